Context: an optimization exercise on an open-source flow, tuned for small area. The choices shown serve that exercise and are no tape-out recipe.
Where RTL was checked, it was by simulation tests only, not by an equivalence proof against the original.
The runs stand in the order in which they began. Some may have run side by side, so a run need not build on the results above it, and the first need not be the original design.
The series may have gaps, and a smaller design here may also do less where the tests do not look.
No functional check of the RTL was part of runs 9, 13 and 14.

==> flow/constraint.sdc <==
create_clock -name core_clock -period 5.0 [get_ports {clk}]
set_input_delay 1.0000 -clock core_clock [delete_from_list [all_inputs] [get_ports {clk}]]
set_output_delay 1.0000 -clock core_clock [all_outputs]
set_load 0.01 [all_outputs]
==> flow/design.v <==
package cordic_pkg;
  localparam int PW_DEF      = 12;
  localparam int IW_DEF      = 31;
  localparam int OW_DEF      = 32;
  localparam int NSTAGES_DEF = 11;
  localparam int GUARD       = 3;
  function automatic logic [31:0] atan_base(input int i);
    unique case (i)
      0:       atan_base = 32'h2000_0000;
      1:       atan_base = 32'h12e4_051e;
      2:       atan_base = 32'h09fb_385b;
      3:       atan_base = 32'h0511_11d4;
      4:       atan_base = 32'h028b_0d43;
      5:       atan_base = 32'h0145_d7e1;
      6:       atan_base = 32'h00a2_f61e;
      7:       atan_base = 32'h0051_7c55;
      8:       atan_base = 32'h0028_be53;
      9:       atan_base = 32'h0014_5f2f;
      10:      atan_base = 32'h000a_2f98;
      11:      atan_base = 32'h0005_17cc;
      12:      atan_base = 32'h0002_8be6;
      13:      atan_base = 32'h0001_45f3;
      14:      atan_base = 32'h0000_a2f9;
      15:      atan_base = 32'h0000_517d;
      default: atan_base = 32'd683565276 >> i;
    endcase
  endfunction
  function automatic logic [63:0] atan_val(input int i, input int piw);
    logic [63:0] t;
    t = {32'd0, atan_base(i)};
    if (piw >= 32)
      atan_val = t << (piw - 32);
    else
      atan_val = (t + (64'd1 << (31 - piw))) >> (32 - piw);
  endfunction
endpackage
module cordic_stage
#(
  parameter int WW  = 35,
  parameter int PIW = 16,
  parameter int IDX = 0
) (
  input  logic                  clk,
  input  logic                  reset,
  input  logic                  enable,
  input  logic signed [WW-1:0]  x,
  input  logic signed [WW-1:0]  y,
  input  logic        [PIW-1:0] ph,
  output logic signed [WW-1:0]  xr,
  output logic signed [WW-1:0]  yr,
  output logic        [PIW-1:0] phr
);
  localparam logic [63:0]    A64  = cordic_pkg::atan_val(IDX, PIW);
  localparam logic [PIW-1:0] ATAN = A64[PIW-1:0];
  logic signed [WW-1:0] xs;
  logic signed [WW-1:0] ys;
  assign xs = x >>> IDX;
  assign ys = y >>> IDX;
  always_ff @(posedge clk) begin
    if (reset) begin
      xr  <= '0;
      yr  <= '0;
      phr <= '0;
    end else if (enable) begin
      if (!ph[PIW-1]) begin
        xr  <= x - ys;
        yr  <= y + xs;
        phr <= ph - ATAN;
      end else begin
        xr  <= x + ys;
        yr  <= y - xs;
        phr <= ph + ATAN;
      end
    end
  end
endmodule
module cordic
#(
  parameter int PW      = cordic_pkg::PW_DEF,
  parameter int IW      = cordic_pkg::IW_DEF,
  parameter int OW      = cordic_pkg::OW_DEF,
  parameter int NSTAGES = cordic_pkg::NSTAGES_DEF
) (
  input  logic                 clk,
  input  logic                 reset,
  input  logic                 enable,
  input  logic signed [IW-1:0] i_xval,
  input  logic signed [IW-1:0] i_yval,
  input  logic        [PW-1:0] i_phase,
  output logic signed [OW-1:0] o_xval,
  output logic signed [OW-1:0] o_yval
);
  localparam int WW  = OW + cordic_pkg::GUARD;
  localparam int PIW = PW + 4;
  logic signed [WW-1:0]  xe;
  logic signed [WW-1:0]  ye;
  logic signed [WW-1:0]  x0;
  logic signed [WW-1:0]  y0;
  logic        [PIW-1:0] p0;
  logic signed [WW-1:0]  xv [0:NSTAGES];
  logic signed [WW-1:0]  yv [0:NSTAGES];
  logic        [PIW-1:0] pv [0:NSTAGES];
  logic signed [WW-1:0]  xf;
  logic signed [WW-1:0]  yf;
  logic                  unused_ok;
  assign xe = {{(WW-IW-cordic_pkg::GUARD){i_xval[IW-1]}}, i_xval, {cordic_pkg::GUARD{1'b0}}};
  assign ye = {{(WW-IW-cordic_pkg::GUARD){i_yval[IW-1]}}, i_yval, {cordic_pkg::GUARD{1'b0}}};
  always_ff @(posedge clk) begin
    if (reset) begin
      x0 <= '0;
      y0 <= '0;
      p0 <= '0;
    end else if (enable) begin
      p0 <= {2'b00, i_phase[PW-3:0], 4'b0000};
      unique case (i_phase[PW-1:PW-2])
        2'b00: begin
          x0 <= xe;
          y0 <= ye;
        end
        2'b01: begin
          x0 <= -ye;
          y0 <= xe;
        end
        2'b10: begin
          x0 <= -xe;
          y0 <= -ye;
        end
        2'b11: begin
          x0 <= ye;
          y0 <= -xe;
        end
      endcase
    end
  end
  assign xv[0] = x0;
  assign yv[0] = y0;
  assign pv[0] = p0;
  for (genvar k = 0; k < NSTAGES; k++) begin : g_stage
    cordic_stage #(
      .WW (WW),
      .PIW(PIW),
      .IDX(k)
    ) u_stage (
      .clk   (clk),
      .reset (reset),
      .enable(enable),
      .x     (xv[k]),
      .y     (yv[k]),
      .ph    (pv[k]),
      .xr    (xv[k+1]),
      .yr    (yv[k+1]),
      .phr   (pv[k+1])
    );
  end
  assign xf = xv[NSTAGES];
  assign yf = yv[NSTAGES];
  always_ff @(posedge clk) begin
    if (reset) begin
      o_xval <= '0;
      o_yval <= '0;
    end else if (enable) begin
      o_xval <= xf[WW-1:cordic_pkg::GUARD] + {{(OW-1){1'b0}}, xf[cordic_pkg::GUARD-1]};
      o_yval <= yf[WW-1:cordic_pkg::GUARD] + {{(OW-1){1'b0}}, yf[cordic_pkg::GUARD-1]};
    end
  end
  assign unused_ok = &{1'b0, xf[cordic_pkg::GUARD-2:0], yf[cordic_pkg::GUARD-2:0], pv[NSTAGES]};
endmodule
==> flow/config.mk <==
export PLATFORM = sky130hd
export DESIGN_NAME = cordic
export DESIGN_NICKNAME = cordic
export VERILOG_FILES = /design/flow/design.v
export SDC_FILE = /design/flow/constraint.sdc
export NUM_CORES = 4
export LEC_CHECK = 0
export CAP_MARGIN = 20
export CORE_MARGIN = 2
export CORE_UTILIZATION = 40
export SLEW_MARGIN = 20
==> flow/run.sh <==
#!/bin/bash
# synth_recipe.tcl (not shown) runs the flow's synth.tcl, then flattens the netlist and writes it again
# the make line also repeats each setting of config.mk as NAME=value (left out here)
make -C /OpenROAD-flow-scripts/flow DESIGN_CONFIG=/design/flow/config.mk WORK_HOME=/design/flow/orfs CLKGATE_MAP_FILE= SYNTH_SCRIPT=/design/flow/synth_recipe.tcl finish
==> impl_metrics.yaml, run 1 <==
floorplanning:
  fp.dieW_um: 480
  start_util_pct: 40.3
  dieArea_mm2: 0.230
  ioPinCount: 141
  die_h_um: 480
  fp-row-count: 174
  core_mm2: 0.225
synthesis:
  synth_top_area_share_pct: 22.7
  synth_edf_count: 0
  avgSynthCellArea_um2: 7.65
  synth.most_common_cell: "nor2_1"
  ys_seq_elements: 1025
  synth_ff_type: "dfxtp_1"
  postSynthCellCount: 11842
  ys.warnings.count: 18
  yosys.area.top_type: "dfxtp_1"
  async_reset_ff_share_pct: 0
  netlist_top_cells_count: "nor2_1, a21oi_1, dfxtp_1, ha_1, nand2_1"
  synth_area_mm2: 0.0905
  ys_types: 93
  yosysSeqAreaShare_pct: 22.7
  yosys-top-cells-area: "dfxtp_1, ha_1, xnor2_1"
layout:
  fillers: 22633
  fin_nets: 12828
  drive_above_1_share_pct: 5.00
  final_cells: 14934
  area_growth_pct: 10.8
placement:
  place_worst_setup_slack_ns: -0.00592
  gp_congestion: 0.918
  dp_hpwl_mm: 227
  io_buffers: 140
  dp.cells: 14706
sta:
  layout_worst_path_cycle_share_pct: 94.2
  hold_slack_ns: 0.449
  hold_viol: 0
  drv_slew: 0
  skew_ns: 0.0543
  relSlewSlack_pct: 32.1
  max_clock_freq_mhz: 212
  setup_viol: 0
  setup_slack_ns: 0.289
  worst_pin_slew_ns: 1.02
  period_minus_slack_ns: 4.71
setup_path:
  crit_chain: "or4_4 -> or3_4 -> or4_4 -> or4_4 -> nor4b_4 -> nor2_1 -> xnor2_1 -> ha_1 -> and3_1 -> and2_1 -> a31oi_1 -> o21ai_0 -> a21oi_1 -> a21bo_2 -> a21oi_1 -> xor2_1 -> o21ai_0"
  crit_path_end_kind: "flop"
  start_kind: "flop"
  slowest_stage: "or4_4"
  arrival_ns: 5.36
  critPathRequiredTime_ns: 5.65
  worst-setup-path-type: "flop to flop"
  crit_buf_inv: 0
  critPathMaxFanout: 6
  cp_common_cell: "or4_4"
  slowest_delay_ns: 0.55
  cpLargestDelayFamily: "simple AND/OR/NAND/NOR gates"
hold_path:
  hp-class: "flop to flop"
global_route:
  grt_pass1_vias: 80992
  antenna_found_initial: 14
  grt_max_degree: 173
  grt_pass1_wl_mm: 459
  grt_usage_pct: 24.4
  globalRoute.totalOverflow: 0
status:
  status: "timing/DRC/antenna clean"
drt:
  routed_wl_mm: 292
  antenna_left: 0
  dr_total_vias: 85441
  wl_per_cell_um: 19.6
  viasPerCell: 5.72
  drt_iter0_markers: 6536
  firstDrtPassIters: 10
  drc_errors: 0
clock_tree:
  htreeDepth: 3
  clock_path_buffers: 3
  tritoncts: "done"
  cts_root_buf: "clkbuf_16"
  cts_sinks: 1025
  clkTransAtPathRegs_ns: 0.06
  numCtsBuffers: 121
  clock_latency_ns: 0.80
job:
  maxCapViolCount: 0
[cell usage in the layout, fill, tap and decap left out, types with 404 or more instances in the layout]
cell	n
a21oi_1	1145
dfxtp_1	1015
ha_1	884
inv_1	408
mux2i_1	404
nand2_1	861
nor2_1	1451
o21ai_0	678
xnor2_1	779
xor2_1	560
[per-layer routing]
metal | wire length [um] | vias to the layer above | GRT usage (%)
li1 | - | 42515 | -
met1 | 138000 | 40684 | 33.6
met2 | 135000 | 1879 | 40.7
met3 | 13300 | 357 | 2.71
met4 | 6400 | 6 | 5.46
met5 | 41 | - | 0
[kinds of logic after synthesis]
kind of cell | count (synthesis) | share of synthesized area, %
and+or+nand+nor | 3731 | 18.9
xor gates and xnor gates | 1340 | 13.0
buffers and inverters | 911 | 3.78
muxes | 429 | 4.80
adders and majority gates | 909 | 12.8
DFF | 1025 | 22.7
AOI/OAI and AO/OA | 3497 | 24.1
[worst register-to-register path, stage by stage, from the launching register on]
cell	delay (ns)
dfxtp_1	0.36
or4_4	0.55
or3_4	0.36
or4_4	0.45
or4_4	0.47
nor4b_4	0.29
nor2_1	0.09
xnor2_1	0.14
ha_1	0.34
and3_1	0.22
and2_1	0.19
a31oi_1	0.16
o21ai_0	0.10
a21oi_1	0.17
a21bo_2	0.24
a21oi_1	0.17
xor2_1	0.16
o21ai_0	0.08
[flip-flops by register name, summed over array words and instances (netlist names)]
register / flops
g_stage.u_stage.xr: 378
g_stage.u_stage.yr: 375
g_stage.u_stage.phr: 134
o_xval: 32
o_yval: 32
x0: 32
y0: 32
g_stage.u_stage.ph: 10
[final cells by class]
type,instances,area (um2),share of cell area [%]
timing repair buffer,370,3320,3.31
sequential,1025,20500,20.5
clock inverter,61,923,0.920
tap,2992,3740,3.73
clock buffer,158,3400,3.38
inverter,418,1580,1.57
multi-input combinational,9906,66900,66.6
antenna,4,10.0,0.00997
[path summary, 6_finish.rpt]
| kind | slack (ns) | depth (start not counted) | startpoint | to |
|---|---|---|---|---|
| max | 0.29 | 17 | g_stage[4].u_stage.yr[17] | g_stage[5].u_stage.xr[31] |
| max reg2reg | 0.29 | 17 | g_stage[4].u_stage.yr[17] | g_stage[5].u_stage.xr[31] |
| min reg2reg | 0.45 | 2 | g_stage[1].u_stage.phr[13] | g_stage[1].u_stage.phr[13] |
| min | 0.45 | 2 | g_stage[1].u_stage.phr[13] | g_stage[1].u_stage.phr[13] |
[repair_timing]
action	in CTS	in global routing
cloned	0	0
pin swaps	0	6
resized for setup	0	47
hold buffers	0	0
setup endpoints to repair	2	54
setup buffers	0	5
[through the flow]
step	setup TNS, ns	util, %	instance area [um2]
3_5_place_dp	-0.00592	42.6	95800
2_1_floorplan	0	-	90500
4_1_cts	-0.0170	44.5	100000
6_report	0	44.6	100000
5_1_grt	-0.0268	44.6	100000
3_3_place_gp	-0.165	42.6	95800
Power of run 1 is not shown: the default activity estimate is doubtful for this run.
==> inputs of run 2 (changes only) <==
==> flow/design.v (replaced) <==
package cordic_pkg;
  localparam int NSTAGES_DEF = 11;
endpackage
module cordic_stage (input logic a, output logic y);
  assign y = a;
endmodule
module cordic
(
  input  logic               clk,
  input  logic               reset,
  input  logic               enable,
  input  logic signed [30:0] i_xval,
  input  logic signed [30:0] i_yval,
  input  logic        [11:0] i_phase,
  output logic signed [31:0] o_xval,
  output logic signed [31:0] o_yval
);
  logic [3:0] cnt;
  always_ff @(posedge clk) begin
    if (reset) cnt <= '0;
    else if (enable && cnt != 4'd12) cnt <= cnt + 4'd1;
  end
  logic [31:0] ax, ay;
  logic [1:0]  aq;
  logic [9:0]  ap;
  logic        qd_x, qd_y;
  assign qd_x = (i_phase[11:10] == 2'd2);
  assign qd_y = (i_phase[11:10] == 2'd1);
  always_ff @(posedge clk) begin
    if (enable) begin
      ax <= {i_xval[30], i_xval} - {31'd0, qd_x};
      ay <= {i_yval[30], i_yval} - {31'd0, qd_y};
      aq <= i_phase[11:10];
      ap <= i_phase[9:0];
    end
  end
  logic        n1;
  logic        mx_x, my_x, c_x, mx_y, my_y, c_y;
  logic [31:0] hx, hy;
  logic signed [15:0] r1, r2;
  assign r1 = {2'b00, ap, 4'b0000} - 16'd8192;
  assign n1 = r1[15];
  assign r2 = n1 ? r1 + 16'sd4836 : r1 - 16'sd4836;
  always_comb begin
    case ({aq, n1})
      3'd0: {mx_x, my_x, c_x} = 3'b011;
      3'd1: {mx_x, my_x, c_x} = 3'b100;
      3'd2: {mx_x, my_x, c_x} = 3'b111;
      3'd3: {mx_x, my_x, c_x} = 3'b000;
      3'd4: {mx_x, my_x, c_x} = 3'b100;
      3'd5: {mx_x, my_x, c_x} = 3'b011;
      3'd6: {mx_x, my_x, c_x} = 3'b000;
      3'd7: {mx_x, my_x, c_x} = 3'b111;
      default: {mx_x, my_x, c_x} = 3'b000;
    endcase
    case (aq)
      2'd0: {mx_y, my_y, c_y} = 3'b000;
      2'd1: {mx_y, my_y, c_y} = 3'b010;
      2'd2: {mx_y, my_y, c_y} = 3'b111;
      2'd3: {mx_y, my_y, c_y} = 3'b101;
      default: {mx_y, my_y, c_y} = 3'b000;
    endcase
  end
  assign hx = (ax ^ {32{mx_x}}) + (ay ^ {32{my_x}}) + {31'd0, c_x};
  assign hy = (ax ^ {32{mx_y}}) + (ay ^ {32{my_y}}) + {31'd0, c_y};
  logic [34:0] xr [1:10];
  logic [34:0] yr [1:10];
  logic        nr [1:10];
  logic [32:0] fx, fy;   
  logic [11:0] rr2;   
  logic [12:0] rr3;   
  logic [10:0] rr4;   
  logic [10:0] rr5;   
  logic [9:0] rr6;   
  logic [7:0] rr7;   
  logic [7:0] rr8;   
  logic [5:0] rr9;   
  logic [4:0] rr10;   
  always_ff @(posedge clk) begin
    if (enable) begin
      xr[1] <= {hx, {3{n1}}};
      yr[1] <= {hy, 3'b000};
      nr[1] <= n1;
      rr2   <= r2[13:2];
    end
  end
  logic signed [13:0] rf2;
  assign rf2 = {rr2, 2'd0};
  logic nn1;
  assign nn1 = rf2[13];
  logic signed [14:0] rn3;
  assign rn3 = nn1 ? rf2 + 15'sd2555 : rf2 - 15'sd2555;
  logic signed [34:0] xq1, yq1;
  logic [34:0] xs1, ys1, xn1, yn1;
  assign xq1 = xr[1];
  assign yq1 = yr[1];
  assign xs1 = xq1 >>> 1;
  assign ys1 = yq1 >>> 1;
  assign xn1 = xr[1] - ys1;
  assign yn1 = yr[1] + xs1 + {34'd0, nr[1]};
  always_ff @(posedge clk) begin
    if (enable) begin
      xr[2] <= xn1 ^ {35{nr[1] ^ nn1}};
      yr[2] <= yn1;
      nr[2] <= nn1;
      rr3 <= rn3[12:0];
    end
  end
  logic signed [12:0] rf3;
  assign rf3 = rr3;
  logic nn2;
  assign nn2 = rf3[12];
  logic signed [13:0] rn4;
  assign rn4 = nn2 ? rf3 + 14'sd1297 : rf3 - 14'sd1297;
  logic signed [34:0] xq2, yq2;
  logic [34:0] xs2, ys2, xn2, yn2;
  assign xq2 = xr[2];
  assign yq2 = yr[2];
  assign xs2 = xq2 >>> 2;
  assign ys2 = yq2 >>> 2;
  assign xn2 = xr[2] - ys2;
  assign yn2 = yr[2] + xs2 + {34'd0, nr[2]};
  always_ff @(posedge clk) begin
    if (enable) begin
      xr[3] <= xn2 ^ {35{nr[2] ^ nn2}};
      yr[3] <= yn2;
      nr[3] <= nn2;
      rr4 <= rn4[11:1];
    end
  end
  logic signed [11:0] rf4;
  assign rf4 = {rr4, 1'd0};
  logic nn3;
  assign nn3 = rf4[11];
  logic signed [12:0] rn5;
  assign rn5 = nn3 ? rf4 + 13'sd651 : rf4 - 13'sd651;
  logic signed [34:0] xq3, yq3;
  logic [34:0] xs3, ys3, xn3, yn3;
  assign xq3 = xr[3];
  assign yq3 = yr[3];
  assign xs3 = xq3 >>> 3;
  assign ys3 = yq3 >>> 3;
  assign xn3 = xr[3] - ys3;
  assign yn3 = yr[3] + xs3 + {34'd0, nr[3]};
  always_ff @(posedge clk) begin
    if (enable) begin
      xr[4] <= xn3 ^ {35{nr[3] ^ nn3}};
      yr[4] <= yn3;
      nr[4] <= nn3;
      rr5 <= rn5[10:0];
    end
  end
  logic signed [10:0] rf5;
  assign rf5 = rr5;
  logic nn4;
  assign nn4 = rf5[10];
  logic signed [11:0] rn6;
  assign rn6 = nn4 ? rf5 + 12'sd326 : rf5 - 12'sd326;
  logic signed [34:0] xq4, yq4;
  logic [34:0] xs4, ys4, xn4, yn4;
  assign xq4 = xr[4];
  assign yq4 = yr[4];
  assign xs4 = xq4 >>> 4;
  assign ys4 = yq4 >>> 4;
  assign xn4 = xr[4] - ys4;
  assign yn4 = yr[4] + xs4 + {34'd0, nr[4]};
  always_ff @(posedge clk) begin
    if (enable) begin
      xr[5] <= xn4 ^ {35{nr[4] ^ nn4}};
      yr[5] <= yn4;
      nr[5] <= nn4;
      rr6 <= rn6[9:0];
    end
  end
  logic signed [9:0] rf6;
  assign rf6 = rr6;
  logic nn5;
  assign nn5 = rf6[9];
  logic signed [10:0] rn7;
  assign rn7 = nn5 ? rf6 + 11'sd163 : rf6 - 11'sd163;
  logic signed [34:0] xq5, yq5;
  logic [34:0] xs5, ys5, xn5, yn5;
  assign xq5 = xr[5];
  assign yq5 = yr[5];
  assign xs5 = xq5 >>> 5;
  assign ys5 = yq5 >>> 5;
  assign xn5 = xr[5] - ys5;
  assign yn5 = yr[5] + xs5 + {34'd0, nr[5]};
  always_ff @(posedge clk) begin
    if (enable) begin
      xr[6] <= xn5 ^ {35{nr[5] ^ nn5}};
      yr[6] <= yn5;
      nr[6] <= nn5;
      rr7 <= rn7[8:1];
    end
  end
  logic signed [8:0] rf7;
  assign rf7 = {rr7, 1'd0};
  logic nn6;
  assign nn6 = rf7[8];
  logic signed [9:0] rn8;
  assign rn8 = nn6 ? rf7 + 10'sd81 : rf7 - 10'sd81;
  logic signed [34:0] xq6, yq6;
  logic [34:0] xs6, ys6, xn6, yn6;
  assign xq6 = xr[6];
  assign yq6 = yr[6];
  assign xs6 = xq6 >>> 6;
  assign ys6 = yq6 >>> 6;
  assign xn6 = xr[6] - ys6;
  assign yn6 = yr[6] + xs6 + {34'd0, nr[6]};
  always_ff @(posedge clk) begin
    if (enable) begin
      xr[7] <= xn6 ^ {35{nr[6] ^ nn6}};
      yr[7] <= yn6;
      nr[7] <= nn6;
      rr8 <= rn8[7:0];
    end
  end
  logic signed [7:0] rf8;
  assign rf8 = rr8;
  logic nn7;
  assign nn7 = rf8[7];
  logic signed [8:0] rn9;
  assign rn9 = nn7 ? rf8 + 9'sd41 : rf8 - 9'sd41;
  logic signed [34:0] xq7, yq7;
  logic [34:0] xs7, ys7, xn7, yn7;
  assign xq7 = xr[7];
  assign yq7 = yr[7];
  assign xs7 = xq7 >>> 7;
  assign ys7 = yq7 >>> 7;
  assign xn7 = xr[7] - ys7;
  assign yn7 = yr[7] + xs7 + {34'd0, nr[7]};
  always_ff @(posedge clk) begin
    if (enable) begin
      xr[8] <= xn7 ^ {35{nr[7] ^ nn7}};
      yr[8] <= yn7;
      nr[8] <= nn7;
      rr9 <= rn9[6:1];
    end
  end
  logic signed [6:0] rf9;
  assign rf9 = {rr9, 1'd0};
  logic nn8;
  assign nn8 = rf9[6];
  logic signed [7:0] rn10;
  assign rn10 = nn8 ? rf9 + 8'sd20 : rf9 - 8'sd20;
  logic signed [34:0] xq8, yq8;
  logic [34:0] xs8, ys8, xn8, yn8;
  assign xq8 = xr[8];
  assign yq8 = yr[8];
  assign xs8 = xq8 >>> 8;
  assign ys8 = yq8 >>> 8;
  assign xn8 = xr[8] - ys8;
  assign yn8 = yr[8] + xs8 + {34'd0, nr[8]};
  always_ff @(posedge clk) begin
    if (enable) begin
      xr[9] <= xn8 ^ {35{nr[8] ^ nn8}};
      yr[9] <= yn8;
      nr[9] <= nn8;
      rr10 <= rn10[5:1];
    end
  end
  logic signed [5:0] rf10;
  assign rf10 = {rr10, 1'd0};
  logic nn9;
  assign nn9 = rf10[5];
  logic signed [34:0] xq9, yq9;
  logic [34:0] xs9, ys9, xn9, yn9;
  assign xq9 = xr[9];
  assign yq9 = yr[9];
  assign xs9 = xq9 >>> 9;
  assign ys9 = yq9 >>> 9;
  assign xn9 = xr[9] - ys9;
  assign yn9 = yr[9] + xs9 + {34'd0, nr[9]};
  always_ff @(posedge clk) begin
    if (enable) begin
      xr[10] <= xn9 ^ {35{nr[9] ^ nn9}};
      yr[10] <= yn9;
      nr[10] <= nn9;
    end
  end
  logic signed [34:0] xq10, yq10;
  logic [34:0] xs10, ys10, xn10, yn10;
  assign xq10 = xr[10];
  assign yq10 = yr[10];
  assign xs10 = xq10 >>> 10;
  assign ys10 = yq10 >>> 10;
  assign xn10 = xr[10] - ys10;
  assign yn10 = yr[10] + xs10 + {34'd0, nr[10]};
  always_ff @(posedge clk) begin
    if (enable) begin
      fx <= xn10[34:2] ^ {33{nr[10]}};
      fy <= yn10[34:2];
    end
  end
  always_ff @(posedge clk) begin
    if (reset) begin
      o_xval <= '0;
      o_yval <= '0;
    end else if (enable) begin
      if (cnt == 4'd12) begin
        o_xval <= fx[32:1] + {31'd0, fx[0]};
        o_yval <= fy[32:1] + {31'd0, fy[0]};
      end else begin
        o_xval <= '0;
        o_yval <= '0;
      end
    end
  end
endmodule
==> run 2 against run 1 <==
Against the previous run:
- still clean
- count of clock-buffer cells in the layout fell by 9
- synthesized cell count is 38% lower
- critical path depth increased by 2
- first-iteration DRC count is 71% lower
- register-to-register slack gained 0.03 ns
- global-route usage is 5.7 points lower
- setup slack better by 0.034 ns
- cell count is 32% lower
- die area shrank 18%
- flip-flop and latch count decreased by 42
- via count decreased by 38%
- critical endpoint is now yr[1][31]
- highest routed layer is now met4
==> impl_metrics.yaml, run 2 <==
layout:
  top_register: "xr"
  final_cells: 10123
  layout_top_registers: "xr: 347 flops, yr: 345 flops"
  num_antenna_cells: 0
  largest_register_ffs: 347
  final_common_cell: "xnor2_1"
  fin_nets: 8450
  fin_area_mm2: 0.0828
  drive_above_1_share_pct: 4.33
  final_cell_mix: "xnor2_1, edfxtp_1, ha_1"
  area_growth_pct: 11.8
placement:
  gp_congestion: 1.00
  dp.cells: 9905
  placed_area_mm2: 0.0789
  dp_hpwl_mm: 147
  io_buffers: 140
sta:
  period_minus_slack_ns: 4.68
  relSlewSlack_pct: 40.3
  drv_slew: 0
  skew_ns: 0.0427
  layout_worst_path_cycle_share_pct: 93.5
  max_clock_freq_mhz: 214
  rsz0062_at_grt: "false"
  hold_slack_ns: 0.451
  tns_ns: 0
  hold_viol: 0
  setup_viol: 0
  worst_pin_slew_ns: 0.889
floorplanning:
  start_util_pct: 40.3
  fp.dieW_um: 434
  ioPinCount: 141
  die_h_um: 434
  fp-row-count: 157
  core_mm2: 0.183
  dieArea_mm2: 0.188
setup_path:
  start_kind: "flop"
  arrival_ns: 5.19
  worst-setup-path-type: "flop to flop"
  crit_path_end_kind: "flop"
  r2r_slack_ns: 0.32
  slowest_delay_ns: 0.45
  critPathMaxFanout: 11
  slowest_stage: "edfxtp_1"
  crit_chain: "inv_1 -> ha_2 -> buf_4 -> xnor2_1 -> fa_1 -> a21o_1 -> a21oi_1 -> nand2b_1 -> a211oi_1 -> buf_4 -> nor3_1 -> o31ai_1 -> buf_4 -> o311ai_0 -> a41oi_1 -> buf_4 -> o31a_1 -> mux2i_1 -> nand2_1"
  cp_common_cell: "buf_4"
  critPathRequiredTime_ns: 5.51
synthesis:
  yosysSeqAreaShare_pct: 39.0
  ys_types: 95
  postSynthCellCount: 7338
  synth_edf_count: 915
  async_reset_ff_share_pct: 0
  yosys.area.top_type: "edfxtp_1"
  ys_seq_elements: 983
  synth_top_area_share_pct: 37.1
  netlist_top_cells_count: "xnor2_1, edfxtp_1, ha_1, a21oi_1, inv_1"
  synth_area_mm2: 0.0740
  synth_ff_type: "edfxtp_1"
  ys.warnings.count: 4
  synth.most_common_cell: "xnor2_1"
  avgSynthCellArea_um2: 10.1
  yosys-top-cells-area: "edfxtp_1, ha_1, xnor2_1"
clock_tree:
  clock_latency_ns: 0.77
  tritoncts: "done"
  numCtsBuffers: 118
  cts_setup_buffers: 0
  htreeDepth: 3
  clkTransAtPathRegs_ns: 0.06
  cts_resized: 0
  cts_sinks: 983
  clock_path_buffers: 3
  cts_root_buf: "clkbuf_16"
  ctsHoldBuffers: 0
drt:
  wl_per_cell_um: 17.7
  firstDrtPassIters: 7
  drc_errors: 0
  antenna_left: 0
  routed_wl_mm: 179
  viasPerCell: 5.22
  drt_iter0_markers: 1878
  dr_total_vias: 52830
global_route:
  globalRoute.totalOverflow: 0
  grt_usage_pct: 18.7
  grt_max_degree: 154
  grt_pass1_wl_mm: 278
  grt_pass1_vias: 54073
  antenna_found_initial: 0
status:
  status: "timing/DRC/antenna clean"
hold_path:
  hp-class: "flop to flop"
job:
  maxCapViolCount: 0
-- run 2: critical path, delay by kind of cell, from the launching register on --
| family | cells | cell delay, ns |
|---|---|---|
| compound gates | 7 | 1.48 |
| xor+xnor | 1 | 0.18 |
| fa+ha+maj | 2 | 0.73 |
| buf+inv | 5 | 0.88 |
| flops | 1 | 0.45 |
| mux | 1 | 0.15 |
| simple gates | 3 | 0.57 |
-- run 2: per-layer routing --
layer / part of all wire (%) / GRT usage (%) / routed length, um
met1: 34 / 16.3 / 60500
met4: 7.9 / 13.3 / 14200
met5: 0 / 0 / 0
met3: 2.3 / 2.09 / 4040
met2: 56 / 38.7 / 100000
-- run 2: cell type report --
class	instances	area (um2)
Clock buffer	149	3170
Timing Repair Buffer	195	1930
Multi-Input combinational cell	5751	43100
Clock inverter	69	744
Sequential cell	983	28800
Tap cell	2464	3080
Fill cell	17450	101000
Inverter	512	1920
-- run 2: through the flow --
stage               utilization, %  worst slack [ns]
floorplan                        -             0.737
global placement              43.0             0.198
detailed placement            43.0             0.258
CTS                           45.1             0.285
global route                  45.1            0.0726
finish                        45.1             0.323
-- run 2: path summary, 6_finish.rpt --
path	from	endpoint	cells after the start
min	o_yval[31]	o_yval[31]	2
max reg2reg	aq[0]	yr[1][31]	19
max	aq[0]	yr[1][31]	19
min reg2reg	o_yval[31]	o_yval[31]	2
-- run 2: kinds of logic (layout without fill, tap and decap cells) --
group                    Yosys count  count (layout)  share of synthesized area [%]
AO/OA/AOI/OAI                   1973            1973                           17.3
XOR/XNOR                        1326            1326                           15.7
adder cells (fa/ha/maj)          812             812                           14.0
buffers and inverters            604             925                           3.07
flip-flops                       983             983                           39.0
multiplexers                       4               4                         0.0541
AND/OR/NAND/NOR                 1636            1636                           11.0
Power of run 2 is left out: the tool's default activity adds up to more than one toggle a clock period on the data nets, which glitch-free logic cannot reach.
==> inputs of run 3 (changes only) <==
--- a/flow/design.v
+++ b/flow/design.v
@@ -1,8 +1,28 @@
 package cordic_pkg;
   localparam int NSTAGES_DEF = 11;
 endpackage
-module cordic_stage (input logic a, output logic y);
-  assign y = a;
+module cordic_add #(parameter int N = 35) (
+  input  logic [N-1:0] a,
+  input  logic [N-1:0] b,
+  input  logic         ci,
+  output logic [N-1:0] s
+);
+  logic [N-1:0] p0, g0, G, P;
+  integer i, j, l;
+  assign p0 = a ^ b;
+  assign g0 = a & b;
+  always_comb begin
+    G = g0;
+    P = p0;
+    G[0] = g0[0] | (p0[0] & ci);
+    for (l = 1; l < N; l = l * 2)
+      for (j = 0; j < N; j = j + 1)
+        if ((j / l) % 2 == 1) begin
+          G[j] = G[j] | (P[j] & G[(j/l)*l-1]);
+          P[j] = P[j] & P[(j/l)*l-1];
+        end
+  end
+  assign s = p0 ^ {G[N-2:0], ci};
 endmodule
 module cordic
 (
@@ -96,8 +116,8 @@
   assign yq1 = yr[1];
   assign xs1 = xq1 >>> 1;
   assign ys1 = yq1 >>> 1;
-  assign xn1 = xr[1] - ys1;
-  assign yn1 = yr[1] + xs1 + {34'd0, nr[1]};
+  cordic_add #(.N(35)) u_ax1 (.a(xr[1]), .b(~ys1), .ci(1'b1), .s(xn1));
+  cordic_add #(.N(35)) u_ay1 (.a(yr[1]), .b(xs1), .ci(nr[1]), .s(yn1));
   always_ff @(posedge clk) begin
     if (enable) begin
       xr[2] <= xn1 ^ {35{nr[1] ^ nn1}};
@@ -118,8 +138,8 @@
   assign yq2 = yr[2];
   assign xs2 = xq2 >>> 2;
   assign ys2 = yq2 >>> 2;
-  assign xn2 = xr[2] - ys2;
-  assign yn2 = yr[2] + xs2 + {34'd0, nr[2]};
+  cordic_add #(.N(35)) u_ax2 (.a(xr[2]), .b(~ys2), .ci(1'b1), .s(xn2));
+  cordic_add #(.N(35)) u_ay2 (.a(yr[2]), .b(xs2), .ci(nr[2]), .s(yn2));
   always_ff @(posedge clk) begin
     if (enable) begin
       xr[3] <= xn2 ^ {35{nr[2] ^ nn2}};
@@ -140,8 +160,8 @@
   assign yq3 = yr[3];
   assign xs3 = xq3 >>> 3;
   assign ys3 = yq3 >>> 3;
-  assign xn3 = xr[3] - ys3;
-  assign yn3 = yr[3] + xs3 + {34'd0, nr[3]};
+  cordic_add #(.N(35)) u_ax3 (.a(xr[3]), .b(~ys3), .ci(1'b1), .s(xn3));
+  cordic_add #(.N(35)) u_ay3 (.a(yr[3]), .b(xs3), .ci(nr[3]), .s(yn3));
   always_ff @(posedge clk) begin
     if (enable) begin
       xr[4] <= xn3 ^ {35{nr[3] ^ nn3}};
@@ -162,8 +182,8 @@
   assign yq4 = yr[4];
   assign xs4 = xq4 >>> 4;
   assign ys4 = yq4 >>> 4;
-  assign xn4 = xr[4] - ys4;
-  assign yn4 = yr[4] + xs4 + {34'd0, nr[4]};
+  cordic_add #(.N(35)) u_ax4 (.a(xr[4]), .b(~ys4), .ci(1'b1), .s(xn4));
+  cordic_add #(.N(35)) u_ay4 (.a(yr[4]), .b(xs4), .ci(nr[4]), .s(yn4));
   always_ff @(posedge clk) begin
     if (enable) begin
       xr[5] <= xn4 ^ {35{nr[4] ^ nn4}};
@@ -184,8 +204,8 @@
   assign yq5 = yr[5];
   assign xs5 = xq5 >>> 5;
   assign ys5 = yq5 >>> 5;
-  assign xn5 = xr[5] - ys5;
-  assign yn5 = yr[5] + xs5 + {34'd0, nr[5]};
+  cordic_add #(.N(35)) u_ax5 (.a(xr[5]), .b(~ys5), .ci(1'b1), .s(xn5));
+  cordic_add #(.N(35)) u_ay5 (.a(yr[5]), .b(xs5), .ci(nr[5]), .s(yn5));
   always_ff @(posedge clk) begin
     if (enable) begin
       xr[6] <= xn5 ^ {35{nr[5] ^ nn5}};
@@ -206,8 +226,8 @@
   assign yq6 = yr[6];
   assign xs6 = xq6 >>> 6;
   assign ys6 = yq6 >>> 6;
-  assign xn6 = xr[6] - ys6;
-  assign yn6 = yr[6] + xs6 + {34'd0, nr[6]};
+  cordic_add #(.N(35)) u_ax6 (.a(xr[6]), .b(~ys6), .ci(1'b1), .s(xn6));
+  cordic_add #(.N(35)) u_ay6 (.a(yr[6]), .b(xs6), .ci(nr[6]), .s(yn6));
   always_ff @(posedge clk) begin
     if (enable) begin
       xr[7] <= xn6 ^ {35{nr[6] ^ nn6}};
@@ -228,8 +248,8 @@
   assign yq7 = yr[7];
   assign xs7 = xq7 >>> 7;
   assign ys7 = yq7 >>> 7;
-  assign xn7 = xr[7] - ys7;
-  assign yn7 = yr[7] + xs7 + {34'd0, nr[7]};
+  cordic_add #(.N(35)) u_ax7 (.a(xr[7]), .b(~ys7), .ci(1'b1), .s(xn7));
+  cordic_add #(.N(35)) u_ay7 (.a(yr[7]), .b(xs7), .ci(nr[7]), .s(yn7));
   always_ff @(posedge clk) begin
     if (enable) begin
       xr[8] <= xn7 ^ {35{nr[7] ^ nn7}};
@@ -250,8 +270,8 @@
   assign yq8 = yr[8];
   assign xs8 = xq8 >>> 8;
   assign ys8 = yq8 >>> 8;
-  assign xn8 = xr[8] - ys8;
-  assign yn8 = yr[8] + xs8 + {34'd0, nr[8]};
+  cordic_add #(.N(35)) u_ax8 (.a(xr[8]), .b(~ys8), .ci(1'b1), .s(xn8));
+  cordic_add #(.N(35)) u_ay8 (.a(yr[8]), .b(xs8), .ci(nr[8]), .s(yn8));
   always_ff @(posedge clk) begin
     if (enable) begin
       xr[9] <= xn8 ^ {35{nr[8] ^ nn8}};
@@ -270,8 +290,8 @@
   assign yq9 = yr[9];
   assign xs9 = xq9 >>> 9;
   assign ys9 = yq9 >>> 9;
-  assign xn9 = xr[9] - ys9;
-  assign yn9 = yr[9] + xs9 + {34'd0, nr[9]};
+  cordic_add #(.N(35)) u_ax9 (.a(xr[9]), .b(~ys9), .ci(1'b1), .s(xn9));
+  cordic_add #(.N(35)) u_ay9 (.a(yr[9]), .b(xs9), .ci(nr[9]), .s(yn9));
   always_ff @(posedge clk) begin
     if (enable) begin
       xr[10] <= xn9 ^ {35{nr[9] ^ nn9}};
@@ -285,8 +305,8 @@
   assign yq10 = yr[10];
   assign xs10 = xq10 >>> 10;
   assign ys10 = yq10 >>> 10;
-  assign xn10 = xr[10] - ys10;
-  assign yn10 = yr[10] + xs10 + {34'd0, nr[10]};
+  cordic_add #(.N(35)) u_ax10 (.a(xr[10]), .b(~ys10), .ci(1'b1), .s(xn10));
+  cordic_add #(.N(35)) u_ay10 (.a(yr[10]), .b(xs10), .ci(nr[10]), .s(yn10));
   always_ff @(posedge clk) begin
     if (enable) begin
       fx <= xn10[34:2] ^ {33{nr[10]}};
==> run 3 against run 2 <==
Against the previous run:
- flip-flop and latch count unchanged
- via count shrank 19%
- critical path type unchanged
- cell count down 15%
- still clean on timing, DRC and antenna
- largest cell class unchanged
- critical endpoint unchanged
==> impl_metrics.yaml, run 3 <==
synthesis:
  ys_seq_elements: 983
  avgSynthCellArea_um2: 11.2
  async_reset_ff_share_pct: 0
  synth_top_area_share_pct: 40.3
  synth_ff_type: "edfxtp_1"
  synth_edf_count: 915
  synth.most_common_cell: "edfxtp_1"
  netlist_top_cells_count: "edfxtp_1, xnor2_1, ha_1, inv_1, xor2_1"
  yosys.area.top_type: "edfxtp_1"
  ys_types: 90
  postSynthCellCount: 6103
  synth_area_mm2: 0.0681
  ys.warnings.count: 8
  yosysSeqAreaShare_pct: 42.3
  yosys-top-cells-area: "edfxtp_1, ha_1, xnor2_1"
layout:
  layout_top_registers: "xr: 347 flops, yr: 345 flops"
  final_common_cell: "edfxtp_1"
  largest_register_ffs: 347
  num_antenna_cells: 0
  drive_above_1_share_pct: 4.50
  top_register: "xr"
  final_cell_mix: "edfxtp_1, xnor2_1, ha_1"
  fin_nets: 7289
  fillers: 15754
  area_growth_pct: 11.9
global_route:
  antenna_found_initial: 0
  grt_max_degree: 190
  grt_usage_pct: 15.7
  grt_pass1_wl_mm: 221
  grt_pass1_vias: 44065
  globalRoute.totalOverflow: 0
sta:
  layout_worst_path_cycle_share_pct: 89.9
  max_clock_freq_mhz: 222
  worst_pin_slew_ns: 1.03
  period_minus_slack_ns: 4.50
  setup_viol: 0
  drv_slew: 0
  skew_ns: 0.0309
  hold_viol: 0
  tns_ns: 0
  relSlewSlack_pct: 31.0
  rsz0062_at_grt: "false"
drt:
  viasPerCell: 4.96
  firstDrtPassIters: 5
  routed_wl_mm: 136
  drc_errors: 0
  wl_per_cell_um: 15.7
  drt_iter0_markers: 1445
  dr_total_vias: 42805
  antenna_left: 0
clock_tree:
  clock_latency_ns: 0.74
  cts_root_buf: "clkbuf_16"
  cts_setup_buffers: 0
  cts_resized: 0
  numCtsBuffers: 114
  htreeDepth: 3
  ctsHoldBuffers: 0
  tritoncts: "done"
  clkTransAtPathRegs_ns: 0.06
  clock_path_buffers: 3
  cts_sinks: 983
setup_path:
  critPathRequiredTime_ns: 5.48
  crit_path_end_kind: "flop"
  critPathMaxFanout: 25
  r2r-end: "yr[1][31]"
  r2r_slack_ns: 0.50
  arrival_ns: 4.98
  start_kind: "flop"
  reg2reg_depth: 16
  worst-setup-path-type: "flop to flop"
  reg2reg_from: "aq[0]"
floorplanning:
  dieArea_mm2: 0.174
  die_h_um: 417
  core_mm2: 0.169
  start_util_pct: 40.2
  fp.dieW_um: 417
  fp-row-count: 151
  ioPinCount: 141
hold_path:
  min_from: "cnt[1]"
  hold_path_depth: 2
  hold_end: "cnt[1]"
  hp-class: "flop to flop"
status:
  status: "timing/DRC/antenna clean"
placement:
  io_buffers: 140
  dp_hpwl_mm: 109
  gp_congestion: 0.928
job:
  maxCapViolCount: 0
==> run 3: worst max path at each step <==
| stage | start | slack [ns] | endpoint | depth (start not counted) |
|---|---|---|---|---|
| 2_1_floorplan | ap[9] | 0.71 | xr[1][34] | 16 |
| 3_3_place_gp | ap[9] | 0.35 | xr[1][33] | 16 |
| 3_5_place_dp | aq[1] | 0.27 | xr[1][33] | 16 |
| 4_1_cts | aq[1] | 0.28 | xr[1][33] | 16 |
| 5_1_grt | aq[1] | 0.21 | xr[1][31] | 16 |
| 6_report | aq[0] | 0.50 | yr[1][31] | 16 |
==> run 3: logic make-up (layout without fill, tap and decap cells) <==
kind of cell,count (synthesis),after routing,synth area share [%]
DFF,983,983,42.3
muxes,4,4,0.0588
AOI/OAI and AO/OA,1277,1277,12.6
xor gates and xnor gates,1235,1235,15.9
buffers and inverters,619,932,3.42
adders and majority gates,894,894,17.8
and+or+nand+nor,1091,1091,7.92
==> run 3: per-stage QoR <==
stage	util [%]	setup WS [ns]	hold slack (ns)	cell area (um2)	instances
finish	45.0	0.505	0.499	76200	8634
global route	45.0	0.214	0.523	76200	8634
CTS	45.0	0.282	0.501	76200	8634
detailed placement	42.9	0.268	0.493	72500	8420
global placement	42.8	0.350	0.479	72500	8420
floorplan	-	0.706	0.421	68100	6103
==> run 3: layout make-up <==
class,instances,area (um2),area share (%)
multi-input combinational,4501,37100,48.7
sequential,983,28800,37.9
clock buffer,149,3110,4.08
tap,2218,2780,3.64
inverter,540,2030,2.66
timing repair buffer,178,1780,2.33
clock inverter,65,529,0.695
==> run 3: per-layer routing <==
layer	part of all wire, %	GRT usage [%]	routed length (um)	up-vias
met3	2.7	2.17	3680	342
li1	-	-	-	22295
met2	54	31.0	73600	621
met1	37	15.5	50500	19547
met4	5.8	8.51	7830	0
met5	0	0	0	-
==> run 3: critical path, cell delays in order, from the launching register on <==
cell and delay [ns]:
edfxtp_1 0.43, inv_1 0.13, ha_1 0.33, buf_4 0.18
buf_4 0.38, xnor2_1 0.15, ha_1 0.40, a21oi_1 0.17
o21ai_0 0.15, a211o_1 0.31, a221o_1 0.37, o31ai_1 0.32
or2_2 0.19, a31oi_1 0.17, a21o_1 0.23, a21oi_1 0.23
xnor2_1 0.10
Power of run 3 is left out for the same reason.
==> inputs of run 4 (changes only) <==
--- a/flow/config.mk
+++ b/flow/config.mk
@@ -8,4 +8,5 @@
 export CAP_MARGIN = 20
 export CORE_MARGIN = 2
 export CORE_UTILIZATION = 40
+export CTS_BUF_LIST = sky130_fd_sc_hd__clkbuf_4 sky130_fd_sc_hd__clkbuf_8
 export SLEW_MARGIN = 20
==> run 4 against run 3 <==
Against the previous run:
- core utilization shrank 0.067 points
- area after synthesis stayed put
- die area unchanged
- count of clock-buffer cells in the layout up 89
==> impl_metrics.yaml, run 4 <==
sta:
  drv_slew: 0
  layout_worst_path_cycle_share_pct: 90.6
  tns_ns: 0
  relSlewSlack_pct: 31.7
  worst_pin_slew_ns: 1.02
  skew_ns: 0.0412
  rsz0062_at_grt: "false"
  hold_viol: 0
  setup_viol: 0
  period_minus_slack_ns: 4.53
  max_clock_freq_mhz: 221
setup_path:
  worst-setup-path-type: "flop to flop"
  arrival_ns: 5.15
  start_kind: "flop"
  reg2reg_from: "aq[0]"
  critPathMaxFanout: 25
  reg2reg_depth: 16
  r2r_slack_ns: 0.47
  critPathRequiredTime_ns: 5.62
  r2r-end: "yr[1][31]"
  crit_path_end_kind: "flop"
floorplanning:
  core_mm2: 0.169
  fp.dieW_um: 417
  dieArea_mm2: 0.174
  ioPinCount: 141
  fp-row-count: 151
  start_util_pct: 40.2
  die_h_um: 417
clock_tree:
  cts_resized: 0
  clock_latency_ns: 0.88
  cts_root_buf: "clkbuf_8"
  clkTransAtPathRegs_ns: 0.05
  cts_sinks: 983
  htreeDepth: 4
  clock_path_buffers: 3
  ctsHoldBuffers: 0
  numCtsBuffers: 175
  tritoncts: "done"
  cts_setup_buffers: 0
drt:
  drt_iter0_markers: 1466
  routed_wl_mm: 137
  drc_errors: 0
  firstDrtPassIters: 5
  dr_total_vias: 43186
  antenna_left: 0
  wl_per_cell_um: 15.6
  viasPerCell: 4.94
placement:
  dp_hpwl_mm: 109
  io_buffers: 140
  gp_congestion: 0.928
synthesis:
  synth_edf_count: 915
  synth_top_area_share_pct: 40.3
  synth.most_common_cell: "edfxtp_1"
  avgSynthCellArea_um2: 11.2
  ys_seq_elements: 983
  yosys-top-cells-area: "edfxtp_1, ha_1, xnor2_1"
  postSynthCellCount: 6103
  synth_area_mm2: 0.0681
  ys_types: 90
  async_reset_ff_share_pct: 0
  netlist_top_cells_count: "edfxtp_1, xnor2_1, ha_1, inv_1, xor2_1"
  ys.warnings.count: 8
  yosys.area.top_type: "edfxtp_1"
  synth_ff_type: "edfxtp_1"
  yosysSeqAreaShare_pct: 42.3
job:
  maxCapViolCount: 0
hold_path:
  min_from: "cnt[1]"
  hold_end: "cnt[1]"
  hold_path_depth: 2
  hp-class: "flop to flop"
layout:
  layout_top_registers: "xr: 347 flops, yr: 345 flops"
  fillers: 15834
  largest_register_ffs: 347
  final_cell_mix: "edfxtp_1, xnor2_1, ha_1"
  drive_above_1_share_pct: 6.21
  top_register: "xr"
  fin_nets: 7350
  final_common_cell: "edfxtp_1"
  area_growth_pct: 11.7
  finish.utilization_pct: 44.9
global_route:
  grt_usage_pct: 15.8
  globalRoute.totalOverflow: 0
  antenna_found_initial: 2
  grt_max_degree: 190
  grt_pass1_vias: 44681
  grt_pass1_wl_mm: 222
status:
  status: "timing/DRC/antenna clean"
## run 4: cell counts after synthesis
No cell type changed its count.
## run 4: area by class of cell
cell class              count  area [um2]  area share [%]
inverters                 540        2030            2.66
diodes                      3        7.51         0.00987
repair buffers            178        1780            2.34
clock inverters            77         584           0.768
multi-input cells        4501       37100            48.8
flip-flops and latches    983       28800            37.9
clock buffers             238        2930            3.85
well taps                2218        2780            3.65
## run 4: worst max-delay path: stages (launching register included)
cell,delay (ns)
edfxtp_1,0.43
inv_1,0.13
ha_1,0.33
buf_4,0.18
buf_4,0.38
xnor2_1,0.15
ha_1,0.40
a21oi_1,0.17
o21ai_0,0.14
a211o_1,0.31
a221o_1,0.38
o31ai_1,0.33
or2_2,0.19
a31oi_1,0.18
a21o_1,0.23
a21oi_1,0.23
xnor2_1,0.10
## run 4: cell families after synthesis
logic type      synth area share (%)
xor+xnor                        15.9
fa+ha+maj                       17.8
mux                           0.0588
flops                           42.3
simple gates                    7.92
compound gates                  12.6
buf+inv                         3.42
## run 4: routing by layer
layer  global-route usage (%)  wire, um  vias up
met5                        0         0        -
met4                     8.87      7280        0
met3                     2.53      3950      355
met2                     31.2     74800      689
met1                     15.4     50500    19695
li1                         -         -    22447
## run 4: worst max path at each step
stage | from | endpoint | slack (ns) | depth (start not counted)
2_1_floorplan | ap[9] | xr[1][34] | 0.71 | 16
3_3_place_gp | ap[9] | xr[1][33] | 0.35 | 16
3_5_place_dp | aq[1] | xr[1][33] | 0.27 | 16
4_1_cts | aq[1] | xr[1][33] | 0.29 | 16
5_1_grt | aq[1] | xr[1][33] | 0.22 | 16
6_report | aq[0] | yr[1][31] | 0.47 | 16
## run 4: stage by stage
stage	hold slack (ns)	cell area (um2)	worst slack, ns	instances
2_1_floorplan	0.421	68100	0.706	6103
3_3_place_gp	0.479	72500	0.350	8420
3_5_place_dp	0.493	72500	0.268	8420
4_1_cts	0.462	76100	0.290	8735
5_1_grt	0.497	76100	0.221	8738
6_report	0.497	76100	0.468	8738
Power of run 4 is left out for the same reason.
==> inputs of run 5 (changes only) <==
--- a/flow/config.mk
+++ b/flow/config.mk
@@ -7,6 +7,6 @@
 export LEC_CHECK = 0
 export CAP_MARGIN = 20
 export CORE_MARGIN = 2
-export CORE_UTILIZATION = 40
-export CTS_BUF_LIST = sky130_fd_sc_hd__clkbuf_4 sky130_fd_sc_hd__clkbuf_8
+export CORE_UTILIZATION = 60
+export CTS_BUF_LIST = sky130_fd_sc_hd__clkbuf_8
 export SLEW_MARGIN = 20
==> run 5 against run 4 <==
Against the previous run:
- still clean
- area after synthesis is the same
- flip-flop and latch count unchanged
- cell count down 8.2%
- critical path type unchanged
==> impl_metrics.yaml, run 5 <==
layout:
  drive_above_1_share_pct: 5.52
  layout_top_registers: "xr: 347 flops, yr: 345 flops"
  largest_register_ffs: 347
  fin_nets: 7356
  final_cell_mix: "edfxtp_1, xnor2_1, ha_1"
  area_growth_pct: 10.3
  final_common_cell: "edfxtp_1"
  top_register: "xr"
synthesis:
  async_reset_ff_share_pct: 0
  yosys-top-cells-area: "edfxtp_1, ha_1, xnor2_1"
  synth_edf_count: 915
  netlist_top_cells_count: "edfxtp_1, xnor2_1, ha_1, inv_1, xor2_1"
  ys_types: 90
  synth.most_common_cell: "edfxtp_1"
  synth_top_area_share_pct: 40.3
  synth_area_mm2: 0.0681
  yosysSeqAreaShare_pct: 42.3
  avgSynthCellArea_um2: 11.2
  postSynthCellCount: 6103
  ys.warnings.count: 8
  yosys.area.top_type: "edfxtp_1"
  ys_seq_elements: 983
  synth_ff_type: "edfxtp_1"
setup_path:
  crit_chain: "xnor2_2 -> buf_4 -> xnor2_1 -> ha_1 -> a21o_1 -> a21o_1 -> a2111oi_0 -> o31ai_1 -> a21oi_1 -> o21ai_1 -> o22ai_1 -> nor4b_1 -> o31a_1 -> nor2_1 -> xor2_1"
  cpLargestDelayFamily: "compound AO/OA/AOI/OAI gates"
  crit_path_end_kind: "flop"
  slowest_delay_ns: 0.65
  cp_common_cell: "a21o_1"
  crit_buf_inv: 1
  reg2reg_depth: 15
  critPathMaxFanout: 33
  r2r_slack_ns: 0.39
  arrival_ns: 5.16
  worst-setup-path-type: "flop to flop"
  reg2reg_from: "ap[9]"
  slowest_stage: "a2111oi_0"
  r2r-end: "xr[1][34]"
  start_kind: "flop"
  critPathRequiredTime_ns: 5.55
drt:
  firstDrtPassIters: 5
  drt_iter0_markers: 1506
  routed_wl_mm: 140
  wl_per_cell_um: 17.5
  viasPerCell: 5.44
  antenna_left: 0
  dr_total_vias: 43649
  drc_errors: 0
global_route:
  globalRoute.totalOverflow: 0
  grt_pass1_wl_mm: 224
  grt_usage_pct: 24.6
  antenna_found_initial: 1
  grt_max_degree: 143
  grt_pass1_vias: 45498
clock_tree:
  cts_root_buf: "clkbuf_8"
  cts_sinks: 983
  cts_resized: 0
  tritoncts: "done"
  ctsHoldBuffers: 0
  clock_latency_ns: 0.85
  clkTransAtPathRegs_ns: 0.06
  htreeDepth: 4
  clock_path_buffers: 3
  cts_setup_buffers: 0
  numCtsBuffers: 175
floorplanning:
  fp-row-count: 123
  dieArea_mm2: 0.116
  ioPinCount: 141
  die_h_um: 341
  core_mm2: 0.112
  fp.dieW_um: 341
  start_util_pct: 60.5
sta:
  skew_ns: 0.0352
  max_clock_freq_mhz: 217
  setup_slack_ns: 0.392
  hold_viol: 0
  hold_slack_ns: 0.504
  rsz0062_at_grt: "false"
  layout_worst_path_cycle_share_pct: 92.2
  worst_pin_slew_ns: 0.967
  drv_slew: 0
  relSlewSlack_pct: 35.3
  period_minus_slack_ns: 4.61
  setup_viol: 0
  tns_ns: 0
hold_path:
  hp-class: "flop to flop"
  hold_end: "cnt[1]"
  min_from: "cnt[1]"
  hold_path_depth: 2
placement:
  dp_hpwl_mm: 114
  gp_congestion: 0.994
  io_buffers: 140
  place_worst_setup_slack_ns: 0.426
status:
  status: "timing/DRC/antenna clean"
job:
  maxCapViolCount: 0
run 5: kinds of logic after synthesis:
group	after synthesis	synth area share, %
buf+inv	619	3.42
xor+xnor	1235	15.9
simple gates	1091	7.92
compound gates	1277	12.6
fa+ha+maj	894	17.8
mux	4	0.0588
flops	983	42.3
run 5: metrics by stage:
| stage | cell area [um2] | cells | util [%] |
|---|---|---|---|
| finish | 75100 | 8025 | 66.8 |
| global route | 75100 | 8025 | 66.8 |
| CTS | 75100 | 8024 | 66.8 |
| detailed placement | 71700 | 7708 | 63.7 |
| global placement | 71700 | 7708 | 63.7 |
| floorplan | 68100 | 6103 | - |
run 5: worst register-to-register path: stages (launching register included):
cell	delay [ns]
edfxtp_1	0.43
xnor2_2	0.24
buf_4	0.48
xnor2_1	0.17
ha_1	0.36
a21o_1	0.21
a21o_1	0.20
a2111oi_0	0.66
o31ai_1	0.12
a21oi_1	0.39
o21ai_1	0.19
o22ai_1	0.26
nor4b_1	0.13
o31a_1	0.29
nor2_1	0.11
xor2_1	0.08
run 5: layout make-up:
| type | instances | area [um2] |
|---|---|---|
| sequential | 983 | 28800 |
| timing repair buffer | 184 | 1820 |
| clock inverter | 128 | 827 |
| inverter | 540 | 2030 |
| clock buffer | 188 | 2590 |
| multi-input combinational | 4501 | 37100 |
| tap | 1500 | 1880 |
| antenna | 1 | 2.50 |
| fill | 8820 | 37400 |
run 5: worst max-delay path by stage:
stage / slack [ns] / end / from / depth (start not counted)
global placement: 0.53 / xr[1][33] / aq[1] / 17
global route: 0.0004 / xr[1][34] / aq[1] / 15
floorplan: 0.71 / xr[1][34] / ap[9] / 16
CTS: 0.38 / xr[1][34] / aq[1] / 15
finish: 0.39 / xr[1][34] / ap[9] / 15
detailed placement: 0.43 / xr[1][33] / aq[1] / 17
run 5: metal layers:
layer  vias up  global-route usage (%)  wire length (um)
li1      22449                       -                 -
met1     20099                    20.6             44700
met2       715                    51.0             81300
met3       386                    3.60              3760
met4         0                    17.1             10500
met5         -                       0                 0
Power of run 5 is left out for the same reason.
==> inputs of run 6 (changes only) <==
==> flow/design.v (replaced) <==
package cordic_pkg;
  localparam int NSTAGES_DEF = 11;
endpackage
module cc_xor (input logic a, input logic b, output logic y);
  assign y = a ^ b;
endmodule
module cc_xnor (input logic a, input logic b, output logic y);
  assign y = ~(a ^ b);
endmodule
module cc_nand (input logic a, input logic b, output logic y);
  assign y = ~(a & b);
endmodule
module cc_nand2b (input logic an, input logic b, output logic y);
  assign y = ~(~an & b);
endmodule
module cordic_add #(parameter int N = 18, parameter bit INVB = 1'b0) (
  input  logic [N-1:0] a,
  input  logic [N-1:0] b,
  input  logic         ci,
  output logic [N-1:0] s,
  output logic         co
);
  logic [N:0]   c;
  logic [N-1:0] p, ng, t;
  assign c[0] = ci;
  for (genvar i = 0; i < N; i++) begin : g_bit
    if (INVB) begin : g_inv
      cc_xnor   u_p (.a(a[i]), .b(b[i]), .y(p[i]));
      cc_nand2b u_g (.an(b[i]), .b(a[i]), .y(ng[i]));
    end else begin : g_pos
      cc_xor    u_p (.a(a[i]), .b(b[i]), .y(p[i]));
      cc_nand   u_g (.a(a[i]), .b(b[i]), .y(ng[i]));
    end
    cc_nand u_t (.a(p[i]), .b(c[i]), .y(t[i]));
    cc_nand u_c (.a(ng[i]), .b(t[i]), .y(c[i+1]));
    cc_xor  u_s (.a(p[i]), .b(c[i]), .y(s[i]));
  end
  assign co = c[N];
endmodule
module cordic
(
  input  logic               clk,
  input  logic               reset,
  input  logic               enable,
  input  logic signed [30:0] i_xval,
  input  logic signed [30:0] i_yval,
  input  logic        [11:0] i_phase,
  output logic signed [31:0] o_xval,
  output logic signed [31:0] o_yval
);
  logic [3:0] cnt;
  always_ff @(posedge clk) begin
    if (reset) cnt <= '0;
    else if (enable && cnt != 4'd12) cnt <= cnt + 4'd1;
  end
  logic [31:0] ax, ay;
  logic [1:0]  aq;
  logic [9:0]  ap;
  logic        qd_x, qd_y;
  assign qd_x = (i_phase[11:10] == 2'd2);
  assign qd_y = (i_phase[11:10] == 2'd1);
  always_ff @(posedge clk) begin
    if (enable) begin
      ax <= {i_xval[30], i_xval} - {31'd0, qd_x};
      ay <= {i_yval[30], i_yval} - {31'd0, qd_y};
      aq <= i_phase[11:10];
      ap <= i_phase[9:0];
    end
  end
  logic        n1;
  logic        mx_x, my_x, c_x, mx_y, my_y, c_y;
  logic signed [15:0] r1, r2;
  assign r1 = {2'b00, ap, 4'b0000} - 16'd8192;
  assign n1 = r1[15];
  assign r2 = n1 ? r1 + 16'sd4836 : r1 - 16'sd4836;
  always_comb begin
    case ({aq, n1})
      3'd0: {mx_x, my_x, c_x} = 3'b011;
      3'd1: {mx_x, my_x, c_x} = 3'b100;
      3'd2: {mx_x, my_x, c_x} = 3'b111;
      3'd3: {mx_x, my_x, c_x} = 3'b000;
      3'd4: {mx_x, my_x, c_x} = 3'b100;
      3'd5: {mx_x, my_x, c_x} = 3'b011;
      3'd6: {mx_x, my_x, c_x} = 3'b000;
      3'd7: {mx_x, my_x, c_x} = 3'b111;
      default: {mx_x, my_x, c_x} = 3'b000;
    endcase
    case (aq)
      2'd0: {mx_y, my_y, c_y} = 3'b000;
      2'd1: {mx_y, my_y, c_y} = 3'b010;
      2'd2: {mx_y, my_y, c_y} = 3'b111;
      2'd3: {mx_y, my_y, c_y} = 3'b101;
      default: {mx_y, my_y, c_y} = 3'b000;
    endcase
  end
  logic [14:0] hxl, hyl;
  logic        hxc, hyc;
  cordic_add #(.N(15), .INVB(1'b0)) u_p0xl (.a(ax[14:0] ^ {15{mx_x}}), .b(ay[14:0] ^ {15{my_x}}), .ci(c_x), .s(hxl), .co(hxc));
  cordic_add #(.N(15), .INVB(1'b0)) u_p0yl (.a(ax[14:0] ^ {15{mx_y}}), .b(ay[14:0] ^ {15{my_y}}), .ci(c_y), .s(hyl), .co(hyc));
  logic [17:0] xl [1:11];
  logic [17:0] yl [1:11];
  logic [16:0] xh [0:10];
  logic [16:0] yh [0:10];
  logic        cx [1:11];
  logic        cy [1:11];
  logic        nr [1:10];    
  logic        fd [2:11];    
  logic [11:0] rr2;   
  logic [12:0] rr3;   
  logic [10:0] rr4;   
  logic [10:0] rr5;   
  logic [9:0] rr6;   
  logic [7:0] rr7;   
  logic [7:0] rr8;   
  logic [5:0] rr9;   
  logic [4:0] rr10;   
  logic        m_xx, m_xy, m_yx, m_yy;   
  always_ff @(posedge clk) begin
    if (enable) begin
      xl[1] <= {hxl, {3{n1}}};
      yl[1] <= {hyl, 3'b000};
      cx[1] <= hxc;
      cy[1] <= hyc;
      xh[0] <= ax[31:15];
      yh[0] <= ay[31:15];
      {m_xx, m_xy, m_yx, m_yy} <= {mx_x, my_x, mx_y, my_y};
      nr[1] <= n1;
      rr2   <= r2[13:2];
    end
  end
  logic [16:0] xh1n, yh1n;
  cordic_add #(.N(17), .INVB(1'b0)) u_p0xh (.a(xh[0] ^ {17{m_xx}}), .b(yh[0] ^ {17{m_xy}}), .ci(cx[1]), .s(xh1n), .co());
  cordic_add #(.N(17), .INVB(1'b0)) u_p0yh (.a(xh[0] ^ {17{m_yx}}), .b(yh[0] ^ {17{m_yy}}), .ci(cy[1]), .s(yh1n), .co());
  logic [17:0] xl1s, yl1s, xl1a, yl1n;
  logic        xl1c, yl1c;
  assign xl1s = {xh1n[0:0], xl[1][17:1]};
  assign yl1s = {yh1n[0:0], yl[1][17:1]};
  cordic_add #(.N(18), .INVB(1'b1)) u_xl1 (.a(xl[1]), .b(yl1s), .ci(1'b1), .s(xl1a), .co(xl1c));
  cordic_add #(.N(18), .INVB(1'b0)) u_yl1 (.a(yl[1]), .b(xl1s), .ci(nr[1]), .s(yl1n), .co(yl1c));
  logic signed [13:0] rf2;
  assign rf2 = {rr2, 2'd0};
  logic nn1, ff1;
  assign nn1 = rf2[13];
  assign ff1 = nr[1] ^ nn1;
  logic signed [14:0] rn3;
  assign rn3 = nn1 ? rf2 + 15'sd2555 : rf2 - 15'sd2555;
  always_ff @(posedge clk) begin
    if (enable) begin
      xl[2] <= xl1a ^ {18{ff1}};
      yl[2] <= yl1n;
      cx[2] <= xl1c;
      cy[2] <= yl1c;
      xh[1] <= xh1n;
      yh[1] <= yh1n;
      fd[2] <= ff1;
      nr[2] <= nn1;
      rr3 <= rn3[12:0];
    end
  end
  logic [16:0] xh2n, yh2n, xh2s, yh2s, xh2a;
  logic signed [16:0] xh2q, yh2q;
  assign xh2q = xh[1];
  assign yh2q = yh[1];
  assign xh2s = xh2q >>> 1;
  assign yh2s = yh2q >>> 1;
  cordic_add #(.N(17), .INVB(1'b1)) u_xh2 (.a(xh[1]), .b(yh2s), .ci(cx[2]), .s(xh2a), .co());
  cordic_add #(.N(17), .INVB(1'b0)) u_yh2 (.a(yh[1]), .b(xh2s), .ci(cy[2]), .s(yh2n), .co());
  assign xh2n = xh2a ^ {17{fd[2]}};
  logic [17:0] xl2s, yl2s, xl2a, yl2n;
  logic        xl2c, yl2c;
  assign xl2s = {xh2n[1:0], xl[2][17:2]};
  assign yl2s = {yh2n[1:0], yl[2][17:2]};
  cordic_add #(.N(18), .INVB(1'b1)) u_xl2 (.a(xl[2]), .b(yl2s), .ci(1'b1), .s(xl2a), .co(xl2c));
  cordic_add #(.N(18), .INVB(1'b0)) u_yl2 (.a(yl[2]), .b(xl2s), .ci(nr[2]), .s(yl2n), .co(yl2c));
  logic signed [12:0] rf3;
  assign rf3 = rr3;
  logic nn2, ff2;
  assign nn2 = rf3[12];
  assign ff2 = nr[2] ^ nn2;
  logic signed [13:0] rn4;
  assign rn4 = nn2 ? rf3 + 14'sd1297 : rf3 - 14'sd1297;
  always_ff @(posedge clk) begin
    if (enable) begin
      xl[3] <= xl2a ^ {18{ff2}};
      yl[3] <= yl2n;
      cx[3] <= xl2c;
      cy[3] <= yl2c;
      xh[2] <= xh2n;
      yh[2] <= yh2n;
      fd[3] <= ff2;
      nr[3] <= nn2;
      rr4 <= rn4[11:1];
    end
  end
  logic [16:0] xh3n, yh3n, xh3s, yh3s, xh3a;
  logic signed [16:0] xh3q, yh3q;
  assign xh3q = xh[2];
  assign yh3q = yh[2];
  assign xh3s = xh3q >>> 2;
  assign yh3s = yh3q >>> 2;
  cordic_add #(.N(17), .INVB(1'b1)) u_xh3 (.a(xh[2]), .b(yh3s), .ci(cx[3]), .s(xh3a), .co());
  cordic_add #(.N(17), .INVB(1'b0)) u_yh3 (.a(yh[2]), .b(xh3s), .ci(cy[3]), .s(yh3n), .co());
  assign xh3n = xh3a ^ {17{fd[3]}};
  logic [17:0] xl3s, yl3s, xl3a, yl3n;
  logic        xl3c, yl3c;
  assign xl3s = {xh3n[2:0], xl[3][17:3]};
  assign yl3s = {yh3n[2:0], yl[3][17:3]};
  cordic_add #(.N(18), .INVB(1'b1)) u_xl3 (.a(xl[3]), .b(yl3s), .ci(1'b1), .s(xl3a), .co(xl3c));
  cordic_add #(.N(18), .INVB(1'b0)) u_yl3 (.a(yl[3]), .b(xl3s), .ci(nr[3]), .s(yl3n), .co(yl3c));
  logic signed [11:0] rf4;
  assign rf4 = {rr4, 1'd0};
  logic nn3, ff3;
  assign nn3 = rf4[11];
  assign ff3 = nr[3] ^ nn3;
  logic signed [12:0] rn5;
  assign rn5 = nn3 ? rf4 + 13'sd651 : rf4 - 13'sd651;
  always_ff @(posedge clk) begin
    if (enable) begin
      xl[4] <= xl3a ^ {18{ff3}};
      yl[4] <= yl3n;
      cx[4] <= xl3c;
      cy[4] <= yl3c;
      xh[3] <= xh3n;
      yh[3] <= yh3n;
      fd[4] <= ff3;
      nr[4] <= nn3;
      rr5 <= rn5[10:0];
    end
  end
  logic [16:0] xh4n, yh4n, xh4s, yh4s, xh4a;
  logic signed [16:0] xh4q, yh4q;
  assign xh4q = xh[3];
  assign yh4q = yh[3];
  assign xh4s = xh4q >>> 3;
  assign yh4s = yh4q >>> 3;
  cordic_add #(.N(17), .INVB(1'b1)) u_xh4 (.a(xh[3]), .b(yh4s), .ci(cx[4]), .s(xh4a), .co());
  cordic_add #(.N(17), .INVB(1'b0)) u_yh4 (.a(yh[3]), .b(xh4s), .ci(cy[4]), .s(yh4n), .co());
  assign xh4n = xh4a ^ {17{fd[4]}};
  logic [17:0] xl4s, yl4s, xl4a, yl4n;
  logic        xl4c, yl4c;
  assign xl4s = {xh4n[3:0], xl[4][17:4]};
  assign yl4s = {yh4n[3:0], yl[4][17:4]};
  cordic_add #(.N(18), .INVB(1'b1)) u_xl4 (.a(xl[4]), .b(yl4s), .ci(1'b1), .s(xl4a), .co(xl4c));
  cordic_add #(.N(18), .INVB(1'b0)) u_yl4 (.a(yl[4]), .b(xl4s), .ci(nr[4]), .s(yl4n), .co(yl4c));
  logic signed [10:0] rf5;
  assign rf5 = rr5;
  logic nn4, ff4;
  assign nn4 = rf5[10];
  assign ff4 = nr[4] ^ nn4;
  logic signed [11:0] rn6;
  assign rn6 = nn4 ? rf5 + 12'sd326 : rf5 - 12'sd326;
  always_ff @(posedge clk) begin
    if (enable) begin
      xl[5] <= xl4a ^ {18{ff4}};
      yl[5] <= yl4n;
      cx[5] <= xl4c;
      cy[5] <= yl4c;
      xh[4] <= xh4n;
      yh[4] <= yh4n;
      fd[5] <= ff4;
      nr[5] <= nn4;
      rr6 <= rn6[9:0];
    end
  end
  logic [16:0] xh5n, yh5n, xh5s, yh5s, xh5a;
  logic signed [16:0] xh5q, yh5q;
  assign xh5q = xh[4];
  assign yh5q = yh[4];
  assign xh5s = xh5q >>> 4;
  assign yh5s = yh5q >>> 4;
  cordic_add #(.N(17), .INVB(1'b1)) u_xh5 (.a(xh[4]), .b(yh5s), .ci(cx[5]), .s(xh5a), .co());
  cordic_add #(.N(17), .INVB(1'b0)) u_yh5 (.a(yh[4]), .b(xh5s), .ci(cy[5]), .s(yh5n), .co());
  assign xh5n = xh5a ^ {17{fd[5]}};
  logic [17:0] xl5s, yl5s, xl5a, yl5n;
  logic        xl5c, yl5c;
  assign xl5s = {xh5n[4:0], xl[5][17:5]};
  assign yl5s = {yh5n[4:0], yl[5][17:5]};
  cordic_add #(.N(18), .INVB(1'b1)) u_xl5 (.a(xl[5]), .b(yl5s), .ci(1'b1), .s(xl5a), .co(xl5c));
  cordic_add #(.N(18), .INVB(1'b0)) u_yl5 (.a(yl[5]), .b(xl5s), .ci(nr[5]), .s(yl5n), .co(yl5c));
  logic signed [9:0] rf6;
  assign rf6 = rr6;
  logic nn5, ff5;
  assign nn5 = rf6[9];
  assign ff5 = nr[5] ^ nn5;
  logic signed [10:0] rn7;
  assign rn7 = nn5 ? rf6 + 11'sd163 : rf6 - 11'sd163;
  always_ff @(posedge clk) begin
    if (enable) begin
      xl[6] <= xl5a ^ {18{ff5}};
      yl[6] <= yl5n;
      cx[6] <= xl5c;
      cy[6] <= yl5c;
      xh[5] <= xh5n;
      yh[5] <= yh5n;
      fd[6] <= ff5;
      nr[6] <= nn5;
      rr7 <= rn7[8:1];
    end
  end
  logic [16:0] xh6n, yh6n, xh6s, yh6s, xh6a;
  logic signed [16:0] xh6q, yh6q;
  assign xh6q = xh[5];
  assign yh6q = yh[5];
  assign xh6s = xh6q >>> 5;
  assign yh6s = yh6q >>> 5;
  cordic_add #(.N(17), .INVB(1'b1)) u_xh6 (.a(xh[5]), .b(yh6s), .ci(cx[6]), .s(xh6a), .co());
  cordic_add #(.N(17), .INVB(1'b0)) u_yh6 (.a(yh[5]), .b(xh6s), .ci(cy[6]), .s(yh6n), .co());
  assign xh6n = xh6a ^ {17{fd[6]}};
  logic [17:0] xl6s, yl6s, xl6a, yl6n;
  logic        xl6c, yl6c;
  assign xl6s = {xh6n[5:0], xl[6][17:6]};
  assign yl6s = {yh6n[5:0], yl[6][17:6]};
  cordic_add #(.N(18), .INVB(1'b1)) u_xl6 (.a(xl[6]), .b(yl6s), .ci(1'b1), .s(xl6a), .co(xl6c));
  cordic_add #(.N(18), .INVB(1'b0)) u_yl6 (.a(yl[6]), .b(xl6s), .ci(nr[6]), .s(yl6n), .co(yl6c));
  logic signed [8:0] rf7;
  assign rf7 = {rr7, 1'd0};
  logic nn6, ff6;
  assign nn6 = rf7[8];
  assign ff6 = nr[6] ^ nn6;
  logic signed [9:0] rn8;
  assign rn8 = nn6 ? rf7 + 10'sd81 : rf7 - 10'sd81;
  always_ff @(posedge clk) begin
    if (enable) begin
      xl[7] <= xl6a ^ {18{ff6}};
      yl[7] <= yl6n;
      cx[7] <= xl6c;
      cy[7] <= yl6c;
      xh[6] <= xh6n;
      yh[6] <= yh6n;
      fd[7] <= ff6;
      nr[7] <= nn6;
      rr8 <= rn8[7:0];
    end
  end
  logic [16:0] xh7n, yh7n, xh7s, yh7s, xh7a;
  logic signed [16:0] xh7q, yh7q;
  assign xh7q = xh[6];
  assign yh7q = yh[6];
  assign xh7s = xh7q >>> 6;
  assign yh7s = yh7q >>> 6;
  cordic_add #(.N(17), .INVB(1'b1)) u_xh7 (.a(xh[6]), .b(yh7s), .ci(cx[7]), .s(xh7a), .co());
  cordic_add #(.N(17), .INVB(1'b0)) u_yh7 (.a(yh[6]), .b(xh7s), .ci(cy[7]), .s(yh7n), .co());
  assign xh7n = xh7a ^ {17{fd[7]}};
  logic [17:0] xl7s, yl7s, xl7a, yl7n;
  logic        xl7c, yl7c;
  assign xl7s = {xh7n[6:0], xl[7][17:7]};
  assign yl7s = {yh7n[6:0], yl[7][17:7]};
  cordic_add #(.N(18), .INVB(1'b1)) u_xl7 (.a(xl[7]), .b(yl7s), .ci(1'b1), .s(xl7a), .co(xl7c));
  cordic_add #(.N(18), .INVB(1'b0)) u_yl7 (.a(yl[7]), .b(xl7s), .ci(nr[7]), .s(yl7n), .co(yl7c));
  logic signed [7:0] rf8;
  assign rf8 = rr8;
  logic nn7, ff7;
  assign nn7 = rf8[7];
  assign ff7 = nr[7] ^ nn7;
  logic signed [8:0] rn9;
  assign rn9 = nn7 ? rf8 + 9'sd41 : rf8 - 9'sd41;
  always_ff @(posedge clk) begin
    if (enable) begin
      xl[8] <= xl7a ^ {18{ff7}};
      yl[8] <= yl7n;
      cx[8] <= xl7c;
      cy[8] <= yl7c;
      xh[7] <= xh7n;
      yh[7] <= yh7n;
      fd[8] <= ff7;
      nr[8] <= nn7;
      rr9 <= rn9[6:1];
    end
  end
  logic [16:0] xh8n, yh8n, xh8s, yh8s, xh8a;
  logic signed [16:0] xh8q, yh8q;
  assign xh8q = xh[7];
  assign yh8q = yh[7];
  assign xh8s = xh8q >>> 7;
  assign yh8s = yh8q >>> 7;
  cordic_add #(.N(17), .INVB(1'b1)) u_xh8 (.a(xh[7]), .b(yh8s), .ci(cx[8]), .s(xh8a), .co());
  cordic_add #(.N(17), .INVB(1'b0)) u_yh8 (.a(yh[7]), .b(xh8s), .ci(cy[8]), .s(yh8n), .co());
  assign xh8n = xh8a ^ {17{fd[8]}};
  logic [17:0] xl8s, yl8s, xl8a, yl8n;
  logic        xl8c, yl8c;
  assign xl8s = {xh8n[7:0], xl[8][17:8]};
  assign yl8s = {yh8n[7:0], yl[8][17:8]};
  cordic_add #(.N(18), .INVB(1'b1)) u_xl8 (.a(xl[8]), .b(yl8s), .ci(1'b1), .s(xl8a), .co(xl8c));
  cordic_add #(.N(18), .INVB(1'b0)) u_yl8 (.a(yl[8]), .b(xl8s), .ci(nr[8]), .s(yl8n), .co(yl8c));
  logic signed [6:0] rf9;
  assign rf9 = {rr9, 1'd0};
  logic nn8, ff8;
  assign nn8 = rf9[6];
  assign ff8 = nr[8] ^ nn8;
  logic signed [7:0] rn10;
  assign rn10 = nn8 ? rf9 + 8'sd20 : rf9 - 8'sd20;
  always_ff @(posedge clk) begin
    if (enable) begin
      xl[9] <= xl8a ^ {18{ff8}};
      yl[9] <= yl8n;
      cx[9] <= xl8c;
      cy[9] <= yl8c;
      xh[8] <= xh8n;
      yh[8] <= yh8n;
      fd[9] <= ff8;
      nr[9] <= nn8;
      rr10 <= rn10[5:1];
    end
  end
  logic [16:0] xh9n, yh9n, xh9s, yh9s, xh9a;
  logic signed [16:0] xh9q, yh9q;
  assign xh9q = xh[8];
  assign yh9q = yh[8];
  assign xh9s = xh9q >>> 8;
  assign yh9s = yh9q >>> 8;
  cordic_add #(.N(17), .INVB(1'b1)) u_xh9 (.a(xh[8]), .b(yh9s), .ci(cx[9]), .s(xh9a), .co());
  cordic_add #(.N(17), .INVB(1'b0)) u_yh9 (.a(yh[8]), .b(xh9s), .ci(cy[9]), .s(yh9n), .co());
  assign xh9n = xh9a ^ {17{fd[9]}};
  logic [17:0] xl9s, yl9s, xl9a, yl9n;
  logic        xl9c, yl9c;
  assign xl9s = {xh9n[8:0], xl[9][17:9]};
  assign yl9s = {yh9n[8:0], yl[9][17:9]};
  cordic_add #(.N(18), .INVB(1'b1)) u_xl9 (.a(xl[9]), .b(yl9s), .ci(1'b1), .s(xl9a), .co(xl9c));
  cordic_add #(.N(18), .INVB(1'b0)) u_yl9 (.a(yl[9]), .b(xl9s), .ci(nr[9]), .s(yl9n), .co(yl9c));
  logic signed [5:0] rf10;
  assign rf10 = {rr10, 1'd0};
  logic nn9, ff9;
  assign nn9 = rf10[5];
  assign ff9 = nr[9] ^ nn9;
  always_ff @(posedge clk) begin
    if (enable) begin
      xl[10] <= xl9a ^ {18{ff9}};
      yl[10] <= yl9n;
      cx[10] <= xl9c;
      cy[10] <= yl9c;
      xh[9] <= xh9n;
      yh[9] <= yh9n;
      fd[10] <= ff9;
      nr[10] <= nn9;
    end
  end
  logic [16:0] xh10n, yh10n, xh10s, yh10s, xh10a;
  logic signed [16:0] xh10q, yh10q;
  assign xh10q = xh[9];
  assign yh10q = yh[9];
  assign xh10s = xh10q >>> 9;
  assign yh10s = yh10q >>> 9;
  cordic_add #(.N(17), .INVB(1'b1)) u_xh10 (.a(xh[9]), .b(yh10s), .ci(cx[10]), .s(xh10a), .co());
  cordic_add #(.N(17), .INVB(1'b0)) u_yh10 (.a(yh[9]), .b(xh10s), .ci(cy[10]), .s(yh10n), .co());
  assign xh10n = xh10a ^ {17{fd[10]}};
  logic [17:0] xl10s, yl10s, xl10a, yl10n;
  logic        xl10c, yl10c;
  assign xl10s = {xh10n[9:0], xl[10][17:10]};
  assign yl10s = {yh10n[9:0], yl[10][17:10]};
  cordic_add #(.N(18), .INVB(1'b1)) u_xl10 (.a(xl[10]), .b(yl10s), .ci(1'b1), .s(xl10a), .co(xl10c));
  cordic_add #(.N(18), .INVB(1'b0)) u_yl10 (.a(yl[10]), .b(xl10s), .ci(nr[10]), .s(yl10n), .co(yl10c));
  logic ff10;
  assign ff10 = nr[10];   
  always_ff @(posedge clk) begin
    if (enable) begin
      xl[11] <= xl10a ^ {18{ff10}};
      yl[11] <= yl10n;
      cx[11] <= xl10c;
      cy[11] <= yl10c;
      xh[10] <= xh10n;
      yh[10] <= yh10n;
      fd[11] <= ff10;
    end
  end
  logic [16:0] xh11s, yh11s, xh11a, xh11n, yh11n;
  logic signed [16:0] xh11q, yh11q;
  assign xh11q = xh[10];
  assign yh11q = yh[10];
  assign xh11s = xh11q >>> 10;
  assign yh11s = yh11q >>> 10;
  cordic_add #(.N(17), .INVB(1'b1)) u_xh11 (.a(xh[10]), .b(yh11s), .ci(cx[11]), .s(xh11a), .co());
  cordic_add #(.N(17), .INVB(1'b0)) u_yh11 (.a(yh[10]), .b(xh11s), .ci(cy[11]), .s(yh11n), .co());
  assign xh11n = xh11a ^ {17{fd[11]}};
  logic [15:0] rxl, ryl;
  logic [16:0] rxh, ryh;
  assign rxl = {1'b0, xl[11][17:3]} + {15'd0, xl[11][2]};
  assign ryl = {1'b0, yl[11][17:3]} + {15'd0, yl[11][2]};
  assign rxh = xh11n + {16'd0, rxl[15]};
  assign ryh = yh11n + {16'd0, ryl[15]};
  always_ff @(posedge clk) begin
    if (reset) begin
      o_xval <= '0;
      o_yval <= '0;
    end else if (enable) begin
      if (cnt == 4'd12) begin
        o_xval <= {rxh, rxl[14:0]};
        o_yval <= {ryh, ryl[14:0]};
      end else begin
        o_xval <= '0;
        o_yval <= '0;
      end
    end
  end
endmodule
--- a/flow/config.mk
+++ b/flow/config.mk
@@ -7,6 +7,10 @@
 export LEC_CHECK = 0
 export CAP_MARGIN = 20
 export CORE_MARGIN = 2
-export CORE_UTILIZATION = 60
-export CTS_BUF_LIST = sky130_fd_sc_hd__clkbuf_8
+export CORE_UTILIZATION = 40
+export CTS_BUF_LIST = sky130_fd_sc_hd__clkbuf_16
+export CTS_CLUSTER_DIAMETER = 100
+export CTS_CLUSTER_SIZE = 30
 export SLEW_MARGIN = 20
+export SYNTH_HIERARCHICAL = 1
+export SYNTH_MINIMUM_KEEP_SIZE = 0
==> run 6 against run 5 <==
Against the previous run:
- still clean
- critical path depth is 22 higher
- hold slack got worse by 0.075 ns
- via count fell by 15%
- sequential share of layout area rose by 5.2 points
- critical path type unchanged
- critical endpoint is now o_xval[31]
==> impl_metrics.yaml, run 6 <==
layout:
  num_antenna_cells: 0
  area_growth_pct: 9.62
  final_common_cell: "nand2_1"
  largest_register_ffs: 194
  final_cells: 8449
  drive_above_1_share_pct: 2.58
  final_cell_mix: "nand2_1, xor2_1, edfxtp_1"
  finish.utilization_pct: 44.1
  layout_top_registers: "xl: 194 flops, yl: 193 flops"
  fin_area_mm2: 0.0688
  fin_nets: 6498
  top_register: "xl"
setup_path:
  start_kind: "flop"
  slowest_stage: "or4_1"
  reg2reg_from: "yh[10][10]"
  critPathRequiredTime_ns: 5.58
  slowest_delay_ns: 0.53
  critPathMaxFanout: 4
  cp-startpoint: "yh[10][10]"
  worst-setup-path-type: "flop to flop"
  crit_path_end_kind: "flop"
  r2r_slack_ns: 0.50
  arrival_ns: 5.08
  cp_common_cell: "nand2_1"
sta:
  period_minus_slack_ns: 4.50
  max_clock_freq_mhz: 222
  setup_viol: 0
  layout_worst_path_cycle_share_pct: 89.9
  relSlewSlack_pct: 32.8
  hold_viol: 0
  drv_slew: 0
  worst_pin_slew_ns: 1.01
  skew_ns: 0.0584
  setup_slack_ns: 0.503
drt:
  firstDrtPassIters: 7
  dr_total_vias: 37188
  routed_wl_mm: 104
  viasPerCell: 4.40
  wl_per_cell_um: 12.3
  drt_iter0_markers: 1030
  drc_errors: 0
  antenna_left: 0
placement:
  dp_hpwl_mm: 84.3
  placed_area_mm2: 0.0670
  place_worst_setup_slack_ns: 0.334
  dp.cells: 8365
  io_buffers: 140
  gp_congestion: 0.818
clock_tree:
  clkTransAtPathRegs_ns: 0.11
  cts_root_buf: "clkbuf_16"
  htreeDepth: 2
  ctsHoldBuffers: 0
  clock_latency_ns: 0.71
  numCtsBuffers: 48
  tritoncts: "done"
  cts_sinks: 1021
  clock_path_buffers: 3
global_route:
  met2_usage_pct: 27.8
  antenna_found_initial: 0
  grt_busiest_layer: "met2"
  grt_max_degree: 156
  globalRoute.totalOverflow: 0
  grt_pass1_wl_mm: 174
  grt_pass1_vias: 36669
  grt_use_met1_pct: 13.0
  use_met3_pct: 1.40
  grt_usage_pct: 13.3
floorplanning:
  fp-row-count: 145
  start_util_pct: 40.2
  core_mm2: 0.156
  ioPinCount: 141
  die_h_um: 400
  dieArea_mm2: 0.160
  fp.dieW_um: 400
status:
  status: "timing/DRC/antenna clean"
synthesis:
  synth_area_mm2: 0.0627
  avgSynthCellArea_um2: 10.2
  ys.warnings.count: 23
  postSynthCellCount: 6168
hold_path:
  min_from: "ay[18]"
  hp-class: "flop to flop"
job:
  maxCapViolCount: 0
-- run 6: worst max-delay path, delay by kind of cell, from the launching register on --
family                    cells  cell delay [ns]
DFF                           1             0.48
and+or+nand+nor              31             2.81
AOI/OAI and AO/OA             3             0.63
xor gates and xnor gates      3             0.48
-- run 6: layer usage --
| layer | share of wire (%) | wire [um] |
|---|---|---|
| met2 | 57 | 59300 |
| met1 | 37 | 38900 |
| met4 | 3.6 | 3740 |
| met3 | 2.1 | 2240 |
| met5 | 0 | 0 |
-- run 6: worst paths after layout --
check / end / cells past startpoint
min reg2reg: yh[0][3] / 0
max reg2reg: o_xval[31] / 37
max: o_xval[31] / 37
min: yh[0][3] / 0
-- run 6: area by class of cell --
| class | instances | area, um2 |
|---|---|---|
| fill | 14874 | 87200 |
| multi-input combinational | 5043 | 32500 |
| sequential | 1021 | 30000 |
| tap | 2058 | 2570 |
| timing repair buffer | 189 | 1820 |
| clock buffer | 49 | 1230 |
| clock inverter | 33 | 499 |
| inverter | 56 | 210 |
-- run 6: stage by stage --
step	hold WS (ns)	setup TNS [ns]
after floorplan	0.400	0
after global placement	0.400	0
after detailed placement	0.405	0
after CTS	0.431	0
after global routing	0.437	-0.00700
final	0.429	0
-- run 6: repair_timing --
item                       CTS  global route
gates resized for setup      0             1
setup endpoints to repair    0             3
setup buffers                0             2
Power of run 6 is left out for the same reason.
==> inputs of run 7 (changes only) <==
--- a/flow/config.mk
+++ b/flow/config.mk
@@ -8,9 +8,9 @@
 export CAP_MARGIN = 20
 export CORE_MARGIN = 2
 export CORE_UTILIZATION = 40
-export CTS_BUF_LIST = sky130_fd_sc_hd__clkbuf_16
-export CTS_CLUSTER_DIAMETER = 100
-export CTS_CLUSTER_SIZE = 30
+export CTS_BUF_LIST = sky130_fd_sc_hd__clkbuf_8
+export CTS_CLUSTER_DIAMETER = 60
+export CTS_CLUSTER_SIZE = 16
 export SLEW_MARGIN = 20
 export SYNTH_HIERARCHICAL = 1
 export SYNTH_MINIMUM_KEEP_SIZE = 0
==> run 7 against run 6 <==
Against the previous run:
- critical endpoint unchanged
- setup slack got worse by 0.00072 ns
- largest cell class unchanged
- clock skew increased by 0.031 ns
- synthesized cell count unchanged
- via count increased by 1.4%
- still clean
==> impl_metrics.yaml, run 7 <==
setup_path:
  arrival_ns: 5.21
  crit_path_end_kind: "flop"
  reg2reg_depth: 37
  start_kind: "flop"
  worst-setup-path-type: "flop to flop"
  slowest_delay_ns: 0.53
  slowest_stage: "or4_1"
  reg2reg_from: "yh[10][10]"
  critPathMaxFanout: 4
  critPathRequiredTime_ns: 5.71
  cp-startpoint: "yh[10][10]"
  cp_common_cell: "nand2_1"
placement:
  io_buffers: 140
  dp_hpwl_mm: 84.3
  gp_congestion: 0.818
synthesis:
  synth_area_mm2: 0.0627
  ys.warnings.count: 23
  avgSynthCellArea_um2: 10.2
  postSynthCellCount: 6168
floorplanning:
  fp-row-count: 145
  fp.dieW_um: 400
  dieArea_mm2: 0.160
  die_h_um: 400
  ioPinCount: 141
  core_mm2: 0.156
  start_util_pct: 40.2
sta:
  relSlewSlack_pct: 32.7
  layout_worst_path_cycle_share_pct: 89.9
  drv_slew: 0
  setup_viol: 0
  worst_pin_slew_ns: 1.01
  tns_ns: 0
  skew_ns: 0.0894
  max_clock_freq_mhz: 222
  period_minus_slack_ns: 4.50
  hold_viol: 0
drt:
  drt_iter0_markers: 1078
  routed_wl_mm: 106
  dr_total_vias: 37696
  antenna_left: 0
  firstDrtPassIters: 6
  wl_per_cell_um: 12.3
  viasPerCell: 4.40
  drc_errors: 0
layout:
  largest_register_ffs: 194
  drive_above_1_share_pct: 4.19
  fin_nets: 6560
  finish.utilization_pct: 44.7
  top_register: "xl"
  fillers: 14839
  layout_top_registers: "xl: 194 flops, yl: 193 flops"
  area_growth_pct: 11.1
  final_common_cell: "nand2_1"
  final_cell_mix: "nand2_1, xor2_1, edfxtp_1"
global_route:
  grt_busiest_layer: "met2"
  grt_pass1_vias: 37265
  grt_pass1_wl_mm: 177
  antenna_found_initial: 1
  met2_usage_pct: 27.9
  grt_max_degree: 156
  use_met3_pct: 2.18
  globalRoute.totalOverflow: 0
  grt_use_met1_pct: 13.0
  grt_usage_pct: 13.5
clock_tree:
  clkTransAtPathRegs_ns: 0.10
  cts_sinks: 1021
  clock_path_buffers: 3
  ctsHoldBuffers: 0
  numCtsBuffers: 110
  cts_root_buf: "clkbuf_8"
  tritoncts: "done"
  htreeDepth: 3
  clock_latency_ns: 0.88
job:
  maxCapViolCount: 0
hold_path:
  hold_path_depth: 0
  hp-class: "flop to flop"
  min_from: "ay[24]"
status:
  status: "timing/DRC/antenna clean"
==> run 7: path summary, 6_finish.rpt <==
| check | to | slack [ns] |
|---|---|---|
| max | o_xval[31] | 0.50 |
| min | yh[0][9] | 0.41 |
| max reg2reg | o_xval[31] | 0.50 |
| min reg2reg | yh[0][9] | 0.41 |
==> run 7: final cells by class <==
type | instances | area, um2 | area share (%)
Timing Repair Buffer | 189 | 1820 | 2.61
Inverter | 56 | 210 | 0.302
Clock buffer | 112 | 1540 | 2.21
Antenna cell | 1 | 2.50 | 0.00359
Clock inverter | 95 | 1100 | 1.58
Sequential cell | 1021 | 30000 | 43.0
Multi-Input combinational cell | 5043 | 32500 | 46.6
Tap cell | 2058 | 2570 | 3.69
==> run 7: stage by stage <==
stage / cells / worst slack, ns / hold slack (ns) / instance area (um2)
after detailed placement: 8365 / 0.334 / 0.405 / 67000
after global routing: 8575 / -0.00598 / 0.422 / 69700
after global placement: 8365 / 0.397 / 0.400 / 67000
final: 8575 / 0.503 / 0.407 / 69700
after CTS: 8572 / 0.336 / 0.411 / 69700
after floorplan: 6195 / 0.882 / 0.400 / 62800
==> run 7: routing by layer <==
layer	share of wire, %	routed length [um]
met1	37	38900
met2	57	59800
met3	2.8	2910
met4	3.8	4030
met5	0	0
==> run 7: what timing repair did <==
item	CTS	global route
setup buffers	0	2
setup endpoints to repair	0	3
gates resized for setup	0	1
==> run 7: critical path: cells and delay by family (launching register included) <==
kind	cells	cell delay (ns)
and+or+nand+nor	31	2.81
AOI/OAI and AO/OA	3	0.63
xor gates and xnor gates	3	0.50
DFF	1	0.47
Power of run 7 is left out for the same reason.
==> inputs of run 8 (changes only) <==
--- a/flow/config.mk
+++ b/flow/config.mk
@@ -8,9 +8,9 @@
 export CAP_MARGIN = 20
 export CORE_MARGIN = 2
 export CORE_UTILIZATION = 40
-export CTS_BUF_LIST = sky130_fd_sc_hd__clkbuf_8
-export CTS_CLUSTER_DIAMETER = 60
-export CTS_CLUSTER_SIZE = 16
+export CTS_BUF_LIST = sky130_fd_sc_hd__clkbuf_16
+export CTS_CLUSTER_DIAMETER = 80
+export CTS_CLUSTER_SIZE = 20
 export SLEW_MARGIN = 20
 export SYNTH_HIERARCHICAL = 1
 export SYNTH_MINIMUM_KEEP_SIZE = 0
==> run 8 against run 7 <==
Against the previous run:
- design area decreased by 0.31%
- non-clock buffer count unchanged
- sequential share of layout area grew 0.13 points
- via count is 0.63% lower
- maximum frequency is 1.6% higher
- count of clock-buffer cells in the layout is 36 lower
- critical path type unchanged
- critical endpoint unchanged
- largest cell class unchanged
==> impl_metrics.yaml, run 8 <==
layout:
  top_register: "xl"
  largest_register_ffs: 194
  fin_area_mm2: 0.0695
  area_growth_pct: 10.7
  num_antenna_cells: 0
  fin_nets: 6525
  final_cells: 8491
  final_cell_mix: "nand2_1, xor2_1, edfxtp_1"
  layout_top_registers: "xl: 194 flops, yl: 193 flops"
  drive_above_1_share_pct: 3.16
  final_common_cell: "nand2_1"
setup_path:
  arrival_ns: 4.98
  worst-setup-path-type: "flop to flop"
  start_kind: "flop"
  critPathMaxFanout: 4
  slowest_delay_ns: 0.55
  cp_common_cell: "nand2_1"
  slowest_stage: "or4_1"
  critPathRequiredTime_ns: 5.56
  crit_path_end_kind: "flop"
global_route:
  grt_pass1_vias: 36966
  grt_usage_pct: 13.4
  antenna_found_initial: 0
  globalRoute.totalOverflow: 0
  grt_pass1_wl_mm: 175
  grt_use_met1_pct: 13.0
  use_met3_pct: 1.88
  grt_max_degree: 156
  met2_usage_pct: 27.9
  grt_busiest_layer: "met2"
drt:
  dr_total_vias: 37459
  drc_errors: 0
  viasPerCell: 4.41
  routed_wl_mm: 105
  firstDrtPassIters: 5
  wl_per_cell_um: 12.3
  drt_iter0_markers: 1081
  antenna_left: 0
floorplanning:
  die_h_um: 400
  dieArea_mm2: 0.160
  ioPinCount: 141
  fp.dieW_um: 400
  start_util_pct: 40.2
  fp-row-count: 145
  core_mm2: 0.156
placement:
  gp_congestion: 0.818
  io_buffers: 140
  dp_hpwl_mm: 84.3
  dp.cells: 8365
  placed_area_mm2: 0.0670
hold_path:
  hp-class: "flop to flop"
clock_tree:
  clock_path_buffers: 3
  htreeDepth: 3
  tritoncts: "done"
  cts_sinks: 1021
  cts_root_buf: "clkbuf_16"
  clkTransAtPathRegs_ns: 0.09
  clock_latency_ns: 0.67
  numCtsBuffers: 75
  ctsHoldBuffers: 0
synthesis:
  synth_area_mm2: 0.0627
  ys.warnings.count: 23
  avgSynthCellArea_um2: 10.2
  postSynthCellCount: 6168
sta:
  tns_ns: 0
  rsz0062_at_grt: "false"
  relSlewSlack_pct: 32.6
  skew_ns: 0.0345
  period_minus_slack_ns: 4.43
  layout_worst_path_cycle_share_pct: 88.5
  hold_viol: 0
  hold_slack_ns: 0.419
  drv_slew: 0
  max_clock_freq_mhz: 226
  worst_pin_slew_ns: 1.01
  setup_viol: 0
job:
  maxCapViolCount: 0
status:
  status: "timing/DRC/antenna clean"
## run 8: critical path: cells and delay by family, from the launching register on
kind	cells	cell delay (ns)
AND/OR/NAND/NOR	31	2.82
AO/OA/AOI/OAI	3	0.55
flip-flops	1	0.47
XOR/XNOR	3	0.47
## run 8: per-layer routing
| metal | vias up | part of all wire, % |
|---|---|---|
| met4 | 0 | 3.6 |
| li1 | 20450 | - |
| met1 | 16484 | 37 |
| met3 | 170 | 2.3 |
| met5 | - | 0 |
| met2 | 355 | 57 |
## run 8: layout make-up
class | instances | area [um2]
Fill cell | 14831 | 86500
Timing Repair Buffer | 189 | 1820
Tap cell | 2058 | 2570
Clock inverter | 48 | 520
Inverter | 56 | 210
Clock buffer | 76 | 1900
Sequential cell | 1021 | 30000
Multi-Input combinational cell | 5043 | 32500
## run 8: final timing paths
path                     end  cells past startpoint       start  slack (ns)
setup / recovery  o_xval[31]                     37  yh[10][10]        0.57
hold / removal      xh[0][6]                      0      ax[21]        0.42
setup reg to reg  o_xval[31]                     37  yh[10][10]        0.57
hold reg to reg     xh[0][6]                      0      ax[21]        0.42
## run 8: timing repair
item / CTS / global route
endpoints found under the hold margin: 0 / 0
setup buffers: 0 / 2
gates resized for setup: 0 / 2
endpoints found under the setup margin: 0 / 3
## run 8: stage by stage
| step | worst slack, ns | utilization, % |
|---|---|---|
| CTS | 0.333 | 44.5 |
| global route | 0.0698 | 44.5 |
| finish | 0.574 | 44.5 |
| global placement | 0.397 | 43.0 |
| detailed placement | 0.334 | 43.0 |
| floorplan | 0.882 | - |
Power of run 8 is left out for the same reason.
==> inputs of run 9 (changes only) <==
--- a/flow/design.v
+++ b/flow/design.v
@@ -97,8 +97,10 @@
   logic        hxc, hyc;
   cordic_add #(.N(15), .INVB(1'b0)) u_p0xl (.a(ax[14:0] ^ {15{mx_x}}), .b(ay[14:0] ^ {15{my_x}}), .ci(c_x), .s(hxl), .co(hxc));
   cordic_add #(.N(15), .INVB(1'b0)) u_p0yl (.a(ax[14:0] ^ {15{mx_y}}), .b(ay[14:0] ^ {15{my_y}}), .ci(c_y), .s(hyl), .co(hyc));
-  logic [17:0] xl [1:11];
-  logic [17:0] yl [1:11];
+  logic [17:3] xl1, yl1;   
+  logic [17:2] xl2, yl2;   
+  logic [17:0] xl [3:11];
+  logic [17:0] yl [3:11];
   logic [16:0] xh [0:10];
   logic [16:0] yh [0:10];
   logic        cx [1:11];
@@ -117,8 +119,8 @@
   logic        m_xx, m_xy, m_yx, m_yy;   
   always_ff @(posedge clk) begin
     if (enable) begin
-      xl[1] <= {hxl, {3{n1}}};
-      yl[1] <= {hyl, 3'b000};
+      xl1 <= hxl;
+      yl1 <= hyl;
       cx[1] <= hxc;
       cy[1] <= hyc;
       xh[0] <= ax[31:15];
@@ -131,12 +133,12 @@
   logic [16:0] xh1n, yh1n;
   cordic_add #(.N(17), .INVB(1'b0)) u_p0xh (.a(xh[0] ^ {17{m_xx}}), .b(yh[0] ^ {17{m_xy}}), .ci(cx[1]), .s(xh1n), .co());
   cordic_add #(.N(17), .INVB(1'b0)) u_p0yh (.a(xh[0] ^ {17{m_yx}}), .b(yh[0] ^ {17{m_yy}}), .ci(cy[1]), .s(yh1n), .co());
-  logic [17:0] xl1s, yl1s, xl1a, yl1n;
+  logic [17:2] xl1s, yl1s, xl1a, yl1n;
   logic        xl1c, yl1c;
-  assign xl1s = {xh1n[0:0], xl[1][17:1]};
-  assign yl1s = {yh1n[0:0], yl[1][17:1]};
-  cordic_add #(.N(18), .INVB(1'b1)) u_xl1 (.a(xl[1]), .b(yl1s), .ci(1'b1), .s(xl1a), .co(xl1c));
-  cordic_add #(.N(18), .INVB(1'b0)) u_yl1 (.a(yl[1]), .b(xl1s), .ci(nr[1]), .s(yl1n), .co(yl1c));
+  assign xl1s = {xh1n[0], xl1[17:3]};
+  assign yl1s = {yh1n[0], yl1[17:3]};
+  cordic_add #(.N(16), .INVB(1'b1)) u_xl1 (.a({xl1, nr[1]}), .b(yl1s), .ci(1'b1), .s(xl1a), .co(xl1c));
+  cordic_add #(.N(16), .INVB(1'b0)) u_yl1 (.a({yl1, 1'b0}), .b(xl1s), .ci(nr[1]), .s(yl1n), .co(yl1c));
   logic signed [13:0] rf2;
   assign rf2 = {rr2, 2'd0};
   logic nn1, ff1;
@@ -146,8 +148,8 @@
   assign rn3 = nn1 ? rf2 + 15'sd2555 : rf2 - 15'sd2555;
   always_ff @(posedge clk) begin
     if (enable) begin
-      xl[2] <= xl1a ^ {18{ff1}};
-      yl[2] <= yl1n;
+      xl2 <= xl1a ^ {16{ff1}};
+      yl2 <= yl1n;
       cx[2] <= xl1c;
       cy[2] <= yl1c;
       xh[1] <= xh1n;
@@ -168,10 +170,10 @@
   assign xh2n = xh2a ^ {17{fd[2]}};
   logic [17:0] xl2s, yl2s, xl2a, yl2n;
   logic        xl2c, yl2c;
-  assign xl2s = {xh2n[1:0], xl[2][17:2]};
-  assign yl2s = {yh2n[1:0], yl[2][17:2]};
-  cordic_add #(.N(18), .INVB(1'b1)) u_xl2 (.a(xl[2]), .b(yl2s), .ci(1'b1), .s(xl2a), .co(xl2c));
-  cordic_add #(.N(18), .INVB(1'b0)) u_yl2 (.a(yl[2]), .b(xl2s), .ci(nr[2]), .s(yl2n), .co(yl2c));
+  assign xl2s = {xh2n[1:0], xl2};
+  assign yl2s = {yh2n[1:0], yl2};
+  cordic_add #(.N(18), .INVB(1'b1)) u_xl2 (.a({xl2, {2{nr[2]}}}), .b(yl2s), .ci(1'b1), .s(xl2a), .co(xl2c));
+  cordic_add #(.N(18), .INVB(1'b0)) u_yl2 (.a({yl2, 2'b00}), .b(xl2s), .ci(nr[2]), .s(yl2n), .co(yl2c));
   logic signed [12:0] rf3;
   assign rf3 = rr3;
   logic nn2, ff2;
--- a/flow/config.mk
+++ b/flow/config.mk
@@ -9,8 +9,8 @@
 export CORE_MARGIN = 2
 export CORE_UTILIZATION = 40
 export CTS_BUF_LIST = sky130_fd_sc_hd__clkbuf_16
-export CTS_CLUSTER_DIAMETER = 80
-export CTS_CLUSTER_SIZE = 20
+export CTS_CLUSTER_DIAMETER = 90
+export CTS_CLUSTER_SIZE = 24
 export SLEW_MARGIN = 20
 export SYNTH_HIERARCHICAL = 1
 export SYNTH_MINIMUM_KEEP_SIZE = 0
==> run 9 against run 8 <==
Against the previous run:
- global-route usage down 0.12 points
- critical path type unchanged
- maximum frequency up 1.3%
- hold slack gained 0.0053 ns
- die area down 0.42%
- design area down 1.6%
- register-to-register slack improved by 0.06 ns
- synthesized cell count shrank 0.41%
- flip-flop and latch count down 4
- via count is 1.2% lower
- cell count down 0.85%
- critical path depth down 3
==> impl_metrics.yaml, run 9 <==
floorplanning:
  dieArea_mm2: 0.159
  ioPinCount: 141
  fp.dieW_um: 399
  core_mm2: 0.156
  die_h_um: 399
  fp-row-count: 145
  start_util_pct: 40.1
layout:
  layout_top_registers: "xh: 187 flops, yh: 187 flops"
  fin_nets: 6468
  fillers: 14765
  final_cell_mix: "nand2_1, xor2_1, edfxtp_1"
  area_growth_pct: 9.42
  ff_latch_area_mm2: 0.0299
  final_common_cell: "nand2_1"
  multi_input_area_mm2: 0.0323
  num_antenna_cells: 0
  drive_above_1_share_pct: 2.33
clock_tree:
  cts_root_buf: "clkbuf_16"
  numCtsBuffers: 53
  tritoncts: "done"
  clock_path_buffers: 3
  ctsHoldBuffers: 0
  clock_latency_ns: 0.70
  htreeDepth: 2
  cts_sinks: 1017
  clkTransAtPathRegs_ns: 0.10
drt:
  viasPerCell: 4.40
  firstDrtPassIters: 5
  drc_errors: 0
  routed_wl_mm: 105
  drt_iter0_markers: 1103
  dr_total_vias: 37008
  wl_per_cell_um: 12.5
  antenna_left: 0
sta:
  tns_ns: 0
  layout_worst_path_cycle_share_pct: 87.3
  max_clock_freq_mhz: 229
  rsz0062_at_grt: "false"
  relSlewSlack_pct: 29.2
  period_minus_slack_ns: 4.37
  skew_ns: 0.0452
  drv_slew: 0
  setup_viol: 0
  worst_pin_slew_ns: 1.06
  hold_viol: 0
setup_path:
  critPathRequiredTime_ns: 5.57
  cp_common_cell: "nand2_1"
  arrival_ns: 4.93
  reg2reg_from: "yh[10][10]"
  slowest_delay_ns: 0.46
  r2r_slack_ns: 0.63
  worst-setup-path-type: "flop to flop"
  crit_path_end_kind: "flop"
  start_kind: "flop"
  critPathMaxFanout: 5
  cp-startpoint: "yh[10][10]"
  slowest_stage: "edfxtp_1"
global_route:
  grt_pass1_wl_mm: 173
  grt_max_degree: 178
  grt_usage_pct: 13.3
  grt_pass1_vias: 35487
  antenna_found_initial: 0
  globalRoute.totalOverflow: 0
hold_path:
  min_from: "ay[31]"
  hp-class: "flop to flop"
placement:
  dp_hpwl_mm: 84.8
  gp_congestion: 0.846
  io_buffers: 140
synthesis:
  synth_area_mm2: 0.0625
  ys.warnings.count: 23
  postSynthCellCount: 6143
  avgSynthCellArea_um2: 10.2
job:
  maxCapViolCount: 0
status:
  status: "timing/DRC/antenna clean"
[run 9: path summary, 6_finish.rpt]
path | end | cells after the start
setup / recovery | o_xval[31] | 34
hold / removal | yh[0][16] | 0
setup reg to reg | o_xval[31] | 34
hold reg to reg | yh[0][16] | 0
[run 9: final cells by class]
class,instances,share of cell area (%)
well taps,2058,3.77
clock buffers,54,1.98
inverters,54,0.297
repair buffers,185,2.68
clock inverters,33,0.412
multi-input cells,5018,47.2
flip-flops and latches,1017,43.7
[run 9: timing repair]
item,4_1_cts,5_1_grt
hold endpoints to repair,0,0
setup buffers,0,0
resized for setup,0,1
setup endpoints to repair,0,1
[run 9: worst max-delay path: cells and delay by family, from the launching register on]
kind | cells | cell delay [ns]
and+or+nand+nor | 28 | 2.69
DFF | 1 | 0.46
xor gates and xnor gates | 3 | 0.69
AOI/OAI and AO/OA | 3 | 0.39
[run 9: metrics by stage]
step           setup WS [ns]  utilization, %  instances  area [um2]  hold WS, ns
2_1_floorplan          0.915               -       6166       62600        0.400
3_3_place_gp           0.597            42.9       8332       66700        0.402
3_5_place_dp           0.664            42.9       8332       66700        0.405
4_1_cts                0.644            43.9       8419       68400        0.427
5_1_grt               0.0682            43.9       8419       68400        0.432
6_report               0.633            43.9       8419       68400        0.424
[run 9: metal layers]
metal,share of wire [%],track usage (%),up-vias
met5,0,0,-
met4,3.1,4.28,0
met3,2.1,1.44,129
met2,57,27.8,299
met1,37,13.2,16284
li1,-,-,20296
Power of run 9 is left out for the same reason.
==> inputs of run 10 (changes only) <==
--- a/flow/design.v
+++ b/flow/design.v
@@ -111,11 +111,11 @@
   logic [12:0] rr3;   
   logic [10:0] rr4;   
   logic [10:0] rr5;   
-  logic [9:0] rr6;   
-  logic [7:0] rr7;   
-  logic [7:0] rr8;   
-  logic [5:0] rr9;   
-  logic [4:0] rr10;   
+  logic [4:0] dq5;   
+  logic [3:0] dq6;   
+  logic [2:0] dq7;   
+  logic [1:0] dq8;   
+  logic [0:0] dq9;   
   logic        m_xx, m_xy, m_yx, m_yy;   
   always_ff @(posedge clk) begin
     if (enable) begin
@@ -249,8 +249,26 @@
   logic nn4, ff4;
   assign nn4 = rf5[10];
   assign ff4 = nr[4] ^ nn4;
-  logic signed [11:0] rn6;
-  assign rn6 = nn4 ? rf5 + 12'sd326 : rf5 - 12'sd326;
+  logic signed [11:0] rc6;
+  assign rc6 = nn4 ? rf5 + 12'sd326 : rf5 - 12'sd326;
+  logic nc6;
+  assign nc6 = rc6[11];
+  logic signed [10:0] rc7;
+  assign rc7 = nc6 ? rc6 + 11'sd163 : rc6 - 11'sd163;
+  logic nc7;
+  assign nc7 = rc7[10];
+  logic signed [9:0] rc8;
+  assign rc8 = nc7 ? rc7 + 10'sd81 : rc7 - 10'sd81;
+  logic nc8;
+  assign nc8 = rc8[9];
+  logic signed [8:0] rc9;
+  assign rc9 = nc8 ? rc8 + 9'sd41 : rc8 - 9'sd41;
+  logic nc9;
+  assign nc9 = rc9[8];
+  logic signed [7:0] rc10;
+  assign rc10 = nc9 ? rc9 + 8'sd20 : rc9 - 8'sd20;
+  logic nc10;
+  assign nc10 = rc10[7];
   always_ff @(posedge clk) begin
     if (enable) begin
       xl[5] <= xl4a ^ {18{ff4}};
@@ -261,7 +279,7 @@
       yh[4] <= yh4n;
       fd[5] <= ff4;
       nr[5] <= nn4;
-      rr6 <= rn6[9:0];
+      dq5 <= {nc10, nc9, nc8, nc7, nc6};
     end
   end
   logic [16:0] xh5n, yh5n, xh5s, yh5s, xh5a;
@@ -279,13 +297,9 @@
   assign yl5s = {yh5n[4:0], yl[5][17:5]};
   cordic_add #(.N(18), .INVB(1'b1)) u_xl5 (.a(xl[5]), .b(yl5s), .ci(1'b1), .s(xl5a), .co(xl5c));
   cordic_add #(.N(18), .INVB(1'b0)) u_yl5 (.a(yl[5]), .b(xl5s), .ci(nr[5]), .s(yl5n), .co(yl5c));
-  logic signed [9:0] rf6;
-  assign rf6 = rr6;
   logic nn5, ff5;
-  assign nn5 = rf6[9];
+  assign nn5 = dq5[0];
   assign ff5 = nr[5] ^ nn5;
-  logic signed [10:0] rn7;
-  assign rn7 = nn5 ? rf6 + 11'sd163 : rf6 - 11'sd163;
   always_ff @(posedge clk) begin
     if (enable) begin
       xl[6] <= xl5a ^ {18{ff5}};
@@ -296,7 +310,7 @@
       yh[5] <= yh5n;
       fd[6] <= ff5;
       nr[6] <= nn5;
-      rr7 <= rn7[8:1];
+      dq6 <= dq5[4:1];
     end
   end
   logic [16:0] xh6n, yh6n, xh6s, yh6s, xh6a;
@@ -314,13 +328,9 @@
   assign yl6s = {yh6n[5:0], yl[6][17:6]};
   cordic_add #(.N(18), .INVB(1'b1)) u_xl6 (.a(xl[6]), .b(yl6s), .ci(1'b1), .s(xl6a), .co(xl6c));
   cordic_add #(.N(18), .INVB(1'b0)) u_yl6 (.a(yl[6]), .b(xl6s), .ci(nr[6]), .s(yl6n), .co(yl6c));
-  logic signed [8:0] rf7;
-  assign rf7 = {rr7, 1'd0};
   logic nn6, ff6;
-  assign nn6 = rf7[8];
+  assign nn6 = dq6[0];
   assign ff6 = nr[6] ^ nn6;
-  logic signed [9:0] rn8;
-  assign rn8 = nn6 ? rf7 + 10'sd81 : rf7 - 10'sd81;
   always_ff @(posedge clk) begin
     if (enable) begin
       xl[7] <= xl6a ^ {18{ff6}};
@@ -331,7 +341,7 @@
       yh[6] <= yh6n;
       fd[7] <= ff6;
       nr[7] <= nn6;
-      rr8 <= rn8[7:0];
+      dq7 <= dq6[3:1];
     end
   end
   logic [16:0] xh7n, yh7n, xh7s, yh7s, xh7a;
@@ -349,13 +359,9 @@
   assign yl7s = {yh7n[6:0], yl[7][17:7]};
   cordic_add #(.N(18), .INVB(1'b1)) u_xl7 (.a(xl[7]), .b(yl7s), .ci(1'b1), .s(xl7a), .co(xl7c));
   cordic_add #(.N(18), .INVB(1'b0)) u_yl7 (.a(yl[7]), .b(xl7s), .ci(nr[7]), .s(yl7n), .co(yl7c));
-  logic signed [7:0] rf8;
-  assign rf8 = rr8;
   logic nn7, ff7;
-  assign nn7 = rf8[7];
+  assign nn7 = dq7[0];
   assign ff7 = nr[7] ^ nn7;
-  logic signed [8:0] rn9;
-  assign rn9 = nn7 ? rf8 + 9'sd41 : rf8 - 9'sd41;
   always_ff @(posedge clk) begin
     if (enable) begin
       xl[8] <= xl7a ^ {18{ff7}};
@@ -366,7 +372,7 @@
       yh[7] <= yh7n;
       fd[8] <= ff7;
       nr[8] <= nn7;
-      rr9 <= rn9[6:1];
+      dq8 <= dq7[2:1];
     end
   end
   logic [16:0] xh8n, yh8n, xh8s, yh8s, xh8a;
@@ -384,13 +390,9 @@
   assign yl8s = {yh8n[7:0], yl[8][17:8]};
   cordic_add #(.N(18), .INVB(1'b1)) u_xl8 (.a(xl[8]), .b(yl8s), .ci(1'b1), .s(xl8a), .co(xl8c));
   cordic_add #(.N(18), .INVB(1'b0)) u_yl8 (.a(yl[8]), .b(xl8s), .ci(nr[8]), .s(yl8n), .co(yl8c));
-  logic signed [6:0] rf9;
-  assign rf9 = {rr9, 1'd0};
   logic nn8, ff8;
-  assign nn8 = rf9[6];
+  assign nn8 = dq8[0];
   assign ff8 = nr[8] ^ nn8;
-  logic signed [7:0] rn10;
-  assign rn10 = nn8 ? rf9 + 8'sd20 : rf9 - 8'sd20;
   always_ff @(posedge clk) begin
     if (enable) begin
       xl[9] <= xl8a ^ {18{ff8}};
@@ -401,7 +403,7 @@
       yh[8] <= yh8n;
       fd[9] <= ff8;
       nr[9] <= nn8;
-      rr10 <= rn10[5:1];
+      dq9 <= dq8[1:1];
     end
   end
   logic [16:0] xh9n, yh9n, xh9s, yh9s, xh9a;
@@ -419,10 +421,8 @@
   assign yl9s = {yh9n[8:0], yl[9][17:9]};
   cordic_add #(.N(18), .INVB(1'b1)) u_xl9 (.a(xl[9]), .b(yl9s), .ci(1'b1), .s(xl9a), .co(xl9c));
   cordic_add #(.N(18), .INVB(1'b0)) u_yl9 (.a(yl[9]), .b(xl9s), .ci(nr[9]), .s(yl9n), .co(yl9c));
-  logic signed [5:0] rf10;
-  assign rf10 = {rr10, 1'd0};
   logic nn9, ff9;
-  assign nn9 = rf10[5];
+  assign nn9 = dq9[0];
   assign ff9 = nr[9] ^ nn9;
   always_ff @(posedge clk) begin
     if (enable) begin
==> run 10 against run 9 <==
Against the previous run:
- now fails the layout checks on setup timing
- clock skew rose by 0.031 ns
- area after synthesis rose by 0.16%
- flip-flop and latch count fell by 15
- wire length rose by 1.4%
==> impl_metrics.yaml, run 10 <==
status:
  status: "complete, but fails checks"
  check.faults: "setup timing"
placement:
  io_buffers: 140
  placed_area_mm2: 0.0678
  gp_congestion: 0.811
  dp_hpwl_mm: 85.2
floorplanning:
  core_mm2: 0.156
  fp.dieW_um: 400
  ioPinCount: 141
  die_h_um: 400
  start_util_pct: 40.2
  dieArea_mm2: 0.160
  fp-row-count: 145
setup_path:
  crit_path_end_kind: "flop"
  r2r-end: "dq5[4]"
  critPathRequiredTime_ns: 5.44
  start_kind: "flop"
  slowest_stage: "edfxtp_1"
  reg2reg_from: "rr5[10]"
  reg2reg_depth: 36
  worst-setup-path-type: "flop to flop"
  slowest_delay_ns: 0.47
  r2r_slack_ns: -2.36
  arrival_ns: 7.80
  critPathMaxFanout: 5
clock_tree:
  numCtsBuffers: 56
  clkTransAtPathRegs_ns: 0.09
  clock_latency_ns: 0.71
  htreeDepth: 2
  cts_sinks: 1002
  tritoncts: "done"
  clock_path_buffers: 3
  cts_root_buf: "clkbuf_16"
  ctsHoldBuffers: 0
job:
  maxCapViolCount: 0
global_route:
  grt_pass1_wl_mm: 176
  antenna_found_initial: 0
  grt_pass1_vias: 36359
  grt_usage_pct: 13.4
  globalRoute.totalOverflow: 0
  grt_max_degree: 168
synthesis:
  synth_area_mm2: 0.0626
  postSynthCellCount: 6222
  ys.warnings.count: 23
  avgSynthCellArea_um2: 10.1
sta:
  drv_slew: 0
  rsz0062_at_grt: "true"
  skew_ns: 0.0762
  tns_ns: -4.44
  worst_pin_slew_ns: 1.07
  period_minus_slack_ns: 7.36
  relSlewSlack_pct: 28.5
  setup_viol: 3
  layout_worst_path_cycle_share_pct: 147
  hold_viol: 0
  max_clock_freq_mhz: 136
  setup_slack_ns: -2.36
  hold_slack_ns: 0.415
layout:
  layout_top_registers: "xh: 187 flops, yh: 187 flops"
  area_growth_pct: 11.8
  final_common_cell: "nand2_1"
  fin_nets: 6672
  drive_above_1_share_pct: 4.98
  num_antenna_cells: 0
  final_cell_mix: "nand2_1, xor2_1, edfxtp_1"
  fin_area_mm2: 0.0700
hold_path:
  hold_end: "xh[0][7]"
  hold_path_depth: 0
  hp-class: "flop to flop"
  min_from: "ax[22]"
drt:
  routed_wl_mm: 107
  firstDrtPassIters: 5
  dr_total_vias: 37939
  wl_per_cell_um: 12.4
  drc_errors: 0
  drt_iter0_markers: 1103
  viasPerCell: 4.40
  antenna_left: 0
run 10: layout make-up:
type                       count  area [um2]
timing repair buffer         307        2790
inverter                      64         245
clock inverter                37         465
tap                         2058        2570
multi-input combinational   5099       33100
sequential                  1002       29400
clock buffer                  57        1430
fill                       14748       85900
run 10: layer usage:
metal / GRT usage, % / part of all wire (%) / up-vias
li1: - / - / 20870
met1: 14.0 / 39 / 16692
met2: 28.0 / 57 / 267
met3: 1.41 / 2.0 / 110
met4: 3.25 / 2.2 / 0
met5: 0 / 0 / -
run 10: timing repair:
action                                  in CTS  in global routing
cloned                                       0                  0
pin swaps                                   31                  7
endpoints found under the setup margin       3                  5
setup buffers                               15                  7
resized for setup                           14                 14
run 10: critical path: cells and delay by family (launching register included):
kind / cells / cell delay [ns]
buffers and inverters: 5 / 0.47
XOR/XNOR: 3 / 0.47
AND/OR/NAND/NOR: 4 / 1.04
multiplexers: 1 / 0.13
flip-flops: 1 / 0.47
adder cells (fa/ha/maj): 5 / 1.21
AO/OA/AOI/OAI: 18 / 3.31
run 10: worst max path at each step:
stage / endpoint / slack (ns) / depth (start not counted) / from
after floorplan: dq5[4] / -2.63 / 36 / rr5[10]
after CTS: dq5[4] / -2.40 / 37 / rr5[10]
after detailed placement: dq5[4] / -2.68 / 37 / rr5[10]
after global placement: dq5[4] / -2.69 / 37 / rr5[10]
final: dq5[4] / -2.36 / 36 / rr5[10]
after global routing: dq5[4] / -2.77 / 35 / rr5[10]
run 10: stage by stage:
stage / cells / setup WS [ns] / util, %
2_1_floorplan: 6245 / -2.63 / -
3_3_place_gp: 8509 / -2.69 / 43.5
3_5_place_dp: 8509 / -2.68 / 43.5
4_1_cts: 8618 / -2.40 / 44.8
5_1_grt: 8624 / -2.77 / 44.9
6_report: 8624 / -2.36 / 44.9
Power of run 10 is left out for the same reason.
==> inputs of run 11 (changes only) <==
==> flow/design.v (replaced) <==
package cordic_pkg;
  localparam int NSTAGES_DEF = 11;
endpackage
module cc_xor (input logic a, input logic b, output logic y);
  assign y = a ^ b;
endmodule
module cc_xnor (input logic a, input logic b, output logic y);
  assign y = ~(a ^ b);
endmodule
module cc_nand (input logic a, input logic b, output logic y);
  assign y = ~(a & b);
endmodule
module cc_nand2b (input logic an, input logic b, output logic y);
  assign y = ~(~an & b);
endmodule
module cc_fa (input logic a, input logic b, input logic c, output logic s, output logic co);
  assign s  = a ^ b ^ c;
  assign co = (a & b) | (a & c) | (b & c);
endmodule
module cordic_add #(parameter int N = 18, parameter bit INVB = 1'b0, parameter int NFA = 0) (
  input  logic [N-1:0] a,
  input  logic [N-1:0] b,
  input  logic         ci,
  output logic [N-1:0] s,
  output logic         co
);
  logic [N:0]   c;
  logic [N-1:0] bb;
  assign c[0] = ci;
  assign bb = INVB ? ~b : b;
  for (genvar i = 0; i < N; i++) begin : g_bit
    if (i < NFA) begin : g_fa
      cc_fa u_fa (.a(a[i]), .b(bb[i]), .c(c[i]), .s(s[i]), .co(c[i+1]));
    end else begin : g_nand
      logic p, ng, t;
      if (INVB) begin : g_inv
        cc_xnor   u_p (.a(a[i]), .b(b[i]), .y(p));
        cc_nand2b u_g (.an(b[i]), .b(a[i]), .y(ng));
      end else begin : g_pos
        cc_xor    u_p (.a(a[i]), .b(b[i]), .y(p));
        cc_nand   u_g (.a(a[i]), .b(b[i]), .y(ng));
      end
      cc_nand u_t (.a(p), .b(c[i]), .y(t));
      cc_nand u_c (.a(ng), .b(t), .y(c[i+1]));
      cc_xor  u_s (.a(p), .b(c[i]), .y(s[i]));
    end
  end
  assign co = c[N];
endmodule
module cordic
(
  input  logic               clk,
  input  logic               reset,
  input  logic               enable,
  input  logic signed [30:0] i_xval,
  input  logic signed [30:0] i_yval,
  input  logic        [11:0] i_phase,
  output logic signed [31:0] o_xval,
  output logic signed [31:0] o_yval
);
  logic [3:0] cnt;
  always_ff @(posedge clk) begin
    if (reset) cnt <= '0;
    else if (enable && cnt != 4'd12) cnt <= cnt + 4'd1;
  end
  logic [31:0] ax, ay;
  logic [1:0]  aq;
  logic [9:0]  ap;
  logic        qd_x, qd_y;
  assign qd_x = (i_phase[11:10] == 2'd2);
  assign qd_y = (i_phase[11:10] == 2'd1);
  always_ff @(posedge clk) begin
    if (enable) begin
      ax <= {i_xval[30], i_xval} - {31'd0, qd_x};
      ay <= {i_yval[30], i_yval} - {31'd0, qd_y};
      aq <= i_phase[11:10];
      ap <= i_phase[9:0];
    end
  end
  logic        n1;
  logic        mx_x, my_x, c_x, mx_y, my_y, c_y;
  logic signed [15:0] r1, r2;
  assign r1 = {2'b00, ap, 4'b0000} - 16'd8192;
  assign n1 = r1[15];
  assign r2 = n1 ? r1 + 16'sd4836 : r1 - 16'sd4836;
  always_comb begin
    case ({aq, n1})
      3'd0: {mx_x, my_x, c_x} = 3'b011;
      3'd1: {mx_x, my_x, c_x} = 3'b100;
      3'd2: {mx_x, my_x, c_x} = 3'b111;
      3'd3: {mx_x, my_x, c_x} = 3'b000;
      3'd4: {mx_x, my_x, c_x} = 3'b100;
      3'd5: {mx_x, my_x, c_x} = 3'b011;
      3'd6: {mx_x, my_x, c_x} = 3'b000;
      3'd7: {mx_x, my_x, c_x} = 3'b111;
      default: {mx_x, my_x, c_x} = 3'b000;
    endcase
    case (aq)
      2'd0: {mx_y, my_y, c_y} = 3'b000;
      2'd1: {mx_y, my_y, c_y} = 3'b010;
      2'd2: {mx_y, my_y, c_y} = 3'b111;
      2'd3: {mx_y, my_y, c_y} = 3'b101;
      default: {mx_y, my_y, c_y} = 3'b000;
    endcase
  end
  logic [14:0] hxl, hyl;
  logic        hxc, hyc;
  cordic_add #(.NFA(2), .N(15), .INVB(1'b0)) u_p0xl (.a(ax[14:0] ^ {15{mx_x}}), .b(ay[14:0] ^ {15{my_x}}), .ci(c_x), .s(hxl), .co(hxc));
  cordic_add #(.NFA(2), .N(15), .INVB(1'b0)) u_p0yl (.a(ax[14:0] ^ {15{mx_y}}), .b(ay[14:0] ^ {15{my_y}}), .ci(c_y), .s(hyl), .co(hyc));
  logic [17:3] xl1, yl1;   
  logic [17:2] xl2, yl2;   
  logic [17:0] xl [3:11];
  logic [17:0] yl [3:11];
  logic [16:0] xh [0:10];
  logic [16:0] yh [0:10];
  logic        cx [1:11];
  logic        cy [1:11];
  logic        nr [1:10];    
  logic        fd [2:11];    
  logic [11:0] rr2;   
  logic [12:0] rr3;   
  logic [10:0] rr4;   
  logic [10:0] rr5;   
  logic [9:0] rr6;   
  logic [7:0] rr7;   
  logic [7:0] rr8;   
  logic [1:0] dq8;   
  logic [0:0] dq9;   
  logic        m_xx, m_xy, m_yx, m_yy;   
  always_ff @(posedge clk) begin
    if (enable) begin
      xl1 <= hxl;
      yl1 <= hyl;
      cx[1] <= hxc;
      cy[1] <= hyc;
      xh[0] <= ax[31:15];
      yh[0] <= ay[31:15];
      {m_xx, m_xy, m_yx, m_yy} <= {mx_x, my_x, mx_y, my_y};
      nr[1] <= n1;
      rr2   <= r2[13:2];
    end
  end
  logic [16:0] xh1n, yh1n;
  cordic_add #(.NFA(2), .N(17), .INVB(1'b0)) u_p0xh (.a(xh[0] ^ {17{m_xx}}), .b(yh[0] ^ {17{m_xy}}), .ci(cx[1]), .s(xh1n), .co());
  cordic_add #(.NFA(2), .N(17), .INVB(1'b0)) u_p0yh (.a(xh[0] ^ {17{m_yx}}), .b(yh[0] ^ {17{m_yy}}), .ci(cy[1]), .s(yh1n), .co());
  logic [17:2] xl1s, yl1s, xl1a, yl1n;
  logic        xl1c, yl1c;
  assign xl1s = {xh1n[0], xl1[17:3]};
  assign yl1s = {yh1n[0], yl1[17:3]};
  cordic_add #(.NFA(2), .N(16), .INVB(1'b1)) u_xl1 (.a({xl1, nr[1]}), .b(yl1s), .ci(1'b1), .s(xl1a), .co(xl1c));
  cordic_add #(.NFA(2), .N(16), .INVB(1'b0)) u_yl1 (.a({yl1, 1'b0}), .b(xl1s), .ci(nr[1]), .s(yl1n), .co(yl1c));
  logic signed [13:0] rf2;
  assign rf2 = {rr2, 2'd0};
  logic nn1, ff1;
  assign nn1 = rf2[13];
  assign ff1 = nr[1] ^ nn1;
  logic signed [14:0] rn3;
  assign rn3 = nn1 ? rf2 + 15'sd2555 : rf2 - 15'sd2555;
  always_ff @(posedge clk) begin
    if (enable) begin
      xl2 <= xl1a ^ {16{ff1}};
      yl2 <= yl1n;
      cx[2] <= xl1c;
      cy[2] <= yl1c;
      xh[1] <= xh1n;
      yh[1] <= yh1n;
      fd[2] <= ff1;
      nr[2] <= nn1;
      rr3 <= rn3[12:0];
    end
  end
  logic [16:0] xh2n, yh2n, xh2s, yh2s, xh2a;
  logic signed [16:0] xh2q, yh2q;
  assign xh2q = xh[1];
  assign yh2q = yh[1];
  assign xh2s = xh2q >>> 1;
  assign yh2s = yh2q >>> 1;
  cordic_add #(.NFA(2), .N(17), .INVB(1'b1)) u_xh2 (.a(xh[1]), .b(yh2s), .ci(cx[2]), .s(xh2a), .co());
  cordic_add #(.NFA(2), .N(17), .INVB(1'b0)) u_yh2 (.a(yh[1]), .b(xh2s), .ci(cy[2]), .s(yh2n), .co());
  assign xh2n = xh2a ^ {17{fd[2]}};
  logic [17:0] xl2s, yl2s, xl2a, yl2n;
  logic        xl2c, yl2c;
  assign xl2s = {xh2n[1:0], xl2};
  assign yl2s = {yh2n[1:0], yl2};
  cordic_add #(.NFA(2), .N(18), .INVB(1'b1)) u_xl2 (.a({xl2, {2{nr[2]}}}), .b(yl2s), .ci(1'b1), .s(xl2a), .co(xl2c));
  cordic_add #(.NFA(2), .N(18), .INVB(1'b0)) u_yl2 (.a({yl2, 2'b00}), .b(xl2s), .ci(nr[2]), .s(yl2n), .co(yl2c));
  logic signed [12:0] rf3;
  assign rf3 = rr3;
  logic nn2, ff2;
  assign nn2 = rf3[12];
  assign ff2 = nr[2] ^ nn2;
  logic signed [13:0] rn4;
  assign rn4 = nn2 ? rf3 + 14'sd1297 : rf3 - 14'sd1297;
  always_ff @(posedge clk) begin
    if (enable) begin
      xl[3] <= xl2a ^ {18{ff2}};
      yl[3] <= yl2n;
      cx[3] <= xl2c;
      cy[3] <= yl2c;
      xh[2] <= xh2n;
      yh[2] <= yh2n;
      fd[3] <= ff2;
      nr[3] <= nn2;
      rr4 <= rn4[11:1];
    end
  end
  logic [16:0] xh3n, yh3n, xh3s, yh3s, xh3a;
  logic signed [16:0] xh3q, yh3q;
  assign xh3q = xh[2];
  assign yh3q = yh[2];
  assign xh3s = xh3q >>> 2;
  assign yh3s = yh3q >>> 2;
  cordic_add #(.NFA(2), .N(17), .INVB(1'b1)) u_xh3 (.a(xh[2]), .b(yh3s), .ci(cx[3]), .s(xh3a), .co());
  cordic_add #(.NFA(2), .N(17), .INVB(1'b0)) u_yh3 (.a(yh[2]), .b(xh3s), .ci(cy[3]), .s(yh3n), .co());
  assign xh3n = xh3a ^ {17{fd[3]}};
  logic [17:0] xl3s, yl3s, xl3a, yl3n;
  logic        xl3c, yl3c;
  assign xl3s = {xh3n[2:0], xl[3][17:3]};
  assign yl3s = {yh3n[2:0], yl[3][17:3]};
  cordic_add #(.NFA(2), .N(18), .INVB(1'b1)) u_xl3 (.a(xl[3]), .b(yl3s), .ci(1'b1), .s(xl3a), .co(xl3c));
  cordic_add #(.NFA(2), .N(18), .INVB(1'b0)) u_yl3 (.a(yl[3]), .b(xl3s), .ci(nr[3]), .s(yl3n), .co(yl3c));
  logic signed [11:0] rf4;
  assign rf4 = {rr4, 1'd0};
  logic nn3, ff3;
  assign nn3 = rf4[11];
  assign ff3 = nr[3] ^ nn3;
  logic signed [12:0] rn5;
  assign rn5 = nn3 ? rf4 + 13'sd651 : rf4 - 13'sd651;
  always_ff @(posedge clk) begin
    if (enable) begin
      xl[4] <= xl3a ^ {18{ff3}};
      yl[4] <= yl3n;
      cx[4] <= xl3c;
      cy[4] <= yl3c;
      xh[3] <= xh3n;
      yh[3] <= yh3n;
      fd[4] <= ff3;
      nr[4] <= nn3;
      rr5 <= rn5[10:0];
    end
  end
  logic [16:0] xh4n, yh4n, xh4s, yh4s, xh4a;
  logic signed [16:0] xh4q, yh4q;
  assign xh4q = xh[3];
  assign yh4q = yh[3];
  assign xh4s = xh4q >>> 3;
  assign yh4s = yh4q >>> 3;
  cordic_add #(.NFA(2), .N(17), .INVB(1'b1)) u_xh4 (.a(xh[3]), .b(yh4s), .ci(cx[4]), .s(xh4a), .co());
  cordic_add #(.NFA(2), .N(17), .INVB(1'b0)) u_yh4 (.a(yh[3]), .b(xh4s), .ci(cy[4]), .s(yh4n), .co());
  assign xh4n = xh4a ^ {17{fd[4]}};
  logic [17:0] xl4s, yl4s, xl4a, yl4n;
  logic        xl4c, yl4c;
  assign xl4s = {xh4n[3:0], xl[4][17:4]};
  assign yl4s = {yh4n[3:0], yl[4][17:4]};
  cordic_add #(.NFA(2), .N(18), .INVB(1'b1)) u_xl4 (.a(xl[4]), .b(yl4s), .ci(1'b1), .s(xl4a), .co(xl4c));
  cordic_add #(.NFA(2), .N(18), .INVB(1'b0)) u_yl4 (.a(yl[4]), .b(xl4s), .ci(nr[4]), .s(yl4n), .co(yl4c));
  logic signed [10:0] rf5;
  assign rf5 = rr5;
  logic nn4, ff4;
  assign nn4 = rf5[10];
  assign ff4 = nr[4] ^ nn4;
  logic signed [11:0] rn6;
  assign rn6 = nn4 ? rf5 + 12'sd326 : rf5 - 12'sd326;
  always_ff @(posedge clk) begin
    if (enable) begin
      xl[5] <= xl4a ^ {18{ff4}};
      yl[5] <= yl4n;
      cx[5] <= xl4c;
      cy[5] <= yl4c;
      xh[4] <= xh4n;
      yh[4] <= yh4n;
      fd[5] <= ff4;
      nr[5] <= nn4;
      rr6 <= rn6[9:0];
    end
  end
  logic [16:0] xh5n, yh5n, xh5s, yh5s, xh5a;
  logic signed [16:0] xh5q, yh5q;
  assign xh5q = xh[4];
  assign yh5q = yh[4];
  assign xh5s = xh5q >>> 4;
  assign yh5s = yh5q >>> 4;
  cordic_add #(.NFA(2), .N(17), .INVB(1'b1)) u_xh5 (.a(xh[4]), .b(yh5s), .ci(cx[5]), .s(xh5a), .co());
  cordic_add #(.NFA(2), .N(17), .INVB(1'b0)) u_yh5 (.a(yh[4]), .b(xh5s), .ci(cy[5]), .s(yh5n), .co());
  assign xh5n = xh5a ^ {17{fd[5]}};
  logic [17:0] xl5s, yl5s, xl5a, yl5n;
  logic        xl5c, yl5c;
  assign xl5s = {xh5n[4:0], xl[5][17:5]};
  assign yl5s = {yh5n[4:0], yl[5][17:5]};
  cordic_add #(.NFA(2), .N(18), .INVB(1'b1)) u_xl5 (.a(xl[5]), .b(yl5s), .ci(1'b1), .s(xl5a), .co(xl5c));
  cordic_add #(.NFA(2), .N(18), .INVB(1'b0)) u_yl5 (.a(yl[5]), .b(xl5s), .ci(nr[5]), .s(yl5n), .co(yl5c));
  logic signed [9:0] rf6;
  assign rf6 = rr6;
  logic nn5, ff5;
  assign nn5 = rf6[9];
  assign ff5 = nr[5] ^ nn5;
  logic signed [10:0] rn7;
  assign rn7 = nn5 ? rf6 + 11'sd163 : rf6 - 11'sd163;
  always_ff @(posedge clk) begin
    if (enable) begin
      xl[6] <= xl5a ^ {18{ff5}};
      yl[6] <= yl5n;
      cx[6] <= xl5c;
      cy[6] <= yl5c;
      xh[5] <= xh5n;
      yh[5] <= yh5n;
      fd[6] <= ff5;
      nr[6] <= nn5;
      rr7 <= rn7[8:1];
    end
  end
  logic [16:0] xh6n, yh6n, xh6s, yh6s, xh6a;
  logic signed [16:0] xh6q, yh6q;
  assign xh6q = xh[5];
  assign yh6q = yh[5];
  assign xh6s = xh6q >>> 5;
  assign yh6s = yh6q >>> 5;
  cordic_add #(.NFA(2), .N(17), .INVB(1'b1)) u_xh6 (.a(xh[5]), .b(yh6s), .ci(cx[6]), .s(xh6a), .co());
  cordic_add #(.NFA(2), .N(17), .INVB(1'b0)) u_yh6 (.a(yh[5]), .b(xh6s), .ci(cy[6]), .s(yh6n), .co());
  assign xh6n = xh6a ^ {17{fd[6]}};
  logic [17:0] xl6s, yl6s, xl6a, yl6n;
  logic        xl6c, yl6c;
  assign xl6s = {xh6n[5:0], xl[6][17:6]};
  assign yl6s = {yh6n[5:0], yl[6][17:6]};
  cordic_add #(.NFA(2), .N(18), .INVB(1'b1)) u_xl6 (.a(xl[6]), .b(yl6s), .ci(1'b1), .s(xl6a), .co(xl6c));
  cordic_add #(.NFA(2), .N(18), .INVB(1'b0)) u_yl6 (.a(yl[6]), .b(xl6s), .ci(nr[6]), .s(yl6n), .co(yl6c));
  logic signed [8:0] rf7;
  assign rf7 = {rr7, 1'd0};
  logic nn6, ff6;
  assign nn6 = rf7[8];
  assign ff6 = nr[6] ^ nn6;
  logic signed [9:0] rn8;
  assign rn8 = nn6 ? rf7 + 10'sd81 : rf7 - 10'sd81;
  always_ff @(posedge clk) begin
    if (enable) begin
      xl[7] <= xl6a ^ {18{ff6}};
      yl[7] <= yl6n;
      cx[7] <= xl6c;
      cy[7] <= yl6c;
      xh[6] <= xh6n;
      yh[6] <= yh6n;
      fd[7] <= ff6;
      nr[7] <= nn6;
      rr8 <= rn8[7:0];
    end
  end
  logic [16:0] xh7n, yh7n, xh7s, yh7s, xh7a;
  logic signed [16:0] xh7q, yh7q;
  assign xh7q = xh[6];
  assign yh7q = yh[6];
  assign xh7s = xh7q >>> 6;
  assign yh7s = yh7q >>> 6;
  cordic_add #(.NFA(2), .N(17), .INVB(1'b1)) u_xh7 (.a(xh[6]), .b(yh7s), .ci(cx[7]), .s(xh7a), .co());
  cordic_add #(.NFA(2), .N(17), .INVB(1'b0)) u_yh7 (.a(yh[6]), .b(xh7s), .ci(cy[7]), .s(yh7n), .co());
  assign xh7n = xh7a ^ {17{fd[7]}};
  logic [17:0] xl7s, yl7s, xl7a, yl7n;
  logic        xl7c, yl7c;
  assign xl7s = {xh7n[6:0], xl[7][17:7]};
  assign yl7s = {yh7n[6:0], yl[7][17:7]};
  cordic_add #(.NFA(2), .N(18), .INVB(1'b1)) u_xl7 (.a(xl[7]), .b(yl7s), .ci(1'b1), .s(xl7a), .co(xl7c));
  cordic_add #(.NFA(2), .N(18), .INVB(1'b0)) u_yl7 (.a(yl[7]), .b(xl7s), .ci(nr[7]), .s(yl7n), .co(yl7c));
  logic signed [7:0] rf8;
  assign rf8 = rr8;
  logic nn7, ff7;
  assign nn7 = rf8[7];
  assign ff7 = nr[7] ^ nn7;
  logic signed [8:0] rc9;
  assign rc9 = nn7 ? rf8 + 9'sd41 : rf8 - 9'sd41;
  logic nc9;
  assign nc9 = rc9[8];
  logic signed [7:0] rc10;
  assign rc10 = nc9 ? rc9 + 8'sd20 : rc9 - 8'sd20;
  logic nc10;
  assign nc10 = rc10[7];
  always_ff @(posedge clk) begin
    if (enable) begin
      xl[8] <= xl7a ^ {18{ff7}};
      yl[8] <= yl7n;
      cx[8] <= xl7c;
      cy[8] <= yl7c;
      xh[7] <= xh7n;
      yh[7] <= yh7n;
      fd[8] <= ff7;
      nr[8] <= nn7;
      dq8 <= {nc10, nc9};
    end
  end
  logic [16:0] xh8n, yh8n, xh8s, yh8s, xh8a;
  logic signed [16:0] xh8q, yh8q;
  assign xh8q = xh[7];
  assign yh8q = yh[7];
  assign xh8s = xh8q >>> 7;
  assign yh8s = yh8q >>> 7;
  cordic_add #(.NFA(2), .N(17), .INVB(1'b1)) u_xh8 (.a(xh[7]), .b(yh8s), .ci(cx[8]), .s(xh8a), .co());
  cordic_add #(.NFA(2), .N(17), .INVB(1'b0)) u_yh8 (.a(yh[7]), .b(xh8s), .ci(cy[8]), .s(yh8n), .co());
  assign xh8n = xh8a ^ {17{fd[8]}};
  logic [17:0] xl8s, yl8s, xl8a, yl8n;
  logic        xl8c, yl8c;
  assign xl8s = {xh8n[7:0], xl[8][17:8]};
  assign yl8s = {yh8n[7:0], yl[8][17:8]};
  cordic_add #(.NFA(2), .N(18), .INVB(1'b1)) u_xl8 (.a(xl[8]), .b(yl8s), .ci(1'b1), .s(xl8a), .co(xl8c));
  cordic_add #(.NFA(2), .N(18), .INVB(1'b0)) u_yl8 (.a(yl[8]), .b(xl8s), .ci(nr[8]), .s(yl8n), .co(yl8c));
  logic nn8, ff8;
  assign nn8 = dq8[0];
  assign ff8 = nr[8] ^ nn8;
  always_ff @(posedge clk) begin
    if (enable) begin
      xl[9] <= xl8a ^ {18{ff8}};
      yl[9] <= yl8n;
      cx[9] <= xl8c;
      cy[9] <= yl8c;
      xh[8] <= xh8n;
      yh[8] <= yh8n;
      fd[9] <= ff8;
      nr[9] <= nn8;
      dq9 <= dq8[1:1];
    end
  end
  logic [16:0] xh9n, yh9n, xh9s, yh9s, xh9a;
  logic signed [16:0] xh9q, yh9q;
  assign xh9q = xh[8];
  assign yh9q = yh[8];
  assign xh9s = xh9q >>> 8;
  assign yh9s = yh9q >>> 8;
  cordic_add #(.NFA(2), .N(17), .INVB(1'b1)) u_xh9 (.a(xh[8]), .b(yh9s), .ci(cx[9]), .s(xh9a), .co());
  cordic_add #(.NFA(2), .N(17), .INVB(1'b0)) u_yh9 (.a(yh[8]), .b(xh9s), .ci(cy[9]), .s(yh9n), .co());
  assign xh9n = xh9a ^ {17{fd[9]}};
  logic [17:0] xl9s, yl9s, xl9a, yl9n;
  logic        xl9c, yl9c;
  assign xl9s = {xh9n[8:0], xl[9][17:9]};
  assign yl9s = {yh9n[8:0], yl[9][17:9]};
  cordic_add #(.NFA(2), .N(18), .INVB(1'b1)) u_xl9 (.a(xl[9]), .b(yl9s), .ci(1'b1), .s(xl9a), .co(xl9c));
  cordic_add #(.NFA(2), .N(18), .INVB(1'b0)) u_yl9 (.a(yl[9]), .b(xl9s), .ci(nr[9]), .s(yl9n), .co(yl9c));
  logic nn9, ff9;
  assign nn9 = dq9[0];
  assign ff9 = nr[9] ^ nn9;
  always_ff @(posedge clk) begin
    if (enable) begin
      xl[10] <= xl9a ^ {18{ff9}};
      yl[10] <= yl9n;
      cx[10] <= xl9c;
      cy[10] <= yl9c;
      xh[9] <= xh9n;
      yh[9] <= yh9n;
      fd[10] <= ff9;
      nr[10] <= nn9;
    end
  end
  logic [16:0] xh10n, yh10n, xh10s, yh10s, xh10a;
  logic signed [16:0] xh10q, yh10q;
  assign xh10q = xh[9];
  assign yh10q = yh[9];
  assign xh10s = xh10q >>> 9;
  assign yh10s = yh10q >>> 9;
  cordic_add #(.NFA(2), .N(17), .INVB(1'b1)) u_xh10 (.a(xh[9]), .b(yh10s), .ci(cx[10]), .s(xh10a), .co());
  cordic_add #(.NFA(2), .N(17), .INVB(1'b0)) u_yh10 (.a(yh[9]), .b(xh10s), .ci(cy[10]), .s(yh10n), .co());
  assign xh10n = xh10a ^ {17{fd[10]}};
  logic [17:0] xl10s, yl10s, xl10a, yl10n;
  logic        xl10c, yl10c;
  assign xl10s = {xh10n[9:0], xl[10][17:10]};
  assign yl10s = {yh10n[9:0], yl[10][17:10]};
  cordic_add #(.NFA(2), .N(18), .INVB(1'b1)) u_xl10 (.a(xl[10]), .b(yl10s), .ci(1'b1), .s(xl10a), .co(xl10c));
  cordic_add #(.NFA(2), .N(18), .INVB(1'b0)) u_yl10 (.a(yl[10]), .b(xl10s), .ci(nr[10]), .s(yl10n), .co(yl10c));
  logic ff10;
  assign ff10 = nr[10];   
  always_ff @(posedge clk) begin
    if (enable) begin
      xl[11] <= xl10a ^ {18{ff10}};
      yl[11] <= yl10n;
      cx[11] <= xl10c;
      cy[11] <= yl10c;
      xh[10] <= xh10n;
      yh[10] <= yh10n;
      fd[11] <= ff10;
    end
  end
  logic [16:0] xh11s, yh11s, xh11a, xh11n, yh11n;
  logic signed [16:0] xh11q, yh11q;
  assign xh11q = xh[10];
  assign yh11q = yh[10];
  assign xh11s = xh11q >>> 10;
  assign yh11s = yh11q >>> 10;
  cordic_add #(.NFA(0), .N(17), .INVB(1'b1)) u_xh11 (.a(xh[10]), .b(yh11s), .ci(cx[11]), .s(xh11a), .co());
  cordic_add #(.NFA(0), .N(17), .INVB(1'b0)) u_yh11 (.a(yh[10]), .b(xh11s), .ci(cy[11]), .s(yh11n), .co());
  assign xh11n = xh11a ^ {17{fd[11]}};
  logic [15:0] rxl, ryl;
  logic [16:0] rxh, ryh;
  assign rxl = {1'b0, xl[11][17:3]} + {15'd0, xl[11][2]};
  assign ryl = {1'b0, yl[11][17:3]} + {15'd0, yl[11][2]};
  assign rxh = xh11n + {16'd0, rxl[15]};
  assign ryh = yh11n + {16'd0, ryl[15]};
  always_ff @(posedge clk) begin
    if (reset) begin
      o_xval <= '0;
      o_yval <= '0;
    end else if (enable) begin
      if (cnt == 4'd12) begin
        o_xval <= {rxh, rxl[14:0]};
        o_yval <= {ryh, ryl[14:0]};
      end else begin
        o_xval <= '0;
        o_yval <= '0;
      end
    end
  end
endmodule
==> run 11 against run 10 <==
Against the previous run:
- now clean on timing, DRC and antenna
- die area down 1.2%
- count of clock-buffer cells in the layout down 4
- flip-flop and latch count up 12
- global-route usage down 0.28 points
- area after synthesis down 1.2%
- core utilization down 0.96 points
- largest cell class unchanged
- clock skew down 0.019 ns
==> impl_metrics.yaml, run 11 <==
clock_tree:
  cts_sinks: 1014
  ctsHoldBuffers: 0
  clock_latency_ns: 0.70
  cts_root_buf: "clkbuf_16"
  cts_resized: 0
  clock_path_buffers: 3
  clkTransAtPathRegs_ns: 0.09
  htreeDepth: 2
  cts_setup_buffers: 0
  tritoncts: "done"
  numCtsBuffers: 51
drt:
  antenna_left: 0
  drc_errors: 0
  firstDrtPassIters: 5
  routed_wl_mm: 102
  drt_iter0_markers: 931
  viasPerCell: 4.38
  wl_per_cell_um: 12.6
  dr_total_vias: 35573
setup_path:
  crit_buf_inv: 2
  crit_path_end_kind: "flop"
  slowest_stage: "edfxtp_1"
  critPathRequiredTime_ns: 5.44
  cpLargestDelayFamily: "simple AND/OR/NAND/NOR gates"
  start_kind: "flop"
  cp_common_cell: "nand2_1"
  slowest_delay_ns: 0.61
  worst-setup-path-type: "flop to flop"
  critPathMaxFanout: 15
  arrival_ns: 4.64
global_route:
  grt_max_degree: 168
  grt_pass1_wl_mm: 170
  antenna_found_initial: 0
  globalRoute.totalOverflow: 0
  grt_pass1_vias: 34890
  grt_usage_pct: 13.2
synthesis:
  avgSynthCellArea_um2: 10.5
  postSynthCellCount: 5875
  ys.warnings.count: 23
  synth_area_mm2: 0.0618
layout:
  finish.utilization_pct: 44.0
  final_cell_mix: "nand2_1, xor2_1, edfxtp_1"
  layout_top_registers: "xh: 187 flops, yh: 187 flops"
  area_growth_pct: 9.35
  final_common_cell: "nand2_1"
  fin_nets: 6276
  num_antenna_cells: 0
  drive_above_1_share_pct: 2.52
  final_cells: 8124
placement:
  dp.cells: 8041
  dp_hpwl_mm: 81.8
  gp_congestion: 0.821
  io_buffers: 140
floorplanning:
  fp-row-count: 144
  die_h_um: 397
  start_util_pct: 40.2
  ioPinCount: 141
  dieArea_mm2: 0.158
  fp.dieW_um: 397
  core_mm2: 0.154
sta:
  drv_slew: 0
  tns_ns: 0
  skew_ns: 0.0570
  setup_viol: 0
  rsz0062_at_grt: "false"
  layout_worst_path_cycle_share_pct: 84.0
  hold_viol: 0
  worst_pin_slew_ns: 0.977
  relSlewSlack_pct: 34.9
  period_minus_slack_ns: 4.20
  max_clock_freq_mhz: 238
status:
  status: "timing/DRC/antenna clean"
job:
  maxCapViolCount: 0
hold_path:
  hp-class: "flop to flop"
## run 11: final cells by class
type	instances	area, um2
multi-input cells	4696	31500
repair buffers	183	1810
flip-flops and latches	1014	29800
inverters	105	394
clock buffers	53	1330
fillers	14522	86200
well taps	2044	2560
clock inverters	29	244
## run 11: routing by layer
metal / GRT usage (%) / share of wire (%) / vias to the layer above
li1: - / - / 19429
met1: 13.2 / 38 / 15735
met2: 27.5 / 57 / 291
met3: 1.51 / 2.4 / 118
met4: 4.04 / 2.9 / 0
met5: 0 / 0 / -
## run 11: worst paths after layout
| path | startpoint | endpoint | slack [ns] | cells after the start |
|---|---|---|---|---|
| worst max-delay path | ap[9] | xl1[17] | 0.80 | 30 |
| worst min-delay path | ax[27] | xh[0][12] | 0.42 | 0 |
| worst max register to register | ap[9] | xl1[17] | 0.80 | 30 |
| worst min register to register | ax[27] | xh[0][12] | 0.42 | 0 |
## run 11: metrics by stage
stage	hold WS [ns]	worst slack (ns)	area (um2)
after global routing	0.433	0.341	67600
after detailed placement	0.405	0.758	66000
after floorplan	0.400	0.712	61900
after global placement	0.403	0.726	66000
after CTS	0.426	0.750	67600
final	0.425	0.802	67600
Power of run 11 is left out for the same reason.
==> inputs of run 12 (changes only) <==
--- a/flow/design.v
+++ b/flow/design.v
@@ -15,7 +15,7 @@
 endmodule
 module cc_fa (input logic a, input logic b, input logic c, output logic s, output logic co);
   assign s  = a ^ b ^ c;
-  assign co = (a & b) | (a & c) | (b & c);
+  assign co = (a & (b | c)) | (b & c);
 endmodule
 module cordic_add #(parameter int N = 18, parameter bit INVB = 1'b0, parameter int NFA = 0) (
   input  logic [N-1:0] a,
@@ -66,47 +66,54 @@
   logic [31:0] ax, ay;
   logic [1:0]  aq;
   logic [9:0]  ap;
-  logic        qd_x, qd_y;
+  logic        qd_x, qd_y, mi_x, mi_y;
   assign qd_x = (i_phase[11:10] == 2'd2);
   assign qd_y = (i_phase[11:10] == 2'd1);
+  always_comb begin
+    case ({i_phase[11:10], ~i_phase[9]})
+      3'd0: {mi_x, mi_y} = 2'b01;
+      3'd1: {mi_x, mi_y} = 2'b10;
+      3'd2: {mi_x, mi_y} = 2'b11;
+      3'd3: {mi_x, mi_y} = 2'b00;
+      3'd4: {mi_x, mi_y} = 2'b10;
+      3'd5: {mi_x, mi_y} = 2'b01;
+      3'd6: {mi_x, mi_y} = 2'b00;
+      3'd7: {mi_x, mi_y} = 2'b11;
+      default: {mi_x, mi_y} = 2'b00;
+    endcase
+  end
   always_ff @(posedge clk) begin
     if (enable) begin
-      ax <= {i_xval[30], i_xval} - {31'd0, qd_x};
-      ay <= {i_yval[30], i_yval} - {31'd0, qd_y};
+      ax <= ({i_xval[30], i_xval} - {31'd0, qd_x}) ^ {32{mi_x}};
+      ay <= ({i_yval[30], i_yval} - {31'd0, qd_y}) ^ {32{mi_y}};
       aq <= i_phase[11:10];
       ap <= i_phase[9:0];
     end
   end
   logic        n1;
-  logic        mx_x, my_x, c_x, mx_y, my_y, c_y;
+  logic        c_x, c_y, dx;
   logic signed [15:0] r1, r2;
   assign r1 = {2'b00, ap, 4'b0000} - 16'd8192;
   assign n1 = r1[15];
   assign r2 = n1 ? r1 + 16'sd4836 : r1 - 16'sd4836;
   always_comb begin
     case ({aq, n1})
-      3'd0: {mx_x, my_x, c_x} = 3'b011;
-      3'd1: {mx_x, my_x, c_x} = 3'b100;
-      3'd2: {mx_x, my_x, c_x} = 3'b111;
-      3'd3: {mx_x, my_x, c_x} = 3'b000;
-      3'd4: {mx_x, my_x, c_x} = 3'b100;
-      3'd5: {mx_x, my_x, c_x} = 3'b011;
-      3'd6: {mx_x, my_x, c_x} = 3'b000;
-      3'd7: {mx_x, my_x, c_x} = 3'b111;
-      default: {mx_x, my_x, c_x} = 3'b000;
-    endcase
-    case (aq)
-      2'd0: {mx_y, my_y, c_y} = 3'b000;
-      2'd1: {mx_y, my_y, c_y} = 3'b010;
-      2'd2: {mx_y, my_y, c_y} = 3'b111;
-      2'd3: {mx_y, my_y, c_y} = 3'b101;
-      default: {mx_y, my_y, c_y} = 3'b000;
+      3'd0: {c_x, c_y, dx} = 3'b100;
+      3'd1: {c_x, c_y, dx} = 3'b011;
+      3'd2: {c_x, c_y, dx} = 3'b111;
+      3'd3: {c_x, c_y, dx} = 3'b000;
+      3'd4: {c_x, c_y, dx} = 3'b010;
+      3'd5: {c_x, c_y, dx} = 3'b101;
+      3'd6: {c_x, c_y, dx} = 3'b001;
+      3'd7: {c_x, c_y, dx} = 3'b110;
+      default: {c_x, c_y, dx} = 3'b000;
     endcase
   end
-  logic [14:0] hxl, hyl;
+  logic [14:0] hxl, hyl, hyt;
   logic        hxc, hyc;
-  cordic_add #(.NFA(2), .N(15), .INVB(1'b0)) u_p0xl (.a(ax[14:0] ^ {15{mx_x}}), .b(ay[14:0] ^ {15{my_x}}), .ci(c_x), .s(hxl), .co(hxc));
-  cordic_add #(.NFA(2), .N(15), .INVB(1'b0)) u_p0yl (.a(ax[14:0] ^ {15{mx_y}}), .b(ay[14:0] ^ {15{my_y}}), .ci(c_y), .s(hyl), .co(hyc));
+  cordic_add #(.NFA(2), .N(15), .INVB(1'b0)) u_p0xl (.a(ax[14:0]), .b(ay[14:0]), .ci(c_x), .s(hxl), .co(hxc));
+  cordic_add #(.NFA(2), .N(15), .INVB(1'b1)) u_p0yl (.a(ax[14:0]), .b(ay[14:0]), .ci(c_y), .s(hyt), .co(hyc));
+  assign hyl = hyt ^ {15{dx}};
   logic [17:3] xl1, yl1;   
   logic [17:2] xl2, yl2;   
   logic [17:0] xl [3:11];
@@ -126,7 +133,7 @@
   logic [7:0] rr8;   
   logic [1:0] dq8;   
   logic [0:0] dq9;   
-  logic        m_xx, m_xy, m_yx, m_yy;   
+  logic        m_dx;   
   always_ff @(posedge clk) begin
     if (enable) begin
       xl1 <= hxl;
@@ -135,14 +142,16 @@
       cy[1] <= hyc;
       xh[0] <= ax[31:15];
       yh[0] <= ay[31:15];
-      {m_xx, m_xy, m_yx, m_yy} <= {mx_x, my_x, mx_y, my_y};
+      m_dx  <= dx;
       nr[1] <= n1;
       rr2   <= r2[13:2];
     end
   end
   logic [16:0] xh1n, yh1n;
-  cordic_add #(.NFA(2), .N(17), .INVB(1'b0)) u_p0xh (.a(xh[0] ^ {17{m_xx}}), .b(yh[0] ^ {17{m_xy}}), .ci(cx[1]), .s(xh1n), .co());
-  cordic_add #(.NFA(2), .N(17), .INVB(1'b0)) u_p0yh (.a(xh[0] ^ {17{m_yx}}), .b(yh[0] ^ {17{m_yy}}), .ci(cy[1]), .s(yh1n), .co());
+  logic [16:0] yh1t;
+  cordic_add #(.NFA(2), .N(17), .INVB(1'b0)) u_p0xh (.a(xh[0]), .b(yh[0]), .ci(cx[1]), .s(xh1n), .co());
+  cordic_add #(.NFA(2), .N(17), .INVB(1'b1)) u_p0yh (.a(xh[0]), .b(yh[0]), .ci(cy[1]), .s(yh1t), .co());
+  assign yh1n = yh1t ^ {17{m_dx}};
   logic [17:2] xl1s, yl1s, xl1a, yl1n;
   logic        xl1c, yl1c;
   assign xl1s = {xh1n[0], xl1[17:3]};
==> run 12 against run 11 <==
Against the previous run:
- design area shrank 0.70%
- maximum frequency shrank 5.1%
- core utilization grew 0.15 points
- flip-flop and latch count shrank 3
- cell count shrank 0.92%
- sequential share of layout area grew 0.18 points
- non-clock buffer count shrank 8
- area after synthesis shrank 0.54%
- clock skew grew 0.0053 ns
==> impl_metrics.yaml, run 12 <==
status:
  status: "timing/DRC/antenna clean"
sta:
  skew_ns: 0.0623
  max_clock_freq_mhz: 226
  drv_slew: 0
  layout_worst_path_cycle_share_pct: 88.5
  worst_pin_slew_ns: 1.03
  rsz0062_at_grt: "false"
  hold_viol: 0
  tns_ns: 0
  setup_viol: 0
  relSlewSlack_pct: 31.1
  period_minus_slack_ns: 4.42
job:
  maxCapViolCount: 0
floorplanning:
  core_mm2: 0.152
  ioPinCount: 141
  fp.dieW_um: 396
  die_h_um: 396
  fp-row-count: 143
  start_util_pct: 40.4
  dieArea_mm2: 0.157
setup_path:
  critPathRequiredTime_ns: 5.61
  crit_path_end_kind: "flop"
  reg2reg_depth: 32
  r2r_slack_ns: 0.58
  slowest_stage: "or4b_1"
  arrival_ns: 5.04
  cp_common_cell: "nand2_1"
  critPathMaxFanout: 4
  r2r-end: "o_xval[30]"
  slowest_delay_ns: 0.53
  start_kind: "flop"
  cpLargestDelayFamily: "simple AND/OR/NAND/NOR gates"
  reg2reg_from: "yh[10][10]"
  worst-setup-path-type: "flop to flop"
  crit_buf_inv: 0
clock_tree:
  tritoncts: "done"
  ctsHoldBuffers: 0
  clock_latency_ns: 0.70
  cts_sinks: 1011
  htreeDepth: 2
  clock_path_buffers: 3
  numCtsBuffers: 51
  cts_root_buf: "clkbuf_16"
  cts_setup_buffers: 0
  clkTransAtPathRegs_ns: 0.09
  cts_resized: 0
global_route:
  grt_pass1_wl_mm: 168
  antenna_found_initial: 0
  globalRoute.totalOverflow: 0
  grt_max_degree: 179
  grt_pass1_vias: 34550
  grt_usage_pct: 13.0
synthesis:
  postSynthCellCount: 5829
  avgSynthCellArea_um2: 10.6
  synth_area_mm2: 0.0615
  ys.warnings.count: 23
layout:
  drive_above_1_share_pct: 2.34
  finish.utilization_pct: 44.1
  layout_top_registers: "xh: 187 flops, yh: 187 flops"
  area_growth_pct: 9.17
  final_cell_mix: "nand2_1, xor2_1, edfxtp_1"
  fin_nets: 6221
  final_common_cell: "nand2_1"
  num_antenna_cells: 0
drt:
  routed_wl_mm: 101
  firstDrtPassIters: 5
  antenna_left: 0
  wl_per_cell_um: 12.5
  dr_total_vias: 35424
  wl_met2_mm: 57.1
  top_layer_used: "met4"
  m1WireLength_mm: 37.7
  drt_iter0_markers: 982
  viasPerCell: 4.40
  drc_errors: 0
  wl_met3_mm: 2.22
hold_path:
  min_from: "ax[19]"
  hold_path_depth: 0
  hold_end: "xh[0][4]"
  hp-class: "flop to flop"
placement:
  dp_hpwl_mm: 80.2
  io_buffers: 140
  gp_congestion: 0.806
==> run 12: per-layer routing <==
layer / vias to the layer above / GRT usage [%]
li1: 19291 / -
met3: 130 / 1.41
met2: 301 / 27.0
met5: - / 0
met4: 0 / 4.59
met1: 15702 / 13.0
==> run 12: worst max path at each step <==
| stage | start | endpoint | slack [ns] | cells after the start |
|---|---|---|---|---|
| 2_1_floorplan | ap[9] | yl1[17] | 0.70 | 32 |
| 3_3_place_gp | yh[10][10] | o_xval[30] | 0.54 | 32 |
| 3_5_place_dp | yh[10][10] | o_xval[30] | 0.56 | 32 |
| 4_1_cts | yh[10][10] | o_xval[30] | 0.57 | 32 |
| 5_1_grt | yh[10][10] | o_xval[30] | 0.04 | 32 |
| 6_report | yh[10][10] | o_xval[30] | 0.58 | 32 |
==> run 12: area by class of cell <==
type	count	area [um2]
clock buffer	51	1280
inverter	99	372
tap	2030	2540
sequential	1011	29700
timing repair buffer	175	1730
multi-input combinational	4660	31300
fill	14216	85100
clock inverter	23	239
==> run 12: metrics by stage <==
| stage | std cells | hold slack (ns) | worst slack, ns | instance area [um2] |
|---|---|---|---|---|
| 2_1_floorplan | 5840 | 0.400 | 0.695 | 61600 |
| 3_3_place_gp | 7974 | 0.403 | 0.537 | 65600 |
| 4_1_cts | 8048 | 0.421 | 0.569 | 67100 |
| 6_report | 8049 | 0.424 | 0.576 | 67200 |
| 5_1_grt | 8049 | 0.425 | 0.0385 | 67200 |
| 3_5_place_dp | 7974 | 0.405 | 0.563 | 65600 |
Power of run 12 is left out for the same reason.
==> inputs of run 13 (changes only) <==
--- a/flow/design.v
+++ b/flow/design.v
@@ -111,8 +111,8 @@
   end
   logic [14:0] hxl, hyl, hyt;
   logic        hxc, hyc;
-  cordic_add #(.NFA(2), .N(15), .INVB(1'b0)) u_p0xl (.a(ax[14:0]), .b(ay[14:0]), .ci(c_x), .s(hxl), .co(hxc));
-  cordic_add #(.NFA(2), .N(15), .INVB(1'b1)) u_p0yl (.a(ax[14:0]), .b(ay[14:0]), .ci(c_y), .s(hyt), .co(hyc));
+  cordic_add #(.NFA(3), .N(15), .INVB(1'b0)) u_p0xl (.a(ax[14:0]), .b(ay[14:0]), .ci(c_x), .s(hxl), .co(hxc));
+  cordic_add #(.NFA(3), .N(15), .INVB(1'b1)) u_p0yl (.a(ax[14:0]), .b(ay[14:0]), .ci(c_y), .s(hyt), .co(hyc));
   assign hyl = hyt ^ {15{dx}};
   logic [17:3] xl1, yl1;   
   logic [17:2] xl2, yl2;   
@@ -149,15 +149,15 @@
   end
   logic [16:0] xh1n, yh1n;
   logic [16:0] yh1t;
-  cordic_add #(.NFA(2), .N(17), .INVB(1'b0)) u_p0xh (.a(xh[0]), .b(yh[0]), .ci(cx[1]), .s(xh1n), .co());
-  cordic_add #(.NFA(2), .N(17), .INVB(1'b1)) u_p0yh (.a(xh[0]), .b(yh[0]), .ci(cy[1]), .s(yh1t), .co());
+  cordic_add #(.NFA(3), .N(17), .INVB(1'b0)) u_p0xh (.a(xh[0]), .b(yh[0]), .ci(cx[1]), .s(xh1n), .co());
+  cordic_add #(.NFA(3), .N(17), .INVB(1'b1)) u_p0yh (.a(xh[0]), .b(yh[0]), .ci(cy[1]), .s(yh1t), .co());
   assign yh1n = yh1t ^ {17{m_dx}};
   logic [17:2] xl1s, yl1s, xl1a, yl1n;
   logic        xl1c, yl1c;
   assign xl1s = {xh1n[0], xl1[17:3]};
   assign yl1s = {yh1n[0], yl1[17:3]};
-  cordic_add #(.NFA(2), .N(16), .INVB(1'b1)) u_xl1 (.a({xl1, nr[1]}), .b(yl1s), .ci(1'b1), .s(xl1a), .co(xl1c));
-  cordic_add #(.NFA(2), .N(16), .INVB(1'b0)) u_yl1 (.a({yl1, 1'b0}), .b(xl1s), .ci(nr[1]), .s(yl1n), .co(yl1c));
+  cordic_add #(.NFA(3), .N(16), .INVB(1'b1)) u_xl1 (.a({xl1, nr[1]}), .b(yl1s), .ci(1'b1), .s(xl1a), .co(xl1c));
+  cordic_add #(.NFA(3), .N(16), .INVB(1'b0)) u_yl1 (.a({yl1, 1'b0}), .b(xl1s), .ci(nr[1]), .s(yl1n), .co(yl1c));
   logic signed [13:0] rf2;
   assign rf2 = {rr2, 2'd0};
   logic nn1, ff1;
@@ -184,15 +184,15 @@
   assign yh2q = yh[1];
   assign xh2s = xh2q >>> 1;
   assign yh2s = yh2q >>> 1;
-  cordic_add #(.NFA(2), .N(17), .INVB(1'b1)) u_xh2 (.a(xh[1]), .b(yh2s), .ci(cx[2]), .s(xh2a), .co());
-  cordic_add #(.NFA(2), .N(17), .INVB(1'b0)) u_yh2 (.a(yh[1]), .b(xh2s), .ci(cy[2]), .s(yh2n), .co());
+  cordic_add #(.NFA(3), .N(17), .INVB(1'b1)) u_xh2 (.a(xh[1]), .b(yh2s), .ci(cx[2]), .s(xh2a), .co());
+  cordic_add #(.NFA(3), .N(17), .INVB(1'b0)) u_yh2 (.a(yh[1]), .b(xh2s), .ci(cy[2]), .s(yh2n), .co());
   assign xh2n = xh2a ^ {17{fd[2]}};
   logic [17:0] xl2s, yl2s, xl2a, yl2n;
   logic        xl2c, yl2c;
   assign xl2s = {xh2n[1:0], xl2};
   assign yl2s = {yh2n[1:0], yl2};
-  cordic_add #(.NFA(2), .N(18), .INVB(1'b1)) u_xl2 (.a({xl2, {2{nr[2]}}}), .b(yl2s), .ci(1'b1), .s(xl2a), .co(xl2c));
-  cordic_add #(.NFA(2), .N(18), .INVB(1'b0)) u_yl2 (.a({yl2, 2'b00}), .b(xl2s), .ci(nr[2]), .s(yl2n), .co(yl2c));
+  cordic_add #(.NFA(3), .N(18), .INVB(1'b1)) u_xl2 (.a({xl2, {2{nr[2]}}}), .b(yl2s), .ci(1'b1), .s(xl2a), .co(xl2c));
+  cordic_add #(.NFA(3), .N(18), .INVB(1'b0)) u_yl2 (.a({yl2, 2'b00}), .b(xl2s), .ci(nr[2]), .s(yl2n), .co(yl2c));
   logic signed [12:0] rf3;
   assign rf3 = rr3;
   logic nn2, ff2;
@@ -219,15 +219,15 @@
   assign yh3q = yh[2];
   assign xh3s = xh3q >>> 2;
   assign yh3s = yh3q >>> 2;
-  cordic_add #(.NFA(2), .N(17), .INVB(1'b1)) u_xh3 (.a(xh[2]), .b(yh3s), .ci(cx[3]), .s(xh3a), .co());
-  cordic_add #(.NFA(2), .N(17), .INVB(1'b0)) u_yh3 (.a(yh[2]), .b(xh3s), .ci(cy[3]), .s(yh3n), .co());
+  cordic_add #(.NFA(3), .N(17), .INVB(1'b1)) u_xh3 (.a(xh[2]), .b(yh3s), .ci(cx[3]), .s(xh3a), .co());
+  cordic_add #(.NFA(3), .N(17), .INVB(1'b0)) u_yh3 (.a(yh[2]), .b(xh3s), .ci(cy[3]), .s(yh3n), .co());
   assign xh3n = xh3a ^ {17{fd[3]}};
   logic [17:0] xl3s, yl3s, xl3a, yl3n;
   logic        xl3c, yl3c;
   assign xl3s = {xh3n[2:0], xl[3][17:3]};
   assign yl3s = {yh3n[2:0], yl[3][17:3]};
-  cordic_add #(.NFA(2), .N(18), .INVB(1'b1)) u_xl3 (.a(xl[3]), .b(yl3s), .ci(1'b1), .s(xl3a), .co(xl3c));
-  cordic_add #(.NFA(2), .N(18), .INVB(1'b0)) u_yl3 (.a(yl[3]), .b(xl3s), .ci(nr[3]), .s(yl3n), .co(yl3c));
+  cordic_add #(.NFA(3), .N(18), .INVB(1'b1)) u_xl3 (.a(xl[3]), .b(yl3s), .ci(1'b1), .s(xl3a), .co(xl3c));
+  cordic_add #(.NFA(3), .N(18), .INVB(1'b0)) u_yl3 (.a(yl[3]), .b(xl3s), .ci(nr[3]), .s(yl3n), .co(yl3c));
   logic signed [11:0] rf4;
   assign rf4 = {rr4, 1'd0};
   logic nn3, ff3;
@@ -254,15 +254,15 @@
   assign yh4q = yh[3];
   assign xh4s = xh4q >>> 3;
   assign yh4s = yh4q >>> 3;
-  cordic_add #(.NFA(2), .N(17), .INVB(1'b1)) u_xh4 (.a(xh[3]), .b(yh4s), .ci(cx[4]), .s(xh4a), .co());
-  cordic_add #(.NFA(2), .N(17), .INVB(1'b0)) u_yh4 (.a(yh[3]), .b(xh4s), .ci(cy[4]), .s(yh4n), .co());
+  cordic_add #(.NFA(3), .N(17), .INVB(1'b1)) u_xh4 (.a(xh[3]), .b(yh4s), .ci(cx[4]), .s(xh4a), .co());
+  cordic_add #(.NFA(3), .N(17), .INVB(1'b0)) u_yh4 (.a(yh[3]), .b(xh4s), .ci(cy[4]), .s(yh4n), .co());
   assign xh4n = xh4a ^ {17{fd[4]}};
   logic [17:0] xl4s, yl4s, xl4a, yl4n;
   logic        xl4c, yl4c;
   assign xl4s = {xh4n[3:0], xl[4][17:4]};
   assign yl4s = {yh4n[3:0], yl[4][17:4]};
-  cordic_add #(.NFA(2), .N(18), .INVB(1'b1)) u_xl4 (.a(xl[4]), .b(yl4s), .ci(1'b1), .s(xl4a), .co(xl4c));
-  cordic_add #(.NFA(2), .N(18), .INVB(1'b0)) u_yl4 (.a(yl[4]), .b(xl4s), .ci(nr[4]), .s(yl4n), .co(yl4c));
+  cordic_add #(.NFA(3), .N(18), .INVB(1'b1)) u_xl4 (.a(xl[4]), .b(yl4s), .ci(1'b1), .s(xl4a), .co(xl4c));
+  cordic_add #(.NFA(3), .N(18), .INVB(1'b0)) u_yl4 (.a(yl[4]), .b(xl4s), .ci(nr[4]), .s(yl4n), .co(yl4c));
   logic signed [10:0] rf5;
   assign rf5 = rr5;
   logic nn4, ff4;
@@ -289,15 +289,15 @@
   assign yh5q = yh[4];
   assign xh5s = xh5q >>> 4;
   assign yh5s = yh5q >>> 4;
-  cordic_add #(.NFA(2), .N(17), .INVB(1'b1)) u_xh5 (.a(xh[4]), .b(yh5s), .ci(cx[5]), .s(xh5a), .co());
-  cordic_add #(.NFA(2), .N(17), .INVB(1'b0)) u_yh5 (.a(yh[4]), .b(xh5s), .ci(cy[5]), .s(yh5n), .co());
+  cordic_add #(.NFA(3), .N(17), .INVB(1'b1)) u_xh5 (.a(xh[4]), .b(yh5s), .ci(cx[5]), .s(xh5a), .co());
+  cordic_add #(.NFA(3), .N(17), .INVB(1'b0)) u_yh5 (.a(yh[4]), .b(xh5s), .ci(cy[5]), .s(yh5n), .co());
   assign xh5n = xh5a ^ {17{fd[5]}};
   logic [17:0] xl5s, yl5s, xl5a, yl5n;
   logic        xl5c, yl5c;
   assign xl5s = {xh5n[4:0], xl[5][17:5]};
   assign yl5s = {yh5n[4:0], yl[5][17:5]};
-  cordic_add #(.NFA(2), .N(18), .INVB(1'b1)) u_xl5 (.a(xl[5]), .b(yl5s), .ci(1'b1), .s(xl5a), .co(xl5c));
-  cordic_add #(.NFA(2), .N(18), .INVB(1'b0)) u_yl5 (.a(yl[5]), .b(xl5s), .ci(nr[5]), .s(yl5n), .co(yl5c));
+  cordic_add #(.NFA(3), .N(18), .INVB(1'b1)) u_xl5 (.a(xl[5]), .b(yl5s), .ci(1'b1), .s(xl5a), .co(xl5c));
+  cordic_add #(.NFA(3), .N(18), .INVB(1'b0)) u_yl5 (.a(yl[5]), .b(xl5s), .ci(nr[5]), .s(yl5n), .co(yl5c));
   logic signed [9:0] rf6;
   assign rf6 = rr6;
   logic nn5, ff5;
@@ -324,15 +324,15 @@
   assign yh6q = yh[5];
   assign xh6s = xh6q >>> 5;
   assign yh6s = yh6q >>> 5;
-  cordic_add #(.NFA(2), .N(17), .INVB(1'b1)) u_xh6 (.a(xh[5]), .b(yh6s), .ci(cx[6]), .s(xh6a), .co());
-  cordic_add #(.NFA(2), .N(17), .INVB(1'b0)) u_yh6 (.a(yh[5]), .b(xh6s), .ci(cy[6]), .s(yh6n), .co());
+  cordic_add #(.NFA(3), .N(17), .INVB(1'b1)) u_xh6 (.a(xh[5]), .b(yh6s), .ci(cx[6]), .s(xh6a), .co());
+  cordic_add #(.NFA(3), .N(17), .INVB(1'b0)) u_yh6 (.a(yh[5]), .b(xh6s), .ci(cy[6]), .s(yh6n), .co());
   assign xh6n = xh6a ^ {17{fd[6]}};
   logic [17:0] xl6s, yl6s, xl6a, yl6n;
   logic        xl6c, yl6c;
   assign xl6s = {xh6n[5:0], xl[6][17:6]};
   assign yl6s = {yh6n[5:0], yl[6][17:6]};
-  cordic_add #(.NFA(2), .N(18), .INVB(1'b1)) u_xl6 (.a(xl[6]), .b(yl6s), .ci(1'b1), .s(xl6a), .co(xl6c));
-  cordic_add #(.NFA(2), .N(18), .INVB(1'b0)) u_yl6 (.a(yl[6]), .b(xl6s), .ci(nr[6]), .s(yl6n), .co(yl6c));
+  cordic_add #(.NFA(3), .N(18), .INVB(1'b1)) u_xl6 (.a(xl[6]), .b(yl6s), .ci(1'b1), .s(xl6a), .co(xl6c));
+  cordic_add #(.NFA(3), .N(18), .INVB(1'b0)) u_yl6 (.a(yl[6]), .b(xl6s), .ci(nr[6]), .s(yl6n), .co(yl6c));
   logic signed [8:0] rf7;
   assign rf7 = {rr7, 1'd0};
   logic nn6, ff6;
@@ -359,15 +359,15 @@
   assign yh7q = yh[6];
   assign xh7s = xh7q >>> 6;
   assign yh7s = yh7q >>> 6;
-  cordic_add #(.NFA(2), .N(17), .INVB(1'b1)) u_xh7 (.a(xh[6]), .b(yh7s), .ci(cx[7]), .s(xh7a), .co());
-  cordic_add #(.NFA(2), .N(17), .INVB(1'b0)) u_yh7 (.a(yh[6]), .b(xh7s), .ci(cy[7]), .s(yh7n), .co());
+  cordic_add #(.NFA(3), .N(17), .INVB(1'b1)) u_xh7 (.a(xh[6]), .b(yh7s), .ci(cx[7]), .s(xh7a), .co());
+  cordic_add #(.NFA(3), .N(17), .INVB(1'b0)) u_yh7 (.a(yh[6]), .b(xh7s), .ci(cy[7]), .s(yh7n), .co());
   assign xh7n = xh7a ^ {17{fd[7]}};
   logic [17:0] xl7s, yl7s, xl7a, yl7n;
   logic        xl7c, yl7c;
   assign xl7s = {xh7n[6:0], xl[7][17:7]};
   assign yl7s = {yh7n[6:0], yl[7][17:7]};
-  cordic_add #(.NFA(2), .N(18), .INVB(1'b1)) u_xl7 (.a(xl[7]), .b(yl7s), .ci(1'b1), .s(xl7a), .co(xl7c));
-  cordic_add #(.NFA(2), .N(18), .INVB(1'b0)) u_yl7 (.a(yl[7]), .b(xl7s), .ci(nr[7]), .s(yl7n), .co(yl7c));
+  cordic_add #(.NFA(3), .N(18), .INVB(1'b1)) u_xl7 (.a(xl[7]), .b(yl7s), .ci(1'b1), .s(xl7a), .co(xl7c));
+  cordic_add #(.NFA(3), .N(18), .INVB(1'b0)) u_yl7 (.a(yl[7]), .b(xl7s), .ci(nr[7]), .s(yl7n), .co(yl7c));
   logic signed [7:0] rf8;
   assign rf8 = rr8;
   logic nn7, ff7;
@@ -400,15 +400,15 @@
   assign yh8q = yh[7];
   assign xh8s = xh8q >>> 7;
   assign yh8s = yh8q >>> 7;
-  cordic_add #(.NFA(2), .N(17), .INVB(1'b1)) u_xh8 (.a(xh[7]), .b(yh8s), .ci(cx[8]), .s(xh8a), .co());
-  cordic_add #(.NFA(2), .N(17), .INVB(1'b0)) u_yh8 (.a(yh[7]), .b(xh8s), .ci(cy[8]), .s(yh8n), .co());
+  cordic_add #(.NFA(3), .N(17), .INVB(1'b1)) u_xh8 (.a(xh[7]), .b(yh8s), .ci(cx[8]), .s(xh8a), .co());
+  cordic_add #(.NFA(3), .N(17), .INVB(1'b0)) u_yh8 (.a(yh[7]), .b(xh8s), .ci(cy[8]), .s(yh8n), .co());
   assign xh8n = xh8a ^ {17{fd[8]}};
   logic [17:0] xl8s, yl8s, xl8a, yl8n;
   logic        xl8c, yl8c;
   assign xl8s = {xh8n[7:0], xl[8][17:8]};
   assign yl8s = {yh8n[7:0], yl[8][17:8]};
-  cordic_add #(.NFA(2), .N(18), .INVB(1'b1)) u_xl8 (.a(xl[8]), .b(yl8s), .ci(1'b1), .s(xl8a), .co(xl8c));
-  cordic_add #(.NFA(2), .N(18), .INVB(1'b0)) u_yl8 (.a(yl[8]), .b(xl8s), .ci(nr[8]), .s(yl8n), .co(yl8c));
+  cordic_add #(.NFA(3), .N(18), .INVB(1'b1)) u_xl8 (.a(xl[8]), .b(yl8s), .ci(1'b1), .s(xl8a), .co(xl8c));
+  cordic_add #(.NFA(3), .N(18), .INVB(1'b0)) u_yl8 (.a(yl[8]), .b(xl8s), .ci(nr[8]), .s(yl8n), .co(yl8c));
   logic nn8, ff8;
   assign nn8 = dq8[0];
   assign ff8 = nr[8] ^ nn8;
@@ -431,15 +431,15 @@
   assign yh9q = yh[8];
   assign xh9s = xh9q >>> 8;
   assign yh9s = yh9q >>> 8;
-  cordic_add #(.NFA(2), .N(17), .INVB(1'b1)) u_xh9 (.a(xh[8]), .b(yh9s), .ci(cx[9]), .s(xh9a), .co());
-  cordic_add #(.NFA(2), .N(17), .INVB(1'b0)) u_yh9 (.a(yh[8]), .b(xh9s), .ci(cy[9]), .s(yh9n), .co());
+  cordic_add #(.NFA(3), .N(17), .INVB(1'b1)) u_xh9 (.a(xh[8]), .b(yh9s), .ci(cx[9]), .s(xh9a), .co());
+  cordic_add #(.NFA(3), .N(17), .INVB(1'b0)) u_yh9 (.a(yh[8]), .b(xh9s), .ci(cy[9]), .s(yh9n), .co());
   assign xh9n = xh9a ^ {17{fd[9]}};
   logic [17:0] xl9s, yl9s, xl9a, yl9n;
   logic        xl9c, yl9c;
   assign xl9s = {xh9n[8:0], xl[9][17:9]};
   assign yl9s = {yh9n[8:0], yl[9][17:9]};
-  cordic_add #(.NFA(2), .N(18), .INVB(1'b1)) u_xl9 (.a(xl[9]), .b(yl9s), .ci(1'b1), .s(xl9a), .co(xl9c));
-  cordic_add #(.NFA(2), .N(18), .INVB(1'b0)) u_yl9 (.a(yl[9]), .b(xl9s), .ci(nr[9]), .s(yl9n), .co(yl9c));
+  cordic_add #(.NFA(3), .N(18), .INVB(1'b1)) u_xl9 (.a(xl[9]), .b(yl9s), .ci(1'b1), .s(xl9a), .co(xl9c));
+  cordic_add #(.NFA(3), .N(18), .INVB(1'b0)) u_yl9 (.a(yl[9]), .b(xl9s), .ci(nr[9]), .s(yl9n), .co(yl9c));
   logic nn9, ff9;
   assign nn9 = dq9[0];
   assign ff9 = nr[9] ^ nn9;
@@ -461,15 +461,15 @@
   assign yh10q = yh[9];
   assign xh10s = xh10q >>> 9;
   assign yh10s = yh10q >>> 9;
-  cordic_add #(.NFA(2), .N(17), .INVB(1'b1)) u_xh10 (.a(xh[9]), .b(yh10s), .ci(cx[10]), .s(xh10a), .co());
-  cordic_add #(.NFA(2), .N(17), .INVB(1'b0)) u_yh10 (.a(yh[9]), .b(xh10s), .ci(cy[10]), .s(yh10n), .co());
+  cordic_add #(.NFA(3), .N(17), .INVB(1'b1)) u_xh10 (.a(xh[9]), .b(yh10s), .ci(cx[10]), .s(xh10a), .co());
+  cordic_add #(.NFA(3), .N(17), .INVB(1'b0)) u_yh10 (.a(yh[9]), .b(xh10s), .ci(cy[10]), .s(yh10n), .co());
   assign xh10n = xh10a ^ {17{fd[10]}};
   logic [17:0] xl10s, yl10s, xl10a, yl10n;
   logic        xl10c, yl10c;
   assign xl10s = {xh10n[9:0], xl[10][17:10]};
   assign yl10s = {yh10n[9:0], yl[10][17:10]};
-  cordic_add #(.NFA(2), .N(18), .INVB(1'b1)) u_xl10 (.a(xl[10]), .b(yl10s), .ci(1'b1), .s(xl10a), .co(xl10c));
-  cordic_add #(.NFA(2), .N(18), .INVB(1'b0)) u_yl10 (.a(yl[10]), .b(xl10s), .ci(nr[10]), .s(yl10n), .co(yl10c));
+  cordic_add #(.NFA(3), .N(18), .INVB(1'b1)) u_xl10 (.a(xl[10]), .b(yl10s), .ci(1'b1), .s(xl10a), .co(xl10c));
+  cordic_add #(.NFA(3), .N(18), .INVB(1'b0)) u_yl10 (.a(yl[10]), .b(xl10s), .ci(nr[10]), .s(yl10n), .co(yl10c));
   logic ff10;
   assign ff10 = nr[10];   
   always_ff @(posedge clk) begin
==> run 13 against run 12 <==
Against the previous run:
- flip-flop and latch count stayed put
- non-clock buffer count up 10
- register-to-register slack worse by 0.07 ns
- maximum frequency fell by 1.5%
- critical path type unchanged
==> impl_metrics.yaml, run 13 <==
sta:
  worst_pin_slew_ns: 1.05
  rsz0062_at_grt: "false"
  period_minus_slack_ns: 4.49
  skew_ns: 0.0695
  max_clock_freq_mhz: 223
  hold_viol: 0
  relSlewSlack_pct: 29.7
  drv_slew: 0
  layout_worst_path_cycle_share_pct: 89.8
  tns_ns: 0
  setup_viol: 0
  setup_slack_ns: 0.509
drt:
  dr_total_vias: 34657
  wl_per_cell_um: 12.7
  drt_iter0_markers: 1068
  firstDrtPassIters: 5
  routed_wl_mm: 100
  viasPerCell: 4.39
  drc_errors: 0
  antenna_left: 0
floorplanning:
  core_mm2: 0.152
  fp.dieW_um: 395
  start_util_pct: 40.2
  fp-row-count: 143
  dieArea_mm2: 0.156
  ioPinCount: 141
  die_h_um: 395
global_route:
  grt_usage_pct: 12.9
  grt_pass1_vias: 34093
  globalRoute.totalOverflow: 0
  grt_pass1_wl_mm: 166
  antenna_found_initial: 0
  grt_max_degree: 155
synthesis:
  synth_area_mm2: 0.0610
  avgSynthCellArea_um2: 10.8
  postSynthCellCount: 5659
  ys.warnings.count: 23
setup_path:
  r2r-end: "o_xval[30]"
  reg2reg_depth: 32
  slowest_stage: "or4b_2"
  cp-startpoint: "xh[10][0]"
  crit_path_end_kind: "flop"
  slowest_delay_ns: 0.68
  endpoint: "o_xval[30]"
  reg2reg_from: "xh[10][0]"
  worst-setup-path-type: "flop to flop"
  critPathMaxFanout: 3
  cp.depth: 32
  cpLargestDelayFamily: "simple AND/OR/NAND/NOR gates"
  start_kind: "flop"
  critPathRequiredTime_ns: 5.62
  cp_common_cell: "nand2_1"
  r2r_slack_ns: 0.51
  arrival_ns: 5.11
  crit_buf_inv: 0
clock_tree:
  cts_sinks: 1011
  cts_root_buf: "clkbuf_16"
  tritoncts: "done"
  numCtsBuffers: 52
  htreeDepth: 2
  clock_path_buffers: 3
  clkTransAtPathRegs_ns: 0.09
  clock_latency_ns: 0.71
  cts_setup_buffers: 0
  ctsHoldBuffers: 0
  cts_resized: 0
job:
  maxCapViolCount: 0
layout:
  area_growth_pct: 9.60
  drive_above_1_share_pct: 2.57
  fin_nets: 6104
  num_antenna_cells: 0
  final_cell_mix: "nand2_1, xor2_1, edfxtp_1"
  final_common_cell: "nand2_1"
  fin_area_mm2: 0.0669
  layout_top_registers: "xh: 187 flops, yh: 187 flops"
  finish.utilization_pct: 44.1
placement:
  gp_congestion: 0.844
  placed_area_mm2: 0.0653
  place_worst_setup_slack_ns: 0.473
  io_buffers: 140
  dp_hpwl_mm: 80.0
hold_path:
  hp-class: "flop to flop"
status:
  status: "timing/DRC/antenna clean"
==> run 13: worst reg2reg max path: cells and delay by family (launching register included) <==
kind | cells | cell delay (ns)
AO/OA/AOI/OAI | 1 | 0.34
XOR/XNOR | 2 | 0.34
flip-flops | 1 | 0.42
multiplexers | 1 | 0.19
AND/OR/NAND/NOR | 28 | 3.18
==> run 13: worst min-delay path by stage <==
| stage | startpoint | slack (ns) | depth (start not counted) | end |
|---|---|---|---|---|
| global placement | ay[21] | 0.40 | 0 | yh[0][6] |
| floorplan | dq8[1] | 0.40 | 0 | dq9 |
| finish | ay[28] | 0.43 | 0 | yh[0][13] |
| detailed placement | ay[28] | 0.40 | 0 | yh[0][13] |
| CTS | ay[28] | 0.43 | 0 | yh[0][13] |
| global route | ax[15] | 0.43 | 0 | xh[0][0] |
==> run 13: final cells by class <==
type | instances | area, um2
fill | 14304 | 84800
multi-input combinational | 4467 | 30800
sequential | 1011 | 29700
tap | 2030 | 2540
timing repair buffer | 185 | 1810
clock buffer | 54 | 1350
inverter | 122 | 458
clock inverter | 29 | 282
==> run 13: stage by stage <==
step / cells / hold WS [ns]
finish: 7898 / 0.425
global route: 7898 / 0.431
CTS: 7898 / 0.427
detailed placement: 7815 / 0.405
global placement: 7815 / 0.404
floorplan: 5670 / 0.400
==> run 13: routing by layer <==
layer | track usage (%) | vias up | share of wire (%)
met3 | 1.53 | 150 | 2.5
met4 | 4.44 | 0 | 3.3
met5 | 0 | - | 0
li1 | - | 18792 | -
met2 | 26.9 | 339 | 57
met1 | 12.9 | 15376 | 38
Power of run 13 is left out for the same reason.
==> inputs of run 14 (changes only) <==
==> flow/flow/run.sh (new file) <==
#!/bin/bash
# The standard layout, with the port buffers made from the smallest buffer
# cell instead of the default delay buffer.  Each ORFS step writes its own log
# under orfs/logs; the make output goes to standard.log.
set -euo pipefail
export BUFFER_PORTS_ARGS="-buffer_cell sky130_fd_sc_hd__buf_1"
bash standard.sh > standard.log 2>&1
==> flow/standard.sh (new file) <==
#!/bin/bash
# synth_recipe.tcl (not shown) runs the flow's synth.tcl, then flattens the netlist and writes it again
# the make line also repeats each setting of config.mk as NAME=value (left out here)
make -C /OpenROAD-flow-scripts/flow DESIGN_CONFIG=/design/flow/config.mk WORK_HOME=/design/flow/orfs CLKGATE_MAP_FILE= SYNTH_SCRIPT=/design/flow/synth_recipe.tcl "${@:-finish}"
removed: flow/run.sh
==> run 14 against run 13 <==
Against the previous run:
- clock skew decreased by 0.0067 ns
- non-clock buffer count decreased by 1
- core utilization decreased by 0.61 points
- maximum frequency increased by 0.54%
- via count increased by 0.21%
- critical path type unchanged
- highest routed layer unchanged
==> impl_metrics.yaml, run 14 <==
hold_path:
  hp-class: "flop to flop"
  hold_end: "yh[0][6]"
  min_from: "ay[21]"
  hold_path_depth: 0
layout:
  final_common_cell: "nand2_1"
  fillers: 14353
  layout_top_registers: "xh: 187 flops, yh: 187 flops"
  final_cell_mix: "nand2_1, xor2_1, edfxtp_1"
  num_antenna_cells: 0
  finish.utilization_pct: 43.5
  fin_nets: 6102
  drive_above_1_share_pct: 2.39
  area_growth_pct: 8.08
setup_path:
  crit_buf_inv: 0
  cpLargestDelayFamily: "simple AND/OR/NAND/NOR gates"
  start_kind: "flop"
  cp_common_cell: "nand2_1"
  reg2reg_from: "xh[10][0]"
  critPathRequiredTime_ns: 5.61
  reg2reg_depth: 32
  slowest_stage: "or4b_2"
  cp-startpoint: "xh[10][0]"
  arrival_ns: 5.08
  r2r-end: "o_xval[30]"
  critPathMaxFanout: 3
  crit_path_end_kind: "flop"
  r2r_slack_ns: 0.53
  slowest_delay_ns: 0.67
  worst-setup-path-type: "flop to flop"
sta:
  hold_slack_ns: 0.421
  layout_worst_path_cycle_share_pct: 89.3
  max_clock_freq_mhz: 224
  relSlewSlack_pct: 27.3
  rsz0062_at_grt: "false"
  period_minus_slack_ns: 4.47
  tns_ns: 0
  drv_slew: 0
  hold_viol: 0
  skew_ns: 0.0628
  setup_viol: 0
  worst_pin_slew_ns: 1.09
clock_tree:
  cts_sinks: 1011
  htreeDepth: 2
  clock_latency_ns: 0.69
  ctsHoldBuffers: 0
  cts_setup_buffers: 0
  clock_path_buffers: 3
  cts_resized: 0
  tritoncts: "done"
  clkTransAtPathRegs_ns: 0.10
  cts_root_buf: "clkbuf_16"
  numCtsBuffers: 51
placement:
  io_buffers: 140
  dp_hpwl_mm: 80.9
  gp_congestion: 0.830
drt:
  dr_total_vias: 34729
  routed_wl_mm: 99.6
  firstDrtPassIters: 5
  drt_iter0_markers: 992
  viasPerCell: 4.40
  wl_per_cell_um: 12.6
  antenna_left: 0
  drc_errors: 0
synthesis:
  synth_area_mm2: 0.0610
  postSynthCellCount: 5659
  avgSynthCellArea_um2: 10.8
  ys.warnings.count: 23
floorplanning:
  fp-row-count: 143
  ioPinCount: 141
  dieArea_mm2: 0.156
  core_mm2: 0.152
  start_util_pct: 40.2
  die_h_um: 395
  fp.dieW_um: 395
global_route:
  globalRoute.totalOverflow: 0
  grt_pass1_wl_mm: 165
  grt_max_degree: 137
  antenna_found_initial: 0
  grt_usage_pct: 12.9
  grt_pass1_vias: 33771
status:
  status: "timing/DRC/antenna clean"
job:
  maxCapViolCount: 0
## run 14: cell type report
type | count | area [um2] | area share [%]
inverter | 122 | 458 | 0.694
timing repair buffer | 184 | 998 | 1.51
tap | 2030 | 2540 | 3.85
clock inverter | 24 | 220 | 0.334
clock buffer | 52 | 1300 | 1.97
sequential | 1011 | 29700 | 45.0
multi-input combinational | 4467 | 30800 | 46.7
## run 14: worst max path at each step
stage	to	cells past startpoint	slack [ns]
finish	o_xval[30]	32	0.53
global route	o_xval[30]	32	0.03
CTS	o_xval[30]	32	0.49
detailed placement	o_xval[30]	32	0.48
global placement	o_xval[30]	32	0.41
floorplan	yl1[17]	31	0.27
## run 14: routing by layer
metal  vias to the layer above  global-route usage [%]  share of wire, %
met2                       301                    26.7                57
li1                      18785                       -                 -
met5                         -                       0                 0
met1                     15505                    13.1                38
met3                       138                    1.42               2.3
met4                         0                    4.19               3.2
## run 14: through the flow
step           area [um2]  std cells  setup slack (ns)
2_1_floorplan       61100       5670             0.268
3_3_place_gp        64500       7814             0.413
3_5_place_dp        64500       7814             0.477
4_1_cts             66000       7890             0.489
5_1_grt             66000       7890            0.0325
6_report            66000       7890             0.533
Power of run 14 is left out for the same reason.
==> inputs of run 15 (changes only) <==
--- a/flow/design.v
+++ b/flow/design.v
@@ -124,15 +124,18 @@
   logic        cy [1:11];
   logic        nr [1:10];    
   logic        fd [2:11];    
-  logic [11:0] rr2;   
-  logic [12:0] rr3;   
-  logic [10:0] rr4;   
-  logic [10:0] rr5;   
-  logic [9:0] rr6;   
-  logic [7:0] rr7;   
-  logic [7:0] rr8;   
-  logic [1:0] dq8;   
-  logic [0:0] dq9;   
+  logic [11:0] rs1;   
+  logic [0:0] dk2;   
+  logic [10:0] rs2;   
+  logic [1:0] dk3;   
+  logic [9:0] rs3;   
+  logic [2:0] dk4;   
+  logic [7:0] rs4;   
+  logic [4:0] dk5;   
+  logic [3:0] dk6;   
+  logic [2:0] dk7;   
+  logic [1:0] dk8;   
+  logic [0:0] dk9;   
   logic        m_dx;   
   always_ff @(posedge clk) begin
     if (enable) begin
@@ -144,7 +147,7 @@
       yh[0] <= ay[31:15];
       m_dx  <= dx;
       nr[1] <= n1;
-      rr2   <= r2[13:2];
+      rs1   <= r2[13:2];
     end
   end
   logic [16:0] xh1n, yh1n;
@@ -158,13 +161,15 @@
   assign yl1s = {yh1n[0], yl1[17:3]};
   cordic_add #(.NFA(3), .N(16), .INVB(1'b1)) u_xl1 (.a({xl1, nr[1]}), .b(yl1s), .ci(1'b1), .s(xl1a), .co(xl1c));
   cordic_add #(.NFA(3), .N(16), .INVB(1'b0)) u_yl1 (.a({yl1, 1'b0}), .b(xl1s), .ci(nr[1]), .s(yl1n), .co(yl1c));
-  logic signed [13:0] rf2;
-  assign rf2 = {rr2, 2'd0};
+  logic signed [13:0] rv1_2;
+  assign rv1_2 = {rs1, 2'd0};
+  logic signed [14:0] rv1_3;
+  assign rv1_3 = rv1_2[13] ? rv1_2 + 15'sd2555 : rv1_2 - 15'sd2555;
+  logic signed [15:0] rv1_4;
+  assign rv1_4 = rv1_3[14] ? rv1_3 + 16'sd1297 : rv1_3 - 16'sd1297;
   logic nn1, ff1;
-  assign nn1 = rf2[13];
+  assign nn1 = rv1_2[13];
   assign ff1 = nr[1] ^ nn1;
-  logic signed [14:0] rn3;
-  assign rn3 = nn1 ? rf2 + 15'sd2555 : rf2 - 15'sd2555;
   always_ff @(posedge clk) begin
     if (enable) begin
       xl2 <= xl1a ^ {16{ff1}};
@@ -175,7 +180,8 @@
       yh[1] <= yh1n;
       fd[2] <= ff1;
       nr[2] <= nn1;
-      rr3 <= rn3[12:0];
+      dk2 <= {rv1_3[14]};
+      rs2 <= rv1_4[11:1];
     end
   end
   logic [16:0] xh2n, yh2n, xh2s, yh2s, xh2a;
@@ -193,13 +199,15 @@
   assign yl2s = {yh2n[1:0], yl2};
   cordic_add #(.NFA(3), .N(18), .INVB(1'b1)) u_xl2 (.a({xl2, {2{nr[2]}}}), .b(yl2s), .ci(1'b1), .s(xl2a), .co(xl2c));
   cordic_add #(.NFA(3), .N(18), .INVB(1'b0)) u_yl2 (.a({yl2, 2'b00}), .b(xl2s), .ci(nr[2]), .s(yl2n), .co(yl2c));
-  logic signed [12:0] rf3;
-  assign rf3 = rr3;
+  logic signed [11:0] rv2_4;
+  assign rv2_4 = {rs2, 1'd0};
+  logic signed [12:0] rv2_5;
+  assign rv2_5 = rv2_4[11] ? rv2_4 + 13'sd651 : rv2_4 - 13'sd651;
+  logic signed [13:0] rv2_6;
+  assign rv2_6 = rv2_5[12] ? rv2_5 + 14'sd326 : rv2_5 - 14'sd326;
   logic nn2, ff2;
-  assign nn2 = rf3[12];
+  assign nn2 = dk2[0];
   assign ff2 = nr[2] ^ nn2;
-  logic signed [13:0] rn4;
-  assign rn4 = nn2 ? rf3 + 14'sd1297 : rf3 - 14'sd1297;
   always_ff @(posedge clk) begin
     if (enable) begin
       xl[3] <= xl2a ^ {18{ff2}};
@@ -210,7 +218,8 @@
       yh[2] <= yh2n;
       fd[3] <= ff2;
       nr[3] <= nn2;
-      rr4 <= rn4[11:1];
+      dk3 <= {rv2_5[12], rv2_4[11]};
+      rs3 <= rv2_6[9:0];
     end
   end
   logic [16:0] xh3n, yh3n, xh3s, yh3s, xh3a;
@@ -228,13 +237,15 @@
   assign yl3s = {yh3n[2:0], yl[3][17:3]};
   cordic_add #(.NFA(3), .N(18), .INVB(1'b1)) u_xl3 (.a(xl[3]), .b(yl3s), .ci(1'b1), .s(xl3a), .co(xl3c));
   cordic_add #(.NFA(3), .N(18), .INVB(1'b0)) u_yl3 (.a(yl[3]), .b(xl3s), .ci(nr[3]), .s(yl3n), .co(yl3c));
-  logic signed [11:0] rf4;
-  assign rf4 = {rr4, 1'd0};
+  logic signed [9:0] rv3_6;
+  assign rv3_6 = rs3;
+  logic signed [10:0] rv3_7;
+  assign rv3_7 = rv3_6[9] ? rv3_6 + 11'sd163 : rv3_6 - 11'sd163;
+  logic signed [11:0] rv3_8;
+  assign rv3_8 = rv3_7[10] ? rv3_7 + 12'sd81 : rv3_7 - 12'sd81;
   logic nn3, ff3;
-  assign nn3 = rf4[11];
+  assign nn3 = dk3[0];
   assign ff3 = nr[3] ^ nn3;
-  logic signed [12:0] rn5;
-  assign rn5 = nn3 ? rf4 + 13'sd651 : rf4 - 13'sd651;
   always_ff @(posedge clk) begin
     if (enable) begin
       xl[4] <= xl3a ^ {18{ff3}};
@@ -245,7 +256,8 @@
       yh[3] <= yh3n;
       fd[4] <= ff3;
       nr[4] <= nn3;
-      rr5 <= rn5[10:0];
+      dk4 <= {rv3_7[10], rv3_6[9], dk3[1]};
+      rs4 <= rv3_8[7:0];
     end
   end
   logic [16:0] xh4n, yh4n, xh4s, yh4s, xh4a;
@@ -263,13 +275,15 @@
   assign yl4s = {yh4n[3:0], yl[4][17:4]};
   cordic_add #(.NFA(3), .N(18), .INVB(1'b1)) u_xl4 (.a(xl[4]), .b(yl4s), .ci(1'b1), .s(xl4a), .co(xl4c));
   cordic_add #(.NFA(3), .N(18), .INVB(1'b0)) u_yl4 (.a(yl[4]), .b(xl4s), .ci(nr[4]), .s(yl4n), .co(yl4c));
-  logic signed [10:0] rf5;
-  assign rf5 = rr5;
+  logic signed [7:0] rv4_8;
+  assign rv4_8 = rs4;
+  logic signed [8:0] rv4_9;
+  assign rv4_9 = rv4_8[7] ? rv4_8 + 9'sd41 : rv4_8 - 9'sd41;
+  logic signed [9:0] rv4_10;
+  assign rv4_10 = rv4_9[8] ? rv4_9 + 10'sd20 : rv4_9 - 10'sd20;
   logic nn4, ff4;
-  assign nn4 = rf5[10];
+  assign nn4 = dk4[0];
   assign ff4 = nr[4] ^ nn4;
-  logic signed [11:0] rn6;
-  assign rn6 = nn4 ? rf5 + 12'sd326 : rf5 - 12'sd326;
   always_ff @(posedge clk) begin
     if (enable) begin
       xl[5] <= xl4a ^ {18{ff4}};
@@ -280,7 +294,7 @@
       yh[4] <= yh4n;
       fd[5] <= ff4;
       nr[5] <= nn4;
-      rr6 <= rn6[9:0];
+      dk5 <= {rv4_10[9], rv4_9[8], rv4_8[7], dk4[2], dk4[1]};
     end
   end
   logic [16:0] xh5n, yh5n, xh5s, yh5s, xh5a;
@@ -298,13 +312,9 @@
   assign yl5s = {yh5n[4:0], yl[5][17:5]};
   cordic_add #(.NFA(3), .N(18), .INVB(1'b1)) u_xl5 (.a(xl[5]), .b(yl5s), .ci(1'b1), .s(xl5a), .co(xl5c));
   cordic_add #(.NFA(3), .N(18), .INVB(1'b0)) u_yl5 (.a(yl[5]), .b(xl5s), .ci(nr[5]), .s(yl5n), .co(yl5c));
-  logic signed [9:0] rf6;
-  assign rf6 = rr6;
   logic nn5, ff5;
-  assign nn5 = rf6[9];
+  assign nn5 = dk5[0];
   assign ff5 = nr[5] ^ nn5;
-  logic signed [10:0] rn7;
-  assign rn7 = nn5 ? rf6 + 11'sd163 : rf6 - 11'sd163;
   always_ff @(posedge clk) begin
     if (enable) begin
       xl[6] <= xl5a ^ {18{ff5}};
@@ -315,7 +325,7 @@
       yh[5] <= yh5n;
       fd[6] <= ff5;
       nr[6] <= nn5;
-      rr7 <= rn7[8:1];
+      dk6 <= {dk5[4], dk5[3], dk5[2], dk5[1]};
     end
   end
   logic [16:0] xh6n, yh6n, xh6s, yh6s, xh6a;
@@ -333,13 +343,9 @@
   assign yl6s = {yh6n[5:0], yl[6][17:6]};
   cordic_add #(.NFA(3), .N(18), .INVB(1'b1)) u_xl6 (.a(xl[6]), .b(yl6s), .ci(1'b1), .s(xl6a), .co(xl6c));
   cordic_add #(.NFA(3), .N(18), .INVB(1'b0)) u_yl6 (.a(yl[6]), .b(xl6s), .ci(nr[6]), .s(yl6n), .co(yl6c));
-  logic signed [8:0] rf7;
-  assign rf7 = {rr7, 1'd0};
   logic nn6, ff6;
-  assign nn6 = rf7[8];
+  assign nn6 = dk6[0];
   assign ff6 = nr[6] ^ nn6;
-  logic signed [9:0] rn8;
-  assign rn8 = nn6 ? rf7 + 10'sd81 : rf7 - 10'sd81;
   always_ff @(posedge clk) begin
     if (enable) begin
       xl[7] <= xl6a ^ {18{ff6}};
@@ -350,7 +356,7 @@
       yh[6] <= yh6n;
       fd[7] <= ff6;
       nr[7] <= nn6;
-      rr8 <= rn8[7:0];
+      dk7 <= {dk6[3], dk6[2], dk6[1]};
     end
   end
   logic [16:0] xh7n, yh7n, xh7s, yh7s, xh7a;
@@ -368,19 +374,9 @@
   assign yl7s = {yh7n[6:0], yl[7][17:7]};
   cordic_add #(.NFA(3), .N(18), .INVB(1'b1)) u_xl7 (.a(xl[7]), .b(yl7s), .ci(1'b1), .s(xl7a), .co(xl7c));
   cordic_add #(.NFA(3), .N(18), .INVB(1'b0)) u_yl7 (.a(yl[7]), .b(xl7s), .ci(nr[7]), .s(yl7n), .co(yl7c));
-  logic signed [7:0] rf8;
-  assign rf8 = rr8;
   logic nn7, ff7;
-  assign nn7 = rf8[7];
+  assign nn7 = dk7[0];
   assign ff7 = nr[7] ^ nn7;
-  logic signed [8:0] rc9;
-  assign rc9 = nn7 ? rf8 + 9'sd41 : rf8 - 9'sd41;
-  logic nc9;
-  assign nc9 = rc9[8];
-  logic signed [7:0] rc10;
-  assign rc10 = nc9 ? rc9 + 8'sd20 : rc9 - 8'sd20;
-  logic nc10;
-  assign nc10 = rc10[7];
   always_ff @(posedge clk) begin
     if (enable) begin
       xl[8] <= xl7a ^ {18{ff7}};
@@ -391,7 +387,7 @@
       yh[7] <= yh7n;
       fd[8] <= ff7;
       nr[8] <= nn7;
-      dq8 <= {nc10, nc9};
+      dk8 <= {dk7[2], dk7[1]};
     end
   end
   logic [16:0] xh8n, yh8n, xh8s, yh8s, xh8a;
@@ -410,7 +406,7 @@
   cordic_add #(.NFA(3), .N(18), .INVB(1'b1)) u_xl8 (.a(xl[8]), .b(yl8s), .ci(1'b1), .s(xl8a), .co(xl8c));
   cordic_add #(.NFA(3), .N(18), .INVB(1'b0)) u_yl8 (.a(yl[8]), .b(xl8s), .ci(nr[8]), .s(yl8n), .co(yl8c));
   logic nn8, ff8;
-  assign nn8 = dq8[0];
+  assign nn8 = dk8[0];
   assign ff8 = nr[8] ^ nn8;
   always_ff @(posedge clk) begin
     if (enable) begin
@@ -422,7 +418,7 @@
       yh[8] <= yh8n;
       fd[9] <= ff8;
       nr[9] <= nn8;
-      dq9 <= dq8[1:1];
+      dk9 <= {dk8[1]};
     end
   end
   logic [16:0] xh9n, yh9n, xh9s, yh9s, xh9a;
@@ -441,7 +437,7 @@
   cordic_add #(.NFA(3), .N(18), .INVB(1'b1)) u_xl9 (.a(xl[9]), .b(yl9s), .ci(1'b1), .s(xl9a), .co(xl9c));
   cordic_add #(.NFA(3), .N(18), .INVB(1'b0)) u_yl9 (.a(yl[9]), .b(xl9s), .ci(nr[9]), .s(yl9n), .co(yl9c));
   logic nn9, ff9;
-  assign nn9 = dq9[0];
+  assign nn9 = dk9[0];
   assign ff9 = nr[9] ^ nn9;
   always_ff @(posedge clk) begin
     if (enable) begin
==> flow/run.sh (new file) <==
#!/bin/bash
# synth_recipe.tcl (not shown) runs the flow's synth.tcl, then flattens the netlist and writes it again
# the make line also repeats each setting of config.mk as NAME=value (left out here)
make -C /OpenROAD-flow-scripts/flow DESIGN_CONFIG=/design/flow/config.mk WORK_HOME=/design/flow/orfs CLKGATE_MAP_FILE= SYNTH_SCRIPT=/design/flow/synth_recipe.tcl finish
removed: flow/flow/run.sh
removed: flow/standard.sh
==> run 15 against run 14 <==
Against the previous run:
- highest routed layer unchanged
- area after synthesis down 0.30%
- largest cell class unchanged
- critical path type unchanged
- first-iteration DRC count up 5.2%
- flip-flop and latch count down 9
- still clean
- synthesized cell count up 0.28%
==> impl_metrics.yaml, run 15 <==
status:
  status: "timing/DRC/antenna clean"
global_route:
  grt_pass1_vias: 33804
  grt_max_degree: 217
  globalRoute.totalOverflow: 0
  grt_pass1_wl_mm: 165
  antenna_found_initial: 0
  grt_usage_pct: 12.8
clock_tree:
  tritoncts: "done"
  clkTransAtPathRegs_ns: 0.09
  ctsHoldBuffers: 0
  cts_root_buf: "clkbuf_16"
  htreeDepth: 2
  clock_latency_ns: 0.71
  clock_path_buffers: 3
  numCtsBuffers: 52
  cts_sinks: 1002
  cts_setup_buffers: 0
  cts_resized: 0
setup_path:
  critPathMaxFanout: 3
  start_kind: "flop"
  crit_path_end_kind: "flop"
  critPathRequiredTime_ns: 5.39
  slowest_stage: "fa_1"
  cp_common_cell: "nand2_1"
  slowest_delay_ns: 0.42
  arrival_ns: 4.72
  worst-setup-path-type: "flop to flop"
sta:
  skew_ns: 0.0737
  worst_pin_slew_ns: 1.08
  relSlewSlack_pct: 28.0
  hold_viol: 0
  layout_worst_path_cycle_share_pct: 86.5
  rsz0062_at_grt: "false"
  setup_viol: 0
  period_minus_slack_ns: 4.32
  max_clock_freq_mhz: 231
  drv_slew: 0
  tns_ns: 0
floorplanning:
  fp-row-count: 143
  die_h_um: 394
  ioPinCount: 141
  fp.dieW_um: 394
  dieArea_mm2: 0.155
  start_util_pct: 40.2
  core_mm2: 0.152
layout:
  final_common_cell: "nand2_1"
  multi_input_area_mm2: 0.0309
  fin_nets: 6119
  drive_above_1_share_pct: 2.49
  area_growth_pct: 9.44
  fin_area_mm2: 0.0666
  layout_top_registers: "xh: 187 flops, yh: 187 flops"
  fillers: 14252
  final_cell_mix: "nand2_1, xor2_1, edfxtp_1"
  num_antenna_cells: 0
  ff_latch_area_mm2: 0.0294
synthesis:
  ys.warnings.count: 23
  postSynthCellCount: 5675
  avgSynthCellArea_um2: 10.7
  synth_area_mm2: 0.0609
drt:
  routed_wl_mm: 99.2
  antenna_left: 0
  drc_errors: 0
  firstDrtPassIters: 5
  viasPerCell: 4.39
  drt_iter0_markers: 1044
  dr_total_vias: 34670
  wl_per_cell_um: 12.6
placement:
  gp_congestion: 0.831
  dp_hpwl_mm: 79.1
  io_buffers: 140
  placed_area_mm2: 0.0650
hold_path:
  hp-class: "flop to flop"
job:
  maxCapViolCount: 0
run 15: changes by cell type in the layout (fill, tap and decap cells not counted), sizes merged, moves of 7 or more:
cell / change
o21ai: +11
nor2: +9
buf: -141
clkdlybuf4s50: +138
edfxtp: -9
xor2: -7
a22o: -10
nand2: +21
o21a: -10
run 15: through the flow:
step | worst slack (ns) | hold WS (ns) | utilization, % | cells
6_report | 0.677 | 0.418 | 44.0 | 7902
5_1_grt | 0.196 | 0.431 | 44.0 | 7902
4_1_cts | 0.619 | 0.422 | 43.9 | 7901
3_5_place_dp | 0.696 | 0.405 | 42.9 | 7823
3_3_place_gp | 0.653 | 0.402 | 42.9 | 7823
2_1_floorplan | 1.05 | 0.400 | - | 5686
run 15: worst max-delay path, delay by kind of cell, from the launching register on:
family,cells,cell delay [ns]
xor gates and xnor gates,2,0.32
adders and majority gates,3,1.24
buffers and inverters,1,0.08
DFF,1,0.40
and+or+nand+nor,28,1.97
run 15: area by class of cell:
| cell class | count | share of cell area (%) |
|---|---|---|
| clock buffers | 53 | 1.99 |
| clock inverters | 25 | 0.383 |
| inverters | 122 | 0.687 |
| multi-input cells | 4490 | 46.3 |
| flip-flops and latches | 1002 | 44.1 |
| well taps | 2030 | 3.81 |
| repair buffers | 180 | 2.63 |
run 15: final timing paths:
check,from,endpoint,slack (ns),depth (start not counted)
hold reg to reg,ay[15],yh[0][0],0.42,0
setup reg to reg,yl[6][6],xl[7][17],0.68,34
hold / removal,ay[15],yh[0][0],0.42,0
setup / recovery,yl[6][6],xl[7][17],0.68,34
run 15: routing by layer:
| layer | global-route usage (%) | vias up | wire length [um] |
|---|---|---|---|
| met1 | 12.7 | 15400 | 37200 |
| li1 | - | 18771 | - |
| met3 | 1.53 | 140 | 2540 |
| met4 | 4.67 | 0 | 3540 |
| met5 | 0 | - | 0 |
| met2 | 26.6 | 359 | 56000 |
Power of run 15 is left out for the same reason.
==> inputs of run 16 (changes only) <==
--- a/flow/design.v
+++ b/flow/design.v
@@ -111,8 +111,8 @@
   end
   logic [14:0] hxl, hyl, hyt;
   logic        hxc, hyc;
-  cordic_add #(.NFA(3), .N(15), .INVB(1'b0)) u_p0xl (.a(ax[14:0]), .b(ay[14:0]), .ci(c_x), .s(hxl), .co(hxc));
-  cordic_add #(.NFA(3), .N(15), .INVB(1'b1)) u_p0yl (.a(ax[14:0]), .b(ay[14:0]), .ci(c_y), .s(hyt), .co(hyc));
+  cordic_add #(.NFA(4), .N(15), .INVB(1'b0)) u_p0xl (.a(ax[14:0]), .b(ay[14:0]), .ci(c_x), .s(hxl), .co(hxc));
+  cordic_add #(.NFA(4), .N(15), .INVB(1'b1)) u_p0yl (.a(ax[14:0]), .b(ay[14:0]), .ci(c_y), .s(hyt), .co(hyc));
   assign hyl = hyt ^ {15{dx}};
   logic [17:3] xl1, yl1;   
   logic [17:2] xl2, yl2;   
@@ -152,15 +152,15 @@
   end
   logic [16:0] xh1n, yh1n;
   logic [16:0] yh1t;
-  cordic_add #(.NFA(3), .N(17), .INVB(1'b0)) u_p0xh (.a(xh[0]), .b(yh[0]), .ci(cx[1]), .s(xh1n), .co());
-  cordic_add #(.NFA(3), .N(17), .INVB(1'b1)) u_p0yh (.a(xh[0]), .b(yh[0]), .ci(cy[1]), .s(yh1t), .co());
+  cordic_add #(.NFA(4), .N(17), .INVB(1'b0)) u_p0xh (.a(xh[0]), .b(yh[0]), .ci(cx[1]), .s(xh1n), .co());
+  cordic_add #(.NFA(4), .N(17), .INVB(1'b1)) u_p0yh (.a(xh[0]), .b(yh[0]), .ci(cy[1]), .s(yh1t), .co());
   assign yh1n = yh1t ^ {17{m_dx}};
   logic [17:2] xl1s, yl1s, xl1a, yl1n;
   logic        xl1c, yl1c;
   assign xl1s = {xh1n[0], xl1[17:3]};
   assign yl1s = {yh1n[0], yl1[17:3]};
-  cordic_add #(.NFA(3), .N(16), .INVB(1'b1)) u_xl1 (.a({xl1, nr[1]}), .b(yl1s), .ci(1'b1), .s(xl1a), .co(xl1c));
-  cordic_add #(.NFA(3), .N(16), .INVB(1'b0)) u_yl1 (.a({yl1, 1'b0}), .b(xl1s), .ci(nr[1]), .s(yl1n), .co(yl1c));
+  cordic_add #(.NFA(4), .N(16), .INVB(1'b1)) u_xl1 (.a({xl1, nr[1]}), .b(yl1s), .ci(1'b1), .s(xl1a), .co(xl1c));
+  cordic_add #(.NFA(4), .N(16), .INVB(1'b0)) u_yl1 (.a({yl1, 1'b0}), .b(xl1s), .ci(nr[1]), .s(yl1n), .co(yl1c));
   logic signed [13:0] rv1_2;
   assign rv1_2 = {rs1, 2'd0};
   logic signed [14:0] rv1_3;
@@ -190,15 +190,15 @@
   assign yh2q = yh[1];
   assign xh2s = xh2q >>> 1;
   assign yh2s = yh2q >>> 1;
-  cordic_add #(.NFA(3), .N(17), .INVB(1'b1)) u_xh2 (.a(xh[1]), .b(yh2s), .ci(cx[2]), .s(xh2a), .co());
-  cordic_add #(.NFA(3), .N(17), .INVB(1'b0)) u_yh2 (.a(yh[1]), .b(xh2s), .ci(cy[2]), .s(yh2n), .co());
+  cordic_add #(.NFA(4), .N(17), .INVB(1'b1)) u_xh2 (.a(xh[1]), .b(yh2s), .ci(cx[2]), .s(xh2a), .co());
+  cordic_add #(.NFA(4), .N(17), .INVB(1'b0)) u_yh2 (.a(yh[1]), .b(xh2s), .ci(cy[2]), .s(yh2n), .co());
   assign xh2n = xh2a ^ {17{fd[2]}};
   logic [17:0] xl2s, yl2s, xl2a, yl2n;
   logic        xl2c, yl2c;
   assign xl2s = {xh2n[1:0], xl2};
   assign yl2s = {yh2n[1:0], yl2};
-  cordic_add #(.NFA(3), .N(18), .INVB(1'b1)) u_xl2 (.a({xl2, {2{nr[2]}}}), .b(yl2s), .ci(1'b1), .s(xl2a), .co(xl2c));
-  cordic_add #(.NFA(3), .N(18), .INVB(1'b0)) u_yl2 (.a({yl2, 2'b00}), .b(xl2s), .ci(nr[2]), .s(yl2n), .co(yl2c));
+  cordic_add #(.NFA(4), .N(18), .INVB(1'b1)) u_xl2 (.a({xl2, {2{nr[2]}}}), .b(yl2s), .ci(1'b1), .s(xl2a), .co(xl2c));
+  cordic_add #(.NFA(4), .N(18), .INVB(1'b0)) u_yl2 (.a({yl2, 2'b00}), .b(xl2s), .ci(nr[2]), .s(yl2n), .co(yl2c));
   logic signed [11:0] rv2_4;
   assign rv2_4 = {rs2, 1'd0};
   logic signed [12:0] rv2_5;
@@ -228,15 +228,15 @@
   assign yh3q = yh[2];
   assign xh3s = xh3q >>> 2;
   assign yh3s = yh3q >>> 2;
-  cordic_add #(.NFA(3), .N(17), .INVB(1'b1)) u_xh3 (.a(xh[2]), .b(yh3s), .ci(cx[3]), .s(xh3a), .co());
-  cordic_add #(.NFA(3), .N(17), .INVB(1'b0)) u_yh3 (.a(yh[2]), .b(xh3s), .ci(cy[3]), .s(yh3n), .co());
+  cordic_add #(.NFA(4), .N(17), .INVB(1'b1)) u_xh3 (.a(xh[2]), .b(yh3s), .ci(cx[3]), .s(xh3a), .co());
+  cordic_add #(.NFA(4), .N(17), .INVB(1'b0)) u_yh3 (.a(yh[2]), .b(xh3s), .ci(cy[3]), .s(yh3n), .co());
   assign xh3n = xh3a ^ {17{fd[3]}};
   logic [17:0] xl3s, yl3s, xl3a, yl3n;
   logic        xl3c, yl3c;
   assign xl3s = {xh3n[2:0], xl[3][17:3]};
   assign yl3s = {yh3n[2:0], yl[3][17:3]};
-  cordic_add #(.NFA(3), .N(18), .INVB(1'b1)) u_xl3 (.a(xl[3]), .b(yl3s), .ci(1'b1), .s(xl3a), .co(xl3c));
-  cordic_add #(.NFA(3), .N(18), .INVB(1'b0)) u_yl3 (.a(yl[3]), .b(xl3s), .ci(nr[3]), .s(yl3n), .co(yl3c));
+  cordic_add #(.NFA(4), .N(18), .INVB(1'b1)) u_xl3 (.a(xl[3]), .b(yl3s), .ci(1'b1), .s(xl3a), .co(xl3c));
+  cordic_add #(.NFA(4), .N(18), .INVB(1'b0)) u_yl3 (.a(yl[3]), .b(xl3s), .ci(nr[3]), .s(yl3n), .co(yl3c));
   logic signed [9:0] rv3_6;
   assign rv3_6 = rs3;
   logic signed [10:0] rv3_7;
@@ -266,15 +266,15 @@
   assign yh4q = yh[3];
   assign xh4s = xh4q >>> 3;
   assign yh4s = yh4q >>> 3;
-  cordic_add #(.NFA(3), .N(17), .INVB(1'b1)) u_xh4 (.a(xh[3]), .b(yh4s), .ci(cx[4]), .s(xh4a), .co());
-  cordic_add #(.NFA(3), .N(17), .INVB(1'b0)) u_yh4 (.a(yh[3]), .b(xh4s), .ci(cy[4]), .s(yh4n), .co());
+  cordic_add #(.NFA(4), .N(17), .INVB(1'b1)) u_xh4 (.a(xh[3]), .b(yh4s), .ci(cx[4]), .s(xh4a), .co());
+  cordic_add #(.NFA(4), .N(17), .INVB(1'b0)) u_yh4 (.a(yh[3]), .b(xh4s), .ci(cy[4]), .s(yh4n), .co());
   assign xh4n = xh4a ^ {17{fd[4]}};
   logic [17:0] xl4s, yl4s, xl4a, yl4n;
   logic        xl4c, yl4c;
   assign xl4s = {xh4n[3:0], xl[4][17:4]};
   assign yl4s = {yh4n[3:0], yl[4][17:4]};
-  cordic_add #(.NFA(3), .N(18), .INVB(1'b1)) u_xl4 (.a(xl[4]), .b(yl4s), .ci(1'b1), .s(xl4a), .co(xl4c));
-  cordic_add #(.NFA(3), .N(18), .INVB(1'b0)) u_yl4 (.a(yl[4]), .b(xl4s), .ci(nr[4]), .s(yl4n), .co(yl4c));
+  cordic_add #(.NFA(4), .N(18), .INVB(1'b1)) u_xl4 (.a(xl[4]), .b(yl4s), .ci(1'b1), .s(xl4a), .co(xl4c));
+  cordic_add #(.NFA(4), .N(18), .INVB(1'b0)) u_yl4 (.a(yl[4]), .b(xl4s), .ci(nr[4]), .s(yl4n), .co(yl4c));
   logic signed [7:0] rv4_8;
   assign rv4_8 = rs4;
   logic signed [8:0] rv4_9;
@@ -303,15 +303,15 @@
   assign yh5q = yh[4];
   assign xh5s = xh5q >>> 4;
   assign yh5s = yh5q >>> 4;
-  cordic_add #(.NFA(3), .N(17), .INVB(1'b1)) u_xh5 (.a(xh[4]), .b(yh5s), .ci(cx[5]), .s(xh5a), .co());
-  cordic_add #(.NFA(3), .N(17), .INVB(1'b0)) u_yh5 (.a(yh[4]), .b(xh5s), .ci(cy[5]), .s(yh5n), .co());
+  cordic_add #(.NFA(4), .N(17), .INVB(1'b1)) u_xh5 (.a(xh[4]), .b(yh5s), .ci(cx[5]), .s(xh5a), .co());
+  cordic_add #(.NFA(4), .N(17), .INVB(1'b0)) u_yh5 (.a(yh[4]), .b(xh5s), .ci(cy[5]), .s(yh5n), .co());
   assign xh5n = xh5a ^ {17{fd[5]}};
   logic [17:0] xl5s, yl5s, xl5a, yl5n;
   logic        xl5c, yl5c;
   assign xl5s = {xh5n[4:0], xl[5][17:5]};
   assign yl5s = {yh5n[4:0], yl[5][17:5]};
-  cordic_add #(.NFA(3), .N(18), .INVB(1'b1)) u_xl5 (.a(xl[5]), .b(yl5s), .ci(1'b1), .s(xl5a), .co(xl5c));
-  cordic_add #(.NFA(3), .N(18), .INVB(1'b0)) u_yl5 (.a(yl[5]), .b(xl5s), .ci(nr[5]), .s(yl5n), .co(yl5c));
+  cordic_add #(.NFA(4), .N(18), .INVB(1'b1)) u_xl5 (.a(xl[5]), .b(yl5s), .ci(1'b1), .s(xl5a), .co(xl5c));
+  cordic_add #(.NFA(4), .N(18), .INVB(1'b0)) u_yl5 (.a(yl[5]), .b(xl5s), .ci(nr[5]), .s(yl5n), .co(yl5c));
   logic nn5, ff5;
   assign nn5 = dk5[0];
   assign ff5 = nr[5] ^ nn5;
@@ -334,15 +334,15 @@
   assign yh6q = yh[5];
   assign xh6s = xh6q >>> 5;
   assign yh6s = yh6q >>> 5;
-  cordic_add #(.NFA(3), .N(17), .INVB(1'b1)) u_xh6 (.a(xh[5]), .b(yh6s), .ci(cx[6]), .s(xh6a), .co());
-  cordic_add #(.NFA(3), .N(17), .INVB(1'b0)) u_yh6 (.a(yh[5]), .b(xh6s), .ci(cy[6]), .s(yh6n), .co());
+  cordic_add #(.NFA(4), .N(17), .INVB(1'b1)) u_xh6 (.a(xh[5]), .b(yh6s), .ci(cx[6]), .s(xh6a), .co());
+  cordic_add #(.NFA(4), .N(17), .INVB(1'b0)) u_yh6 (.a(yh[5]), .b(xh6s), .ci(cy[6]), .s(yh6n), .co());
   assign xh6n = xh6a ^ {17{fd[6]}};
   logic [17:0] xl6s, yl6s, xl6a, yl6n;
   logic        xl6c, yl6c;
   assign xl6s = {xh6n[5:0], xl[6][17:6]};
   assign yl6s = {yh6n[5:0], yl[6][17:6]};
-  cordic_add #(.NFA(3), .N(18), .INVB(1'b1)) u_xl6 (.a(xl[6]), .b(yl6s), .ci(1'b1), .s(xl6a), .co(xl6c));
-  cordic_add #(.NFA(3), .N(18), .INVB(1'b0)) u_yl6 (.a(yl[6]), .b(xl6s), .ci(nr[6]), .s(yl6n), .co(yl6c));
+  cordic_add #(.NFA(4), .N(18), .INVB(1'b1)) u_xl6 (.a(xl[6]), .b(yl6s), .ci(1'b1), .s(xl6a), .co(xl6c));
+  cordic_add #(.NFA(4), .N(18), .INVB(1'b0)) u_yl6 (.a(yl[6]), .b(xl6s), .ci(nr[6]), .s(yl6n), .co(yl6c));
   logic nn6, ff6;
   assign nn6 = dk6[0];
   assign ff6 = nr[6] ^ nn6;
@@ -365,15 +365,15 @@
   assign yh7q = yh[6];
   assign xh7s = xh7q >>> 6;
   assign yh7s = yh7q >>> 6;
-  cordic_add #(.NFA(3), .N(17), .INVB(1'b1)) u_xh7 (.a(xh[6]), .b(yh7s), .ci(cx[7]), .s(xh7a), .co());
-  cordic_add #(.NFA(3), .N(17), .INVB(1'b0)) u_yh7 (.a(yh[6]), .b(xh7s), .ci(cy[7]), .s(yh7n), .co());
+  cordic_add #(.NFA(4), .N(17), .INVB(1'b1)) u_xh7 (.a(xh[6]), .b(yh7s), .ci(cx[7]), .s(xh7a), .co());
+  cordic_add #(.NFA(4), .N(17), .INVB(1'b0)) u_yh7 (.a(yh[6]), .b(xh7s), .ci(cy[7]), .s(yh7n), .co());
   assign xh7n = xh7a ^ {17{fd[7]}};
   logic [17:0] xl7s, yl7s, xl7a, yl7n;
   logic        xl7c, yl7c;
   assign xl7s = {xh7n[6:0], xl[7][17:7]};
   assign yl7s = {yh7n[6:0], yl[7][17:7]};
-  cordic_add #(.NFA(3), .N(18), .INVB(1'b1)) u_xl7 (.a(xl[7]), .b(yl7s), .ci(1'b1), .s(xl7a), .co(xl7c));
-  cordic_add #(.NFA(3), .N(18), .INVB(1'b0)) u_yl7 (.a(yl[7]), .b(xl7s), .ci(nr[7]), .s(yl7n), .co(yl7c));
+  cordic_add #(.NFA(4), .N(18), .INVB(1'b1)) u_xl7 (.a(xl[7]), .b(yl7s), .ci(1'b1), .s(xl7a), .co(xl7c));
+  cordic_add #(.NFA(4), .N(18), .INVB(1'b0)) u_yl7 (.a(yl[7]), .b(xl7s), .ci(nr[7]), .s(yl7n), .co(yl7c));
   logic nn7, ff7;
   assign nn7 = dk7[0];
   assign ff7 = nr[7] ^ nn7;
@@ -396,15 +396,15 @@
   assign yh8q = yh[7];
   assign xh8s = xh8q >>> 7;
   assign yh8s = yh8q >>> 7;
-  cordic_add #(.NFA(3), .N(17), .INVB(1'b1)) u_xh8 (.a(xh[7]), .b(yh8s), .ci(cx[8]), .s(xh8a), .co());
-  cordic_add #(.NFA(3), .N(17), .INVB(1'b0)) u_yh8 (.a(yh[7]), .b(xh8s), .ci(cy[8]), .s(yh8n), .co());
+  cordic_add #(.NFA(4), .N(17), .INVB(1'b1)) u_xh8 (.a(xh[7]), .b(yh8s), .ci(cx[8]), .s(xh8a), .co());
+  cordic_add #(.NFA(4), .N(17), .INVB(1'b0)) u_yh8 (.a(yh[7]), .b(xh8s), .ci(cy[8]), .s(yh8n), .co());
   assign xh8n = xh8a ^ {17{fd[8]}};
   logic [17:0] xl8s, yl8s, xl8a, yl8n;
   logic        xl8c, yl8c;
   assign xl8s = {xh8n[7:0], xl[8][17:8]};
   assign yl8s = {yh8n[7:0], yl[8][17:8]};
-  cordic_add #(.NFA(3), .N(18), .INVB(1'b1)) u_xl8 (.a(xl[8]), .b(yl8s), .ci(1'b1), .s(xl8a), .co(xl8c));
-  cordic_add #(.NFA(3), .N(18), .INVB(1'b0)) u_yl8 (.a(yl[8]), .b(xl8s), .ci(nr[8]), .s(yl8n), .co(yl8c));
+  cordic_add #(.NFA(4), .N(18), .INVB(1'b1)) u_xl8 (.a(xl[8]), .b(yl8s), .ci(1'b1), .s(xl8a), .co(xl8c));
+  cordic_add #(.NFA(4), .N(18), .INVB(1'b0)) u_yl8 (.a(yl[8]), .b(xl8s), .ci(nr[8]), .s(yl8n), .co(yl8c));
   logic nn8, ff8;
   assign nn8 = dk8[0];
   assign ff8 = nr[8] ^ nn8;
@@ -427,15 +427,15 @@
   assign yh9q = yh[8];
   assign xh9s = xh9q >>> 8;
   assign yh9s = yh9q >>> 8;
-  cordic_add #(.NFA(3), .N(17), .INVB(1'b1)) u_xh9 (.a(xh[8]), .b(yh9s), .ci(cx[9]), .s(xh9a), .co());
-  cordic_add #(.NFA(3), .N(17), .INVB(1'b0)) u_yh9 (.a(yh[8]), .b(xh9s), .ci(cy[9]), .s(yh9n), .co());
+  cordic_add #(.NFA(4), .N(17), .INVB(1'b1)) u_xh9 (.a(xh[8]), .b(yh9s), .ci(cx[9]), .s(xh9a), .co());
+  cordic_add #(.NFA(4), .N(17), .INVB(1'b0)) u_yh9 (.a(yh[8]), .b(xh9s), .ci(cy[9]), .s(yh9n), .co());
   assign xh9n = xh9a ^ {17{fd[9]}};
   logic [17:0] xl9s, yl9s, xl9a, yl9n;
   logic        xl9c, yl9c;
   assign xl9s = {xh9n[8:0], xl[9][17:9]};
   assign yl9s = {yh9n[8:0], yl[9][17:9]};
-  cordic_add #(.NFA(3), .N(18), .INVB(1'b1)) u_xl9 (.a(xl[9]), .b(yl9s), .ci(1'b1), .s(xl9a), .co(xl9c));
-  cordic_add #(.NFA(3), .N(18), .INVB(1'b0)) u_yl9 (.a(yl[9]), .b(xl9s), .ci(nr[9]), .s(yl9n), .co(yl9c));
+  cordic_add #(.NFA(4), .N(18), .INVB(1'b1)) u_xl9 (.a(xl[9]), .b(yl9s), .ci(1'b1), .s(xl9a), .co(xl9c));
+  cordic_add #(.NFA(4), .N(18), .INVB(1'b0)) u_yl9 (.a(yl[9]), .b(xl9s), .ci(nr[9]), .s(yl9n), .co(yl9c));
   logic nn9, ff9;
   assign nn9 = dk9[0];
   assign ff9 = nr[9] ^ nn9;
@@ -457,15 +457,15 @@
   assign yh10q = yh[9];
   assign xh10s = xh10q >>> 9;
   assign yh10s = yh10q >>> 9;
-  cordic_add #(.NFA(3), .N(17), .INVB(1'b1)) u_xh10 (.a(xh[9]), .b(yh10s), .ci(cx[10]), .s(xh10a), .co());
-  cordic_add #(.NFA(3), .N(17), .INVB(1'b0)) u_yh10 (.a(yh[9]), .b(xh10s), .ci(cy[10]), .s(yh10n), .co());
+  cordic_add #(.NFA(4), .N(17), .INVB(1'b1)) u_xh10 (.a(xh[9]), .b(yh10s), .ci(cx[10]), .s(xh10a), .co());
+  cordic_add #(.NFA(4), .N(17), .INVB(1'b0)) u_yh10 (.a(yh[9]), .b(xh10s), .ci(cy[10]), .s(yh10n), .co());
   assign xh10n = xh10a ^ {17{fd[10]}};
   logic [17:0] xl10s, yl10s, xl10a, yl10n;
   logic        xl10c, yl10c;
   assign xl10s = {xh10n[9:0], xl[10][17:10]};
   assign yl10s = {yh10n[9:0], yl[10][17:10]};
-  cordic_add #(.NFA(3), .N(18), .INVB(1'b1)) u_xl10 (.a(xl[10]), .b(yl10s), .ci(1'b1), .s(xl10a), .co(xl10c));
-  cordic_add #(.NFA(3), .N(18), .INVB(1'b0)) u_yl10 (.a(yl[10]), .b(xl10s), .ci(nr[10]), .s(yl10n), .co(yl10c));
+  cordic_add #(.NFA(4), .N(18), .INVB(1'b1)) u_xl10 (.a(xl[10]), .b(yl10s), .ci(1'b1), .s(xl10a), .co(xl10c));
+  cordic_add #(.NFA(4), .N(18), .INVB(1'b0)) u_yl10 (.a(yl[10]), .b(xl10s), .ci(nr[10]), .s(yl10n), .co(yl10c));
   logic ff10;
   assign ff10 = nr[10];   
   always_ff @(posedge clk) begin
==> flow/flow/run.sh (new file) <==
#!/bin/bash
# The standard layout, with the port buffers made from the smallest buffer
# cell instead of the default delay buffer.  Each ORFS step writes its own log
# under orfs/logs; the make output goes to standard.log.
set -euo pipefail
export BUFFER_PORTS_ARGS="-buffer_cell sky130_fd_sc_hd__buf_1"
bash standard.sh > standard.log 2>&1
==> flow/standard.sh (new file) <==
#!/bin/bash
# synth_recipe.tcl (not shown) runs the flow's synth.tcl, then flattens the netlist and writes it again
# the make line also repeats each setting of config.mk as NAME=value (left out here)
make -C /OpenROAD-flow-scripts/flow DESIGN_CONFIG=/design/flow/config.mk WORK_HOME=/design/flow/orfs CLKGATE_MAP_FILE= SYNTH_SCRIPT=/design/flow/synth_recipe.tcl "${@:-finish}"
removed: flow/run.sh
==> run 16 against run 15 <==
Against the previous run:
- core utilization shrank 0.20 points
- non-clock buffer count is 3 higher
- setup slack lost 0.29 ns
- clock skew rose by 0.038 ns
- sequential share of layout area rose by 0.62 points
- global-route usage grew 0.26 points
- critical path type unchanged
==> impl_metrics.yaml, run 16 <==
status:
  status: "timing/DRC/antenna clean"
layout:
  final_cell_mix: "nand2_1, xor2_1, edfxtp_1"
  fin_nets: 6028
  final_common_cell: "nand2_1"
  fillers: 14181
  area_growth_pct: 8.46
  layout_top_registers: "xh: 187 flops, yh: 187 flops"
  num_antenna_cells: 0
  final_cells: 7762
  drive_above_1_share_pct: 2.73
drt:
  drc_errors: 0
  routed_wl_mm: 98.8
  firstDrtPassIters: 5
  viasPerCell: 4.40
  drt_iter0_markers: 1024
  dr_total_vias: 34131
  antenna_left: 0
  wl_per_cell_um: 12.7
global_route:
  grt_usage_pct: 13.1
  grt_pass1_vias: 33861
  antenna_found_initial: 0
  grt_max_degree: 155
  globalRoute.totalOverflow: 0
  grt_pass1_wl_mm: 165
sta:
  max_clock_freq_mhz: 217
  tns_ns: 0
  rsz0062_at_grt: "false"
  setup_viol: 0
  hold_viol: 0
  relSlewSlack_pct: 28.1
  layout_worst_path_cycle_share_pct: 92.2
  period_minus_slack_ns: 4.61
  worst_pin_slew_ns: 1.08
  skew_ns: 0.111
  drv_slew: 0
hold_path:
  hold_path_depth: 0
  min_from: "dk5[2]"
  hold_end: "dk6[1]"
  hp-class: "flop to flop"
synthesis:
  avgSynthCellArea_um2: 10.9
  synth_area_mm2: 0.0606
  ys.warnings.count: 23
  postSynthCellCount: 5537
setup_path:
  r2r-end: "yl[11][17]"
  worst-setup-path-type: "flop to flop"
  cp_common_cell: "nand2_1"
  crit_path_end_kind: "flop"
  start_kind: "flop"
  critPathMaxFanout: 3
  arrival_ns: 4.98
  reg2reg_from: "xl[10][10]"
  r2r_slack_ns: 0.39
  reg2reg_depth: 31
  slowest_stage: "edfxtp_1"
  critPathRequiredTime_ns: 5.37
  slowest_delay_ns: 0.46
clock_tree:
  tritoncts: "done"
  numCtsBuffers: 55
  clock_latency_ns: 0.74
  clkTransAtPathRegs_ns: 0.09
  ctsHoldBuffers: 0
  cts_root_buf: "clkbuf_16"
  htreeDepth: 2
  clock_path_buffers: 3
  cts_sinks: 1002
floorplanning:
  start_util_pct: 40.3
  dieArea_mm2: 0.155
  core_mm2: 0.150
  fp-row-count: 142
  fp.dieW_um: 393
  ioPinCount: 141
  die_h_um: 393
placement:
  gp_congestion: 0.821
  dp_hpwl_mm: 79.7
  io_buffers: 140
  dp.cells: 7673
job:
  maxCapViolCount: 0
run 16: repair_timing:
| action | 4_1_cts | 5_1_grt |
|---|---|---|
| setup buffers | 0 | 0 |
| setup endpoints to repair | 0 | 1 |
| gates resized for setup | 0 | 1 |
run 16: final cells by class:
| class | count | area, um2 | area share [%] |
|---|---|---|---|
| Inverter | 142 | 533 | 0.811 |
| Multi-Input combinational cell | 4331 | 30500 | 46.4 |
| Clock buffer | 56 | 1400 | 2.13 |
| Timing Repair Buffer | 183 | 966 | 1.47 |
| Clock inverter | 32 | 349 | 0.531 |
| Sequential cell | 1002 | 29400 | 44.8 |
| Tap cell | 2016 | 2520 | 3.84 |
run 16: per-layer routing:
layer,global-route usage (%),wire length (um),up-vias
met5,0,0,-
met4,4.98,3870,0
met3,1.49,2290,164
met2,26.8,55400,320
met1,13.2,37300,15282
li1,-,-,18365
run 16: how the worst max path moves through the flow:
stage          startpoint          to  slack [ns]  depth (start not counted)
6_report       xl[10][10]  yl[11][17]        0.39                         31
5_1_grt          yl[7][7]   xl[8][17]        0.01                         33
4_1_cts        xl[10][10]  yl[11][17]        0.25                         31
3_5_place_dp   xl[10][10]  yl[11][17]        0.39                         31
3_3_place_gp   xl[10][10]  yl[11][17]        0.36                         31
2_1_floorplan       ap[9]     yl1[17]        0.78                         29
run 16: through the flow:
stage               setup slack [ns]  instance area, um2  util, %  hold slack [ns]
floorplan                      0.782               60600        -            0.400
global placement               0.355               63900     42.6            0.401
detailed placement             0.386               63900     42.6            0.405
CTS                            0.251               65700     43.7            0.389
global route                  0.0142               65700     43.8            0.416
finish                         0.392               65700     43.8            0.397
run 16: worst max-delay path, delay by kind of cell, from the launching register on:
kind                     cells  cell delay, ns
AND/OR/NAND/NOR             26            1.90
flip-flops                   1            0.46
adder cells (fa/ha/maj)      4            1.68
XOR/XNOR                     1            0.22
Power of run 16 is left out for the same reason.
==> inputs of run 17 (changes only) <==
--- a/flow/config.mk
+++ b/flow/config.mk
@@ -7,7 +7,7 @@
 export LEC_CHECK = 0
 export CAP_MARGIN = 20
 export CORE_MARGIN = 2
-export CORE_UTILIZATION = 40
+export CORE_UTILIZATION = 55
 export CTS_BUF_LIST = sky130_fd_sc_hd__clkbuf_16
 export CTS_CLUSTER_DIAMETER = 90
 export CTS_CLUSTER_SIZE = 24
==> run 17 against run 16 <==
Against the previous run:
- register-to-register slack better by 0.04 ns
- design area shrank 1.4%
- count of clock-buffer cells in the layout decreased by 3
- sequential share of layout area is 0.65 points higher
- flip-flop and latch count unchanged
- maximum frequency grew 0.87%
==> impl_metrics.yaml, run 17 <==
status:
  status: "timing/DRC/antenna clean"
global_route:
  grt_usage_pct: 19.4
  globalRoute.totalOverflow: 0
  grt_max_degree: 157
  grt_pass1_wl_mm: 173
  antenna_found_initial: 0
  grt_pass1_vias: 33516
layout:
  final_common_cell: "nand2_1"
  num_antenna_cells: 0
  drive_above_1_share_pct: 2.63
  final_cell_mix: "nand2_1, xor2_1, edfxtp_1"
  fin_area_mm2: 0.0647
  area_growth_pct: 6.90
  fillers: 9121
  fin_nets: 6025
  layout_top_registers: "xh: 187 flops, yh: 187 flops"
setup_path:
  slowest_delay_ns: 0.45
  r2r_slack_ns: 0.43
  worst-setup-path-type: "flop to flop"
  crit_path_end_kind: "flop"
  arrival_ns: 4.99
  critPathMaxFanout: 2
  start_kind: "flop"
  critPathRequiredTime_ns: 5.42
  cp_common_cell: "nand2_1"
  slowest_stage: "fa_1"
floorplanning:
  fp-row-count: 121
  dieArea_mm2: 0.113
  fp.dieW_um: 336
  ioPinCount: 141
  core_mm2: 0.109
  start_util_pct: 55.6
  die_h_um: 336
clock_tree:
  ctsHoldBuffers: 0
  cts_sinks: 1002
  clock_path_buffers: 3
  numCtsBuffers: 52
  htreeDepth: 2
  clock_latency_ns: 0.66
  cts_setup_buffers: 0
  tritoncts: "done"
  clkTransAtPathRegs_ns: 0.10
  cts_resized: 0
  cts_root_buf: "clkbuf_16"
synthesis:
  ys.warnings.count: 23
  postSynthCellCount: 5537
  avgSynthCellArea_um2: 10.9
  synth_area_mm2: 0.0606
drt:
  firstDrtPassIters: 5
  wl_per_cell_um: 15.0
  routed_wl_mm: 107
  drt_iter0_markers: 1416
  viasPerCell: 4.84
  drc_errors: 0
  antenna_left: 0
  dr_total_vias: 34677
placement:
  dp_hpwl_mm: 84.8
  placed_area_mm2: 0.0631
  io_buffers: 140
  gp_congestion: 0.819
  place_worst_setup_slack_ns: 0.431
sta:
  period_minus_slack_ns: 4.57
  rsz0062_at_grt: "false"
  relSlewSlack_pct: 36.1
  hold_viol: 0
  layout_worst_path_cycle_share_pct: 91.4
  tns_ns: 0
  setup_viol: 0
  hold_slack_ns: 0.422
  max_clock_freq_mhz: 219
  setup_slack_ns: 0.432
  drv_slew: 0
  skew_ns: 0.0288
  worst_pin_slew_ns: 0.956
hold_path:
  hp-class: "flop to flop"
job:
  maxCapViolCount: 0
## run 17: layout make-up
cell class / count / area [um2] / share of cell area, %
multi-input combinational: 4331 / 30500 / 47.1
inverter: 142 / 533 / 0.823
clock buffer: 53 / 1330 / 2.05
timing repair buffer: 183 / 928 / 1.43
sequential: 1002 / 29400 / 45.4
tap: 1414 / 1770 / 2.73
clock inverter: 33 / 270 / 0.417
## run 17: worst paths after layout
path                                from   endpoint  cells after the start
worst max-delay path            xl[8][0]  xl[9][17]                     32
worst min-delay path              dk3[1]     dk4[0]                      0
worst max register to register  xl[8][0]  xl[9][17]                     32
worst min register to register    dk3[1]     dk4[0]                      0
## run 17: layer usage
metal,track usage [%],wire length (um),vias up
met2,37.2,57500,330
li1,-,-,18370
met3,1.88,2470,117
met5,0,0,-
met4,5.44,2840,0
met1,22.9,44300,15860
## run 17: critical path, delay by kind of cell (launching register included)
kind	cells	cell delay (ns)
xor+xnor	2	0.32
fa+ha+maj	4	1.63
flops	1	0.44
simple gates	26	1.91
## run 17: stage by stage
| stage | utilization, % | instances |
|---|---|---|
| 5_1_grt | 59.4 | 7158 |
| 3_5_place_dp | 57.9 | 7072 |
| 2_1_floorplan | - | 5548 |
| 4_1_cts | 59.4 | 7158 |
| 3_3_place_gp | 57.9 | 7072 |
| 6_report | 59.4 | 7158 |
Power of run 17 is left out for the same reason.
==> inputs of run 18 (changes only) <==
--- a/flow/config.mk
+++ b/flow/config.mk
@@ -9,8 +9,8 @@
 export CORE_MARGIN = 2
 export CORE_UTILIZATION = 55
 export CTS_BUF_LIST = sky130_fd_sc_hd__clkbuf_16
-export CTS_CLUSTER_DIAMETER = 90
-export CTS_CLUSTER_SIZE = 24
+export CTS_CLUSTER_DIAMETER = 80
+export CTS_CLUSTER_SIZE = 28
 export SLEW_MARGIN = 20
 export SYNTH_HIERARCHICAL = 1
 export SYNTH_MINIMUM_KEEP_SIZE = 0
==> run 18 against run 17 <==
Against the previous run:
- wire length about the same
- first-iteration DRC count increased by 0.78%
- setup slack improved by 0.018 ns
- non-clock buffer count unchanged
==> impl_metrics.yaml, run 18 <==
synthesis:
  avgSynthCellArea_um2: 10.9
  postSynthCellCount: 5537
  synth_area_mm2: 0.0606
  ys.warnings.count: 23
global_route:
  grt_max_degree: 157
  antenna_found_initial: 0
  grt_usage_pct: 19.4
  globalRoute.totalOverflow: 0
  grt_pass1_vias: 33617
  grt_pass1_wl_mm: 173
layout:
  fin_nets: 6027
  num_antenna_cells: 0
  final_cell_mix: "nand2_1, xor2_1, edfxtp_1"
  final_common_cell: "nand2_1"
  finish.utilization_pct: 59.7
  area_growth_pct: 7.40
  layout_top_registers: "xh: 187 flops, yh: 187 flops"
  drive_above_1_share_pct: 2.95
sta:
  skew_ns: 0.0402
  hold_viol: 0
  setup_slack_ns: 0.449
  period_minus_slack_ns: 4.55
  setup_viol: 0
  worst_pin_slew_ns: 0.987
  max_clock_freq_mhz: 220
  layout_worst_path_cycle_share_pct: 91.0
  rsz0062_at_grt: "false"
  tns_ns: 0
  drv_slew: 0
  relSlewSlack_pct: 34.0
setup_path:
  reg2reg_from: "xl[8][0]"
  arrival_ns: 4.98
  reg2reg_depth: 32
  worst-setup-path-type: "flop to flop"
  start_kind: "flop"
  slowest_stage: "fa_1"
  r2r_slack_ns: 0.45
  critPathRequiredTime_ns: 5.43
  critPathMaxFanout: 2
  slowest_delay_ns: 0.45
  cp_common_cell: "nand2_1"
  r2r-end: "xl[9][17]"
  crit_path_end_kind: "flop"
hold_path:
  hold_end: "yh[0][1]"
  min_from: "ay[16]"
  hp-class: "flop to flop"
  hold_path_depth: 0
clock_tree:
  ctsHoldBuffers: 0
  cts_sinks: 1002
  cts_setup_buffers: 0
  cts_resized: 0
  htreeDepth: 2
  clkTransAtPathRegs_ns: 0.11
  tritoncts: "done"
  clock_latency_ns: 0.70
  cts_root_buf: "clkbuf_16"
  numCtsBuffers: 54
  clock_path_buffers: 3
status:
  status: "timing/DRC/antenna clean"
floorplanning:
  fp-row-count: 121
  dieArea_mm2: 0.113
  die_h_um: 336
  fp.dieW_um: 336
  start_util_pct: 55.6
  core_mm2: 0.109
  ioPinCount: 141
drt:
  firstDrtPassIters: 5
  dr_total_vias: 34762
  wl_per_cell_um: 14.9
  drc_errors: 0
  antenna_left: 0
  drt_iter0_markers: 1427
  viasPerCell: 4.85
  routed_wl_mm: 107
placement:
  dp_hpwl_mm: 84.8
  gp_congestion: 0.819
  io_buffers: 140
  place_worst_setup_slack_ns: 0.431
job:
  maxCapViolCount: 0
==> run 18: through the flow <==
stage               cells  instance area [um2]  hold slack (ns)
floorplan            5548                60600            0.400
global placement     7072                63100            0.401
detailed placement   7072                63100            0.405
CTS                  7170                65000            0.416
global route         7170                65000            0.414
finish               7170                65000            0.414
==> run 18: routing by layer <==
metal	routed length [um]	share of wire (%)	up-vias	track usage (%)
met5	0	0	-	0
met4	3090	2.9	0	5.89
met3	2300	2.1	144	1.91
met2	57200	53	323	37.0
met1	44400	41	15897	22.8
li1	-	-	18398	-
==> run 18: layout make-up <==
cell class                      instances  area, um2
Timing Repair Buffer                  183        928
Fill cell                            9120      44000
Multi-Input combinational cell       4331      30500
Inverter                              142        533
Clock buffer                           57       1430
Tap cell                             1414       1770
Sequential cell                      1002      29400
Clock inverter                         41        472
==> run 18: how the worst max path moves through the flow <==
stage | start | end | slack [ns] | cells past startpoint
5_1_grt | nr[2] | xl[3][17] | 0.005 | 32
3_5_place_dp | xl[8][0] | xl[9][17] | 0.43 | 32
3_3_place_gp | xl[8][0] | xl[9][17] | 0.48 | 32
6_report | xl[8][0] | xl[9][17] | 0.45 | 32
2_1_floorplan | ap[9] | yl1[17] | 0.78 | 29
4_1_cts | xl[8][0] | xl[9][17] | 0.41 | 32
==> run 18: critical path: cells and delay by family, from the launching register on <==
family / cells / cell delay, ns
fa+ha+maj: 4 / 1.62
flops: 1 / 0.44
simple gates: 26 / 1.89
xor+xnor: 2 / 0.32
Power of run 18 is left out for the same reason.
==> inputs of run 19 (changes only) <==
--- a/flow/config.mk
+++ b/flow/config.mk
@@ -7,10 +7,10 @@
 export LEC_CHECK = 0
 export CAP_MARGIN = 20
 export CORE_MARGIN = 2
-export CORE_UTILIZATION = 55
+export CORE_UTILIZATION = 70
 export CTS_BUF_LIST = sky130_fd_sc_hd__clkbuf_16
-export CTS_CLUSTER_DIAMETER = 80
-export CTS_CLUSTER_SIZE = 28
+export CTS_CLUSTER_DIAMETER = 90
+export CTS_CLUSTER_SIZE = 24
 export SLEW_MARGIN = 20
 export SYNTH_HIERARCHICAL = 1
 export SYNTH_MINIMUM_KEEP_SIZE = 0
==> run 19 against run 18 <==
Against the previous run:
- still clean
- sequential share of layout area rose by 0.57 points
- first-iteration DRC count rose by 28%
- count of clock-buffer cells in the layout fell by 6
- wire length fell by 1.3%
- critical path depth fell by 1
- core utilization rose by 16 points
- design area fell by 1.2%
- setup slack got worse by 0.041 ns
- register-to-register slack got worse by 0.04 ns
- cell count fell by 4.1%
- flip-flop and latch count did not move
- maximum frequency fell by 0.90%
- critical path type unchanged
- largest cell class unchanged
==> impl_metrics.yaml, run 19 <==
global_route:
  grt_busiest_layer: "met2"
  grt_usage_pct: 24.0
  grt_pass1_wl_mm: 172
  grt_use_met1_pct: 27.3
  use_met3_pct: 2.11
  grt_pass1_vias: 35310
  met2_usage_pct: 47.6
  grt_max_degree: 167
  globalRoute.totalOverflow: 0
  antenna_found_initial: 0
setup_path:
  r2r-end: "yl[9][17]"
  worst-setup-path-type: "flop to flop"
  critPathMaxFanout: 2
  cp_common_cell: "nand2_1"
  slowest_delay_ns: 0.49
  r2r_slack_ns: 0.41
  reg2reg_depth: 31
  cp-startpoint: "nr[8]"
  endpoint: "yl[9][17]"
  start_kind: "flop"
  slowest_stage: "edfxtp_1"
  reg2reg_from: "nr[8]"
  crit_path_end_kind: "flop"
  arrival_ns: 4.98
  critPathRequiredTime_ns: 5.39
clock_tree:
  cts_root_buf: "clkbuf_16"
  clock_path_buffers: 3
  clkTransAtPathRegs_ns: 0.09
  ctsHoldBuffers: 0
  cts_setup_buffers: 0
  tritoncts: "done"
  cts_sinks: 1002
  htreeDepth: 2
  clock_latency_ns: 0.64
  numCtsBuffers: 49
  cts_resized: 0
sta:
  rsz0062_at_grt: "false"
  hold_viol: 0
  max_clock_freq_mhz: 218
  relSlewSlack_pct: 30.4
  period_minus_slack_ns: 4.59
  tns_ns: 0
  layout_worst_path_cycle_share_pct: 91.8
  worst_pin_slew_ns: 1.04
  setup_viol: 0
  drv_slew: 0
  skew_ns: 0.0337
drt:
  routed_wl_mm: 106
  drt_iter0_markers: 1821
  firstDrtPassIters: 5
  viasPerCell: 5.20
  wl_per_cell_um: 15.4
  drc_errors: 0
  antenna_left: 0
  dr_total_vias: 35773
placement:
  dp_hpwl_mm: 82.5
  dp.cells: 6799
  gp_congestion: 0.851
  io_buffers: 140
layout:
  num_antenna_cells: 0
  multi_input_area_mm2: 0.0305
  area_growth_pct: 6.08
  final_common_cell: "nand2_1"
  fillers: 5916
  ff_latch_area_mm2: 0.0294
  layout_top_registers: "xh: 187 flops, yh: 187 flops"
  fin_nets: 6020
  final_cells: 6876
  final_cell_mix: "nand2_1, xor2_1, edfxtp_1"
  finish.utilization_pct: 75.2
  drive_above_1_share_pct: 2.37
floorplanning:
  die_h_um: 298
  ioPinCount: 141
  start_util_pct: 70.9
  core_mm2: 0.0854
  fp.dieW_um: 298
  dieArea_mm2: 0.0889
  fp-row-count: 107
job:
  maxCapViolCount: 0
synthesis:
  postSynthCellCount: 5537
  synth_area_mm2: 0.0606
  avgSynthCellArea_um2: 10.9
  ys.warnings.count: 23
hold_path:
  hold_path_depth: 0
  hp-class: "flop to flop"
status:
  status: "timing/DRC/antenna clean"
[run 19: metrics by stage]
stage	cell area (um2)	setup slack, ns	hold WS [ns]
CTS	64200	0.425	0.417
detailed placement	62800	0.440	0.405
global placement	62800	0.549	0.400
floorplan	60600	0.782	0.400
global route	64200	0.0435	0.433
finish	64200	0.408	0.414
[run 19: layout make-up]
type | instances | share of cell area, %
clock inverters | 25 | 0.247
flip-flops and latches | 1002 | 45.8
repair buffers | 181 | 1.44
inverters | 142 | 0.830
well taps | 1144 | 2.23
multi-input cells | 4331 | 47.5
clock buffers | 51 | 1.99
[run 19: worst min-delay path by stage]
stage                     startpoint         to  slack [ns]
after floorplan               dk3[1]     dk4[0]        0.40
after CTS                     dk5[4]     dk6[3]        0.42
after global routing          ay[25]  yh[0][10]        0.43
final                         dk5[4]     dk6[3]        0.41
after global placement        ay[26]  yh[0][11]        0.40
after detailed placement      ax[16]   xh[0][1]        0.40
[run 19: critical path, delay by kind of cell (launching register included)]
kind,cells,cell delay [ns]
and+or+nand+nor,26,2.01
adders and majority gates,4,1.67
DFF,1,0.49
xor gates and xnor gates,1,0.16
[run 19: layer usage]
metal  up-vias  part of all wire (%)
li1      18358                     -
met4         0                   2.5
met2       478                    56
met3       161                   2.5
met5         -                     0
met1     16776                    39
Power of run 19 is left out for the same reason.
==> inputs of run 20 (changes only) <==
--- a/flow/design.v
+++ b/flow/design.v
@@ -1,5 +1,9 @@
 package cordic_pkg;
+  localparam int PW_DEF      = 12;
+  localparam int IW_DEF      = 31;
+  localparam int OW_DEF      = 32;
   localparam int NSTAGES_DEF = 11;
+  localparam int GUARD       = 3;
 endpackage
 module cc_xor (input logic a, input logic b, output logic y);
   assign y = a ^ b;
@@ -48,7 +52,12 @@
   assign co = c[N];
 endmodule
 module cordic
-(
+#(
+  parameter int PW      = cordic_pkg::PW_DEF,
+  parameter int IW      = cordic_pkg::IW_DEF,
+  parameter int OW      = cordic_pkg::OW_DEF,
+  parameter int NSTAGES = cordic_pkg::NSTAGES_DEF
+) (
   input  logic               clk,
   input  logic               reset,
   input  logic               enable,
==> run 20 against run 19 <==
Against the previous run:
- register-to-register slack hardly changed
- global-route usage unchanged
- area after synthesis unchanged
- still clean
- maximum frequency unchanged
- count of clock-buffer cells in the layout is the same
- wire length did not move
- sequential share of layout area did not move
- design area unchanged
- core utilization is the same
- flip-flop and latch count is the same
- non-clock buffer count unchanged
- via count stayed put
- critical endpoint unchanged
==> impl_metrics.yaml, run 20 <==
drt:
  viasPerCell: 5.20
  firstDrtPassIters: 5
  wl_per_cell_um: 15.4
  routed_wl_mm: 106
  antenna_left: 0
  dr_total_vias: 35773
  drt_iter0_markers: 1821
  drc_errors: 0
sta:
  relSlewSlack_pct: 30.4
  rsz0062_at_grt: "false"
  drv_slew: 0
  hold_viol: 0
  hold_slack_ns: 0.414
  max_clock_freq_mhz: 218
  layout_worst_path_cycle_share_pct: 91.8
  worst_pin_slew_ns: 1.04
  period_minus_slack_ns: 4.59
  setup_viol: 0
  tns_ns: 0
  skew_ns: 0.0337
synthesis:
  ys.warnings.count: 23
  postSynthCellCount: 5537
  synth_area_mm2: 0.0606
  avgSynthCellArea_um2: 10.9
clock_tree:
  cts_sinks: 1002
  cts_root_buf: "clkbuf_16"
  ctsHoldBuffers: 0
  htreeDepth: 2
  numCtsBuffers: 49
  clock_path_buffers: 3
  cts_resized: 0
  clkTransAtPathRegs_ns: 0.09
  tritoncts: "done"
  clock_latency_ns: 0.64
  cts_setup_buffers: 0
setup_path:
  slowest_delay_ns: 0.49
  cp.depth: 31
  crit_path_end_kind: "flop"
  arrival_ns: 4.98
  critPathMaxFanout: 2
  worst-setup-path-type: "flop to flop"
  slowest_stage: "edfxtp_1"
  critPathRequiredTime_ns: 5.39
  start_kind: "flop"
  reg2reg_depth: 31
  crit_buf_inv: 0
  cpLargestDelayFamily: "simple AND/OR/NAND/NOR gates"
  cp_common_cell: "nand2_1"
layout:
  fin_area_mm2: 0.0642
  final_cell_mix: "nand2_1, xor2_1, edfxtp_1"
  drive_above_1_share_pct: 2.37
  num_antenna_cells: 0
  fillers: 5916
  final_common_cell: "nand2_1"
  fin_nets: 6020
  layout_top_registers: "xh: 187 flops, yh: 187 flops"
  area_growth_pct: 6.08
floorplanning:
  ioPinCount: 141
  fp.dieW_um: 298
  fp-row-count: 107
  start_util_pct: 70.9
  dieArea_mm2: 0.0889
  die_h_um: 298
  core_mm2: 0.0854
placement:
  placed_area_mm2: 0.0628
  gp_congestion: 0.851
  dp_hpwl_mm: 82.5
  io_buffers: 140
hold_path:
  hold_path_depth: 0
  hp-class: "flop to flop"
job:
  maxCapViolCount: 0
global_route:
  grt_pass1_wl_mm: 172
  globalRoute.totalOverflow: 0
  grt_usage_pct: 24.0
  grt_max_degree: 167
  grt_pass1_vias: 35310
  antenna_found_initial: 0
status:
  status: "timing/DRC/antenna clean"
==> run 20: cell counts in the layout (fill, tap and decap cells not counted) <==
No cell type changed its count.
==> run 20: worst paths after layout <==
check | start | end | slack [ns]
worst min-delay path | dk5[4] | dk6[3] | 0.41
worst max register to register | nr[8] | yl[9][17] | 0.41
worst max-delay path | nr[8] | yl[9][17] | 0.41
worst min register to register | dk5[4] | dk6[3] | 0.41
==> run 20: final cells by class <==
| type | count | area [um2] | share of cell area, % |
|---|---|---|---|
| Multi-Input combinational cell | 4331 | 30500 | 47.5 |
| Sequential cell | 1002 | 29400 | 45.8 |
| Tap cell | 1144 | 1430 | 2.23 |
| Clock buffer | 51 | 1280 | 1.99 |
| Timing Repair Buffer | 181 | 926 | 1.44 |
| Inverter | 142 | 533 | 0.830 |
| Clock inverter | 25 | 159 | 0.247 |
==> run 20: worst reg2reg max path: cells and delay by family (launching register included) <==
kind                     cells  cell delay, ns
XOR/XNOR                     1            0.16
adder cells (fa/ha/maj)      4            1.67
AND/OR/NAND/NOR             26            2.01
flip-flops                   1            0.49
==> run 20: per-stage QoR <==
step,std cells,setup WS [ns],util [%]
after floorplan,5548,0.782,-
after global placement,6799,0.549,73.5
after detailed placement,6799,0.440,73.5
after CTS,6875,0.425,75.2
after global routing,6876,0.0435,75.2
final,6876,0.408,75.2
==> run 20: per-layer routing <==
layer / global-route usage, % / wire (um)
met1: 27.3 / 41600
met2: 47.6 / 58700
met3: 2.11 / 2640
met4: 6.32 / 2690
met5: 0 / 0
Power of run 20 is left out for the same reason.
==> inputs of run 21 (changes only) <==
--- a/flow/config.mk
+++ b/flow/config.mk
@@ -7,7 +7,7 @@
 export LEC_CHECK = 0
 export CAP_MARGIN = 20
 export CORE_MARGIN = 2
-export CORE_UTILIZATION = 70
+export CORE_UTILIZATION = 80
 export CTS_BUF_LIST = sky130_fd_sc_hd__clkbuf_16
 export CTS_CLUSTER_DIAMETER = 90
 export CTS_CLUSTER_SIZE = 24
==> run 21 against run 20 <==
Against the previous run:
- count of clock-buffer cells in the layout down 2
- setup slack worse by 0.092 ns
- synthesized cell count unchanged
- non-clock buffer count down 11
- core utilization up 10 points
- critical path type unchanged
- critical endpoint is now xl[6][17]
==> impl_metrics.yaml, run 21 <==
setup_path:
  cpLargestDelayFamily: "simple AND/OR/NAND/NOR gates"
  slowest_delay_ns: 0.47
  critPathRequiredTime_ns: 5.37
  critPathMaxFanout: 2
  start_kind: "flop"
  reg2reg_from: "xl[5][0]"
  slowest_stage: "fa_1"
  crit_path_end_kind: "flop"
  r2r-end: "xl[6][17]"
  arrival_ns: 5.05
  cp_common_cell: "nand2_1"
  reg2reg_depth: 32
  r2r_slack_ns: 0.32
  crit_buf_inv: 0
  worst-setup-path-type: "flop to flop"
clock_tree:
  clkTransAtPathRegs_ns: 0.10
  clock_latency_ns: 0.64
  cts_root_buf: "clkbuf_16"
  tritoncts: "done"
  htreeDepth: 2
  clock_path_buffers: 3
  numCtsBuffers: 48
  cts_sinks: 1002
sta:
  setup_viol: 0
  period_minus_slack_ns: 4.68
  max_clock_freq_mhz: 213
  worst_pin_slew_ns: 1.08
  relSlewSlack_pct: 27.8
  tns_ns: 0
  drv_slew: 0
  layout_worst_path_cycle_share_pct: 93.7
  skew_ns: 0.0295
  hold_viol: 0
floorplanning:
  start_util_pct: 81.1
  fp.dieW_um: 279
  core_mm2: 0.0747
  fp-row-count: 100
  dieArea_mm2: 0.0779
  ioPinCount: 141
  die_h_um: 279
global_route:
  globalRoute.totalOverflow: 0
  grt_max_degree: 204
  grt_pass1_wl_mm: 178
  grt_usage_pct: 28.6
  grt_pass1_vias: 37266
  antenna_found_initial: 0
hold_path:
  hold_path_depth: 0
  hp-class: "flop to flop"
  hold_end: "dk5[0]"
  min_from: "dk4[1]"
drt:
  firstDrtPassIters: 5
  antenna_left: 0
  viasPerCell: 5.53
  drt_iter0_markers: 2045
  dr_total_vias: 36957
  wl_per_cell_um: 16.5
  drc_errors: 0
  routed_wl_mm: 110
placement:
  gp_congestion: 0.869
  io_buffers: 140
  placed_area_mm2: 0.0625
  dp_hpwl_mm: 84.1
  dp.cells: 6612
job:
  maxCapViolCount: 0
synthesis:
  postSynthCellCount: 5537
  ys.warnings.count: 23
  avgSynthCellArea_um2: 10.9
  synth_area_mm2: 0.0606
layout:
  layout_top_registers: "xh: 187 flops, yh: 187 flops"
  area_growth_pct: 5.40
  final_common_cell: "nand2_1"
  finish.utilization_pct: 85.5
  final_cells: 6677
  fin_nets: 6008
  fin_area_mm2: 0.0638
  num_antenna_cells: 0
  drive_above_1_share_pct: 2.07
  final_cell_mix: "nand2_1, xor2_1, edfxtp_1"
status:
  status: "timing/DRC/antenna clean"
run 21: area by class of cell:
type | instances | area (um2)
Sequential cell | 1002 | 29400
Inverter | 142 | 533
Fill cell | 3842 | 10900
Multi-Input combinational cell | 4331 | 30500
Tap cell | 969 | 1210
Timing Repair Buffer | 170 | 831
Clock buffer | 49 | 1230
Clock inverter | 14 | 101
run 21: per-stage QoR:
| step | worst slack, ns | hold WS, ns |
|---|---|---|
| global route | -0.0338 | 0.421 |
| finish | 0.316 | 0.404 |
| global placement | 0.541 | 0.401 |
| floorplan | 0.782 | 0.400 |
| detailed placement | 0.385 | 0.405 |
| CTS | 0.319 | 0.406 |
run 21: worst max path at each step:
| stage | start | endpoint | slack, ns | cells past startpoint |
|---|---|---|---|---|
| 3_3_place_gp | nr[2] | xl[3][17] | 0.54 | 32 |
| 6_report | xl[5][0] | xl[6][17] | 0.32 | 32 |
| 4_1_cts | yl[5][5] | xl[6][17] | 0.32 | 33 |
| 2_1_floorplan | ap[9] | yl1[17] | 0.78 | 29 |
| 5_1_grt | yl[4][4] | xl[5][17] | -0.03 | 33 |
| 3_5_place_dp | xl[5][0] | xl[6][17] | 0.38 | 32 |
run 21: worst reg2reg max path: cells and delay by family (launching register included):
family | cells | cell delay (ns)
adder cells (fa/ha/maj) | 4 | 1.69
XOR/XNOR | 2 | 0.31
flip-flops | 1 | 0.46
AND/OR/NAND/NOR | 26 | 1.99
run 21: layer usage:
| metal | GRT usage (%) | vias to the layer above | wire [um] | part of all wire (%) |
|---|---|---|---|---|
| met3 | 2.33 | 232 | 3660 | 3.3 |
| met4 | 11.1 | 0 | 4360 | 3.9 |
| li1 | - | 18336 | - | - |
| met5 | 0 | - | 0 | 0 |
| met2 | 56.6 | 765 | 61700 | 56 |
| met1 | 31.5 | 17624 | 40800 | 37 |
run 21: repair_timing:
item                                    4_1_cts  5_1_grt
endpoints found under the setup margin        0        2
setup buffers                                 0        2
resized for setup                             0        0
hold buffers                                  0        0
Power of run 21 is left out for the same reason.
==> inputs of run 22 (changes only) <==
--- a/flow/config.mk
+++ b/flow/config.mk
@@ -7,7 +7,7 @@
 export LEC_CHECK = 0
 export CAP_MARGIN = 20
 export CORE_MARGIN = 2
-export CORE_UTILIZATION = 80
+export CORE_UTILIZATION = 90
 export CTS_BUF_LIST = sky130_fd_sc_hd__clkbuf_16
 export CTS_CLUSTER_DIAMETER = 90
 export CTS_CLUSTER_SIZE = 24
==> run 22 against run 21 <==
Against the previous run:
- the flow now stops in global routing
- synthesized cell count did not move
- area after synthesis did not move
==> impl_metrics.yaml, run 22 <==
status:
  haltStage: "global routing"
  first-error: "[ERROR GRT-0232] Routing congestion too high. Check the congestion heatmap in the GUI."
  status: "stopped before the end"
clock_tree:
  ctsHoldBuffers: 0
  numCtsBuffers: 47
  clock_path_buffers: 3
  cts_sinks: 1002
  htreeDepth: 2
  cts_root_buf: "clkbuf_16"
floorplanning:
  die_h_um: 263
  fp.dieW_um: 263
  fp-row-count: 95
  start_util_pct: 90.5
  ioPinCount: 141
synthesis:
  ys.warnings.count: 23
  avgSynthCellArea_um2: 10.9
  synth_area_mm2: 0.0606
  postSynthCellCount: 5537
placement:
  dp_hpwl_mm: 104
  gp_congestion: 0.893
  io_buffers: 140
  placed_area_mm2: 0.0624
sta:
  endpoint_type: "register input"
  crit_endpoint: "yl[7][17]$_DFFE_PP_/D"
global_route:
  grt_max_degree: 174
  globalRoute.totalOverflow: 552
  grt_usage_pct: 84.9
run 22: through the flow:
stage	cells	worst slack (ns)	hold WS [ns]
floorplan	5548	0.782	0.400
global placement	6518	0.560	0.401
detailed placement	6518	0.0535	0.405
CTS	6589	0.00202	0.426
run 22: metal layers:
metal	overflow	track usage, %
met1	4	81.6
met5	6	38.9
met3	19	72.4
met4	253	93.5
met2	270	98.7
run 22: how the worst max path moves through the flow:
stage | endpoint | slack [ns] | depth (start not counted)
4_1_cts | xh[8][16] | 0.002 | 31
2_1_floorplan | yl1[17] | 0.78 | 29
3_5_place_dp | xl[9][17] | 0.05 | 33
3_3_place_gp | xl[3][17] | 0.56 | 32
run 22: repair_timing:
item                                   4_1_cts
gates resized for setup                      5
setup endpoints to repair                    6
setup buffers                                2
endpoints found under the hold margin        0
==> inputs of run 23 (changes only) <==
==> flow/run.sh (new file) <==
#!/bin/bash
# synth_recipe.tcl (not shown) runs the flow's synth.tcl, then flattens the netlist and writes it again
# the make line also repeats each setting of config.mk as NAME=value (left out here)
make -C /OpenROAD-flow-scripts/flow DESIGN_CONFIG=/design/flow/config.mk WORK_HOME=/design/flow/orfs CLKGATE_MAP_FILE= SYNTH_SCRIPT=/design/flow/synth_recipe.tcl finish
--- a/flow/config.mk
+++ b/flow/config.mk
@@ -7,7 +7,7 @@
 export LEC_CHECK = 0
 export CAP_MARGIN = 20
 export CORE_MARGIN = 2
-export CORE_UTILIZATION = 90
+export CORE_UTILIZATION = 80
 export CTS_BUF_LIST = sky130_fd_sc_hd__clkbuf_16
 export CTS_CLUSTER_DIAMETER = 90
 export CTS_CLUSTER_SIZE = 24
removed: flow/flow/run.sh
removed: flow/standard.sh
==> run 23 against run 22 <==
Against the previous run:
- the run now finishes clean
- synthesized cell count unchanged
- area after synthesis unchanged
==> impl_metrics.yaml, run 23 <==
global_route:
  grt_pass1_wl_mm: 184
  globalRoute.totalOverflow: 0
  grt_max_degree: 174
  grt_usage_pct: 29.5
  grt_busiest_layer: "met2"
  met2_usage_pct: 58.1
  use_met3_pct: 2.61
  grt_pass1_vias: 38303
  antenna_found_initial: 0
  grt_use_met1_pct: 31.2
floorplanning:
  start_util_pct: 81.1
  fp-row-count: 100
  ioPinCount: 141
  fp.dieW_um: 279
  dieArea_mm2: 0.0779
  core_mm2: 0.0747
  die_h_um: 279
setup_path:
  reg2reg_depth: 31
  slowest_stage: "edfxtp_1"
  crit_path_end_kind: "flop"
  critPathMaxFanout: 3
  reg2reg_from: "xl[7][7]"
  critPathRequiredTime_ns: 5.37
  start_kind: "flop"
  worst-setup-path-type: "flop to flop"
  slowest_delay_ns: 0.50
  r2r-end: "yl[8][17]"
  arrival_ns: 5.08
  cp_common_cell: "nand2_1"
  r2r_slack_ns: 0.29
layout:
  final_cell_mix: "nand2_1, xor2_1, edfxtp_1"
  layout_top_registers: "xh: 187 flops, yh: 187 flops"
  drive_above_1_share_pct: 2.29
  area_growth_pct: 6.93
  final_common_cell: "nand2_1"
  num_antenna_cells: 0
  fin_nets: 6017
clock_tree:
  cts_root_buf: "clkbuf_16"
  clock_path_buffers: 3
  htreeDepth: 2
  tritoncts: "done"
  cts_sinks: 1002
  clock_latency_ns: 0.64
  clkTransAtPathRegs_ns: 0.09
  numCtsBuffers: 47
  ctsHoldBuffers: 0
drt:
  antenna_left: 0
  routed_wl_mm: 114
  dr_total_vias: 37522
  wl_per_cell_um: 17.1
  viasPerCell: 5.61
  drt_iter0_markers: 2101
  drc_errors: 0
  firstDrtPassIters: 14
hold_path:
  hp-class: "flop to flop"
  hold_end: "yh[0][15]"
  min_from: "ay[30]"
  hold_path_depth: 0
synthesis:
  postSynthCellCount: 5537
  synth_area_mm2: 0.0606
  avgSynthCellArea_um2: 10.9
  ys.warnings.count: 23
sta:
  setup_slack_ns: 0.288
  relSlewSlack_pct: 34.0
  period_minus_slack_ns: 4.71
  drv_slew: 0
  setup_viol: 0
  skew_ns: 0.0330
  tns_ns: 0
  hold_viol: 0
  layout_worst_path_cycle_share_pct: 94.2
  rsz0062_at_grt: "false"
  worst_pin_slew_ns: 0.986
  max_clock_freq_mhz: 212
status:
  status: "timing/DRC/antenna clean"
job:
  maxCapViolCount: 0
placement:
  gp_congestion: 0.866
  dp_hpwl_mm: 86.4
  place_worst_setup_slack_ns: 0.272
  io_buffers: 140
==> run 23: per-layer routing <==
metal | wire length (um) | up-vias
li1 | - | 18348
met1 | 40600 | 17908
met2 | 63300 | 957
met3 | 4260 | 309
met4 | 5770 | 0
met5 | 0 | -
==> run 23: how the worst max path moves through the flow <==
| stage | from | to | slack [ns] | cells past startpoint |
|---|---|---|---|---|
| 6_report | xl[7][7] | yl[8][17] | 0.29 | 31 |
| 5_1_grt | yl[7][7] | xl[8][17] | 0.0009 | 33 |
| 4_1_cts | yl[4][4] | xl[5][17] | 0.15 | 33 |
| 3_5_place_dp | yl[4][4] | xl[5][17] | 0.27 | 33 |
| 3_3_place_gp | nr[2] | xl[3][17] | 0.51 | 32 |
| 2_1_floorplan | ap[9] | yl1[17] | 0.78 | 29 |
==> run 23: cell type report <==
cell class / count / area [um2]
Sequential cell: 1002 / 29400
Inverter: 142 / 533
Timing Repair Buffer: 180 / 1790
Clock buffer: 49 / 1230
Fill cell: 3774 / 9930
Tap cell: 969 / 1210
Clock inverter: 12 / 60.1
Multi-Input combinational cell: 4331 / 30500
==> run 23: metrics by stage <==
stage	cells	utilization, %	hold WS (ns)	area [um2]
2_1_floorplan	5548	-	0.400	60600
3_3_place_gp	6616	84.8	0.400	63400
3_5_place_dp	6616	84.8	0.405	63400
4_1_cts	6677	86.6	0.426	64700
5_1_grt	6685	86.7	0.430	64800
6_report	6685	86.7	0.425	64800
==> run 23: worst max-delay path: cells and delay by family (launching register included) <==
kind,cells,cell delay (ns)
XOR/XNOR,1,0.17
adder cells (fa/ha/maj),4,1.66
flip-flops,1,0.50
AND/OR/NAND/NOR,26,2.13
==> run 23: timing repair <==
action                                  CTS  global route
gates resized for setup                   0             6
endpoints found under the setup margin    0             6
setup buffers                             0             7
hold endpoints to repair                  0             0
Power of run 23 is left out for the same reason.

static timing again, ports no longer ideal:
No port has a modelled driver above. Below, the same layouts with a new extraction and two added sets of constraints.
Step 1 assumes that a clkbuf_16 drives the clock port and a buf_2 every other input.
Step 2 also shifts input and output timing later by t, the mid clock arrival at the registers, as if the neighbouring blocks saw the same clock.
Three values: ideal, step 1, step 2; two values: the first two.
run	t, ns	setup WS [ns]	worst setup path after step 2	clock arrival spread, ns
run 1	0.871	0.289 / 0.289 / 0.289	register to register	0.061 / 0.061
run 2	0.826	0.323 / 0.323 / 0.323	register to register	0.047 / 0.047
run 3	0.800	0.505 / 0.505 / 0.505	register to register	0.035 / 0.035
run 4	0.941	0.468 / 0.468 / 0.468	register to register	0.048 / 0.047
run 5	0.908	0.392 / 0.392 / 0.392	register to register	0.036 / 0.036
run 6	0.761	0.503 / 0.503 / 0.503	register to register	0.065 / 0.064
run 7	0.905	0.503 / 0.503 / 0.503	register to register	0.095 / 0.095
run 8	0.736	0.574 / 0.574 / 0.574	register to register	0.042 / 0.043
run 9	0.753	0.633 / 0.633 / 0.633	register to register	0.056 / 0.056
run 10	0.736	-2.359 / -2.359 / -2.359	register to register	0.090 / 0.089
run 11	0.736	0.802 / 0.802 / 0.802	register to register	0.060 / 0.060
run 12	0.746	0.576 / 0.576 / 0.576	register to register	0.064 / 0.063
run 13	0.748	0.509 / 0.509 / 0.509	register to register	0.074 / 0.074
run 14	0.740	0.533 / 0.533 / 0.533	register to register	0.066 / 0.066
run 15	0.746	0.677 / 0.677 / 0.677	register to register	0.080 / 0.080
run 16	0.756	0.392 / 0.392 / 0.392	register to register	0.115 / 0.115
run 17	0.718	0.432 / 0.432 / 0.432	register to register	0.033 / 0.033
run 18	0.748	0.449 / 0.449 / 0.449	register to register	0.046 / 0.045
run 19	0.697	0.408 / 0.408 / 0.408	register to register	0.039 / 0.039
run 20	0.697	0.408 / 0.408 / 0.408	register to register	0.039 / 0.039
run 21	0.683	0.316 / 0.316 / 0.316	register to register	0.039 / 0.039
run 23	0.685	0.288 / 0.288 / 0.288	register to register	0.036 / 0.036
